This design comes from an exercise in tuning for small area on the open sky130 flow, not from production work.
RTL that was checked went through simulation tests only; none was proved equivalent to the original.
Runs are listed by start time; runs that overlapped did not see each other's results, and the first one shown may already differ from the original design.
Some runs may be left out. An edit can pass the tests and still lose a function that they never use.
Only the layout flow was run in run 8; the RTL was not checked for function there.
No activity file was given, so power comes from the tool's default toggle rates. The clock port is modelled as an ideal driver; clocking choices that lean on that would not hold on a real chip.

$ cat flow/config.mk
export PLATFORM = sky130hd
export DESIGN_NAME = double_ended_queue_top
export DESIGN_NICKNAME = double_ended_queue_top
export VERILOG_FILES = /design/flow/design.v
export SDC_FILE = /design/flow/constraint.sdc
export NUM_CORES = 4
export LEC_CHECK = 0
export CAP_MARGIN = 20
export CORE_MARGIN = 2
export CORE_UTILIZATION = 30
export SLEW_MARGIN = 20
$ cat flow/constraint.sdc
create_clock -name core_clock -period 5.0 [get_ports {clock}]
set_input_delay 1.0000 -clock core_clock [delete_from_list [all_inputs] [get_ports {clock}]]
set_output_delay 1.0000 -clock core_clock [all_outputs]
set_load 0.01 [all_outputs]
$ cat flow/design.v
`timescale 1ns / 1ps
`timescale 1ns / 1ps
`timescale 1ns / 1ps
`timescale 1ns / 1ps
module double_ended_queue_top (
   input  logic        clock,
   input  logic        reset,
   input  logic        req_tvalid,
   output logic        req_tready,
   input  logic [31:0] req_tdata,
   input  logic [2:0]  req_tuser,
   output logic        rsp_tvalid,
   input  logic        rsp_tready,
   output logic [31:0] rsp_tdata,
   output logic [1:0]  rsp_tuser,
   output logic        rsp_tlast
);
   logic [31:0] mem [16];
   logic [3:0] head_ff, tailp1_ff;
   logic       full_ff, dump_ff;
   logic       rsp_valid_ff, rsp_isdata_ff, rsp_last_ff;
   logic [1:0] rsp_stat_ff;
   logic [3:0] rsp_idx_ff;
   logic       out_free, accept, is_empty;
   logic [3:0] head_dec, head_inc, tailp1_dec, tailp1_inc, idx_inc;
   assign out_free   = !rsp_valid_ff || rsp_tready;
   assign req_tready = !dump_ff && out_free;
   assign accept     = req_tvalid && req_tready;
   assign is_empty   = (head_ff == tailp1_ff) && !full_ff;
   assign head_dec   = head_ff - 4'd1;
   assign head_inc   = head_ff + 4'd1;
   assign tailp1_dec = tailp1_ff - 4'd1;
   assign tailp1_inc = tailp1_ff + 4'd1;
   assign idx_inc    = rsp_idx_ff + 4'd1;
   logic       do_push, do_pop, op_back;
   assign op_back = req_tuser[0];
   assign do_push = accept && (req_tuser[2:1] == 2'b00) && !full_ff;
   assign do_pop  = accept && (req_tuser[2:1] == 2'b01) && !is_empty;
   logic [3:0] waddr;
   assign waddr = op_back ? tailp1_ff : head_dec;
   genvar gi;
   generate
      for (gi = 0; gi < 16; gi++) begin : g_mem
         always_ff @(posedge clock) begin
            if (do_push && waddr == 4'(gi)) mem[gi] <= req_tdata;
         end
      end
   endgenerate
   always_ff @(posedge clock) begin
      if (reset) begin
         head_ff      <= '0;
         tailp1_ff    <= '0;
         full_ff      <= 1'b0;
         dump_ff      <= 1'b0;
         rsp_valid_ff <= 1'b0;
      end else begin
         if (rsp_tready) rsp_valid_ff <= 1'b0;
         if (dump_ff) begin
            if (out_free) begin
               rsp_valid_ff <= 1'b1;
               if (idx_inc == tailp1_dec) dump_ff <= 1'b0;
            end
         end else if (accept) begin
            unique case (req_tuser)
               3'd0, 3'd1: begin
                  rsp_valid_ff <= 1'b1;
                  if (!full_ff) begin
                     if (op_back) tailp1_ff <= tailp1_inc;
                     else         head_ff   <= head_dec;
                     full_ff <= (op_back ? tailp1_inc : tailp1_ff) == (op_back ? head_ff : head_dec);
                  end
               end
               3'd2, 3'd3: begin
                  rsp_valid_ff <= 1'b1;
                  if (!is_empty) begin
                     if (op_back) tailp1_ff <= tailp1_dec;
                     else         head_ff   <= head_inc;
                     full_ff <= 1'b0;
                  end
               end
               3'd4: begin
                  if (is_empty) rsp_valid_ff <= 1'b1;
                  else          dump_ff      <= 1'b1;
               end
               default: begin
               end
            endcase
         end
      end
   end
   always_ff @(posedge clock) begin
      if (dump_ff) begin
         if (out_free) begin
            rsp_idx_ff    <= idx_inc;
            rsp_isdata_ff <= 1'b1;
            rsp_stat_ff   <= 2'd0;
            rsp_last_ff   <= (idx_inc == tailp1_dec);
         end
      end else if (accept) begin
         rsp_last_ff   <= 1'b1;
         rsp_isdata_ff <= do_pop;
         rsp_idx_ff    <= (req_tuser == 3'd4) ? head_dec : (op_back ? tailp1_dec : head_ff);
         rsp_stat_ff   <= (req_tuser[2:1] == 2'b00) ? (full_ff ? 2'd2 : 2'd0) : (is_empty ? 2'd1 : 2'd0);
      end
   end
   always_comb begin
      rsp_tdata = '0;
      for (int i = 0; i < 16; i++) begin
         if (rsp_isdata_ff && rsp_idx_ff == 4'(i)) rsp_tdata = rsp_tdata | mem[i];
      end
   end
   assign rsp_tvalid = rsp_valid_ff;
   assign rsp_tuser  = rsp_stat_ff;
   assign rsp_tlast  = rsp_last_ff;
endmodule
$ cat flow/run.sh
#!/bin/bash
# synth_recipe.tcl (not shown) runs the flow's synth.tcl, then flattens the netlist and writes it again
# the make line also repeats each setting of config.mk as NAME=value (left out here)
make -C /OpenROAD-flow-scripts/flow DESIGN_CONFIG=/design/flow/config.mk WORK_HOME=/design/flow/orfs CLKGATE_MAP_FILE= SYNTH_SCRIPT=/design/flow/synth_recipe.tcl finish
==> impl_metrics.tcl, run 1 <==
set metrics [dict create \
    synth_ff_type "edfxtp_1" \
    htree_levels 2 \
    setup_viol 0 \
    core_area_um2 68700 \
    hold_violations 0 \
    slew_headroom 0.413 \
    worst_pin_slew_ps 879 \
    ys_seq_area_frac 0.760 \
    start_util 0.303 \
    synthCells 1199 \
    cp.required_ps 4000 \
    grt_util_all_layers 0.156 \
    wl_met1_um 22800 \
    design_area_um2 24700 \
    async_flop_share 0 \
    cap_violations 0 \
    grt_antenna_before_repair 4 \
    setup_tns_ps 0 \
    nets 1367 \
    critPathKind "flop to output pin" \
    instances_no_fill 2290 \
    placed_cell_area_um2 23100 \
    wl_met3_um 4080 \
    drtAntennaViolNets 0 \
    top_layer "met5" \
    cp-start-kind "flop" \
    cp_max_fo 10 \
    min_period_ps 4740 \
    grt_pass1_wl_um 81500 \
    cp_cell_sequence "ha_1 -> nand2_1 -> nor2_1 -> buf_4 -> a222oi_1 -> o21ai_0 -> or3_1 -> clkdlybuf4s50_1" \
    ys_warn_count 2 \
    numCtsBuffers 50 \
    p_leak_nw 7.80 \
    preCtsSetupSlack_ps 784 \
    syn_to_final_growth_pct 18.3 \
    wirelength_um 55700 \
    fin_worst_skew_ps 24.7 \
    place_congestion 0.826 \
    ys_ff_latch 531 \
    hp-class "flop to flop" \
    drcViolationCount 0 \
    viasPerCell 5.09 \
    crit_path_end_kind "output pin" \
    clk_latency_ps 610 \
    vias 11700 \
    grt_pass1_vias 11900 \
    arrival_ps 3740 \
    finalPower_w 0.00941 \
    die_h_um 268 \
    seqCellArea_um2 15800 \
    grt_max_degree 57 \
    slew_violations 0 \
    status "complete, no violations" \
    clk_pin_slew_ps 60 \
    synth_nets 1246 \
    layout_setup_ws_ps 261 \
    grt_overflow_total 0 \
    num_io_pins 76 \
    dp_hpwl_um 34400 \
    first_pass_iters 5 \
    cts_root_buf "clkbuf_16" \
    cts_tree "built" \
    die-area_um2 71600 \
    yosysUniqueCellTypes 65 \
    cts_buffer_depth 3 \
    cpPeakStageDelay_ps 500 \
    synth_area_um2 20800 \
    dr.first_iter.drc_count 1185 \
    rsz0062_at_grt "no" \
    cts_sinks 531 \
    synth_edf_count 520 \
    numPortBuffers 75 \
    rows 96 \
    slowest_stage "edfxtp_1" \
    power_density_nw_per_um2 382 \
    multi_input_area_um2 4770 \
    fp.dieW_um 268 \
    finalCritPeriodShare 0.948 \
    drive_above_1_share 0.144 \
    syn_avg_cell_area_um2 17.4 \
    fmax_mhz 211 \
    vdd_drop_max_mv 0.260 \
    post-place-cells 2199 \
    wl_per_cell_um 24.3 \
    nFillCells 6472 \
    post_cts_buffers 0 \
    wl_met2_um 27400 \
]
==> metal layers <==
layer | track usage | vias to the layer above
met1 | 0.199 | 6025
met4 | 0.0547 | 6
li1 | - | 5112
met5 | 0 | -
met2 | 0.260 | 429
met3 | 0.0346 | 83
==> final timing paths <==
check	cells past startpoint	to	slack (ps)	from
setup / recovery	8	rsp_tdata[24]	260	rsp_idx_ff[0]
hold / removal	2	head_ff[3]	600	head_ff[3]
setup reg to reg	7	mem[12][14]	1830	head_ff[0]
hold reg to reg	2	head_ff[3]	600	head_ff[3]
==> flip-flops by register name, indices dropped and copies added, names as in the netlist <==
name           cells
dump_ff            1
rsp_valid_ff       1
rsp_idx_ff         4
rsp_last_ff        1
head_ff            4
full_ff            1
mem              512
rsp_stat_ff        2
rsp_isdata_ff      1
tailp1_ff          4
==> cells by family (layout without fill, tap and decap cells) <==
| group | Yosys count | after routing | share of synthesized area |
|---|---|---|---|
| AOI/OAI and AO/OA | 219 | 219 | 0.0796 |
| xor gates and xnor gates | 24 | 24 | 0.0101 |
| adders and majority gates | 8 | 8 | 0.00480 |
| buffers and inverters | 73 | 232 | 0.0184 |
| DFF | 531 | 531 | 0.760 |
| muxes | 129 | 129 | 0.0770 |
| other | 0 | 1 | 0 |
| and+or+nand+nor | 215 | 215 | 0.0503 |
==> critical path, delay by kind of cell (launching register included) <==
family                   cells  cell delay (ps)
AND/OR/NAND/NOR              3             1120
adder cells (fa/ha/maj)      1              350
buffers and inverters        2              710
flip-flops                   1              500
AO/OA/AOI/OAI                2              460
==> synthesized netlist by cell type, types with 5 or more instances <==
cell,number,share of area
nor3_1,13,0.0031
a22oi_1,43,0.015
a211oi_1,11,0.0040
a31oi_1,6,0.0018
nor2b_1,5,0.0015
nand2_1,46,0.0083
mux2_2,21,0.011
a221oi_1,24,0.010
a222oi_1,16,0.0077
inv_1,8,0.0014
o2bb2ai_1,14,0.0059
xor2_1,10,0.0042
nor2_1,65,0.012
or3_1,8,0.0024
nand4_1,10,0.0030
clkbuf_1,12,0.0022
o21ai_0,23,0.0055
buf_2,40,0.0096
edfxtp_1,520,0.75
a21oi_1,20,0.0048
ha_1,8,0.0048
a22o_1,14,0.0059
dfxtp_1,11,0.011
mux4_2,23,0.025
mux2i_1,85,0.041
o22ai_1,16,0.0048
nand2b_1,8,0.0024
xnor2_1,14,0.0059
nand3_1,32,0.0077
and2_1,6,0.0018
buf_4,8,0.0029
o22a_1,5,0.0021
==> stage by stage <==
step                hold WS [ps]   util
floorplan                    522      -
global placement             569  0.336
detailed placement           575  0.336
CTS                          594  0.359
global route                 620  0.359
finish                       596  0.359
==> power breakdown <==
group / internal, W / switching (W) / total, W
Combinational: 0.000333 / 0.000506 / 0.000839
Clock: 0.00199 / 0.00163 / 0.00361
Sequential: 0.00493 / 0.0000284 / 0.00496
==> cell type report <==
cell class                      count  area share
Sequential cell                   531       0.642
Multi-Input combinational cell    595       0.193
Inverter                            9     0.00137
Clock buffer                       64      0.0537
Timing Repair Buffer              133      0.0527
Antenna cell                        1    0.000102
Tap cell                          931      0.0473
Clock inverter                     26     0.00914
==> cells in the final DEF, fill, tap and decap left out, drive strengths merged, types with 5 or more instances in the layout <==
| master | n |
|---|---|
| mux2 | 21 |
| nor2b | 5 |
| a211oi | 11 |
| nand3 | 32 |
| nor2 | 67 |
| edfxtp | 520 |
| mux4 | 23 |
| or3 | 9 |
| dfxtp | 11 |
| and2 | 6 |
| a22oi | 43 |
| xnor2 | 14 |
| xor2 | 10 |
| a222oi | 16 |
| nand2b | 8 |
| buf | 58 |
| o21ai | 24 |
| a21oi | 20 |
| nand2 | 46 |
| mux2i | 85 |
| nand4 | 10 |
| nor3 | 15 |
| inv | 10 |
| a221oi | 24 |
| o22ai | 16 |
| clkdlybuf4s50 | 75 |
| a31oi | 6 |
| a22o | 14 |
| clkinv | 21 |
| o22a | 5 |
| clkbuf | 64 |
| o211ai | 5 |
| ha | 8 |
| o2bb2ai | 14 |
==> what timing repair did <==
action	CTS	global route
endpoints found under the setup margin	0	1
gates resized for setup	0	1
hold buffers	0	0
==> inputs of run 2 (changes only) <==
--- a/flow/design.v
+++ b/flow/design.v
@@ -104,12 +104,51 @@
       end
    end
+   logic [15:0] rsel;
    always_comb begin
-      rsp_tdata = '0;
-      for (int i = 0; i < 16; i++) begin
-         if (rsp_isdata_ff && rsp_idx_ff == 4'(i)) rsp_tdata = rsp_tdata | mem[i];
+      for (int i = 0; i < 16; i++) rsel[i] = rsp_isdata_ff && rsp_idx_ff == 4'(i);
+   end
+   generate
+      for (gi = 0; gi < 32; gi++) begin : g_rd
+         logic [15:0] col;
+         for (genvar j = 0; j < 16; j++) begin : g_col
+            assign col[j] = mem[j][gi];
+         end
+         deq_rd_bit u_rd (.d(col), .s(rsel), .y(rsp_tdata[gi]));
       end
-   end
+   endgenerate
    assign rsp_tvalid = rsp_valid_ff;
    assign rsp_tuser  = rsp_stat_ff;
    assign rsp_tlast  = rsp_last_ff;
 endmodule
+module deq_rd_bit (
+   input  logic [15:0] d,
+   input  logic [15:0] s,
+   output logic        y
+);
+   logic [5:0] n;
+   for (genvar k = 0; k < 5; k++) begin : g_aoi
+      deq_aoi222 u_aoi (.a(d[3*k+2:3*k]), .b(s[3*k+2:3*k]), .y(n[k]));
+   end
+   deq_nand2 u_nand (.a(d[15]), .b(s[15]), .y(n[5]));
+   deq_nand6 u_or (.a(n), .y(y));
+endmodule
+module deq_aoi222 (
+   input  logic [2:0] a,
+   input  logic [2:0] b,
+   output logic       y
+);
+   assign y = !((a[0] & b[0]) | (a[1] & b[1]) | (a[2] & b[2]));
+endmodule
+module deq_nand2 (
+   input  logic a,
+   input  logic b,
+   output logic y
+);
+   assign y = !(a & b);
+endmodule
+module deq_nand6 (
+   input  logic [5:0] a,
+   output logic       y
+);
+   assign y = !(&a);
+endmodule
--- a/flow/config.mk
+++ b/flow/config.mk
@@ -10,2 +10,3 @@
 export CORE_UTILIZATION = 30
 export SLEW_MARGIN = 20
+export SYNTH_HIERARCHICAL = 1
==> impl_metrics.tcl, run 2 <==
set metrics [dict create \
    syn_avg_cell_area_um2 19.4 \
    ys_ff_latch 531 \
    cp.depth 8 \
    ys_warn_count 8 \
    vdd_drop_max_mv 0.276 \
    p_leak_nw 7.12 \
    cpPeakStageDelay_ps 630 \
    numPortBuffers 75 \
    drcViolationCount 0 \
    regMostFlops "mem" \
    hp-class "flop to flop" \
    async_flop_share 0 \
    yosysUniqueCellTypes 43 \
    ctsResizeCount 0 \
    synth-simple-area-share 0.0568 \
    drive_above_1_share 0.134 \
    finalCritPeriodShare 0.942 \
    clk_latency_ps 610 \
    r2r_slack_ps 1640 \
    rsz0062_at_grt "no" \
    rows 93 \
    start_util 0.302 \
    layout_common_cells "edfxtp_1, a222oi_1, clkdlybuf4s50_1, nand2_1, clkbuf_16" \
    worstRegToRegCells 8 \
    htree_levels 2 \
    grt_pass1_vias 11000 \
    wl_per_cell_um 23.9 \
    ys_seq_area_frac 0.819 \
    hold_violations 0 \
    synth_area_um2 19300 \
    fmax_mhz 212 \
    synth_edf_count 520 \
    num_io_pins 76 \
    power_density_nw_per_um2 404 \
    clk_pin_slew_ps 60 \
    vias 10800 \
    numCtsBuffers 50 \
    synth_nets 1045 \
    cp-endpoint "rsp_tdata[21]" \
    nFillCells 5892 \
    holdWs_ps 646 \
    yosys.area.top_type "edfxtp_1" \
    core_area_um2 64100 \
    status "complete, no violations" \
    dp_hpwl_um 28500 \
    grt_antenna_before_repair 1 \
    cts_sinks 531 \
    synth_compound_area_frac 0.0942 \
    wirelength_um 49000 \
    placed_cell_area_um2 21600 \
    drtAntennaViolNets 0 \
    setup_viol 0 \
    instances_no_fill 2046 \
    seqCellArea_um2 15800 \
    synth_top_cells_by_count "edfxtp_1, a222oi_1, nand2_1" \
    viasPerCell 5.26 \
    synth_area_leaders "edfxtp_1, a222oi_1, and4_1, dfxtp_1, nand2_1" \
    arrival_ps 3710 \
    post-place-cells 1955 \
    cts_buffer_depth 3 \
    grt_max_degree 33 \
    fin_worst_skew_ps 35.7 \
    synth.area.mux_share 0.00595 \
    cts_root_buf "clkbuf_16" \
    synth_ff_type "edfxtp_1" \
    crit_start "rsp_idx_ff[0]" \
    grt_util_all_layers 0.146 \
    largest_register_ffs 512 \
    synthCells 998 \
    cap_violations 0 \
    grt_pass1_wl_um 72500 \
    dr.first_iter.drc_count 1512 \
    synth_xor_xnor_area_share 0.0113 \
    critPathKind "flop to output pin" \
    cp-start-kind "flop" \
    crit_path_end_kind "output pin" \
    r2r_end "mem[14][21]" \
    holdBufCountCts 0 \
    setup_tns_ps 0 \
    fp.dieW_um 258 \
    crit_family "simple AND/OR/NAND/NOR gates" \
    synth_top_area_frac 0.808 \
    slew_violations 0 \
    post_cts_buffers 0 \
    synth_comb_area_leader "compound AO/OA/AOI/OAI gates" \
    syn_to_final_growth_pct 20.7 \
    first_pass_iters 11 \
    cp.required_ps 4000 \
    die_h_um 258 \
    place_congestion 0.722 \
    nets 1199 \
    slew_headroom 0.455 \
    cts_tree "built" \
    die-area_um2 66500 \
    cp_cell_sequence "ha_1 -> nand2b_1 -> nor2_2 -> buf_4 -> a222oi_1 -> and4_1 -> nand3_1 -> clkdlybuf4s50_1" \
    grt_overflow_total 0 \
    cp_max_fo 17 \
    min_period_ps 4710 \
    slowest_stage "nor2_2" \
    multi_input_area_um2 3540 \
    design_area_um2 23300 \
    cp_num_buf_inv 2 \
    layout_commonest_cell "edfxtp_1" \
    synthAdderAreaFrac 0.00518 \
    synth.most_common_cell "edfxtp_1" \
    worst_pin_slew_ps 816 \
    antennaDiodeCount 0 \
    r2r_start "head_ff[0]" \
]
run 2: cell types whose count changed after synthesis, sizes merged, moves of 20 or more:
cell and change:
a221oi -24, and4 +31, nor2 -20, mux2i -78, a22oi -41, a222oi +144, buf -44, mux4 -23
run 2: cell type report:
type | count | area share
Inverter | 9 | 0.00145
Sequential cell | 531 | 0.679
Timing Repair Buffer | 117 | 0.0494
Clock buffer | 59 | 0.0560
Tap cell | 855 | 0.0458
Clock inverter | 32 | 0.0171
Multi-Input combinational cell | 443 | 0.152
run 2: kinds of logic (layout without fill, tap and decap cells):
logic type,count (synthesis),count (layout)
flops,531,531
simple gates,210,210
buf+inv,24,217
xor+xnor,24,24
fa+ha+maj,8,8
compound gates,190,190
mux,11,11
run 2: routing by layer:
metal	vias to the layer above	share of wire	global-route usage
met5	-	0.00014	0
met4	2	0.021	0.0416
met3	63	0.068	0.0267
met2	426	0.50	0.249
met1	5573	0.41	0.190
li1	4705	-	-
run 2: Yosys stat by module (local to each module, per instance), a selection:
| module | times used | area, um^2 | flops+latches |
|---|---|---|---|
| deq_aoi222 | 160 | 10.0 | 0 |
| double_ended_queue_top | 1 | 17200 | 531 |
| deq_nand2 | 32 | 3.75 | 0 |
| deq_nand6 | 32 | 13.8 | 0 |
run 2: power by group:
group / leakage, nW / switching, W / total (W) / internal [W]
Sequential: 4.77 / 0.0000255 / 0.00495 / 0.00493
Clock: 0.824 / 0.00163 / 0.00392 / 0.00229
Combinational: 1.52 / 0.000341 / 0.000566 / 0.000225
run 2: worst register-to-register path: cells and delay by family, from the launching register on:
| family | cells | cell delay (ps) |
|---|---|---|
| muxes | 1 | 120 |
| and+or+nand+nor | 3 | 1520 |
| buffers and inverters | 3 | 540 |
| DFF | 1 | 530 |
| adders and majority gates | 1 | 370 |
run 2: metrics by stage:
stage	setup slack (ps)	util	total power, W
2_1_floorplan	1180	-	0.00530
3_3_place_gp	933	0.337	0.00561
3_5_place_dp	903	0.337	0.00562
4_1_cts	260	0.364	0.00952
5_1_grt	141	0.364	0.00974
6_report	290	0.364	0.00944
run 2: worst min path at each step:
| stage | from | end | cells past startpoint |
|---|---|---|---|
| 6_report | tailp1_ff[1] | tailp1_ff[1] | 2 |
| 3_5_place_dp | head_ff[1] | head_ff[1] | 2 |
| 4_1_cts | head_ff[1] | head_ff[1] | 2 |
| 2_1_floorplan | dump_ff | rsp_isdata_ff | 1 |
| 5_1_grt | head_ff[1] | head_ff[1] | 2 |
| 3_3_place_gp | head_ff[1] | head_ff[1] | 2 |
==> inputs of run 3 (changes only) <==
--- a/flow/config.mk
+++ b/flow/config.mk
@@ -6,7 +6,8 @@
 export NUM_CORES = 4
 export LEC_CHECK = 0
-export CAP_MARGIN = 20
+export CAP_MARGIN = 0
 export CORE_MARGIN = 2
 export CORE_UTILIZATION = 30
-export SLEW_MARGIN = 20
+export CTS_BUF_LIST = sky130_fd_sc_hd__clkbuf_4 sky130_fd_sc_hd__clkbuf_8
+export SLEW_MARGIN = 0
 export SYNTH_HIERARCHICAL = 1
==> impl_metrics.tcl, run 3 <==
set metrics [dict create \
    cts_sinks 531 \
    clk_latency_ps 660 \
    die-area_um2 66500 \
    hp-class "flop to flop" \
    vias 10900 \
    ys_seq_area_frac 0.819 \
    min_period_ps 4760 \
    synth_top_cells_by_count "edfxtp_1, a222oi_1, nand2_1" \
    power_frac_seq 0.552 \
    synthAdderAreaFrac 0.00518 \
    synth_nets 1045 \
    combinationalPowerShare 0.063 \
    drcViolationCount 0 \
    cts_buffer_depth 3 \
    crit_path_end_kind "output pin" \
    htree_levels 3 \
    critPathKind "flop to output pin" \
    numCtsBuffers 83 \
    synthCells 998 \
    finalCritPeriodShare 0.953 \
    fin_worst_skew_ps 28.0 \
    nFillCells 5900 \
    layout_commonest_cell "edfxtp_1" \
    synth_comb_area_leader "compound AO/OA/AOI/OAI gates" \
    slowest_stage "nor2_2" \
    regMostFlops "mem" \
    synth.area.mux_share 0.00595 \
    intPower_w 0.00699 \
    cts_tree "built" \
    place_congestion 0.722 \
    dp_hpwl_um 28500 \
    layout_common_cells "edfxtp_1, a222oi_1, clkbuf_8, clkdlybuf4s50_1, nand2_1" \
    first_pass_iters 10 \
    grt_util_all_layers 0.147 \
    cp-start-kind "flop" \
    grt_max_degree 33 \
    core_area_um2 64100 \
    synth_area_um2 19300 \
    setup_viol 0 \
    top_layer "met5" \
    setup_tns_ps 0 \
    num_io_pins 76 \
    cp_max_fo 17 \
    wirelength_um 49200 \
    sw_frac_of_total 0.222 \
    start_util 0.302 \
    slew_headroom 0.468 \
    synth_ff_type "edfxtp_1" \
    cpPeakStageDelay_ps 610 \
    grt_pass1_wl_um 72900 \
    ys_warn_count 8 \
    drive_above_1_share 0.164 \
    synth_edf_count 520 \
    cp_cell_sequence "ha_1 -> nand2b_1 -> nor2_2 -> buf_4 -> a222oi_1 -> and4_1 -> nand3_1 -> clkdlybuf4s50_1" \
    p_sw_w 0.00199 \
    numPortBuffers 75 \
    cp.required_ps 4000 \
    async_flop_share 0 \
    vdd_drop_max_mv 0.168 \
    synth_compound_area_frac 0.0942 \
    wl_met3_um 3580 \
    syn_avg_cell_area_um2 19.4 \
    crit_family "simple AND/OR/NAND/NOR gates" \
    wl_met2_um 24300 \
    die_h_um 258 \
    ys_ff_latch 531 \
    synth_xor_xnor_area_share 0.0113 \
    rows 93 \
    viasPerCell 5.20 \
    yosysUniqueCellTypes 43 \
    power_density_nw_per_um2 388 \
    grt_overflow_total 0 \
    synth.most_common_cell "edfxtp_1" \
    nets 1232 \
    clk_pin_slew_ps 50 \
    p_leak_nw 7.11 \
    hold_violations 0 \
    wl_met1_um 20300 \
    clkPwrFrac 0.386 \
    cap_violations 0 \
    post_cts_buffers 0 \
    synth-simple-area-share 0.0568 \
    slew_violations 0 \
    rsz0062_at_grt "no" \
    drtAntennaViolNets 0 \
    arrival_ps 3760 \
    wl_per_cell_um 23.5 \
    fmax_mhz 210 \
    synth_area_leaders "edfxtp_1, a222oi_1, and4_1, dfxtp_1, nand2_1" \
    syn_to_final_growth_pct 19.9 \
    dr.first_iter.drc_count 1558 \
    holdBufCountCts 0 \
    ctsResizeCount 0 \
    worst_pin_slew_ps 796 \
    yosys.area.top_type "edfxtp_1" \
    status "complete, no violations" \
    cp_num_buf_inv 2 \
    grt_pass1_vias 11200 \
    antennaDiodeCount 0 \
    cts_root_buf "clkbuf_8" \
    grt_antenna_before_repair 1 \
    largest_register_ffs 512 \
    finalPower_w 0.00899 \
    fp.dieW_um 258 \
    synth_top_area_frac 0.808 \
]
run 3: cell counts after synthesis:
No cell type changed its count.
run 3: final timing paths:
check | startpoint | to | slack [ps] | cells after the start
worst max register to register | head_ff[0] | mem[14][19] | 1630 | 8
worst min register to register | tailp1_ff[1] | tailp1_ff[1] | 640 | 2
worst max-delay path | rsp_idx_ff[0] | rsp_tdata[21] | 240 | 8
worst min-delay path | tailp1_ff[1] | tailp1_ff[1] | 640 | 2
run 3: stage by stage:
step / util / cells / hold slack [ps] / cell area, um^2 / worst slack (ps)
CTS: 0.362 / 2099 / 639 / 23200 / 160
floorplan: - / 998 / 576 / 19300 / 1180
global route: 0.362 / 2099 / 668 / 23200 / 69.7
finish: 0.362 / 2099 / 639 / 23200 / 236
global placement: 0.337 / 1955 / 625 / 21600 / 933
detailed placement: 0.337 / 1955 / 632 / 21600 / 903
run 3: power groups by stage:
stage / registers (W) / clock network [W] / logic, W
2_1_floorplan: 0.00504 / 0 / 0.000261
3_3_place_gp: 0.00505 / 0 / 0.000563
3_5_place_dp: 0.00505 / 0 / 0.000572
4_1_cts: 0.00496 / 0.00356 / 0.000574
5_1_grt: 0.00496 / 0.00374 / 0.000614
6_report: 0.00496 / 0.00347 / 0.000564
run 3: kinds of logic after synthesis:
family,count (synthesis)
compound gates,190
xor+xnor,24
fa+ha+maj,8
buf+inv,24
flops,531
mux,11
simple gates,210
run 3: area by class of cell:
type | instances | area (um^2) | share of cell area
Clock buffer | 105 | 1330 | 0.0572
Clock inverter | 39 | 228 | 0.00982
Inverter | 9 | 33.8 | 0.00146
Multi-Input combinational cell | 443 | 3540 | 0.153
Sequential cell | 531 | 15800 | 0.683
Tap cell | 855 | 1070 | 0.0461
Timing Repair Buffer | 117 | 1150 | 0.0498
run 3: modules after synthesis (local to each module, per instance), excerpt:
module                  copies in the design  flip-flops and latches  cells
deq_nand6                                 32                       0      2
deq_aoi222                               160                       0      1
double_ended_queue_top                     1                     531    742
deq_nand2                                 32                       0      1
run 3: worst register-to-register path: stages (launching register included):
cell and delay (ps):
dfxtp_1 520, inv_1 110, ha_1 370, inv_1 110
mux2i_1 120, nor4b_1 500, nand2_1 350, nor2_4 690
buf_4 330
run 3: layer usage:
| layer | up-vias | GRT usage |
|---|---|---|
| met5 | - | 0 |
| met4 | 2 | 0.0530 |
| met3 | 78 | 0.0284 |
| met2 | 470 | 0.246 |
| met1 | 5597 | 0.190 |
| li1 | 4766 | - |
==> inputs of run 4 (changes only) <==
==> flow/flow/run.sh (new file) <==
#!/bin/bash
# Standard ORFS layout (standard.sh), with two changes:
#  - port buffers are buf_1 cells instead of the tool's default pick;
#  - CTS clusters more sinks per leaf buffer and adds no dummy loads.
# make's full output goes to standard.log; ORFS keeps each step's log under orfs/logs.
set -euo pipefail
bash standard.sh \
  "BUFFER_PORTS_ARGS=-buffer_cell sky130_fd_sc_hd__buf_1" \
  "CTS_ARGS=-sink_clustering_enable -repair_clock_nets -dont_use_dummy_load -buf_list sky130_fd_sc_hd__clkbuf_16 -sink_clustering_size 32 -sink_clustering_max_diameter 150" \
  finish > standard.log 2>&1
==> flow/standard.sh (new file) <==
#!/bin/bash
# synth_recipe.tcl (not shown) runs the flow's synth.tcl, then flattens the netlist and writes it again
# the make line also repeats each setting of config.mk as NAME=value (left out here)
make -C /OpenROAD-flow-scripts/flow DESIGN_CONFIG=/design/flow/config.mk WORK_HOME=/design/flow/orfs CLKGATE_MAP_FILE= SYNTH_SCRIPT=/design/flow/synth_recipe.tcl "${@:-finish}"
==> flow/config.mk (replaced) <==
export PLATFORM = sky130hd
export DESIGN_NAME = double_ended_queue_top
export DESIGN_NICKNAME = double_ended_queue_top
export VERILOG_FILES = /design/flow/design.v
export SDC_FILE = /design/flow/constraint.sdc
export NUM_CORES = 4
export LEC_CHECK = 0
export CAP_MARGIN = 20
export CORE_MARGIN = 2
export CORE_UTILIZATION = 60
export SLEW_MARGIN = 20
export SYNTH_HIERARCHICAL = 1
removed: flow/run.sh
==> impl_metrics.tcl, run 4 <==
set metrics [dict create \
    layout_common_cells "edfxtp_1, a222oi_1, buf_1, nand2_1, nand3_1" \
    cts_root_buf "clkbuf_16" \
    numCtsBuffers 20 \
    finalCritPeriodShare 0.821 \
    grt_util_met3 0.0242 \
    slew_violations 0 \
    holdBufCountCts 0 \
    design_area_um2 21200 \
    hp-class "flop to flop" \
    crit_family "simple AND/OR/NAND/NOR gates" \
    critPathKind "flop to output pin" \
    cp_num_buf_inv 2 \
    fin_worst_skew_ps 30.7 \
    cp.required_ps 4000 \
    num_io_pins 76 \
    worst_pin_slew_ps 888 \
    post_cts_buffers 0 \
    clk_latency_ps 550 \
    async_flop_share 0 \
    grt_overflow_total 0 \
    synth_area_leaders "edfxtp_1, a222oi_1, and4_1, dfxtp_1, nand2_1" \
    layout_commonest_cell "edfxtp_1" \
    cp_max_fo 18 \
    hold_violations 0 \
    synth_top_cells_by_count "edfxtp_1, a222oi_1, nand2_1" \
    numPortBuffers 75 \
    ctsResizeCount 0 \
    viasPerCell 6.89 \
    grt_util_all_layers 0.266 \
    drive_above_1_share 0.0930 \
    regMostFlops "mem" \
    vdd_drop_max_mv 0.270 \
    synth_ff_type "edfxtp_1" \
    drtAntennaViolNets 0 \
    cts_tree "built" \
    clk_pin_slew_ps 90 \
    top_usage_layer "met2" \
    dp_hpwl_um 26300 \
    cts_buffer_depth 3 \
    synth_top_area_frac 0.808 \
    synth_nets 1045 \
    grt_pass1_vias 10400 \
    cp-start-kind "flop" \
    syn_avg_cell_area_um2 19.4 \
    met2_usage 0.450 \
    slew_headroom 0.406 \
    drcViolationCount 0 \
    cts_sinks 531 \
    ys_seq_area_frac 0.819 \
    cp_cell_sequence "nand2b_1 -> nor2_4 -> buf_4 -> a222oi_1 -> and4_1 -> nand3_1 -> buf_1" \
    ys_ff_latch 531 \
    cpPeakStageDelay_ps 680 \
    place_congestion 0.806 \
    antennaDiodeCount 0 \
    min_period_ps 4100 \
    yosys.area.top_type "edfxtp_1" \
    cap_violations 0 \
    ys_warn_count 8 \
    wirelength_um 44400 \
    vias 10500 \
    placed_cell_area_um2 20700 \
    start_util 0.611 \
    synth_area_um2 19300 \
    largest_register_ffs 512 \
    setup_viol 0 \
    arrival_ps 3100 \
    grt_antenna_before_repair 0 \
    syn_to_final_growth_pct 9.42 \
    grt_pass1_wl_um 65400 \
    rows 65 \
    fmax_mhz 244 \
    core_area_um2 31600 \
    setup_tns_ps 0 \
    synthCells 998 \
    synth.most_common_cell "edfxtp_1" \
    rsz0062_at_grt "no" \
    grtUsageMet1 0.383 \
    crit_path_end_kind "output pin" \
    nets 1167 \
    die-area_um2 33700 \
    wl_per_cell_um 29.2 \
    slowest_stage "nor2_4" \
    power_density_nw_per_um2 347 \
    synth_edf_count 520 \
    first_pass_iters 7 \
    htree_levels 1 \
    fp.dieW_um 184 \
    dr.first_iter.drc_count 1579 \
    die_h_um 184 \
    status "complete, no violations" \
    p_leak_nw 6.34 \
    yosysUniqueCellTypes 43 \
    grt_max_degree 33 \
]
==> run 4: per-layer routing <==
layer / routed length, um / vias up
li1: - / 4590
met1: 18400 / 5386
met2: 22000 / 433
met3: 2920 / 63
met4: 978 / 0
met5: 0 / -
==> run 4: kinds of logic (layout without fill, tap and decap cells) <==
| logic type | count (synthesis) | after routing | share of synthesized area |
|---|---|---|---|
| compound gates | 190 | 190 | 0.0942 |
| buf+inv | 24 | 144 | 0.00751 |
| fa+ha+maj | 8 | 8 | 0.00518 |
| xor+xnor | 24 | 24 | 0.0113 |
| mux | 11 | 11 | 0.00595 |
| flops | 531 | 531 | 0.819 |
| simple gates | 210 | 210 | 0.0568 |
==> run 4: final timing paths <==
kind	cells past startpoint	from	slack (ps)	end
worst max-delay path	7	rsp_idx_ff[3]	900	rsp_tdata[29]
worst min-delay path	2	tailp1_ff[1]	650	tailp1_ff[1]
worst max register to register	8	head_ff[0]	1700	mem[3][7]
worst min register to register	2	tailp1_ff[1]	650	tailp1_ff[1]
==> run 4: through the flow <==
step / utilization / total power (W) / hold WS (ps) / std cells / setup slack, ps
final: 0.669 / 0.00734 / 655 / 1520 / 897
after floorplan: - / 0.00530 / 576 / 998 / 1180
after detailed placement: 0.653 / 0.00552 / 644 / 1500 / 1450
after global placement: 0.653 / 0.00552 / 641 / 1500 / 1470
after global routing: 0.669 / 0.00755 / 717 / 1520 / 751
after CTS: 0.669 / 0.00738 / 658 / 1520 / 881
==> run 4: cell type report <==
cell class                 instances  area [um^2]
tap                              402          503
sequential                       531        15800
clock buffer                      20          500
inverter                           9         33.8
multi-input combinational        443         3590
timing repair buffer             115          694
fill                            2098        10500
==> run 4: tightest hold or removal path, cell delays in order, from the launching register on <==
cell and delay (ps):
dfxtp_1 420, nor2_1 140, a211oi_1 50
==> run 4: where the power goes <==
| group | internal, W | total (W) | switching [W] |
|---|---|---|---|
| combinational | 0.000147 | 0.000471 | 0.000324 |
| sequential | 0.00492 | 0.00495 | 0.0000255 |
| clock | 0.000727 | 0.00193 | 0.00120 |
==> run 4: per-module statistics from Yosys (local to each module, per instance), a selection <==
module,flip-flops and latches,copies in the design
double_ended_queue_top,531,1
deq_nand2,0,32
deq_aoi222,0,160
deq_nand6,0,32
==> inputs of run 5 (changes only) <==
--- a/flow/config.mk
+++ b/flow/config.mk
@@ -6,7 +6,7 @@
 export NUM_CORES = 4
 export LEC_CHECK = 0
-export CAP_MARGIN = 20
+export CAP_MARGIN = 0
 export CORE_MARGIN = 2
 export CORE_UTILIZATION = 60
-export SLEW_MARGIN = 20
+export SLEW_MARGIN = 0
 export SYNTH_HIERARCHICAL = 1
==> impl_metrics.tcl, run 5 <==
set metrics [dict create \
    status "complete, no violations" \
    rows 65 \
    synth_top_area_frac 0.808 \
    sw_frac_of_total 0.211 \
    synth_area_um2 19300 \
    ys_seq_area_frac 0.819 \
    r2r_slack_ps 1700 \
    vdd_drop_max_mv 0.270 \
    start_util 0.611 \
    power_density_nw_per_um2 347 \
    clk_pin_slew_ps 90 \
    wirelength_um 44400 \
    syn_avg_cell_area_um2 19.4 \
    first_pass_iters 7 \
    cp-start-kind "flop" \
    hold_start "tailp1_ff[1]" \
    dr.first_iter.drc_count 1579 \
    whs_path_depth 2 \
    synth_nets 1045 \
    holdBufCountCts 0 \
    cts_sinks 531 \
    arrival_ps 3100 \
    worstRegToRegCells 8 \
    power_frac_seq 0.674 \
    async_flop_share 0 \
    cts_tree "built" \
    intPower_w 0.00580 \
    nFillCells 2098 \
    yosysUniqueCellTypes 43 \
    drive_above_1_share 0.0930 \
    crit_path_end_kind "output pin" \
    instances_no_fill 1520 \
    wl_per_cell_um 29.2 \
    finalCritPeriodShare 0.821 \
    fin_worst_skew_ps 30.7 \
    cp_cell_sequence "nand2b_1 -> nor2_4 -> buf_4 -> a222oi_1 -> and4_1 -> nand3_1 -> buf_1" \
    cpPeakStageDelay_ps 680 \
    critPathKind "flop to output pin" \
    cts_buffer_depth 3 \
    ctsResizeCount 0 \
    dp_hpwl_um 26300 \
    layout_commonest_cell "edfxtp_1" \
    hp-class "flop to flop" \
    num_io_pins 76 \
    drcViolationCount 0 \
    seqCellArea_um2 15800 \
    grt_max_degree 33 \
    antennaDiodeCount 0 \
    die_h_um 184 \
    synth.most_common_cell "edfxtp_1" \
    clk_latency_ps 550 \
    r2r_end "mem[3][7]" \
    slew_headroom 0.406 \
    holdPathEnd "tailp1_ff[1]" \
    fmax_mhz 244 \
    setup_viol 0 \
    ys_warn_count 8 \
    cp.required_ps 4000 \
    grt_util_all_layers 0.266 \
    synth_area_leaders "edfxtp_1, a222oi_1, and4_1, dfxtp_1, nand2_1" \
    top_usage_layer "met2" \
    synth_edf_count 520 \
    post-place-cells 1500 \
    hold_violations 0 \
    drtAntennaViolNets 0 \
    yosys.area.top_type "edfxtp_1" \
    min_period_ps 4100 \
    cap_violations 0 \
    multi_input_area_um2 3590 \
    cp_max_fo 18 \
    largest_register_ffs 512 \
    grt_pass1_wl_um 65400 \
    p_sw_w 0.00155 \
    htree_levels 1 \
    synth_ff_type "edfxtp_1" \
    numPortBuffers 75 \
    synth_top_cells_by_count "edfxtp_1, a222oi_1, nand2_1" \
    numCtsBuffers 20 \
    cts_root_buf "clkbuf_16" \
    synthCells 998 \
    met2_usage 0.450 \
    slew_violations 0 \
    design_area_um2 21200 \
    placed_cell_area_um2 20700 \
    setup_tns_ps 0 \
    grt_util_met3 0.0242 \
    regMostFlops "mem" \
    nets 1167 \
    grt_overflow_total 0 \
    die-area_um2 33700 \
    rsz0062_at_grt "no" \
    grt_pass1_vias 10400 \
    ys_ff_latch 531 \
    r2r_start "head_ff[0]" \
    grt_antenna_before_repair 0 \
    clkPwrFrac 0.262 \
    fp.dieW_um 184 \
    vias 10500 \
    core_area_um2 31600 \
    layout_common_cells "edfxtp_1, a222oi_1, buf_1, nand2_1, nand3_1" \
    combinationalPowerShare 0.064 \
    grtUsageMet1 0.383 \
    worst_pin_slew_ps 888 \
    post_cts_buffers 0 \
    p_leak_nw 6.34 \
    slowest_stage "nor2_4" \
    syn_to_final_growth_pct 9.42 \
    viasPerCell 6.89 \
    place_congestion 0.806 \
]
-- run 5: power by group through the flow --
stage | Clock, W | Sequential [W] | Combinational [W]
after floorplan | 0 | 0.00504 | 0.000261
after global placement | 0 | 0.00505 | 0.000469
after detailed placement | 0 | 0.00505 | 0.000473
after CTS | 0.00196 | 0.00495 | 0.000475
after global routing | 0.00208 | 0.00495 | 0.000517
final | 0.00193 | 0.00495 | 0.000471
-- run 5: area by class of cell --
class                      count  share of cell area
clock buffer                  20              0.0237
sequential                   531               0.749
tap                          402              0.0238
timing repair buffer         115              0.0328
multi-input combinational    443               0.170
inverter                       9             0.00160
-- run 5: Yosys stat by module (local to each module, per instance), excerpt --
module                  copies in the design  flops+latches  cell area [um^2]  cells inside
deq_nand2                                 32              0              3.75             1
double_ended_queue_top                     1            531             17200           742
deq_nand6                                 32              0              13.8             2
deq_aoi222                               160              0              10.0             1
-- run 5: logic make-up (layout without fill, tap and decap cells) --
family,after synthesis,in the layout,synth area share
compound gates,190,190,0.0942
xor+xnor,24,24,0.0113
fa+ha+maj,8,8,0.00518
buf+inv,24,144,0.00751
flops,531,531,0.819
mux,11,11,0.00595
simple gates,210,210,0.0568
-- run 5: how the worst max path moves through the flow --
| stage | to | start | cells after the start | slack (ps) |
|---|---|---|---|---|
| 4_1_cts | rsp_tdata[29] | rsp_idx_ff[3] | 7 | 880 |
| 6_report | rsp_tdata[29] | rsp_idx_ff[3] | 7 | 900 |
| 2_1_floorplan | rsp_tdata[0] | rsp_idx_ff[0] | 6 | 1180 |
| 3_3_place_gp | rsp_tdata[29] | rsp_idx_ff[3] | 7 | 1470 |
| 5_1_grt | rsp_tdata[16] | rsp_idx_ff[0] | 9 | 750 |
| 3_5_place_dp | rsp_tdata[29] | rsp_idx_ff[3] | 7 | 1450 |
-- run 5: per-layer routing --
layer / vias to the layer above / wire (um) / part of all wire
li1: 4590 / - / -
met4: 0 / 978 / 0.022
met5: - / 0 / 0
met3: 63 / 2920 / 0.066
met1: 5386 / 18400 / 0.42
met2: 433 / 22000 / 0.50
-- run 5: worst max-delay path, delay by kind of cell, from the launching register on --
family | cells | cell delay [ps]
buf+inv | 2 | 460
flops | 1 | 540
simple gates | 4 | 1460
compound gates | 1 | 120
-- run 5: through the flow --
| step | total power, W | util | hold WS, ps | setup WS, ps |
|---|---|---|---|---|
| after floorplan | 0.00530 | - | 576 | 1180 |
| after global placement | 0.00552 | 0.653 | 641 | 1470 |
| after detailed placement | 0.00552 | 0.653 | 644 | 1450 |
| after CTS | 0.00738 | 0.669 | 658 | 881 |
| after global routing | 0.00755 | 0.669 | 717 | 751 |
| final | 0.00734 | 0.669 | 655 | 897 |
==> inputs of run 6 (changes only) <==
--- a/flow/config.mk
+++ b/flow/config.mk
@@ -9,4 +9,5 @@
 export CORE_MARGIN = 2
 export CORE_UTILIZATION = 60
+export GPL_TIMING_DRIVEN = 0
 export SLEW_MARGIN = 0
 export SYNTH_HIERARCHICAL = 1
==> impl_metrics.tcl, run 6 <==
set metrics [dict create \
    status "complete, no violations" \
    sw_frac_of_total 0.211 \
    ys_warn_count 8 \
    cts_root_buf "clkbuf_16" \
    clkPwrFrac 0.262 \
    drtAntennaViolNets 0 \
    syn_avg_cell_area_um2 19.4 \
    num_io_pins 76 \
    crit_top_cell "buf_8" \
    nets 1177 \
    clk_latency_ps 550 \
    dr.first_iter.drc_count 1749 \
    synth.most_common_cell "edfxtp_1" \
    holdBufCountCts 0 \
    start_util 0.611 \
    first_pass_iters 10 \
    core_area_um2 31600 \
    p_sw_w 0.00156 \
    rows 65 \
    fin_worst_skew_ps 48.3 \
    p_leak_nw 6.48 \
    synthAdderAreaFrac 0.00518 \
    slew_headroom 0.223 \
    viasPerCell 6.96 \
    synth_compound_area_frac 0.0942 \
    grt_max_degree 33 \
    setup_viol 0 \
    power_density_nw_per_um2 342 \
    finalCritPeriodShare 0.868 \
    synth_xor_xnor_area_share 0.0113 \
    cp_max_fo 10 \
    grt_pass1_vias 10500 \
    synth-simple-area-share 0.0568 \
    async_flop_share 0 \
    layout_common_cells "edfxtp_1, a222oi_1, buf_1, nand2_1, nand3_1" \
    wl_per_cell_um 30.5 \
    arrival_ps 3340 \
    htree_levels 1 \
    numPortBuffers 73 \
    synth_area_um2 19300 \
    regMostFlops "mem" \
    layout_commonest_cell "edfxtp_1" \
    wirelength_um 46700 \
    numCtsBuffers 20 \
    cpPeakStageDelay_ps 940 \
    crit_path_end_kind "output pin" \
    fp.dieW_um 184 \
    cp-start-kind "flop" \
    hp-class "flop to flop" \
    grt_antenna_before_repair 0 \
    antennaDiodeCount 0 \
    synth_area_leaders "edfxtp_1, a222oi_1, and4_1, dfxtp_1, nand2_1" \
    synth_ff_type "edfxtp_1" \
    power_frac_seq 0.670 \
    fin_util 0.682 \
    ys_ff_latch 531 \
    post_cts_buffers 0 \
    worst_pin_slew_ps 1160 \
    largest_register_ffs 512 \
    rsz0062_at_grt "no" \
    cp_cell_sequence "inv_1 -> ha_1 -> nand2_1 -> nor3_2 -> buf_8 -> buf_8 -> a222oi_1 -> nand3_1 -> buf_1" \
    grt_overflow_total 0 \
    fmax_mhz 230 \
    grt_util_all_layers 0.280 \
    hold_violations 0 \
    drcViolationCount 0 \
    yosys.area.top_type "edfxtp_1" \
    die_h_um 184 \
    ctsResizeCount 0 \
    cts_tree "built" \
    drive_above_1_share 0.100 \
    syn_to_final_growth_pct 11.6 \
    finalPower_w 0.00737 \
    combinationalPowerShare 0.068 \
    synth_comb_area_leader "compound AO/OA/AOI/OAI gates" \
    setup_tns_ps 0 \
    nFillCells 2097 \
    dp_hpwl_um 27400 \
    synth_nets 1045 \
    synth_top_area_frac 0.808 \
    intPower_w 0.00581 \
    min_period_ps 4340 \
    synth_top_cells_by_count "edfxtp_1, a222oi_1, nand2_1" \
    cts_buffer_depth 3 \
    place_congestion 0.826 \
    synthCells 998 \
    slowest_stage "nor3_2" \
    cts_sinks 531 \
    vdd_drop_max_mv 0.282 \
    cp.required_ps 4000 \
    critPathKind "flop to output pin" \
    synth_edf_count 520 \
    ys_seq_area_frac 0.819 \
    clk_pin_slew_ps 110 \
    synth.area.mux_share 0.00595 \
    vias 10700 \
    grt_pass1_wl_um 67700 \
    yosysUniqueCellTypes 43 \
    die-area_um2 33700 \
    slew_violations 0 \
    cap_violations 0 \
]
run 6: changes by cell type in the layout (fill, tap and decap cells not counted), moves of 4 or more:
cell,previous run,this run
buf_6,0,4
buf_12,9,26
buf_2,0,6
buf_16,0,4
clkbuf_8,0,4
buf_4,31,2
run 6: worst paths after layout:
check | startpoint | to | slack, ps | cells after the start
max reg2reg | head_ff[0] | mem[3][24] | 1520 | 9
min reg2reg | dump_ff | rsp_valid_ff | 670 | 2
max | rsp_idx_ff[0] | rsp_tdata[14] | 660 | 9
min | dump_ff | rsp_valid_ff | 670 | 2
run 6: power groups by stage:
stage	registers [W]	clock network, W	logic [W]
floorplan	0.00504	0	0.000261
global placement	0.00504	0	0.000449
detailed placement	0.00504	0	0.000503
CTS	0.00494	0.00196	0.000504
global route	0.00494	0.00210	0.000544
finish	0.00494	0.00193	0.000503
run 6: worst max-delay path: cells and delay by family (launching register included):
kind                       cells  cell delay [ps]
adders and majority gates      1              150
and+or+nand+nor                3             1320
AOI/OAI and AO/OA              1               90
buffers and inverters          4              700
DFF                            1              510
run 6: cell type report:
type	instances	area, um^2	share of cell area
Sequential cell	531	15800	0.734
Multi-Input combinational cell	443	3590	0.166
Timing Repair Buffer	110	995	0.0461
Tap cell	402	503	0.0233
Clock buffer	20	500	0.0232
Buffer	15	111	0.00516
Inverter	9	33.8	0.00157
run 6: metal layers:
metal / part of all wire / GRT usage
met1: 0.40 / 0.405
met2: 0.49 / 0.464
met3: 0.087 / 0.0335
met4: 0.024 / 0.0650
met5: 0 / 0
run 6: stage by stage:
step,hold slack [ps],area [um^2],setup slack (ps),instances
finish,667,21600,658,1530
global route,694,21600,571,1530
CTS,662,21600,685,1530
detailed placement,641,21100,1300,1510
global placement,646,20100,-2540,1473
floorplan,576,19300,1180,998
run 6: cell families (layout without fill, tap and decap cells):
| logic type | count (synthesis) | count (layout) |
|---|---|---|
| buffers and inverters | 24 | 154 |
| AND/OR/NAND/NOR | 210 | 210 |
| adder cells (fa/ha/maj) | 8 | 8 |
| XOR/XNOR | 24 | 24 |
| flip-flops | 531 | 531 |
| AO/OA/AOI/OAI | 190 | 190 |
| multiplexers | 11 | 11 |
run 6: per-module statistics from Yosys (local to each module, per instance), excerpt:
module / flops+latches / cell area (um^2)
deq_aoi222: 0 / 10.0
deq_nand2: 0 / 3.75
deq_nand6: 0 / 13.8
double_ended_queue_top: 531 / 17200
==> inputs of run 7 (changes only) <==
--- a/flow/config.mk
+++ b/flow/config.mk
@@ -6,8 +6,7 @@
 export NUM_CORES = 4
 export LEC_CHECK = 0
-export CAP_MARGIN = 0
+export CAP_MARGIN = 20
 export CORE_MARGIN = 2
-export CORE_UTILIZATION = 60
-export GPL_TIMING_DRIVEN = 0
-export SLEW_MARGIN = 0
+export CORE_UTILIZATION = 75
+export SLEW_MARGIN = 20
 export SYNTH_HIERARCHICAL = 1
==> impl_metrics.tcl, run 7 <==
set metrics [dict create \
    status "complete, no violations" \
    cp-start-kind "flop" \
    grt_pass1_wl_um 66000 \
    grt_overflow_total 0 \
    worst_pin_slew_ps 1070 \
    min_period_ps 4270 \
    fmax_mhz 234 \
    drive_above_1_share 0.0889 \
    dr.first_iter.drc_count 2188 \
    slew_headroom 0.286 \
    start_util 0.766 \
    wl_per_cell_um 30.9 \
    sw_frac_of_total 0.208 \
    met2_usage 0.564 \
    post-place-cells 1423 \
    combinationalPowerShare 0.066 \
    layout_setup_ws_ps 726 \
    ctsResizeCount 0 \
    clkPwrFrac 0.257 \
    intPower_w 0.00579 \
    fp.dieW_um 165 \
    holdBufCountCts 0 \
    die_h_um 165 \
    wirelength_um 44600 \
    cpPeakStageDelay_ps 780 \
    grt_max_degree 33 \
    power_frac_seq 0.677 \
    setup_viol 0 \
    ys_ff_latch 531 \
    synthCells 998 \
    rows 58 \
    num_io_pins 76 \
    place_congestion 0.857 \
    holdWs_ps 648 \
    syn_to_final_growth_pct 8.31 \
    crit_path_end_kind "output pin" \
    nets 1162 \
    slew_violations 0 \
    ys_seq_area_frac 0.819 \
    synth_top_cells_by_count "edfxtp_1, a222oi_1, nand2_1" \
    hp-class "flop to flop" \
    p_leak_nw 6.30 \
    synth_area_um2 19300 \
    async_flop_share 0 \
    cap_violations 0 \
    hold_violations 0 \
    cts_buffer_depth 3 \
    synth_ff_type "edfxtp_1" \
    yosysUniqueCellTypes 43 \
    syn_avg_cell_area_um2 19.4 \
    synth_nets 1045 \
    yosys.area.top_type "edfxtp_1" \
    clk_latency_ps 550 \
    grt_antenna_before_repair 0 \
    synth.most_common_cell "edfxtp_1" \
    synth_edf_count 520 \
    cp.required_ps 4000 \
    layout_common_cells "edfxtp_1, a222oi_1, buf_1, nand2_1, nand3_1" \
    grt_pass1_vias 10600 \
    p_sw_w 0.00152 \
    layout_commonest_cell "edfxtp_1" \
    critPathKind "flop to output pin" \
    instances_no_fill 1443 \
    largest_register_ffs 512 \
    regMostFlops "mem" \
    vias 11000 \
    fin_util 0.829 \
    power_density_nw_per_um2 349 \
    clk_pin_slew_ps 110 \
    core_area_um2 25300 \
    ys_warn_count 8 \
    cts_root_buf "clkbuf_16" \
    slowest_stage "nor2_4" \
    arrival_ps 3270 \
    cp_cell_sequence "inv_1 -> ha_1 -> nand2_1 -> nor2_4 -> a222oi_1 -> and4_1 -> nand3_1 -> buf_1" \
    fin_worst_skew_ps 45.5 \
    rsz0062_at_grt "no" \
    top_usage_layer "met2" \
    die-area_um2 27100 \
    numPortBuffers 75 \
    finalCritPeriodShare 0.855 \
    dp_hpwl_um 27000 \
    cp_max_fo 25 \
    post_cts_buffers 0 \
    drtAntennaViolNets 0 \
    setup_tns_ps 0 \
    first_pass_iters 15 \
    synth_top_area_frac 0.808 \
    grt_util_all_layers 0.339 \
    vdd_drop_max_mv 0.312 \
    grtUsageMet1 0.468 \
    preCtsSetupSlack_ps 1400 \
    cts_tree "built" \
    synth_area_leaders "edfxtp_1, a222oi_1, and4_1, dfxtp_1, nand2_1" \
    htree_levels 1 \
    viasPerCell 7.62 \
    grt_util_met3 0.0507 \
    cts_sinks 531 \
    numCtsBuffers 20 \
    drcViolationCount 0 \
    antennaDiodeCount 0 \
]
## run 7: cell counts after synthesis
Identical to the previous run, type by type.
## run 7: Yosys stat by module (local to each module, per instance), excerpt
module                  times used  cells  flops+latches
deq_nand2                       32      1              0
deq_nand6                       32      2              0
double_ended_queue_top           1    742            531
deq_aoi222                     160      1              0
## run 7: final timing paths
kind | startpoint | to | slack [ps] | cells past startpoint
worst max-delay path | rsp_idx_ff[0] | rsp_tdata[29] | 730 | 8
worst min-delay path | tailp1_ff[1] | tailp1_ff[1] | 650 | 2
worst max register to register | head_ff[0] | mem[14][8] | 1600 | 8
worst min register to register | tailp1_ff[1] | tailp1_ff[1] | 650 | 2
## run 7: per-layer routing
metal	wire length (um)	vias up
met5	0	-
met4	1600	0
met3	5030	89
met2	22500	878
met1	15400	5443
li1	-	4581
## run 7: metrics by stage
stage                     instance area (um^2)  total power (W)
after floorplan                          19300          0.00530
after global placement                   20400          0.00551
after detailed placement                 20400          0.00552
after CTS                                20900          0.00730
after global routing                     20900          0.00748
final                                    20900          0.00731
## run 7: layout make-up
class	count	area [um^2]
inverters	9	33.8
repair buffers	110	569
well taps	330	413
clock buffers	20	500
multi-input cells	443	3590
fillers	1197	4320
flip-flops and latches	531	15800
## run 7: cells by family (layout without fill, tap and decap cells)
group,after synthesis,in the layout,synth area share
buffers and inverters,24,139,0.00751
muxes,11,11,0.00595
xor gates and xnor gates,24,24,0.0113
AOI/OAI and AO/OA,190,190,0.0942
adders and majority gates,8,8,0.00518
DFF,531,531,0.819
and+or+nand+nor,210,210,0.0568
## run 7: critical path: cells and delay by family, from the launching register on
| kind | cells | cell delay (ps) |
|---|---|---|
| buffers and inverters | 2 | 310 |
| AND/OR/NAND/NOR | 4 | 1440 |
| flip-flops | 1 | 500 |
| AO/OA/AOI/OAI | 1 | 310 |
| adder cells (fa/ha/maj) | 1 | 150 |
## run 7: power by group through the flow
| stage | Sequential [W] | Combinational, W | Clock [W] |
|---|---|---|---|
| after floorplan | 0.00504 | 0.000261 | 0 |
| after global placement | 0.00505 | 0.000466 | 0 |
| after detailed placement | 0.00505 | 0.000475 | 0 |
| after CTS | 0.00495 | 0.000478 | 0.00188 |
| after global routing | 0.00495 | 0.000517 | 0.00201 |
| final | 0.00495 | 0.000481 | 0.00188 |
==> inputs of run 8 (changes only) <==
--- a/flow/design.v
+++ b/flow/design.v
@@ -39,9 +39,13 @@
    logic [3:0] waddr;
    assign waddr = op_back ? tailp1_ff : head_dec;
+   logic [15:0] we_lo, we_hi;
+   deq_dec u_wdec_lo (.en(do_push), .a(waddr), .y(we_lo));
+   deq_dec u_wdec_hi (.en(do_push), .a(waddr), .y(we_hi));
    genvar gi;
    generate
       for (gi = 0; gi < 16; gi++) begin : g_mem
          always_ff @(posedge clock) begin
-            if (do_push && waddr == 4'(gi)) mem[gi] <= req_tdata;
+            if (we_lo[gi]) mem[gi][15:0]  <= req_tdata[15:0];
+            if (we_hi[gi]) mem[gi][31:16] <= req_tdata[31:16];
          end
       end
@@ -104,8 +108,7 @@
       end
    end
-   logic [15:0] rsel;
-   always_comb begin
-      for (int i = 0; i < 16; i++) rsel[i] = rsp_isdata_ff && rsp_idx_ff == 4'(i);
-   end
+   logic [15:0] rsel_lo, rsel_hi;
+   deq_dec u_rdec_lo (.en(rsp_isdata_ff), .a(rsp_idx_ff), .y(rsel_lo));
+   deq_dec u_rdec_hi (.en(rsp_isdata_ff), .a(rsp_idx_ff), .y(rsel_hi));
    generate
       for (gi = 0; gi < 32; gi++) begin : g_rd
@@ -114,5 +117,5 @@
             assign col[j] = mem[j][gi];
          end
-         deq_rd_bit u_rd (.d(col), .s(rsel), .y(rsp_tdata[gi]));
+         deq_rd_bit u_rd (.d(col), .s(gi < 16 ? rsel_lo : rsel_hi), .y(rsp_tdata[gi]));
       end
    endgenerate
@@ -120,4 +123,13 @@
    assign rsp_tuser  = rsp_stat_ff;
    assign rsp_tlast  = rsp_last_ff;
+endmodule
+module deq_dec (
+   input  logic        en,
+   input  logic [3:0]  a,
+   output logic [15:0] y
+);
+   always_comb begin
+      for (int i = 0; i < 16; i++) y[i] = en && a == 4'(i);
+   end
 endmodule
 module deq_rd_bit (
--- a/flow/config.mk
+++ b/flow/config.mk
@@ -8,5 +8,5 @@
 export CAP_MARGIN = 20
 export CORE_MARGIN = 2
-export CORE_UTILIZATION = 75
+export CORE_UTILIZATION = 60
 export SLEW_MARGIN = 20
 export SYNTH_HIERARCHICAL = 1
==> impl_metrics.tcl, run 8 <==
set metrics [dict create \
    viasPerCell 6.89 \
    preCtsSetupSlack_ps 1220 \
    grt_pass1_wl_um 65900 \
    ctsResizeCount 0 \
    multi_input_area_um2 3660 \
    layout_commonest_cell "edfxtp_1" \
    top_layer "met4" \
    layout_common_cells "edfxtp_1, a222oi_1, buf_1, buf_4, nand2_1" \
    first_pass_iters 9 \
    slowest_stage "edfxtp_1" \
    async_flop_share 0 \
    synth_top_cells_by_count "edfxtp_1, a222oi_1, nor2_1" \
    numCtsBuffers 20 \
    crit_family "simple AND/OR/NAND/NOR gates" \
    yosys.area.top_type "edfxtp_1" \
    die_h_um 184 \
    p_leak_nw 6.42 \
    cp_max_fo 18 \
    place_congestion 0.758 \
    vias 10800 \
    cts_tree "built" \
    synth.most_common_cell "edfxtp_1" \
    cp_num_buf_inv 2 \
    r2r_end "mem[13][8]" \
    clk_latency_ps 540 \
    whs_path_depth 2 \
    cts_buffer_depth 3 \
    wl_met1_um 18700 \
    core_area_um2 31700 \
    cts_sinks 531 \
    num_io_pins 76 \
    largest_register_ffs 512 \
    die-area_um2 33900 \
    drcViolationCount 0 \
    synth_ff_type "edfxtp_1" \
    min_period_ps 4400 \
    layout_setup_ws_ps 602 \
    worstRegToRegCells 6 \
    dp_hpwl_um 27400 \
    hp-class "flop to flop" \
    nFillCells 2163 \
    yosysUniqueCellTypes 43 \
    r2r_start "head_ff[0]" \
    power_density_nw_per_um2 344 \
    ys_warn_count 9 \
    synth_edf_count 520 \
    cp.depth 7 \
    holdBufCountCts 0 \
    start_util 0.614 \
    synthCells 1027 \
    seqCellArea_um2 15800 \
    cap_violations 0 \
    rows 65 \
    slew_headroom 0.270 \
    hold_start "tailp1_ff[3]" \
    wl_met2_um 20600 \
    cp_cell_sequence "nand2_1 -> nor2_1 -> buf_4 -> a222oi_1 -> and4_1 -> nand3_1 -> buf_1" \
    rsz0062_at_grt "no" \
    status "complete, no violations" \
    synth_nets 1071 \
    drtAntennaViolNets 0 \
    clk_pin_slew_ps 120 \
    fp.dieW_um 184 \
    finalCritPeriodShare 0.880 \
    setup_viol 0 \
    dr.first_iter.drc_count 1646 \
    critPathKind "flop to output pin" \
    post_cts_buffers 0 \
    regMostFlops "mem" \
    synth_area_um2 19500 \
    drive_above_1_share 0.115 \
    crit_path_end_kind "output pin" \
    holdPathEnd "tailp1_ff[3]" \
    grt_util_all_layers 0.268 \
    setup_tns_ps 0 \
    cpPeakStageDelay_ps 900 \
    slew_violations 0 \
    vdd_drop_max_mv 0.291 \
    cp.required_ps 4000 \
    wirelength_um 45000 \
    cts_root_buf "clkbuf_16" \
    arrival_ps 3400 \
    numPortBuffers 75 \
    ys_ff_latch 531 \
    grt_pass1_vias 10600 \
    wl_per_cell_um 28.7 \
    worst_pin_slew_ps 1070 \
    grt_overflow_total 0 \
    wl_met3_um 4640 \
    cp-start-kind "flop" \
    fmax_mhz 227 \
    htree_levels 1 \
    syn_avg_cell_area_um2 19.0 \
    synth_top_area_frac 0.802 \
    grt_max_degree 33 \
    hold_violations 0 \
    r2r_slack_ps 1590 \
    fin_worst_skew_ps 22.4 \
    grt_antenna_before_repair 1 \
    ys_seq_area_frac 0.813 \
    synth_area_leaders "edfxtp_1, a222oi_1, and4_1, nor2_1, dfxtp_1" \
    nets 1212 \
    syn_to_final_growth_pct 9.20 \
]
-- run 8: cell types whose count changed after synthesis, moves of 6 or more --
cell | previous run | this run
nor2_1 | 46 | 60
nand3b_1 | 3 | 9
nor3_1 | 7 | 18
nand2_1 | 58 | 47
-- run 8: per-module statistics from Yosys (local to each module, per instance), a selection --
module                  cells  cell area [um^2]  flip-flops and latches
deq_nand6                   2              13.8                       0
deq_nand2                   1              3.75                       0
deq_dec                    23               118                       0
deq_aoi222                  1              10.0                       0
double_ended_queue_top    679             16800                     531
-- run 8: worst max path at each step --
stage	startpoint	endpoint	slack (ps)
2_1_floorplan	req_tuser[0]	mem[4][0]	1110
3_3_place_gp	rsp_idx_ff[0]	rsp_tdata[7]	1320
3_5_place_dp	rsp_idx_ff[0]	rsp_tdata[7]	1220
4_1_cts	rsp_idx_ff[0]	rsp_tdata[7]	630
5_1_grt	rsp_idx_ff[0]	rsp_tdata[7]	420
6_report	rsp_idx_ff[0]	rsp_tdata[7]	600
-- run 8: layout make-up --
| cell class | instances | area share |
|---|---|---|
| well taps | 402 | 0.0237 |
| repair buffers | 133 | 0.0339 |
| clock buffers | 20 | 0.0235 |
| flip-flops and latches | 531 | 0.745 |
| multi-input cells | 473 | 0.172 |
| diodes | 1 | 0.000118 |
| inverters | 9 | 0.00159 |
-- run 8: worst min-delay path: cells and delay by family, from the launching register on --
family,cells,cell delay [ps]
AOI/OAI and AO/OA,2,170
DFF,1,400
-- run 8: cells by family after synthesis --
family | synth area share
AOI/OAI and AO/OA | 0.0924
adders and majority gates | 0.00321
muxes | 0.00591
buffers and inverters | 0.00591
xor gates and xnor gates | 0.0108
and+or+nand+nor | 0.0684
DFF | 0.813
-- run 8: layer usage --
layer / up-vias / global-route usage
met2: 550 / 0.411
met1: 5454 / 0.401
met3: 59 / 0.0549
met5: - / 0
met4: 0 / 0.0672
li1: 4750 / -
-- run 8: power by group --
| group | switching, W | internal, W | total (W) |
|---|---|---|---|
| registers | 0.0000312 | 0.00492 | 0.00495 |
| logic | 0.000312 | 0.000149 | 0.000461 |
| clock network | 0.00118 | 0.000727 | 0.00191 |
| total | 0.00153 | 0.00579 | 0.00732 |
-- run 8: per-stage QoR --
step	util	cells	total power [W]	hold slack (ps)	cell area, um^2
2_1_floorplan	-	1027	0.00529	522	19500
3_3_place_gp	0.654	1547	0.00550	586	20700
3_5_place_dp	0.654	1547	0.00551	573	20700
4_1_cts	0.670	1567	0.00736	594	21200
5_1_grt	0.670	1569	0.00754	629	21300
6_report	0.670	1569	0.00732	599	21300
==> inputs of run 9 (changes only) <==
--- a/flow/design.v
+++ b/flow/design.v
@@ -39,13 +39,9 @@
    logic [3:0] waddr;
    assign waddr = op_back ? tailp1_ff : head_dec;
-   logic [15:0] we_lo, we_hi;
-   deq_dec u_wdec_lo (.en(do_push), .a(waddr), .y(we_lo));
-   deq_dec u_wdec_hi (.en(do_push), .a(waddr), .y(we_hi));
    genvar gi;
    generate
       for (gi = 0; gi < 16; gi++) begin : g_mem
          always_ff @(posedge clock) begin
-            if (we_lo[gi]) mem[gi][15:0]  <= req_tdata[15:0];
-            if (we_hi[gi]) mem[gi][31:16] <= req_tdata[31:16];
+            if (do_push && waddr == 4'(gi)) mem[gi] <= req_tdata;
          end
       end
@@ -108,7 +104,8 @@
       end
    end
-   logic [15:0] rsel_lo, rsel_hi;
-   deq_dec u_rdec_lo (.en(rsp_isdata_ff), .a(rsp_idx_ff), .y(rsel_lo));
-   deq_dec u_rdec_hi (.en(rsp_isdata_ff), .a(rsp_idx_ff), .y(rsel_hi));
+   logic [15:0] rsel;
+   always_comb begin
+      for (int i = 0; i < 16; i++) rsel[i] = rsp_isdata_ff && rsp_idx_ff == 4'(i);
+   end
    generate
       for (gi = 0; gi < 32; gi++) begin : g_rd
@@ -117,5 +114,5 @@
             assign col[j] = mem[j][gi];
          end
-         deq_rd_bit u_rd (.d(col), .s(gi < 16 ? rsel_lo : rsel_hi), .y(rsp_tdata[gi]));
+         deq_rd_bit u_rd (.d(col), .s(rsel), .y(rsp_tdata[gi]));
       end
    endgenerate
@@ -123,13 +120,4 @@
    assign rsp_tuser  = rsp_stat_ff;
    assign rsp_tlast  = rsp_last_ff;
-endmodule
-module deq_dec (
-   input  logic        en,
-   input  logic [3:0]  a,
-   output logic [15:0] y
-);
-   always_comb begin
-      for (int i = 0; i < 16; i++) y[i] = en && a == 4'(i);
-   end
 endmodule
 module deq_rd_bit (
--- a/flow/flow/run.sh
+++ b/flow/flow/run.sh
@@ -8,3 +8,4 @@
   "BUFFER_PORTS_ARGS=-buffer_cell sky130_fd_sc_hd__buf_1" \
   "CTS_ARGS=-sink_clustering_enable -repair_clock_nets -dont_use_dummy_load -buf_list sky130_fd_sc_hd__clkbuf_16 -sink_clustering_size 32 -sink_clustering_max_diameter 150" \
+  RECOVER_POWER=100 \
   finish > standard.log 2>&1
==> impl_metrics.tcl, run 9 <==
set metrics [dict create \
    status "failed layout checks" \
    so.violations "capacitance limit, slew limit" \
    critPathKind "flop to output pin" \
    ys_seq_area_frac 0.819 \
    numPortBuffers 75 \
    wl_per_cell_um 29.3 \
    clk_latency_ps 550 \
    async_flop_share 0 \
    start_util 0.611 \
    place_congestion 0.806 \
    cp-endpoint "rsp_tdata[29]" \
    cts_sinks 531 \
    ys_warn_count 8 \
    synth_nets 1045 \
    combinationalPowerShare 0.062 \
    dr.first_iter.drc_count 1546 \
    grt_antenna_before_repair 0 \
    vdd_drop_max_mv 0.272 \
    r2r_start "head_ff[0]" \
    drtAntennaViolNets 0 \
    rows 65 \
    hp-class "flop to flop" \
    fmax_mhz 221 \
    yosysUniqueCellTypes 43 \
    power_frac_seq 0.675 \
    synth_area_um2 19300 \
    drcViolationCount 0 \
    cp_cell_sequence "nand2b_1 -> nor2_2 -> buf_4 -> a222oi_1 -> and4_1 -> nand3_1 -> buf_1" \
    instances_no_fill 1520 \
    viasPerCell 6.89 \
    synth_top_area_frac 0.808 \
    cts_tree "built" \
    cpPeakStageDelay_ps 1070 \
    cp-start-kind "flop" \
    ctsResizeCount 0 \
    num_io_pins 76 \
    grt_overflow_total 0 \
    syn_to_final_growth_pct 8.41 \
    die_h_um 184 \
    arrival_ps 3520 \
    grt_pass1_wl_um 65400 \
    holdBufCountCts 0 \
    whs_path_depth 2 \
    grt_max_degree 33 \
    cp.required_ps 4000 \
    slowest_stage "nor2_2" \
    dp_hpwl_um 26300 \
    synth_area_leaders "edfxtp_1, a222oi_1, and4_1, dfxtp_1, nand2_1" \
    crit_start "rsp_idx_ff[3]" \
    power_density_nw_per_um2 350 \
    sw_frac_of_total 0.210 \
    ys_ff_latch 531 \
    cp_max_fo 18 \
    vias 10500 \
    layout_commonest_cell "edfxtp_1" \
    synth_top_cells_by_count "edfxtp_1, a222oi_1, nand2_1" \
    post-place-cells 1500 \
    yosys.area.top_type "edfxtp_1" \
    setup_tns_ps 0 \
    finalCritPeriodShare 0.904 \
    largest_register_ffs 512 \
    synth_ff_type "edfxtp_1" \
    synth.most_common_cell "edfxtp_1" \
    grt_pass1_vias 10400 \
    intPower_w 0.00579 \
    p_leak_nw 6.29 \
    cts_buffer_depth 3 \
    r2r_slack_ps 720 \
    syn_avg_cell_area_um2 19.4 \
    synth_edf_count 520 \
    htree_levels 1 \
    r2r_end "mem[11][25]" \
    worstRegToRegCells 8 \
    slew_violations 268 \
    p_sw_w 0.00154 \
    setup_viol 0 \
    min_period_ps 4520 \
    synthCells 998 \
    grt_util_all_layers 0.266 \
    crit_path_end_kind "output pin" \
    worst_pin_slew_ps 2490 \
    regMostFlops "mem" \
    fp.dieW_um 184 \
    slew_headroom -0.663 \
    nets 1167 \
    first_pass_iters 8 \
    drive_above_1_share 0.0689 \
    clkPwrFrac 0.263 \
    cap_violations 14 \
    die-area_um2 33700 \
    cts_root_buf "clkbuf_16" \
    wirelength_um 44600 \
    hold_violations 0 \
    antennaDiodeCount 0 \
    core_area_um2 31600 \
    fin_worst_skew_ps 32.3 \
    layout_common_cells "edfxtp_1, a222oi_1, nand2_1, clkbuf_1, buf_1" \
    numCtsBuffers 20 \
    rsz0062_at_grt "no" \
    clk_pin_slew_ps 90 \
    post_cts_buffers 0 \
]
## run 9: cell count changes after synthesis, moves of 6 or more
| cell | delta |
|---|---|
| nand2_1 | +11 |
| nand3b_1 | -6 |
| nor2_1 | -14 |
| nor3_1 | -11 |
## run 9: layer usage
metal / up-vias / share of wire / routed length, um / GRT usage
met5: - / 0 / 0 / 0
met4: 0 / 0.020 / 905 / 0.0634
met3: 58 / 0.062 / 2780 / 0.0242
met2: 440 / 0.50 / 22200 / 0.450
met1: 5390 / 0.42 / 18700 / 0.383
li1: 4584 / - / - / -
## run 9: final cells by class
cell class | count | area (um^2)
Tap cell | 402 | 503
Inverter | 9 | 33.8
Sequential cell | 531 | 15800
Multi-Input combinational cell | 443 | 3440
Timing Repair Buffer | 115 | 642
Fill cell | 2126 | 10700
Clock buffer | 20 | 500
## run 9: worst max-delay path: cells and delay by family (launching register included)
family                 cells  cell delay [ps]
buffers and inverters      2              500
AND/OR/NAND/NOR            4             1830
flip-flops                 1              530
AO/OA/AOI/OAI              1              120
## run 9: logic make-up after synthesis
| kind of cell | share of synthesized area |
|---|---|
| XOR/XNOR | 0.0113 |
| multiplexers | 0.00595 |
| AND/OR/NAND/NOR | 0.0568 |
| adder cells (fa/ha/maj) | 0.00518 |
| flip-flops | 0.819 |
| buffers and inverters | 0.00751 |
| AO/OA/AOI/OAI | 0.0942 |
## run 9: power by group through the flow
stage	combinational, W	clock [W]	sequential (W)
2_1_floorplan	0.000261	0	0.00504
3_3_place_gp	0.000469	0	0.00505
3_5_place_dp	0.000473	0	0.00505
4_1_cts	0.000475	0.00196	0.00495
5_1_grt	0.000499	0.00208	0.00495
6_report	0.000455	0.00193	0.00495
## run 9: per-stage QoR
step	hold WS, ps	util	total power [W]	instance area, um^2	setup WS, ps
after detailed placement	644	0.653	0.00552	20700	1450
final	660	0.662	0.00733	21000	478
after floorplan	576	-	0.00530	19300	1180
after global placement	641	0.653	0.00552	20700	1470
after CTS	658	0.669	0.00738	21200	881
after global routing	717	0.662	0.00753	21000	432
## run 9: how the worst min path moves through the flow
stage	slack, ps	endpoint	from
floorplan	580	rsp_isdata_ff	dump_ff
finish	660	tailp1_ff[1]	tailp1_ff[1]
detailed placement	640	tailp1_ff[1]	tailp1_ff[1]
global route	720	head_ff[3]	head_ff[3]
global placement	640	tailp1_ff[1]	tailp1_ff[1]
CTS	660	tailp1_ff[1]	tailp1_ff[1]
## run 9: modules after synthesis (local to each module, per instance), a selection
module,area (um^2),times used,flip-flops and latches
deq_aoi222,10.0,160,0
deq_nand2,3.75,32,0
double_ended_queue_top,17200,1,531
deq_nand6,13.8,32,0
==> inputs of run 10 (changes only) <==
--- a/flow/design.v
+++ b/flow/design.v
@@ -39,9 +39,11 @@
    logic [3:0] waddr;
    assign waddr = op_back ? tailp1_ff : head_dec;
+   logic [15:0] we;
+   deq_dec u_wdec (.en(do_push), .a(waddr), .y(we));
    genvar gi;
    generate
       for (gi = 0; gi < 16; gi++) begin : g_mem
          always_ff @(posedge clock) begin
-            if (do_push && waddr == 4'(gi)) mem[gi] <= req_tdata;
+            if (we[gi]) mem[gi] <= req_tdata;
          end
       end
@@ -105,7 +107,5 @@
    end
    logic [15:0] rsel;
-   always_comb begin
-      for (int i = 0; i < 16; i++) rsel[i] = rsp_isdata_ff && rsp_idx_ff == 4'(i);
-   end
+   deq_dec u_rdec (.en(rsp_isdata_ff), .a(rsp_idx_ff), .y(rsel));
    generate
       for (gi = 0; gi < 32; gi++) begin : g_rd
@@ -120,4 +120,27 @@
    assign rsp_tuser  = rsp_stat_ff;
    assign rsp_tlast  = rsp_last_ff;
+endmodule
+module deq_dec (
+   input  logic        en,
+   input  logic [3:0]  a,
+   output logic [15:0] y
+);
+   logic [3:0] lo, hi;
+   always_comb begin
+      for (int k = 0; k < 4; k++) begin
+         lo[k] = en && a[1:0] == 2'(k);
+         hi[k] = a[3:2] == 2'(k);
+      end
+   end
+   for (genvar i = 0; i < 16; i++) begin : g_and
+      deq_and2 u_and (.a(lo[i % 4]), .b(hi[i / 4]), .y(y[i]));
+   end
+endmodule
+module deq_and2 (
+   input  logic a,
+   input  logic b,
+   output logic y
+);
+   assign y = a & b;
 endmodule
 module deq_rd_bit (
--- a/flow/flow/run.sh
+++ b/flow/flow/run.sh
@@ -8,4 +8,3 @@
   "BUFFER_PORTS_ARGS=-buffer_cell sky130_fd_sc_hd__buf_1" \
   "CTS_ARGS=-sink_clustering_enable -repair_clock_nets -dont_use_dummy_load -buf_list sky130_fd_sc_hd__clkbuf_16 -sink_clustering_size 32 -sink_clustering_max_diameter 150" \
-  RECOVER_POWER=100 \
   finish > standard.log 2>&1
--- a/flow/config.mk
+++ b/flow/config.mk
@@ -8,5 +8,5 @@
 export CAP_MARGIN = 20
 export CORE_MARGIN = 2
-export CORE_UTILIZATION = 60
+export CORE_UTILIZATION = 70
 export SLEW_MARGIN = 20
 export SYNTH_HIERARCHICAL = 1
==> impl_metrics.tcl, run 10 <==
set metrics [dict create \
    status "complete, no violations" \
    cp_max_fo 17 \
    vias 10400 \
    clk_pin_slew_ps 90 \
    grt_overflow_total 0 \
    synth_area_um2 19300 \
    power_frac_seq 0.682 \
    cts_sinks 531 \
    syn_to_final_growth_pct 6.60 \
    critPathKind "flop to output pin" \
    ys_seq_area_frac 0.819 \
    fmax_mhz 242 \
    regMostFlops "mem" \
    cts_tree "built" \
    cp_cell_sequence "and3b_1 -> and2_1 -> buf_4 -> a222oi_1 -> nand3_1 -> buf_1" \
    async_flop_share 0 \
    ctsResizeCount 0 \
    setup_viol 0 \
    crit_path_end_kind "output pin" \
    fp.dieW_um 170 \
    cp-start-kind "flop" \
    numCtsBuffers 20 \
    wirelength_um 40700 \
    finalPower_w 0.00724 \
    clk_latency_ps 540 \
    die_h_um 170 \
    slew_headroom 0.269 \
    cap_violations 0 \
    antennaDiodeCount 0 \
    fin_worst_skew_ps 35.8 \
    num_io_pins 76 \
    p_leak_nw 6.23 \
    setup_tns_ps 0 \
    grt_max_degree 33 \
    synth_top_cells_by_count "edfxtp_1, a222oi_1, nand2_1" \
    worst_pin_slew_ps 1100 \
    grt_pass1_wl_um 61100 \
    clkPwrFrac 0.261 \
    hp-class "flop to flop" \
    drive_above_1_share 0.0638 \
    yosys.area.top_type "edfxtp_1" \
    synth_nets 1027 \
    power_density_nw_per_um2 351 \
    syn_avg_cell_area_um2 19.7 \
    synth_area_leaders "edfxtp_1, a222oi_1, and4_1, dfxtp_1, and2_1" \
    layout_commonest_cell "edfxtp_1" \
    cts_root_buf "clkbuf_16" \
    arrival_ps 3130 \
    synth_top_area_frac 0.808 \
    rsz0062_at_grt "no" \
    dp_hpwl_um 23200 \
    combinationalPowerShare 0.057 \
    p_sw_w 0.00146 \
    holdBufCountCts 0 \
    synth_ff_type "edfxtp_1" \
    grt_util_all_layers 0.286 \
    hold_violations 0 \
    wl_per_cell_um 28.6 \
    intPower_w 0.00578 \
    synth_edf_count 520 \
    cts_buffer_depth 3 \
    htree_levels 1 \
    slew_violations 0 \
    finalCritPeriodShare 0.826 \
    viasPerCell 7.32 \
    dr.first_iter.drc_count 1628 \
    sw_frac_of_total 0.201 \
    grt_pass1_vias 10300 \
    core_area_um2 27000 \
    cpPeakStageDelay_ps 830 \
    start_util 0.715 \
    slowest_stage "and2_1" \
    rows 60 \
    drtAntennaViolNets 0 \
    place_congestion 0.797 \
    grt_antenna_before_repair 1 \
    die-area_um2 28900 \
    synthCells 983 \
    layout_common_cells "edfxtp_1, a222oi_1, buf_1, nand2_1, nand3_1" \
    largest_register_ffs 512 \
    first_pass_iters 11 \
    cp.required_ps 4000 \
    numPortBuffers 75 \
    synth.most_common_cell "edfxtp_1" \
    ys_ff_latch 531 \
    post_cts_buffers 0 \
    min_period_ps 4130 \
    yosysUniqueCellTypes 46 \
    ys_warn_count 9 \
    vdd_drop_max_mv 0.354 \
    nets 1127 \
    drcViolationCount 0 \
]
==> run 10: area by class of cell <==
class	instances	area (um^2)
Fill cell	1529	6430
Inverter	9	33.8
Tap cell	341	427
Timing Repair Buffer	92	409
Sequential cell	531	15800
Clock buffer	20	500
Multi-Input combinational cell	429	3390
==> run 10: path summary, 6_finish.rpt <==
check,start,endpoint,slack (ps),cells past startpoint
setup / recovery,rsp_idx_ff[0],rsp_tdata[10],870,6
hold / removal,tailp1_ff[3],tailp1_ff[3],600,2
setup reg to reg,head_ff[0],mem[5][10],2050,6
hold reg to reg,tailp1_ff[3],tailp1_ff[3],600,2
==> run 10: power by group through the flow <==
stage	Combinational, W	Clock (W)	Sequential, W
CTS	0.000412	0.00191	0.00494
finish	0.000411	0.00189	0.00494
floorplan	0.000236	0	0.00503
global route	0.000451	0.00205	0.00494
global placement	0.000402	0	0.00504
detailed placement	0.000410	0	0.00504
==> run 10: logic make-up (layout without fill, tap and decap cells) <==
family          count (synthesis)  after routing  synth area share
compound gates                190            190            0.0931
xor+xnor                       24             24            0.0109
fa+ha+maj                       5              5           0.00324
buf+inv                        23            121           0.00596
flops                         531            531             0.819
mux                            11             11           0.00596
simple gates                  199            199            0.0614
==> run 10: worst max-delay path: cells and delay by family (launching register included) <==
kind,cells,cell delay [ps]
buffers and inverters,2,590
and+or+nand+nor,3,1340
AOI/OAI and AO/OA,1,160
DFF,1,530
==> run 10: metrics by stage <==
stage	cell area [um^2]	hold slack [ps]	util	setup slack [ps]	std cells
detailed placement	20100	574	0.744	1430	1402
CTS	20600	589	0.762	912	1422
floorplan	19300	522	-	1520	983
finish	20600	596	0.762	871	1422
global placement	20100	574	0.744	1520	1402
global route	20600	643	0.762	747	1422
==> run 10: metal layers <==
layer / global-route usage / wire length, um
met2: 0.478 / 20100
met4: 0.0606 / 825
met3: 0.0309 / 3920
met5: 0 / 13
met1: 0.421 / 15800
==> run 10: Yosys stat by module, one instance, submodules excluded, a selection <==
module,cells,flip-flops and latches
deq_nand6,2,0
double_ended_queue_top,679,531
deq_nand2,1,0
deq_aoi222,1,0
deq_and2,1,0
deq_dec,8,0
==> inputs of run 11 (changes only) <==
--- a/flow/config.mk
+++ b/flow/config.mk
@@ -8,5 +8,5 @@
 export CAP_MARGIN = 20
 export CORE_MARGIN = 2
-export CORE_UTILIZATION = 70
+export CORE_UTILIZATION = 60
 export SLEW_MARGIN = 20
 export SYNTH_HIERARCHICAL = 1
==> impl_metrics.tcl, run 11 <==
set metrics [dict create \
    fmax_mhz 243 \
    ctsResizeCount 0 \
    synth_top_area_frac 0.808 \
    ys_seq_area_frac 0.819 \
    clk_pin_slew_ps 120 \
    core_area_um2 31600 \
    place_congestion 0.776 \
    viasPerCell 6.97 \
    synthCells 983 \
    regMostFlops "mem" \
    grt_max_degree 33 \
    synth-simple-area-share 0.0614 \
    start_util 0.611 \
    crit_start "rsp_idx_ff[0]" \
    cp_cell_sequence "and3b_1 -> and2_2 -> a222oi_1 -> and4_1 -> nand3_1 -> buf_1" \
    synthAdderAreaFrac 0.00324 \
    num_io_pins 76 \
    rows 65 \
    hold_start "tailp1_ff[3]" \
    drtAntennaViolNets 0 \
    status "complete, no violations" \
    critPathKind "flop to output pin" \
    wl_per_cell_um 29.1 \
    post_cts_buffers 0 \
    slowest_stage "and2_2" \
    placed_cell_area_um2 20100 \
    syn_avg_cell_area_um2 19.7 \
    setup_viol 0 \
    ys_ff_latch 531 \
    numCtsBuffers 20 \
    numPortBuffers 75 \
    drive_above_1_share 0.0682 \
    slew_violations 0 \
    setup_tns_ps 0 \
    r2r_start "head_ff[0]" \
    cts_sinks 531 \
    htree_levels 1 \
    hp-class "flop to flop" \
    synth_compound_area_frac 0.0931 \
    synth_area_leaders "edfxtp_1, a222oi_1, and4_1, dfxtp_1, and2_1" \
    vias 10300 \
    slew_headroom 0.274 \
    grt_pass1_wl_um 63400 \
    dr.first_iter.drc_count 1436 \
    ys_warn_count 9 \
    crit_path_end_kind "output pin" \
    design_area_um2 20600 \
    fin_worst_skew_ps 36.8 \
    cts_tree "built" \
    cp-start-kind "flop" \
    vdd_drop_max_mv 0.283 \
    cts_buffer_depth 3 \
    grt_util_all_layers 0.254 \
    synth_top_cells_by_count "edfxtp_1, a222oi_1, nand2_1" \
    holdBufCountCts 0 \
    synth_nets 1027 \
    synth.area.mux_share 0.00596 \
    power_density_nw_per_um2 353 \
    die_h_um 183 \
    layout_common_cells "edfxtp_1, a222oi_1, buf_1, nand2_1" \
    p_leak_nw 6.18 \
    cpPeakStageDelay_ps 740 \
    antennaDiodeCount 0 \
    crit_family "simple AND/OR/NAND/NOR gates" \
    cp_num_buf_inv 1 \
    rsz0062_at_grt "no" \
    grt_antenna_before_repair 0 \
    clk_latency_ps 550 \
    arrival_ps 3120 \
    wirelength_um 42800 \
    yosys.area.top_type "edfxtp_1" \
    synth.most_common_cell "edfxtp_1" \
    dp_hpwl_um 23900 \
    layout_commonest_cell "edfxtp_1" \
    min_period_ps 4120 \
    syn_to_final_growth_pct 6.66 \
    async_flop_share 0 \
    drcViolationCount 0 \
    cap_violations 0 \
    grt_overflow_total 0 \
    first_pass_iters 9 \
    synth_comb_area_leader "compound AO/OA/AOI/OAI gates" \
    cp_max_fo 32 \
    synth_edf_count 520 \
    synth_ff_type "edfxtp_1" \
    cts_root_buf "clkbuf_16" \
    yosysUniqueCellTypes 46 \
    worst_pin_slew_ps 1090 \
    hold_violations 0 \
    grt_pass1_vias 10100 \
    synth_xor_xnor_area_share 0.0109 \
    largest_register_ffs 512 \
    finalCritPeriodShare 0.824 \
    synth_area_um2 19300 \
    die-area_um2 33700 \
    cp.required_ps 4000 \
    fp.dieW_um 183 \
    nets 1116 \
]
## run 11: cell type report
class                      count  area [um^2]
fill                        2158        11000
timing repair buffer          81          327
tap                          402          503
multi-input combinational    429         3410
clock buffer                  20          500
inverter                       9         33.8
sequential                   531        15800
## run 11: cells by family (layout without fill, tap and decap cells)
kind of cell    Yosys count  count (layout)
mux                      11              11
buf+inv                  23             110
xor+xnor                 24              24
simple gates            199             199
compound gates          190             190
flops                   531             531
fa+ha+maj                 5               5
## run 11: per-layer routing
metal	part of all wire	vias up	GRT usage
li1	-	4482	-
met1	0.42	5340	0.366
met2	0.50	393	0.433
met3	0.066	39	0.0293
met4	0.013	0	0.0432
met5	0	-	0
## run 11: metrics by stage
stage	cells	setup slack [ps]	hold slack (ps)	total power (W)	utilization
final	1472	878	586	0.00727	0.651
after floorplan	983	1520	522	0.00527	-
after global routing	1472	721	642	0.00748	0.651
after detailed placement	1452	1450	568	0.00546	0.636
after CTS	1472	856	585	0.00731	0.651
after global placement	1452	1560	560	0.00545	0.636
## run 11: path summary, 6_finish.rpt
kind              cells past startpoint       endpoint  slack [ps]
setup / recovery                      6  rsp_tdata[10]         880
hold / removal                        2   tailp1_ff[3]         590
setup reg to reg                      6     mem[7][11]        1990
hold reg to reg                       2   tailp1_ff[3]         590
## run 11: worst min-delay path, delay by kind of cell (launching register included)
kind               cells  cell delay [ps]
DFF                    1              390
AOI/OAI and AO/OA      2              160
## run 11: power breakdown
group | internal, W | switching (W) | leakage [nW]
Clock | 0.000727 | 0.00119 | 0.246
Combinational | 0.000135 | 0.000279 | 1.16
Sequential | 0.00492 | 0.0000207 | 4.77
## run 11: per-module statistics from Yosys, one instance, submodules excluded, a selection
module | copies in the design | area, um^2
deq_aoi222 | 160 | 10.0
deq_nand6 | 32 | 13.8
double_ended_queue_top | 1 | 16800
deq_nand2 | 32 | 3.75
deq_and2 | 32 | 6.26
deq_dec | 2 | 62.6
==> inputs of run 12 (changes only) <==
--- a/flow/flow/run.sh
+++ b/flow/flow/run.sh
@@ -7,4 +7,4 @@
 bash standard.sh \
   "BUFFER_PORTS_ARGS=-buffer_cell sky130_fd_sc_hd__buf_1" \
-  "CTS_ARGS=-sink_clustering_enable -repair_clock_nets -dont_use_dummy_load -buf_list sky130_fd_sc_hd__clkbuf_16 -sink_clustering_size 32 -sink_clustering_max_diameter 150" \
+  "CTS_ARGS=-sink_clustering_enable -repair_clock_nets -dont_use_dummy_load -buf_list sky130_fd_sc_hd__clkbuf_8 -sink_clustering_size 18 -sink_clustering_max_diameter 60" \
   finish > standard.log 2>&1
==> impl_metrics.tcl, run 12 <==
set metrics [dict create \
    syn_avg_cell_area_um2 19.7 \
    arrival_ps 3110 \
    grt_pass1_wl_um 63800 \
    drcViolationCount 0 \
    setup_viol 0 \
    regMostFlops "mem" \
    critPathKind "flop to output pin" \
    drive_above_1_share 0.0828 \
    ys_ff_latch 531 \
    setup_tns_ps 0 \
    synth_area_leaders "edfxtp_1, a222oi_1, and4_1, dfxtp_1, and2_1" \
    synth_top_cells_by_count "edfxtp_1, a222oi_1, nand2_1" \
    cts_sinks 531 \
    cpPeakStageDelay_ps 610 \
    antennaDiodeCount 0 \
    first_pass_iters 12 \
    vdd_drop_max_mv 0.249 \
    synth_top_area_frac 0.808 \
    rows 65 \
    grt_max_degree 33 \
    grt_util_all_layers 0.257 \
    fp.dieW_um 183 \
    grt_overflow_total 0 \
    clk_pin_slew_ps 90 \
    multi_input_area_um2 3410 \
    cp-start-kind "flop" \
    cp_max_fo 21 \
    finalCritPeriodShare 0.821 \
    yosys.area.top_type "edfxtp_1" \
    layout_commonest_cell "edfxtp_1" \
    ys_warn_count 9 \
    numPortBuffers 75 \
    synth_ff_type "edfxtp_1" \
    status "complete, no violations" \
    post_cts_buffers 0 \
    synth_area_um2 19300 \
    synth_edf_count 520 \
    syn_to_final_growth_pct 6.71 \
    numCtsBuffers 37 \
    yosysUniqueCellTypes 46 \
    cts_buffer_depth 3 \
    dp_hpwl_um 23900 \
    holdWs_ps 579 \
    grt_pass1_vias 10200 \
    ys_seq_area_frac 0.819 \
    wirelength_um 43200 \
    synth_nets 1027 \
    design_area_um2 20600 \
    preCtsSetupSlack_ps 1450 \
    nFillCells 2163 \
    min_period_ps 4110 \
    p_leak_nw 6.20 \
    ctsResizeCount 0 \
    die-area_um2 33700 \
    cp.required_ps 4000 \
    synth.most_common_cell "edfxtp_1" \
    slew_headroom 0.282 \
    die_h_um 183 \
    placed_cell_area_um2 20100 \
    worst_pin_slew_ps 1080 \
    fin_worst_skew_ps 69.8 \
    layout_common_cells "edfxtp_1, a222oi_1, buf_1, nand2_1, clkbuf_8" \
    grt_antenna_before_repair 0 \
    clk_latency_ps 570 \
    place_congestion 0.776 \
    cp_cell_sequence "nor3b_2 -> and2_1 -> buf_4 -> a222oi_1 -> and4_1 -> nand3_1 -> buf_1" \
    dr.first_iter.drc_count 1475 \
    slowest_stage "and2_1" \
    largest_register_ffs 512 \
    cap_violations 0 \
    cts_root_buf "clkbuf_8" \
    drtAntennaViolNets 0 \
    power_density_nw_per_um2 351 \
    holdBufCountCts 0 \
    nets 1133 \
    wl_per_cell_um 29.0 \
    seqCellArea_um2 15800 \
    core_area_um2 31600 \
    cts_tree "built" \
    hp-class "flop to flop" \
    slew_violations 0 \
    layout_setup_ws_ps 893 \
    async_flop_share 0 \
    crit_path_end_kind "output pin" \
    fmax_mhz 243 \
    num_io_pins 76 \
    rsz0062_at_grt "no" \
    hold_violations 0 \
    synthCells 983 \
    vias 10300 \
    viasPerCell 6.94 \
    htree_levels 2 \
    start_util 0.611 \
]
==> run 12: cell counts after synthesis <==
Identical to the previous run, type by type.
==> run 12: power breakdown <==
group	total, W	internal (W)	switching, W	leakage [nW]
clock network	0.00188	0.000669	0.00121	0.266
logic	0.000413	0.000135	0.000279	1.16
registers	0.00494	0.00492	0.0000209	4.77
==> run 12: final timing paths <==
check | start | end | slack (ps) | cells after the start
max | rsp_idx_ff[0] | rsp_tdata[8] | 890 | 7
min | tailp1_ff[3] | tailp1_ff[3] | 580 | 2
max reg2reg | head_ff[0] | mem[7][0] | 2060 | 6
min reg2reg | tailp1_ff[3] | tailp1_ff[3] | 580 | 2
==> run 12: final cells by class <==
cell class                      count  area share
Multi-Input combinational cell    429       0.165
Clock buffer                       37      0.0247
Tap cell                          402      0.0244
Sequential cell                   531       0.768
Inverter                            9     0.00164
Timing Repair Buffer               81      0.0158
==> run 12: logic make-up (layout without fill, tap and decap cells) <==
family                     Yosys count  after routing  share of synthesized area
AOI/OAI and AO/OA                  190            190                     0.0931
xor gates and xnor gates            24             24                     0.0109
adders and majority gates            5              5                    0.00324
buffers and inverters               23            127                    0.00596
DFF                                531            531                      0.819
muxes                               11             11                    0.00596
and+or+nand+nor                    199            199                     0.0614
==> run 12: layer usage <==
metal | wire length, um | part of all wire | GRT usage
met5 | 0 | 0 | 0
met4 | 507 | 0.012 | 0.0464
met3 | 3200 | 0.074 | 0.0331
met2 | 21500 | 0.50 | 0.434
met1 | 18000 | 0.42 | 0.370
==> run 12: worst max-delay path: cells and delay by family, from the launching register on <==
| family | cells | cell delay (ps) |
|---|---|---|
| AOI/OAI and AO/OA | 1 | 170 |
| DFF | 1 | 530 |
| and+or+nand+nor | 4 | 1250 |
| buffers and inverters | 2 | 610 |
==> run 12: through the flow <==
stage | utilization | cells | total power (W)
global route | 0.652 | 1489 | 0.00747
global placement | 0.636 | 1452 | 0.00545
detailed placement | 0.636 | 1452 | 0.00546
floorplan | - | 983 | 0.00527
CTS | 0.652 | 1489 | 0.00729
finish | 0.652 | 1489 | 0.00723
==> run 12: per-module statistics from Yosys, one instance, submodules excluded, excerpt <==
module                  copies in the design  flops+latches
double_ended_queue_top                     1            531
deq_dec                                    2              0
deq_nand6                                 32              0
deq_aoi222                               160              0
deq_and2                                  32              0
deq_nand2                                 32              0
==> inputs of run 13 (changes only) <==
--- a/flow/flow/run.sh
+++ b/flow/flow/run.sh
@@ -7,4 +7,4 @@
 bash standard.sh \
   "BUFFER_PORTS_ARGS=-buffer_cell sky130_fd_sc_hd__buf_1" \
-  "CTS_ARGS=-sink_clustering_enable -repair_clock_nets -dont_use_dummy_load -buf_list sky130_fd_sc_hd__clkbuf_8 -sink_clustering_size 18 -sink_clustering_max_diameter 60" \
+  "CTS_ARGS=-sink_clustering_enable -repair_clock_nets -dont_use_dummy_load -buf_list sky130_fd_sc_hd__clkbuf_16 -sink_clustering_size 36 -sink_clustering_max_diameter 80" \
   finish > standard.log 2>&1
==> impl_metrics.tcl, run 13 <==
set metrics [dict create \
    status "complete, no violations" \
    cp-endpoint "rsp_tdata[10]" \
    start_util 0.611 \
    worst_pin_slew_ps 1110 \
    layout_commonest_cell "edfxtp_1" \
    grt_max_degree 37 \
    p_leak_nw 6.18 \
    post_cts_buffers 0 \
    synth_top_area_frac 0.808 \
    largest_register_ffs 512 \
    holdBufCountCts 0 \
    synthCells 983 \
    power_frac_seq 0.680 \
    cp.required_ps 4000 \
    htree_levels 1 \
    yosys.area.top_type "edfxtp_1" \
    power_density_nw_per_um2 352 \
    r2r_start "dump_ff" \
    drive_above_1_share 0.0682 \
    num_io_pins 76 \
    setup_viol 0 \
    combinationalPowerShare 0.057 \
    drcViolationCount 0 \
    clk_pin_slew_ps 100 \
    arrival_ps 3100 \
    sw_frac_of_total 0.204 \
    min_period_ps 4100 \
    clkPwrFrac 0.263 \
    fp.dieW_um 183 \
    dp_hpwl_um 23900 \
    cp_cell_sequence "and3b_1 -> and2_2 -> a222oi_1 -> and4_1 -> nand3_1 -> buf_1" \
    cpPeakStageDelay_ps 750 \
    numCtsBuffers 20 \
    slew_violations 0 \
    cts_buffer_depth 3 \
    r2r_slack_ps 2050 \
    async_flop_share 0 \
    synth_nets 1027 \
    r2r_end "mem[4][30]" \
    fmax_mhz 244 \
    nets 1116 \
    wirelength_um 43000 \
    synth_area_um2 19300 \
    hp-class "flop to flop" \
    synth_top_cells_by_count "edfxtp_1, a222oi_1, nand2_1" \
    p_sw_w 0.00148 \
    antennaDiodeCount 0 \
    cp-start-kind "flop" \
    hold_violations 0 \
    rsz0062_at_grt "no" \
    fin_util 0.651 \
    cts_sinks 531 \
    die_h_um 183 \
    grt_util_all_layers 0.254 \
    ys_ff_latch 531 \
    finalCritPeriodShare 0.821 \
    synth.most_common_cell "edfxtp_1" \
    syn_to_final_growth_pct 6.66 \
    slew_headroom 0.263 \
    ys_seq_area_frac 0.819 \
    wl_per_cell_um 29.2 \
    synth_edf_count 520 \
    drtAntennaViolNets 0 \
    fin_worst_skew_ps 62.5 \
    rows 65 \
    grt_antenna_before_repair 0 \
    grt_pass1_wl_um 63400 \
    worstRegToRegCells 5 \
    grt_overflow_total 0 \
    place_congestion 0.776 \
    setup_tns_ps 0 \
    crit_path_end_kind "output pin" \
    crit_start "rsp_idx_ff[0]" \
    vdd_drop_max_mv 0.274 \
    synth_area_leaders "edfxtp_1, a222oi_1, and4_1, dfxtp_1, and2_1" \
    cap_violations 0 \
    critPathKind "flop to output pin" \
    grt_pass1_vias 10100 \
    ys_warn_count 9 \
    first_pass_iters 7 \
    core_area_um2 31600 \
    numPortBuffers 75 \
    ctsResizeCount 0 \
    viasPerCell 6.97 \
    clk_latency_ps 560 \
    cp_max_fo 32 \
    dr.first_iter.drc_count 1428 \
    vias 10300 \
    synth_ff_type "edfxtp_1" \
    slowest_stage "and2_2" \
    regMostFlops "mem" \
    layout_common_cells "edfxtp_1, a222oi_1, buf_1, nand2_1" \
    intPower_w 0.00578 \
    die-area_um2 33700 \
    cts_tree "built" \
    cts_root_buf "clkbuf_16" \
    syn_avg_cell_area_um2 19.7 \
    yosysUniqueCellTypes 46 \
]
[run 13: kinds of logic (layout without fill, tap and decap cells)]
| logic type | count (synthesis) | after routing | share of synthesized area |
|---|---|---|---|
| multiplexers | 11 | 11 | 0.00596 |
| flip-flops | 531 | 531 | 0.819 |
| AND/OR/NAND/NOR | 199 | 199 | 0.0614 |
| buffers and inverters | 23 | 110 | 0.00596 |
| adder cells (fa/ha/maj) | 5 | 5 | 0.00324 |
| AO/OA/AOI/OAI | 190 | 190 | 0.0931 |
| XOR/XNOR | 24 | 24 | 0.0109 |
[run 13: cell type report]
cell class | instances | area, um^2
clock buffer | 20 | 500
sequential | 531 | 15800
tap | 402 | 503
inverter | 9 | 33.8
multi-input combinational | 429 | 3410
timing repair buffer | 81 | 327
fill | 2165 | 11000
[run 13: power groups by stage]
stage / Clock (W) / Sequential, W / Combinational [W]
after floorplan: 0 / 0.00503 / 0.000236
after global placement: 0 / 0.00504 / 0.000411
after detailed placement: 0 / 0.00504 / 0.000417
after CTS: 0.00196 / 0.00494 / 0.000418
after global routing: 0.00208 / 0.00494 / 0.000453
final: 0.00191 / 0.00494 / 0.000414
[run 13: Yosys stat by module (local to each module, per instance), excerpt]
module / times used / area (um^2) / cells / flip-flops and latches
deq_and2: 32 / 6.26 / 1 / 0
deq_aoi222: 160 / 10.0 / 1 / 0
deq_dec: 2 / 62.6 / 8 / 0
deq_nand2: 32 / 3.75 / 1 / 0
deq_nand6: 32 / 13.8 / 2 / 0
double_ended_queue_top: 1 / 16800 / 679 / 531
[run 13: worst min path at each step]
stage	from	endpoint	slack [ps]	cells past startpoint
floorplan	tailp1_ff[3]	tailp1_ff[3]	520	2
global placement	tailp1_ff[3]	tailp1_ff[3]	560	2
detailed placement	tailp1_ff[3]	tailp1_ff[3]	570	2
CTS	tailp1_ff[3]	tailp1_ff[3]	580	2
global route	tailp1_ff[3]	tailp1_ff[3]	630	2
finish	tailp1_ff[3]	tailp1_ff[3]	580	2
[run 13: stage by stage]
stage,hold WS (ps),setup WS [ps],instance area [um^2],total power [W],cells
global route,633,765,20600,0.00748,1472
finish,580,895,20600,0.00726,1472
floorplan,522,1520,19300,0.00527,983
detailed placement,568,1450,20100,0.00546,1452
CTS,576,897,20600,0.00732,1472
global placement,560,1560,20100,0.00545,1452
[run 13: metal layers]
layer,track usage,vias up,part of all wire
li1,-,4481,-
met3,0.0267,38,0.070
met5,0,-,0
met4,0.0438,0,0.013
met2,0.435,432,0.50
met1,0.366,5316,0.42
[run 13: worst max-delay path, delay by kind of cell (launching register included)]
kind                   cells  cell delay (ps)
buffers and inverters      1              160
AND/OR/NAND/NOR            4             1520
flip-flops                 1              530
AO/OA/AOI/OAI              1              360
==> inputs of run 14 (changes only) <==
==> flow/design.v (replaced) <==
`timescale 1ns / 1ps
`timescale 1ns / 1ps
`timescale 1ns / 1ps
module deq_ctl(reset, req_tvalid, req_tuser, rsp_tready, head, tailp1, full, dump, rvalid, risdata, rlast, rstat, ridx, req_tready, we_lo, we_hi, rs_lo, rs_hi, head_n, tailp1_n, full_n
, dump_n, rvalid_n, risdata_n, rlast_n, rstat_n, ridx_n);
  input reset;
  wire reset;
  input req_tvalid;
  wire req_tvalid;
  input [2:0] req_tuser;
  wire [2:0] req_tuser;
  input rsp_tready;
  wire rsp_tready;
  input [3:0] head;
  wire [3:0] head;
  input [3:0] tailp1;
  wire [3:0] tailp1;
  input full;
  wire full;
  input dump;
  wire dump;
  input rvalid;
  wire rvalid;
  input risdata;
  wire risdata;
  input rlast;
  wire rlast;
  input [1:0] rstat;
  wire [1:0] rstat;
  input [3:0] ridx;
  wire [3:0] ridx;
  output req_tready;
  wire req_tready;
  output [3:0] we_lo;
  wire [3:0] we_lo;
  output [3:0] we_hi;
  wire [3:0] we_hi;
  output [3:0] rs_lo;
  wire [3:0] rs_lo;
  output [3:0] rs_hi;
  wire [3:0] rs_hi;
  output [3:0] head_n;
  wire [3:0] head_n;
  output [3:0] tailp1_n;
  wire [3:0] tailp1_n;
  output full_n;
  wire full_n;
  output dump_n;
  wire dump_n;
  output rvalid_n;
  wire rvalid_n;
  output risdata_n;
  wire risdata_n;
  output rlast_n;
  wire rlast_n;
  output [1:0] rstat_n;
  wire [1:0] rstat_n;
  output [3:0] ridx_n;
  wire [3:0] ridx_n;
  wire _000_;
  wire _001_;
  wire _002_;
  wire _003_;
  wire _004_;
  wire _005_;
  wire _006_;
  wire _007_;
  wire _008_;
  wire _009_;
  wire _010_;
  wire _011_;
  wire _012_;
  wire _013_;
  wire _014_;
  wire _015_;
  wire _016_;
  wire _017_;
  wire _018_;
  wire _019_;
  wire _020_;
  wire _021_;
  wire _022_;
  wire _023_;
  wire _024_;
  wire _025_;
  wire _026_;
  wire _027_;
  wire _028_;
  wire _029_;
  wire _030_;
  wire _031_;
  wire _032_;
  wire _033_;
  wire _034_;
  wire _035_;
  wire _036_;
  wire _037_;
  wire _038_;
  wire _039_;
  wire _040_;
  wire _041_;
  wire _042_;
  wire _043_;
  wire _044_;
  wire _045_;
  wire _046_;
  wire _047_;
  wire _048_;
  wire _049_;
  wire _050_;
  wire _051_;
  wire _052_;
  wire _053_;
  wire _054_;
  wire _055_;
  wire _056_;
  wire _057_;
  wire _058_;
  wire _059_;
  wire _060_;
  wire _061_;
  wire _062_;
  wire _063_;
  wire _064_;
  wire _065_;
  wire _066_;
  wire _067_;
  wire _068_;
  wire _069_;
  wire _070_;
  wire _071_;
  wire _072_;
  wire _073_;
  wire _074_;
  wire _075_;
  wire _076_;
  wire _077_;
  wire _078_;
  wire _079_;
  wire _080_;
  wire _081_;
  wire _082_;
  wire _083_;
  wire _084_;
  wire _085_;
  wire _086_;
  wire _087_;
  wire _088_;
  wire _089_;
  wire _090_;
  wire _091_;
  wire _092_;
  wire _093_;
  wire _094_;
  wire _095_;
  wire _096_;
  wire _097_;
  wire _098_;
  wire _099_;
  wire _100_;
  wire _101_;
  wire _102_;
  wire _103_;
  wire _104_;
  wire _105_;
  wire _106_;
  wire _107_;
  wire _108_;
  wire _109_;
  wire _110_;
  wire _111_;
  wire _112_;
  wire _113_;
  wire _114_;
  wire _115_;
  wire _116_;
  wire _117_;
  wire _118_;
  wire _119_;
  wire _120_;
  wire _121_;
  wire _122_;
  wire _123_;
  wire _124_;
  wire _125_;
  wire _126_;
  wire _127_;
  wire _128_;
  wire _129_;
  wire _130_;
  wire _131_;
  deq_g_clkinv _132_ (
    .A(head[2]),
    .Y(_095_)
  );
  deq_g_clkinv _133_ (
    .A(req_tvalid),
    .Y(_096_)
  );
  deq_g_clkinv _134_ (
    .A(rsp_tready),
    .Y(_097_)
  );
  deq_g_nand2 _135_ (
    .A(_097_),
    .B(rvalid),
    .Y(_098_)
  );
  deq_g_clkinv _136_ (
    .A(_098_),
    .Y(_099_)
  );
  deq_g_nor2 _137_ (
    .A(dump),
    .B(_099_),
    .Y(req_tready)
  );
  deq_g_clkinv _138_ (
    .A(req_tready),
    .Y(_100_)
  );
  deq_g_nor2 _139_ (
    .A(_096_),
    .B(_100_),
    .Y(_101_)
  );
  deq_g_clkinv _140_ (
    .A(_101_),
    .Y(_102_)
  );
  deq_g_nor2 _141_ (
    .A(req_tuser[2]),
    .B(_102_),
    .Y(_103_)
  );
  deq_g_clkinv _142_ (
    .A(_103_),
    .Y(_104_)
  );
  deq_g_nor2 _143_ (
    .A(req_tuser[1]),
    .B(_104_),
    .Y(_105_)
  );
  deq_g_clkinv _144_ (
    .A(_105_),
    .Y(_106_)
  );
  deq_g_nor2 _145_ (
    .A(full),
    .B(_106_),
    .Y(_107_)
  );
  deq_g_clkinv _146_ (
    .A(_107_),
    .Y(_108_)
  );
  deq_g_clkinv _147_ (
    .A(req_tuser[1]),
    .Y(_109_)
  );
  deq_g_clkinv _148_ (
    .A(tailp1[0]),
    .Y(_110_)
  );
  deq_g_nor2 _149_ (
    .A(head[0]),
    .B(_110_),
    .Y(_111_)
  );
  deq_g_clkinv _150_ (
    .A(head[0]),
    .Y(_112_)
  );
  deq_g_clkinv _151_ (
    .A(tailp1[1]),
    .Y(_113_)
  );
  deq_g_nand2 _152_ (
    .A(_113_),
    .B(head[1]),
    .Y(_114_)
  );
  deq_g_xnor2 _153_ (
    .A(tailp1[2]),
    .B(head[2]),
    .Y(_115_)
  );
  deq_g_o211ai _154_ (
    .A1(tailp1[0]),
    .A2(_112_),
    .B1(_114_),
    .C1(_115_),
    .Y(_116_)
  );
  deq_g_clkinv _155_ (
    .A(tailp1[3]),
    .Y(_117_)
  );
  deq_g_nor2 _156_ (
    .A(head[1]),
    .B(_113_),
    .Y(_118_)
  );
  deq_g_a21oi _157_ (
    .A1(_117_),
    .A2(head[3]),
    .B1(_118_),
    .Y(_119_)
  );
  deq_g_o21ai _158_ (
    .A1(_117_),
    .A2(head[3]),
    .B1(_119_),
    .Y(_120_)
  );
  deq_g_nor4 _159_ (
    .A(full),
    .B(_111_),
    .C(_116_),
    .D(_120_),
    .Y(_121_)
  );
  deq_g_nor3 _160_ (
    .A(_109_),
    .B(_121_),
    .C(_104_),
    .Y(_122_)
  );
  deq_g_clkinv _161_ (
    .A(_122_),
    .Y(_123_)
  );
  deq_g_nand2 _162_ (
    .A(_108_),
    .B(_123_),
    .Y(_124_)
  );
  deq_g_clkinv _163_ (
    .A(req_tuser[0]),
    .Y(_125_)
  );
  deq_g_nand2 _164_ (
    .A(_124_),
    .B(_125_),
    .Y(_126_)
  );
  deq_g_clkinv _165_ (
    .A(reset),
    .Y(_127_)
  );
  deq_g_nand2 _166_ (
    .A(_126_),
    .B(_127_),
    .Y(_128_)
  );
  deq_g_nor2 _167_ (
    .A(reset),
    .B(_126_),
    .Y(_129_)
  );
  deq_g_nor2 _168_ (
    .A(req_tuser[1]),
    .B(head[0]),
    .Y(_130_)
  );
  deq_g_clkinv _169_ (
    .A(_130_),
    .Y(_131_)
  );
  deq_g_nor2 _170_ (
    .A(head[1]),
    .B(_131_),
    .Y(_000_)
  );
  deq_g_clkinv _171_ (
    .A(_000_),
    .Y(_001_)
  );
  deq_g_nand2 _172_ (
    .A(_001_),
    .B(head[2]),
    .Y(_002_)
  );
  deq_g_nand2 _173_ (
    .A(_000_),
    .B(_095_),
    .Y(_003_)
  );
  deq_g_nand3 _174_ (
    .A(req_tuser[1]),
    .B(head[0]),
    .C(head[1]),
    .Y(_004_)
  );
  deq_g_nor2 _175_ (
    .A(_095_),
    .B(_004_),
    .Y(_005_)
  );
  deq_g_a31oi _176_ (
    .A1(_002_),
    .A2(_003_),
    .A3(_004_),
    .B1(_005_),
    .Y(_006_)
  );
  deq_g_nand2 _177_ (
    .A(_129_),
    .B(_006_),
    .Y(_007_)
  );
  deq_g_o21ai _178_ (
    .A1(_095_),
    .A2(_128_),
    .B1(_007_),
    .Y(head_n[2])
  );
  deq_g_nand2 _179_ (
    .A(req_tuser[1]),
    .B(head[0]),
    .Y(_008_)
  );
  deq_g_a21oi _180_ (
    .A1(_008_),
    .A2(_131_),
    .B1(_126_),
    .Y(_009_)
  );
  deq_g_o21ai _181_ (
    .A1(head[1]),
    .A2(_009_),
    .B1(_127_),
    .Y(_010_)
  );
  deq_g_a21oi _182_ (
    .A1(head[1]),
    .A2(_009_),
    .B1(_010_),
    .Y(head_n[1])
  );
  deq_g_nand2 _183_ (
    .A(_129_),
    .B(_112_),
    .Y(_011_)
  );
  deq_g_o21ai _184_ (
    .A1(_112_),
    .A2(_128_),
    .B1(_011_),
    .Y(head_n[0])
  );
  deq_g_clkinv _185_ (
    .A(tailp1[2]),
    .Y(_012_)
  );
  deq_g_nand2 _186_ (
    .A(_124_),
    .B(req_tuser[0]),
    .Y(_013_)
  );
  deq_g_nand2 _187_ (
    .A(_013_),
    .B(_127_),
    .Y(_014_)
  );
  deq_g_nor2 _188_ (
    .A(tailp1[0]),
    .B(tailp1[1]),
    .Y(_015_)
  );
  deq_g_clkinv _189_ (
    .A(_015_),
    .Y(_016_)
  );
  deq_g_nand3 _190_ (
    .A(_109_),
    .B(tailp1[0]),
    .C(tailp1[1]),
    .Y(_017_)
  );
  deq_g_o21ai _191_ (
    .A1(_109_),
    .A2(_016_),
    .B1(_017_),
    .Y(_018_)
  );
  deq_g_xor2 _192_ (
    .A(_012_),
    .B(_018_),
    .X(_019_)
  );
  deq_g_nor2 _193_ (
    .A(reset),
    .B(_013_),
    .Y(_020_)
  );
  deq_g_clkinv _194_ (
    .A(_020_),
    .Y(_021_)
  );
  deq_g_o22ai _195_ (
    .A1(_012_),
    .A2(_014_),
    .B1(_019_),
    .B2(_021_),
    .Y(tailp1_n[2])
  );
  deq_g_o21ai _196_ (
    .A1(_110_),
    .A2(_113_),
    .B1(req_tuser[1]),
    .Y(_022_)
  );
  deq_g_nor2 _197_ (
    .A(_109_),
    .B(_016_),
    .Y(_023_)
  );
  deq_g_a31oi _198_ (
    .A1(_022_),
    .A2(_016_),
    .A3(_017_),
    .B1(_023_),
    .Y(_024_)
  );
  deq_g_o22ai _199_ (
    .A1(_113_),
    .A2(_014_),
    .B1(_024_),
    .B2(_021_),
    .Y(tailp1_n[1])
  );
  deq_g_nand2 _200_ (
    .A(_020_),
    .B(_110_),
    .Y(_025_)
  );
  deq_g_o21ai _201_ (
    .A1(_110_),
    .A2(_014_),
    .B1(_025_),
    .Y(tailp1_n[0])
  );
  deq_g_nand2 _202_ (
    .A(_098_),
    .B(dump),
    .Y(_026_)
  );
  deq_g_clkinv _203_ (
    .A(_026_),
    .Y(_027_)
  );
  deq_g_nor2 _204_ (
    .A(_027_),
    .B(_101_),
    .Y(_028_)
  );
  deq_g_a32o _205_ (
    .A1(_106_),
    .A2(_101_),
    .A3(_121_),
    .B1(rstat[0]),
    .B2(_028_),
    .X(rstat_n[0])
  );
  deq_g_clkinv _206_ (
    .A(ridx[0]),
    .Y(_029_)
  );
  deq_g_nor2 _207_ (
    .A(_110_),
    .B(_029_),
    .Y(_030_)
  );
  deq_g_nor2 _208_ (
    .A(tailp1[0]),
    .B(ridx[0]),
    .Y(_031_)
  );
  deq_g_clkinv _209_ (
    .A(ridx[2]),
    .Y(_032_)
  );
  deq_g_xnor2 _210_ (
    .A(tailp1[3]),
    .B(ridx[3]),
    .Y(_033_)
  );
  deq_g_clkinv _211_ (
    .A(_033_),
    .Y(_034_)
  );
  deq_g_a21oi _212_ (
    .A1(tailp1[2]),
    .A2(_032_),
    .B1(_034_),
    .Y(_035_)
  );
  deq_g_nand2 _213_ (
    .A(_012_),
    .B(ridx[2]),
    .Y(_036_)
  );
  deq_g_nand2 _214_ (
    .A(_034_),
    .B(_036_),
    .Y(_037_)
  );
  deq_g_nand3 _215_ (
    .A(_037_),
    .B(_113_),
    .C(ridx[1]),
    .Y(_038_)
  );
  deq_g_clkinv _216_ (
    .A(ridx[1]),
    .Y(_039_)
  );
  deq_g_nand4 _217_ (
    .A(_035_),
    .B(tailp1[1]),
    .C(_039_),
    .D(_036_),
    .Y(_040_)
  );
  deq_g_o21ai _218_ (
    .A1(_035_),
    .A2(_038_),
    .B1(_040_),
    .Y(_041_)
  );
  deq_g_o21ai _219_ (
    .A1(_030_),
    .A2(_031_),
    .B1(_041_),
    .Y(_042_)
  );
  deq_g_clkinv _220_ (
    .A(_028_),
    .Y(_043_)
  );
  deq_g_nor2 _221_ (
    .A(rlast),
    .B(_043_),
    .Y(_044_)
  );
  deq_g_a21oi _222_ (
    .A1(_027_),
    .A2(_042_),
    .B1(_044_),
    .Y(rlast_n)
  );
  deq_g_nor2 _223_ (
    .A(_029_),
    .B(_026_),
    .Y(_045_)
  );
  deq_g_clkinv _224_ (
    .A(_045_),
    .Y(_046_)
  );
  deq_g_nor2 _225_ (
    .A(_039_),
    .B(_046_),
    .Y(_047_)
  );
  deq_g_a21oi _226_ (
    .A1(_047_),
    .A2(ridx[2]),
    .B1(_101_),
    .Y(_048_)
  );
  deq_g_o21ai _227_ (
    .A1(ridx[2]),
    .A2(_047_),
    .B1(_048_),
    .Y(_049_)
  );
  deq_g_nor2 _228_ (
    .A(req_tuser[0]),
    .B(_102_),
    .Y(_050_)
  );
  deq_g_nand2 _229_ (
    .A(_002_),
    .B(_003_),
    .Y(_051_)
  );
  deq_g_nand2 _230_ (
    .A(_050_),
    .B(_051_),
    .Y(_052_)
  );
  deq_g_o311ai _231_ (
    .A1(_125_),
    .A2(_102_),
    .A3(_019_),
    .B1(_049_),
    .C1(_052_),
    .Y(ridx_n[2])
  );
  deq_g_a32o _232_ (
    .A1(_103_),
    .A2(full),
    .A3(_109_),
    .B1(rstat[1]),
    .B2(_028_),
    .X(rstat_n[1])
  );
  deq_g_xor2 _233_ (
    .A(head[3]),
    .B(_003_),
    .X(_053_)
  );
  deq_g_nand2 _234_ (
    .A(_023_),
    .B(_012_),
    .Y(_054_)
  );
  deq_g_o21ai _235_ (
    .A1(_012_),
    .A2(_017_),
    .B1(_054_),
    .Y(_055_)
  );
  deq_g_xor2 _236_ (
    .A(tailp1[3]),
    .B(_055_),
    .X(_056_)
  );
  deq_g_nor3 _237_ (
    .A(_125_),
    .B(_102_),
    .C(_056_),
    .Y(_057_)
  );
  deq_g_clkinv _238_ (
    .A(ridx[3]),
    .Y(_058_)
  );
  deq_g_a21oi _239_ (
    .A1(_047_),
    .A2(ridx[2]),
    .B1(_058_),
    .Y(_059_)
  );
  deq_g_nor2 _240_ (
    .A(ridx[3]),
    .B(_048_),
    .Y(_060_)
  );
  deq_g_nor2 _241_ (
    .A(_059_),
    .B(_060_),
    .Y(_061_)
  );
  deq_g_a211oi _242_ (
    .A1(_050_),
    .A2(_053_),
    .B1(_057_),
    .C1(_061_),
    .Y(ridx_n[3])
  );
  deq_g_clkinv _243_ (
    .A(head[3]),
    .Y(_062_)
  );
  deq_g_mux2i _244_ (
    .A0(_053_),
    .A1(head[3]),
    .S(_005_),
    .Y(_063_)
  );
  deq_g_nand2 _245_ (
    .A(_129_),
    .B(_063_),
    .Y(_064_)
  );
  deq_g_o21ai _246_ (
    .A1(_062_),
    .A2(_128_),
    .B1(_064_),
    .Y(head_n[3])
  );
  deq_g_nand2 _247_ (
    .A(_020_),
    .B(_056_),
    .Y(_065_)
  );
  deq_g_o21ai _248_ (
    .A1(_117_),
    .A2(_014_),
    .B1(_065_),
    .Y(tailp1_n[3])
  );
  deq_g_clkinv _249_ (
    .A(_118_),
    .Y(_066_)
  );
  deq_g_a21oi _250_ (
    .A1(_066_),
    .A2(_114_),
    .B1(_111_),
    .Y(_067_)
  );
  deq_g_o21ai _251_ (
    .A1(_115_),
    .A2(_118_),
    .B1(_116_),
    .Y(_068_)
  );
  deq_g_nor3 _252_ (
    .A(_067_),
    .B(_068_),
    .C(_104_),
    .Y(_069_)
  );
  deq_g_xor2 _253_ (
    .A(_062_),
    .B(_056_),
    .X(_070_)
  );
  deq_g_a21oi _254_ (
    .A1(_069_),
    .A2(_070_),
    .B1(full),
    .Y(_071_)
  );
  deq_g_nor3 _255_ (
    .A(reset),
    .B(_122_),
    .C(_071_),
    .Y(full_n)
  );
  deq_g_nor3 _256_ (
    .A(req_tuser[1]),
    .B(req_tuser[0]),
    .C(_096_),
    .Y(_072_)
  );
  deq_g_a211oi _257_ (
    .A1(_121_),
    .A2(_072_),
    .B1(_100_),
    .C1(_103_),
    .Y(_073_)
  );
  deq_g_nand2 _258_ (
    .A(_073_),
    .B(_072_),
    .Y(_074_)
  );
  deq_g_o21ai _259_ (
    .A1(_099_),
    .A2(_042_),
    .B1(dump),
    .Y(_075_)
  );
  deq_g_a21oi _260_ (
    .A1(_074_),
    .A2(_075_),
    .B1(reset),
    .Y(dump_n)
  );
  deq_g_nor2 _261_ (
    .A(reset),
    .B(_073_),
    .Y(rvalid_n)
  );
  deq_g_nor2 _262_ (
    .A(_032_),
    .B(_058_),
    .Y(rs_hi[3])
  );
  deq_g_clkinv _263_ (
    .A(risdata),
    .Y(_076_)
  );
  deq_g_nor3 _264_ (
    .A(_029_),
    .B(_039_),
    .C(_076_),
    .Y(rs_lo[3])
  );
  deq_g_nand2 _265_ (
    .A(_006_),
    .B(_125_),
    .Y(_077_)
  );
  deq_g_o21ai _266_ (
    .A1(_012_),
    .A2(_125_),
    .B1(_077_),
    .Y(_078_)
  );
  deq_g_clkinv _267_ (
    .A(_078_),
    .Y(_079_)
  );
  deq_g_nand2 _268_ (
    .A(_063_),
    .B(_125_),
    .Y(_080_)
  );
  deq_g_o21ai _269_ (
    .A1(_117_),
    .A2(_125_),
    .B1(_080_),
    .Y(_081_)
  );
  deq_g_clkinv _270_ (
    .A(_081_),
    .Y(_082_)
  );
  deq_g_nor2 _271_ (
    .A(_079_),
    .B(_082_),
    .Y(we_hi[3])
  );
  deq_g_nor2 _272_ (
    .A(_110_),
    .B(_125_),
    .Y(_083_)
  );
  deq_g_a21oi _273_ (
    .A1(_112_),
    .A2(_125_),
    .B1(_083_),
    .Y(_084_)
  );
  deq_g_a32oi _274_ (
    .A1(_112_),
    .A2(head[1]),
    .A3(_125_),
    .B1(_083_),
    .B2(_113_),
    .Y(_085_)
  );
  deq_g_nor3b _275_ (
    .A(_084_),
    .B(_108_),
    .C_N(_085_),
    .Y(we_lo[3])
  );
  deq_g_nor2 _276_ (
    .A(ridx[2]),
    .B(_058_),
    .Y(rs_hi[2])
  );
  deq_g_nor3 _277_ (
    .A(ridx[0]),
    .B(_039_),
    .C(_076_),
    .Y(rs_lo[2])
  );
  deq_g_nor2 _278_ (
    .A(_078_),
    .B(_082_),
    .Y(we_hi[2])
  );
  deq_g_clkinv _279_ (
    .A(_024_),
    .Y(_086_)
  );
  deq_g_nand2 _280_ (
    .A(_131_),
    .B(head[1]),
    .Y(_087_)
  );
  deq_g_nand3 _281_ (
    .A(_001_),
    .B(_125_),
    .C(_087_),
    .Y(_088_)
  );
  deq_g_o21ai _282_ (
    .A1(_125_),
    .A2(_086_),
    .B1(_088_),
    .Y(_089_)
  );
  deq_g_nand2 _283_ (
    .A(_107_),
    .B(_084_),
    .Y(_090_)
  );
  deq_g_nor2 _284_ (
    .A(_089_),
    .B(_090_),
    .Y(we_lo[2])
  );
  deq_g_nor2 _285_ (
    .A(ridx[3]),
    .B(_032_),
    .Y(rs_hi[1])
  );
  deq_g_nor3 _286_ (
    .A(ridx[1]),
    .B(_029_),
    .C(_076_),
    .Y(rs_lo[1])
  );
  deq_g_nor2 _287_ (
    .A(_079_),
    .B(_081_),
    .Y(we_hi[1])
  );
  deq_g_nor2 _288_ (
    .A(_085_),
    .B(_108_),
    .Y(we_lo[1])
  );
  deq_g_nor2 _289_ (
    .A(ridx[2]),
    .B(ridx[3]),
    .Y(rs_hi[0])
  );
  deq_g_nor3 _290_ (
    .A(ridx[0]),
    .B(ridx[1]),
    .C(_076_),
    .Y(rs_lo[0])
  );
  deq_g_nor2 _291_ (
    .A(_078_),
    .B(_081_),
    .Y(we_hi[0])
  );
  deq_g_clkinv _292_ (
    .A(_089_),
    .Y(_091_)
  );
  deq_g_nor2 _293_ (
    .A(_091_),
    .B(_090_),
    .Y(we_lo[0])
  );
  deq_g_nor3 _294_ (
    .A(ridx[1]),
    .B(_045_),
    .C(_101_),
    .Y(_092_)
  );
  deq_g_a211oi _295_ (
    .A1(_089_),
    .A2(_101_),
    .B1(_047_),
    .C1(_092_),
    .Y(ridx_n[1])
  );
  deq_g_nand3 _296_ (
    .A(_050_),
    .B(_008_),
    .C(_131_),
    .Y(_093_)
  );
  deq_g_nand2 _297_ (
    .A(_093_),
    .B(_046_),
    .Y(_094_)
  );
  deq_g_a221oi _298_ (
    .A1(_029_),
    .A2(_028_),
    .B1(_101_),
    .B2(_083_),
    .C1(_094_),
    .Y(ridx_n[0])
  );
  deq_g_o211ai _299_ (
    .A1(_076_),
    .A2(_101_),
    .B1(_026_),
    .C1(_123_),
    .Y(risdata_n)
  );
endmodule
module deq_g_a211oi (input logic A1, input logic A2, input logic B1, input logic C1, output logic Y);
   assign Y = (!A1&!B1&!C1) | (!A2&!B1&!C1);
endmodule
module deq_g_a21oi (input logic A1, input logic A2, input logic B1, output logic Y);
   assign Y = (!A1&!B1) | (!A2&!B1);
endmodule
module deq_g_a221oi (input logic A1, input logic A2, input logic B1, input logic B2, input logic C1, output logic Y);
   assign Y = (!A1&!B1&!C1) | (!A1&!B2&!C1) | (!A2&!B1&!C1) | (!A2&!B2&!C1);
endmodule
module deq_g_a31oi (input logic A1, input logic A2, input logic A3, input logic B1, output logic Y);
   assign Y = (!A1&!B1) | (!A2&!B1) | (!A3&!B1);
endmodule
module deq_g_a32o (input logic A1, input logic A2, input logic A3, input logic B1, input logic B2, output logic X);
   assign X = (A1&A2&A3) | (B1&B2);
endmodule
module deq_g_a32oi (input logic A1, input logic A2, input logic A3, input logic B1, input logic B2, output logic Y);
   assign Y = (!A1&!B1) | (!A1&!B2) | (!A2&!B1) | (!A3&!B1) | (!A2&!B2) | (!A3&!B2);
endmodule
module deq_g_clkinv (input logic A, output logic Y);
   assign Y = (!A);
endmodule
module deq_g_mux2i (input logic A0, input logic A1, input logic S, output logic Y);
   assign Y = (!A0&!S) | (!A1&S);
endmodule
module deq_g_nand2 (input logic A, input logic B, output logic Y);
   assign Y = (!A) | (!B);
endmodule
module deq_g_nand3 (input logic A, input logic B, input logic C, output logic Y);
   assign Y = (!A) | (!B) | (!C);
endmodule
module deq_g_nand4 (input logic A, input logic B, input logic C, input logic D, output logic Y);
   assign Y = (!A) | (!B) | (!C) | (!D);
endmodule
module deq_g_nor2 (input logic A, input logic B, output logic Y);
   assign Y = (!A&!B);
endmodule
module deq_g_nor3 (input logic A, input logic B, input logic C, output logic Y);
   assign Y = (!A&!B&!C);
endmodule
module deq_g_nor3b (input logic A, input logic B, input logic C_N, output logic Y);
   assign Y = (!A&!B&C_N);
endmodule
module deq_g_nor4 (input logic A, input logic B, input logic C, input logic D, output logic Y);
   assign Y = (!A&!B&!C&!D);
endmodule
module deq_g_o211ai (input logic A1, input logic A2, input logic B1, input logic C1, output logic Y);
   assign Y = (!A1&!A2) | (!B1) | (!C1);
endmodule
module deq_g_o21ai (input logic A1, input logic A2, input logic B1, output logic Y);
   assign Y = (!A1&!A2) | (!B1);
endmodule
module deq_g_o22ai (input logic A1, input logic A2, input logic B1, input logic B2, output logic Y);
   assign Y = (!B1&!B2) | (!A1&!A2);
endmodule
module deq_g_o311ai (input logic A1, input logic A2, input logic A3, input logic B1, input logic C1, output logic Y);
   assign Y = (!A1&!A2&!A3) | (!B1) | (!C1);
endmodule
module deq_g_xnor2 (input logic A, input logic B, output logic Y);
   assign Y = (!A&!B) | (A&B);
endmodule
module deq_g_xor2 (input logic A, input logic B, output logic X);
   assign X = (A&!B) | (!A&B);
endmodule
`timescale 1ns / 1ps
module double_ended_queue_top (
   input  logic        clock,
   input  logic        reset,
   input  logic        req_tvalid,
   output logic        req_tready,
   input  logic [31:0] req_tdata,
   input  logic [2:0]  req_tuser,
   output logic        rsp_tvalid,
   input  logic        rsp_tready,
   output logic [31:0] rsp_tdata,
   output logic [1:0]  rsp_tuser,
   output logic        rsp_tlast
);
   logic [31:0] mem [16];
   logic [3:0] head_ff, tailp1_ff;
   logic       full_ff, dump_ff;
   logic       rsp_valid_ff, rsp_isdata_ff, rsp_last_ff;
   logic [1:0] rsp_stat_ff;
   logic [3:0] rsp_idx_ff;
   logic [3:0] head_n, tailp1_n;
   logic       full_n, dump_n;
   logic       rsp_valid_n, rsp_isdata_n, rsp_last_n;
   logic [1:0] rsp_stat_n;
   logic [3:0] rsp_idx_n;
   logic [3:0] we_lo, we_hi, rs_lo, rs_hi;
   deq_ctl u_ctl (
      .reset      (reset),
      .req_tvalid (req_tvalid),
      .req_tuser  (req_tuser),
      .rsp_tready (rsp_tready),
      .head       (head_ff),
      .tailp1     (tailp1_ff),
      .full       (full_ff),
      .dump       (dump_ff),
      .rvalid     (rsp_valid_ff),
      .risdata    (rsp_isdata_ff),
      .rlast      (rsp_last_ff),
      .rstat      (rsp_stat_ff),
      .ridx       (rsp_idx_ff),
      .req_tready (req_tready),
      .we_lo      (we_lo),
      .we_hi      (we_hi),
      .rs_lo      (rs_lo),
      .rs_hi      (rs_hi),
      .head_n     (head_n),
      .tailp1_n   (tailp1_n),
      .full_n     (full_n),
      .dump_n     (dump_n),
      .rvalid_n   (rsp_valid_n),
      .risdata_n  (rsp_isdata_n),
      .rlast_n    (rsp_last_n),
      .rstat_n    (rsp_stat_n),
      .ridx_n     (rsp_idx_n)
   );
   always_ff @(posedge clock) begin
      head_ff       <= head_n;
      tailp1_ff     <= tailp1_n;
      full_ff       <= full_n;
      dump_ff       <= dump_n;
      rsp_valid_ff  <= rsp_valid_n;
      rsp_isdata_ff <= rsp_isdata_n;
      rsp_last_ff   <= rsp_last_n;
      rsp_stat_ff   <= rsp_stat_n;
      rsp_idx_ff    <= rsp_idx_n;
   end
   logic [15:0] we;
   deq_dec u_wdec (.lo(we_lo), .hi(we_hi), .y(we));
   genvar gi;
   generate
      for (gi = 0; gi < 16; gi++) begin : g_mem
         always_ff @(posedge clock) begin
            if (we[gi]) mem[gi] <= req_tdata;
         end
      end
   endgenerate
   logic [15:0] rsel;
   deq_dec u_rdec (.lo(rs_lo), .hi(rs_hi), .y(rsel));
   generate
      for (gi = 0; gi < 32; gi++) begin : g_rd
         logic [15:0] col;
         for (genvar j = 0; j < 16; j++) begin : g_col
            assign col[j] = mem[j][gi];
         end
         deq_rd_bit u_rd (.d(col), .s(rsel), .y(rsp_tdata[gi]));
      end
   endgenerate
   assign rsp_tvalid = rsp_valid_ff;
   assign rsp_tuser  = rsp_stat_ff;
   assign rsp_tlast  = rsp_last_ff;
endmodule
module deq_dec (
   input  logic [3:0]  lo,
   input  logic [3:0]  hi,
   output logic [15:0] y
);
   for (genvar i = 0; i < 16; i++) begin : g_and
      deq_and2 u_and (.a(lo[i % 4]), .b(hi[i / 4]), .y(y[i]));
   end
endmodule
module deq_and2 (
   input  logic a,
   input  logic b,
   output logic y
);
   assign y = a & b;
endmodule
module deq_rd_bit (
   input  logic [15:0] d,
   input  logic [15:0] s,
   output logic        y
);
   logic [5:0] n;
   for (genvar k = 0; k < 5; k++) begin : g_aoi
      deq_aoi222 u_aoi (.a(d[3*k+2:3*k]), .b(s[3*k+2:3*k]), .y(n[k]));
   end
   deq_nand2 u_nand (.a(d[15]), .b(s[15]), .y(n[5]));
   deq_nand6 u_or (.a(n), .y(y));
endmodule
module deq_aoi222 (
   input  logic [2:0] a,
   input  logic [2:0] b,
   output logic       y
);
   assign y = !((a[0] & b[0]) | (a[1] & b[1]) | (a[2] & b[2]));
endmodule
module deq_nand2 (
   input  logic a,
   input  logic b,
   output logic y
);
   assign y = !(a & b);
endmodule
module deq_nand6 (
   input  logic [5:0] a,
   output logic       y
);
   assign y = !(&a);
endmodule
==> flow/flow/run.sh (replaced) <==
#!/bin/bash
# Standard ORFS layout (standard.sh), with three changes:
#  - port buffers are buf_1 cells instead of the tool's default pick;
#  - CTS clusters more sinks per leaf buffer and adds no dummy loads;
#  - before global placement, flow/downsize.tcl sets small combinational
#    cells to drive strength 1 and the row-enable/select AND gates to and2_2.
# make's full output goes to standard.log; ORFS keeps each step's log under orfs/logs.
set -euo pipefail
bash standard.sh \
  "BUFFER_PORTS_ARGS=-buffer_cell sky130_fd_sc_hd__buf_1" \
  "CTS_ARGS=-sink_clustering_enable -repair_clock_nets -dont_use_dummy_load -buf_list sky130_fd_sc_hd__clkbuf_16 -sink_clustering_size 32 -sink_clustering_max_diameter 150" \
  "PRE_GLOBAL_PLACE_TCL=$(pwd)/flow/downsize.tcl" \
  finish > standard.log 2>&1
==> flow/flow/downsize.tcl (new file) <==
# Before global placement: set small combinational cells to drive strength 1
# (synthesis picks larger drives for some small gates), and give the AND
# gates that drive a whole row of the buffer (row enables and read selects)
# drive strength 2. Placement's repair and the later timing repair still
# size cells wherever load or timing needs it.
set db [ord::get_db]
set n_small 0
set n_big 0
foreach inst [[ord::get_db_block] getInsts] {
  set master [$inst getMaster]
  set name [$master getName]
  if {![regexp {^(sky130_fd_sc_hd__([a-z0-9]+))_([0-9]+)$} $name -> base kind size]} { continue }
  if {[string match "*df*" $kind] || [string match "*dl*" $kind] || [string match "tap*" $kind]} { continue }
  set fanout 0
  foreach it [$inst getITerms] {
    if {[$it isOutputSignal]} {
      set net [$it getNet]
      if {$net ne "NULL"} { set fanout [expr {max($fanout, [llength [$net getITerms]] - 1)}] }
    }
  }
  if {$fanout >= 12} {
    if {$kind eq "and2" && $size ne "2"} {
      $inst swapMaster [$db findMaster "${base}_2"]
      incr n_big
    }
    continue
  }
  if {$size eq "1"} { continue }
  set small [$db findMaster "${base}_1"]
  if {$small eq "NULL"} { continue }
  $inst swapMaster $small
  incr n_small
}
puts "downsize.tcl: $n_small cells set to drive strength 1, $n_big row drivers to and2_2"
==> impl_metrics.tcl, run 14 <==
set metrics [dict create \
    drtAntennaViolNets 0 \
    crit_path_end_kind "output pin" \
    fp.dieW_um 182 \
    cts_root_buf "clkbuf_16" \
    instances_no_fill 1506 \
    ys_seq_area_frac 0.828 \
    syn_avg_cell_area_um2 19.3 \
    worstRegToRegCells 16 \
    drive_above_1_share 0.0662 \
    clk_pin_slew_ps 80 \
    nets 1144 \
    yosys.area.top_type "edfxtp_1" \
    vias 10400 \
    seqCellArea_um2 15800 \
    holdBufCountCts 0 \
    numPortBuffers 75 \
    synth_comb_area_leader "compound AO/OA/AOI/OAI gates" \
    htree_levels 1 \
    grt_max_degree 33 \
    fmax_mhz 233 \
    synth_top_cells_by_count "edfxtp_1, a222oi_1, nand2_1" \
    rows 65 \
    multi_input_area_um2 3050 \
    dr.first_iter.drc_count 2099 \
    regMostFlops "mem" \
    drcViolationCount 0 \
    first_pass_iters 13 \
    async_flop_share 0 \
    slew_violations 0 \
    synth.area.mux_share 0.000526 \
    clk_latency_ps 550 \
    hp-class "flop to flop" \
    nFillCells 2201 \
    placed_cell_area_um2 20000 \
    synth-simple-area-share 0.0606 \
    num_io_pins 76 \
    grt_antenna_before_repair 1 \
    synth_area_leaders "edfxtp_1, a222oi_1, dfxtp_1, and4_1, nand2_1" \
    synth.most_common_cell "edfxtp_1" \
    cts_buffer_depth 3 \
    viasPerCell 6.93 \
    synth_area_um2 19000 \
    dp_hpwl_um 30300 \
    ctsResizeCount 0 \
    grt_util_all_layers 0.282 \
    synth_nets 1026 \
    syn_to_final_growth_pct 7.56 \
    setup_viol 0 \
    synth_xor_xnor_area_share 0.00276 \
    synth_ff_type "edfxtp_1" \
    cts_tree "built" \
    hold_violations 0 \
    largest_register_ffs 512 \
    min_period_ps 4290 \
    critPathKind "flop to output pin" \
    finalCritPeriodShare 0.859 \
    setup_tns_ps 0 \
    design_area_um2 20500 \
    synth_compound_area_frac 0.101 \
    status "complete, no violations" \
    ys_ff_latch 531 \
    post-place-cells 1485 \
    cp-start-kind "flop" \
    wl_per_cell_um 30.9 \
    layout_common_cells "edfxtp_1, a222oi_1, buf_1, nand2_1" \
    whs_path_depth 1 \
    grt_pass1_vias 9800 \
    power_density_nw_per_um2 366 \
    slew_headroom 0.277 \
    die_h_um 182 \
    fin_worst_skew_ps 29.7 \
    yosysUniqueCellTypes 26 \
    cp_max_fo 32 \
    start_util 0.606 \
    cp.required_ps 4000 \
    numCtsBuffers 20 \
    arrival_ps 3290 \
    grt_pass1_wl_um 66900 \
    synth_edf_count 512 \
    synthAdderAreaFrac 0 \
    post_cts_buffers 0 \
    vdd_drop_max_mv 0.314 \
    layout_commonest_cell "edfxtp_1" \
    cts_sinks 531 \
    place_congestion 0.908 \
    core_area_um2 31400 \
    synthCells 987 \
    ys_warn_count 8 \
    p_leak_nw 6.21 \
    die-area_um2 33200 \
    synth_top_area_frac 0.808 \
    grt_overflow_total 0 \
    wirelength_um 46500 \
    worst_pin_slew_ps 1080 \
    rsz0062_at_grt "no" \
    cap_violations 0 \
]
run 14: kinds of logic (layout without fill, tap and decap cells):
logic type / after synthesis / in the layout
buffers and inverters: 37 / 153
and+or+nand+nor: 209 / 209
other: 0 / 1
AOI/OAI and AO/OA: 203 / 203
DFF: 531 / 531
xor gates and xnor gates: 6 / 6
muxes: 1 / 1
run 14: final cells by class:
type,instances,area share
antenna,1,0.000122
timing repair buffer,96,0.0257
clock buffer,20,0.0244
multi-input combinational,419,0.149
tap,402,0.0246
sequential,531,0.769
inverter,37,0.00678
run 14: path summary, 6_finish.rpt:
path	endpoint	start	slack, ps
worst max-delay path	rsp_tdata[25]	rsp_idx_ff[1]	710
worst min-delay path	rsp_stat_ff[1]	rsp_stat_ff[1]	480
worst max register to register	mem[3][25]	rsp_valid_ff	1580
worst min register to register	rsp_stat_ff[1]	rsp_stat_ff[1]	480
run 14: per-module statistics from Yosys, one instance, submodules excluded, excerpt:
module       times used  flops+latches
deq_g_a32oi           1              0
deq_aoi222          160              0
deq_g_nand4           1              0
deq_g_a31oi           2              0
deq_g_a21oi          11              0
deq_g_mux2i           1              0
run 14: worst max-delay path, cell delays in order, from the launching register on:
cell and delay [ps]:
dfxtp_1 410, inv_1 110, nor3_1 430, and2_2 730, a222oi_1 400, and4_1 310
nand3_1 160, buf_1 190
run 14: metal layers:
| metal | GRT usage | vias up | share of wire |
|---|---|---|---|
| met2 | 0.418 | 541 | 0.45 |
| met5 | 0 | - | 0 |
| met4 | 0.0316 | 0 | 0.0082 |
| met1 | 0.441 | 5348 | 0.43 |
| met3 | 0.0762 | 31 | 0.11 |
| li1 | - | 4516 | - |
run 14: power breakdown:
part | internal (W) | switching (W) | total [W]
registers | 0.00491 | 0.0000268 | 0.00494
logic | 0.000189 | 0.000468 | 0.000656
clock network | 0.000728 | 0.00118 | 0.00190
total | 0.00583 | 0.00167 | 0.00750
run 14: per-stage QoR:
| step | util | hold slack (ps) | power (W) | worst slack, ps |
|---|---|---|---|---|
| after floorplan | - | 486 | 0.00539 | 845 |
| after global placement | 0.636 | 467 | 0.00569 | 922 |
| after detailed placement | 0.636 | 464 | 0.00570 | 815 |
| after CTS | 0.652 | 488 | 0.00754 | 774 |
| after global routing | 0.652 | 518 | 0.00775 | 517 |
| final | 0.652 | 484 | 0.00750 | 706 |
==> inputs of run 15 (changes only) <==
--- a/flow/flow/run.sh
+++ b/flow/flow/run.sh
@@ -4,5 +4,5 @@
 #  - CTS clusters more sinks per leaf buffer and adds no dummy loads;
 #  - before global placement, flow/downsize.tcl sets small combinational
-#    cells to drive strength 1 and the row-enable/select AND gates to and2_2.
+#    cells to drive strength 1 and the row-enable/select AND gates to and2_4.
 # make's full output goes to standard.log; ORFS keeps each step's log under orfs/logs.
 set -euo pipefail
--- a/flow/flow/downsize.tcl
+++ b/flow/flow/downsize.tcl
@@ -2,5 +2,5 @@
 # (synthesis picks larger drives for some small gates), and give the AND
 # gates that drive a whole row of the buffer (row enables and read selects)
-# drive strength 2. Placement's repair and the later timing repair still
+# drive strength 4. Placement's repair and the later timing repair still
 # size cells wherever load or timing needs it.
 set db [ord::get_db]
@@ -20,6 +20,6 @@
   }
   if {$fanout >= 12} {
-    if {$kind eq "and2" && $size ne "2"} {
-      $inst swapMaster [$db findMaster "${base}_2"]
+    if {$kind eq "and2" && $size ne "4"} {
+      $inst swapMaster [$db findMaster "${base}_4"]
       incr n_big
     }
@@ -32,3 +32,3 @@
   incr n_small
 }
-puts "downsize.tcl: $n_small cells set to drive strength 1, $n_big row drivers to and2_2"
+puts "downsize.tcl: $n_small cells set to drive strength 1, $n_big row drivers to and2_4"
==> impl_metrics.tcl, run 15 <==
set metrics [dict create \
    status "complete, no violations" \
    grt_antenna_before_repair 0 \
    regMostFlops "mem" \
    viasPerCell 6.76 \
    critPathKind "flop to output pin" \
    grt_overflow_total 0 \
    dr.first_iter.drc_count 1462 \
    rsz0062_at_grt "no" \
    layout_common_cells "edfxtp_1, a222oi_1, buf_1, nand2_1" \
    p_leak_nw 6.09 \
    setup_viol 0 \
    cp_max_fo 32 \
    synth_area_leaders "edfxtp_1, a222oi_1, dfxtp_1, and4_1, nand2_1" \
    cts_tree "built" \
    worst_pin_slew_ps 710 \
    num_io_pins 76 \
    synth_area_um2 19000 \
    placed_cell_area_um2 19800 \
    post_cts_buffers 0 \
    finalCritPeriodShare 0.765 \
    cp-start-kind "flop" \
    r2r_start "rsp_valid_ff" \
    slew_violations 0 \
    synthCells 987 \
    cts_sinks 531 \
    numCtsBuffers 20 \
    start_util 0.606 \
    vias 10000 \
    antennaDiodeCount 0 \
    dp_hpwl_um 21300 \
    core_area_um2 31400 \
    cap_violations 0 \
    synth_ff_type "edfxtp_1" \
    die-area_um2 33200 \
    clk_latency_ps 560 \
    cts_root_buf "clkbuf_16" \
    ys_warn_count 8 \
    synth.most_common_cell "edfxtp_1" \
    ys_ff_latch 531 \
    setup_tns_ps 0 \
    ys_seq_area_frac 0.828 \
    first_pass_iters 9 \
    fp.dieW_um 182 \
    clk_pin_slew_ps 80 \
    die_h_um 182 \
    largest_register_ffs 512 \
    grt_pass1_vias 9795 \
    wl_per_cell_um 27.3 \
    post-place-cells 1464 \
    hold_start "rsp_stat_ff[0]" \
    layout_commonest_cell "edfxtp_1" \
    synth_top_area_frac 0.808 \
    hp-class "flop to flop" \
    ctsResizeCount 0 \
    vdd_drop_max_mv 0.305 \
    wirelength_um 40600 \
    yosys.area.top_type "edfxtp_1" \
    place_congestion 0.868 \
    numPortBuffers 75 \
    holdWs_ps 473 \
    rows 65 \
    grt_max_degree 33 \
    hold_violations 0 \
    htree_levels 1 \
    nets 1123 \
    arrival_ps 2830 \
    power_density_nw_per_um2 367 \
    syn_avg_cell_area_um2 19.3 \
    grt_util_all_layers 0.246 \
    holdBufCountCts 0 \
    instances_no_fill 1484 \
    drive_above_1_share 0.0481 \
    grt_pass1_wl_um 60900 \
    async_flop_share 0 \
    cts_buffer_depth 3 \
    drcViolationCount 0 \
    crit_path_end_kind "output pin" \
    design_area_um2 20300 \
    yosysUniqueCellTypes 26 \
    cp.required_ps 4000 \
    slew_headroom 0.526 \
    synth_nets 1026 \
    fin_worst_skew_ps 46.3 \
    finalPower_w 0.00744 \
    drtAntennaViolNets 0 \
    synth_edf_count 512 \
    synth_top_cells_by_count "edfxtp_1, a222oi_1, nand2_1" \
    min_period_ps 3830 \
    syn_to_final_growth_pct 6.47 \
    crit_start "rsp_idx_ff[1]" \
    fmax_mhz 261 \
]
[run 15: cell counts after synthesis]
No cell type changed its count.
[run 15: final cells by class]
class                   instances  area [um^2]
fillers                      2233        11100
repair buffers                 75          282
multi-input cells             419         3090
inverters                      37          139
well taps                     402          503
clock buffers                  20          500
flip-flops and latches        531        15800
[run 15: critical path, stage by stage (launching register included)]
cell and delay, ps:
dfxtp_1 420, inv_1 120, nor3_1 430, and2_4 590
a222oi_1 190, and4_1 270, nand3_1 110, buf_1 160
[run 15: worst paths after layout]
path                          to  slack (ps)  cells after the start
setup / recovery   rsp_tdata[25]        1170                      7
hold / removal    rsp_stat_ff[0]         470                      1
setup reg to reg      mem[3][27]        1610                     14
hold reg to reg   rsp_stat_ff[0]         470                      1
[run 15: logic make-up (layout without fill, tap and decap cells)]
| family | after synthesis | in the layout | share of synthesized area |
|---|---|---|---|
| compound gates | 203 | 203 | 0.101 |
| simple gates | 209 | 209 | 0.0606 |
| xor+xnor | 6 | 6 | 0.00276 |
| flops | 531 | 531 | 0.828 |
| buf+inv | 37 | 132 | 0.00729 |
| mux | 1 | 1 | 0.000526 |
[run 15: report_power, final]
part,internal (W),switching [W],total (W)
Combinational,0.000188,0.000395,0.000583
Sequential,0.00491,0.0000258,0.00494
Clock,0.000727,0.00119,0.00191
[run 15: routing by layer]
metal | track usage | wire (um)
met3 | 0.0216 | 2720
met1 | 0.360 | 17500
met4 | 0.0471 | 643
met2 | 0.416 | 19700
met5 | 0 | 0
[run 15: metrics by stage]
| step | worst slack [ps] | util |
|---|---|---|
| global placement | 943 | 0.630 |
| detailed placement | 813 | 0.630 |
| global route | 990 | 0.646 |
| CTS | 1160 | 0.646 |
| floorplan | 845 | - |
| finish | 1170 | 0.646 |
[run 15: per-module statistics from Yosys (local to each module, per instance), a selection]
module / cells / times used / area [um^2]
deq_g_nand4: 1 / 1 / 6.26
deq_g_a21oi: 1 / 11 / 8.76
deq_g_a211oi: 1 / 3 / 12.5
deq_g_nor4: 1 / 1 / 12.5
deq_g_nand2: 1 / 27 / 3.75
deq_g_xnor2: 1 / 2 / 8.76
deq_g_nor3: 1 / 10 / 10.0
deq_nand6: 2 / 32 / 13.8
deq_g_nor2: 1 / 36 / 3.75
deq_g_clkinv: 1 / 37 / 3.75
deq_g_nand3: 1 / 5 / 5.00
deq_aoi222: 1 / 160 / 10.0
==> inputs of run 16 (changes only) <==
==> flow/design.v (replaced) <==
`timescale 1ns / 1ps
`timescale 1ns / 1ps
`timescale 1ns / 1ps
module deq_ctl(reset, req_tvalid, req_tuser, rsp_tready, head, tailp1, full, dump, rvalid, risdata, rlast, rstat, ridx, req_tready, we_lo, we_hi, rs_lo, rs_hi, head_n, tailp1_n, full_n
, dump_n, rvalid_n, risdata_n, rlast_n, rstat_n, ridx_n);
  input reset;
  wire reset;
  input req_tvalid;
  wire req_tvalid;
  input [2:0] req_tuser;
  wire [2:0] req_tuser;
  input rsp_tready;
  wire rsp_tready;
  input [3:0] head;
  wire [3:0] head;
  input [3:0] tailp1;
  wire [3:0] tailp1;
  input full;
  wire full;
  input dump;
  wire dump;
  input rvalid;
  wire rvalid;
  input risdata;
  wire risdata;
  input rlast;
  wire rlast;
  input [1:0] rstat;
  wire [1:0] rstat;
  input [3:0] ridx;
  wire [3:0] ridx;
  output req_tready;
  wire req_tready;
  output [3:0] we_lo;
  wire [3:0] we_lo;
  output [3:0] we_hi;
  wire [3:0] we_hi;
  output [3:0] rs_lo;
  wire [3:0] rs_lo;
  output [3:0] rs_hi;
  wire [3:0] rs_hi;
  output [3:0] head_n;
  wire [3:0] head_n;
  output [3:0] tailp1_n;
  wire [3:0] tailp1_n;
  output full_n;
  wire full_n;
  output dump_n;
  wire dump_n;
  output rvalid_n;
  wire rvalid_n;
  output risdata_n;
  wire risdata_n;
  output rlast_n;
  wire rlast_n;
  output [1:0] rstat_n;
  wire [1:0] rstat_n;
  output [3:0] ridx_n;
  wire [3:0] ridx_n;
  wire _000_;
  wire _001_;
  wire _002_;
  wire _003_;
  wire _004_;
  wire _005_;
  wire _006_;
  wire _007_;
  wire _008_;
  wire _009_;
  wire _010_;
  wire _011_;
  wire _012_;
  wire _013_;
  wire _014_;
  wire _015_;
  wire _016_;
  wire _017_;
  wire _018_;
  wire _019_;
  wire _020_;
  wire _021_;
  wire _022_;
  wire _023_;
  wire _024_;
  wire _025_;
  wire _026_;
  wire _027_;
  wire _028_;
  wire _029_;
  wire _030_;
  wire _031_;
  wire _032_;
  wire _033_;
  wire _034_;
  wire _035_;
  wire _036_;
  wire _037_;
  wire _038_;
  wire _039_;
  wire _040_;
  wire _041_;
  wire _042_;
  wire _043_;
  wire _044_;
  wire _045_;
  wire _046_;
  wire _047_;
  wire _048_;
  wire _049_;
  wire _050_;
  wire _051_;
  wire _052_;
  wire _053_;
  wire _054_;
  wire _055_;
  wire _056_;
  wire _057_;
  wire _058_;
  wire _059_;
  wire _060_;
  wire _061_;
  wire _062_;
  wire _063_;
  wire _064_;
  wire _065_;
  wire _066_;
  wire _067_;
  wire _068_;
  wire _069_;
  wire _070_;
  wire _071_;
  wire _072_;
  wire _073_;
  wire _074_;
  wire _075_;
  wire _076_;
  wire _077_;
  wire _078_;
  wire _079_;
  wire _080_;
  wire _081_;
  wire _082_;
  wire _083_;
  wire _084_;
  wire _085_;
  wire _086_;
  wire _087_;
  wire _088_;
  wire _089_;
  wire _090_;
  wire _091_;
  wire _092_;
  wire _093_;
  wire _094_;
  wire _095_;
  wire _096_;
  wire _097_;
  wire _098_;
  wire _099_;
  wire _100_;
  wire _101_;
  wire _102_;
  wire _103_;
  wire _104_;
  wire _105_;
  wire _106_;
  wire _107_;
  wire _108_;
  wire _109_;
  wire _110_;
  wire _111_;
  deq_g_nor2b _112_ (
    .A(rsp_tready),
    .B_N(rvalid),
    .Y(_075_)
  );
  deq_g_nor2 _113_ (
    .A(dump),
    .B(_075_),
    .Y(req_tready)
  );
  deq_g_nand2 _114_ (
    .A(req_tvalid),
    .B(req_tready),
    .Y(_076_)
  );
  deq_g_or2 _115_ (
    .A(req_tuser[2]),
    .B(_076_),
    .X(_077_)
  );
  deq_g_nor2 _116_ (
    .A(req_tuser[1]),
    .B(_077_),
    .Y(_078_)
  );
  deq_g_clkinv _117_ (
    .A(_078_),
    .Y(_079_)
  );
  deq_g_nor2 _118_ (
    .A(full),
    .B(_079_),
    .Y(_080_)
  );
  deq_g_clkinv _119_ (
    .A(req_tuser[1]),
    .Y(_081_)
  );
  deq_g_clkinv _120_ (
    .A(head[0]),
    .Y(_082_)
  );
  deq_g_clkinv _121_ (
    .A(tailp1[3]),
    .Y(_083_)
  );
  deq_g_clkinv _122_ (
    .A(tailp1[1]),
    .Y(_084_)
  );
  deq_g_nor2 _123_ (
    .A(_084_),
    .B(head[1]),
    .Y(_085_)
  );
  deq_g_a21oi _124_ (
    .A1(_083_),
    .A2(head[3]),
    .B1(_085_),
    .Y(_086_)
  );
  deq_g_o21ai _125_ (
    .A1(_083_),
    .A2(head[3]),
    .B1(_086_),
    .Y(_087_)
  );
  deq_g_clkinv _126_ (
    .A(tailp1[2]),
    .Y(_088_)
  );
  deq_g_clkinv _127_ (
    .A(head[2]),
    .Y(_089_)
  );
  deq_g_o22ai _128_ (
    .A1(tailp1[2]),
    .A2(head[2]),
    .B1(_088_),
    .B2(_089_),
    .Y(_090_)
  );
  deq_g_clkinv _129_ (
    .A(tailp1[0]),
    .Y(_091_)
  );
  deq_g_clkinv _130_ (
    .A(head[1]),
    .Y(_092_)
  );
  deq_g_nor2 _131_ (
    .A(tailp1[1]),
    .B(_092_),
    .Y(_093_)
  );
  deq_g_a21oi _132_ (
    .A1(_091_),
    .A2(head[0]),
    .B1(_093_),
    .Y(_094_)
  );
  deq_g_nand2 _133_ (
    .A(_090_),
    .B(_094_),
    .Y(_095_)
  );
  deq_g_a2111oi _134_ (
    .A1(tailp1[0]),
    .A2(_082_),
    .B1(full),
    .C1(_087_),
    .D1(_095_),
    .Y(_096_)
  );
  deq_g_nor3 _135_ (
    .A(_081_),
    .B(_077_),
    .C(_096_),
    .Y(_097_)
  );
  deq_g_nor2 _136_ (
    .A(_080_),
    .B(_097_),
    .Y(_098_)
  );
  deq_g_or3 _137_ (
    .A(req_tuser[0]),
    .B(_098_),
    .C(reset),
    .X(_099_)
  );
  deq_g_nor3 _138_ (
    .A(_081_),
    .B(_082_),
    .C(_092_),
    .Y(_100_)
  );
  deq_g_nor2 _139_ (
    .A(req_tuser[1]),
    .B(head[0]),
    .Y(_101_)
  );
  deq_g_clkinv _140_ (
    .A(_101_),
    .Y(_102_)
  );
  deq_g_nor2 _141_ (
    .A(head[1]),
    .B(_102_),
    .Y(_103_)
  );
  deq_g_clkinv _142_ (
    .A(_103_),
    .Y(_104_)
  );
  deq_g_nor2 _143_ (
    .A(head[2]),
    .B(_104_),
    .Y(_105_)
  );
  deq_g_clkinv _144_ (
    .A(_105_),
    .Y(_106_)
  );
  deq_g_o21ai _145_ (
    .A1(_089_),
    .A2(_103_),
    .B1(_106_),
    .Y(_107_)
  );
  deq_g_nand2 _146_ (
    .A(head[2]),
    .B(_100_),
    .Y(_108_)
  );
  deq_g_o21ai _147_ (
    .A1(_100_),
    .A2(_107_),
    .B1(_108_),
    .Y(_109_)
  );
  deq_g_nor2 _148_ (
    .A(req_tuser[0]),
    .B(_098_),
    .Y(_110_)
  );
  deq_g_or2 _149_ (
    .A(reset),
    .B(_110_),
    .X(_111_)
  );
  deq_g_o22ai _150_ (
    .A1(_099_),
    .A2(_109_),
    .B1(_089_),
    .B2(_111_),
    .Y(head_n[2])
  );
  deq_g_o21ai _151_ (
    .A1(_081_),
    .A2(_082_),
    .B1(_102_),
    .Y(_000_)
  );
  deq_g_nand2 _152_ (
    .A(_110_),
    .B(_000_),
    .Y(_001_)
  );
  deq_g_nor2 _153_ (
    .A(_092_),
    .B(_001_),
    .Y(_002_)
  );
  deq_g_a211oi _154_ (
    .A1(_092_),
    .A2(_001_),
    .B1(reset),
    .C1(_002_),
    .Y(head_n[1])
  );
  deq_g_a22oi _155_ (
    .A1(head[0]),
    .A2(_111_),
    .B1(_082_),
    .B2(_099_),
    .Y(head_n[0])
  );
  deq_g_clkinv _156_ (
    .A(req_tuser[0]),
    .Y(_003_)
  );
  deq_g_or3 _157_ (
    .A(_003_),
    .B(_098_),
    .C(reset),
    .X(_004_)
  );
  deq_g_nand2 _158_ (
    .A(_091_),
    .B(_084_),
    .Y(_005_)
  );
  deq_g_nor2 _159_ (
    .A(_081_),
    .B(_005_),
    .Y(_006_)
  );
  deq_g_nor3 _160_ (
    .A(_091_),
    .B(_084_),
    .C(req_tuser[1]),
    .Y(_007_)
  );
  deq_g_nor2 _161_ (
    .A(_006_),
    .B(_007_),
    .Y(_008_)
  );
  deq_g_nand2 _162_ (
    .A(_088_),
    .B(_008_),
    .Y(_009_)
  );
  deq_g_o21ai _163_ (
    .A1(_088_),
    .A2(_008_),
    .B1(_009_),
    .Y(_010_)
  );
  deq_g_o21bai _164_ (
    .A1(_003_),
    .A2(_098_),
    .B1_N(reset),
    .Y(_011_)
  );
  deq_g_o22ai _165_ (
    .A1(_004_),
    .A2(_010_),
    .B1(_088_),
    .B2(_011_),
    .Y(tailp1_n[2])
  );
  deq_g_clkinv _166_ (
    .A(_007_),
    .Y(_012_)
  );
  deq_g_o21ai _167_ (
    .A1(_091_),
    .A2(_084_),
    .B1(req_tuser[1]),
    .Y(_013_)
  );
  deq_g_a31oi _168_ (
    .A1(_005_),
    .A2(_012_),
    .A3(_013_),
    .B1(_006_),
    .Y(_014_)
  );
  deq_g_o22ai _169_ (
    .A1(_084_),
    .A2(_011_),
    .B1(_004_),
    .B2(_014_),
    .Y(tailp1_n[1])
  );
  deq_g_a22oi _170_ (
    .A1(tailp1[0]),
    .A2(_011_),
    .B1(_091_),
    .B2(_004_),
    .Y(tailp1_n[0])
  );
  deq_g_clkinv _171_ (
    .A(_096_),
    .Y(_015_)
  );
  deq_g_clkinv _172_ (
    .A(rstat[0]),
    .Y(_016_)
  );
  deq_g_nor2b _173_ (
    .A(_075_),
    .B_N(dump),
    .Y(_017_)
  );
  deq_g_clkinv _174_ (
    .A(_017_),
    .Y(_018_)
  );
  deq_g_nand2 _175_ (
    .A(_076_),
    .B(_018_),
    .Y(_019_)
  );
  deq_g_o32ai _176_ (
    .A1(_076_),
    .A2(_078_),
    .A3(_015_),
    .B1(_016_),
    .B2(_019_),
    .Y(rstat_n[0])
  );
  deq_g_clkinv _177_ (
    .A(ridx[3]),
    .Y(_020_)
  );
  deq_g_o22ai _178_ (
    .A1(tailp1[3]),
    .A2(ridx[3]),
    .B1(_083_),
    .B2(_020_),
    .Y(_021_)
  );
  deq_g_clkinv _179_ (
    .A(ridx[2]),
    .Y(_022_)
  );
  deq_g_nor2 _180_ (
    .A(tailp1[2]),
    .B(_022_),
    .Y(_023_)
  );
  deq_g_o21ai _181_ (
    .A1(_088_),
    .A2(ridx[2]),
    .B1(_021_),
    .Y(_024_)
  );
  deq_g_o2111a _182_ (
    .A1(_021_),
    .A2(_023_),
    .B1(_084_),
    .C1(ridx[1]),
    .D1(_024_),
    .X(_025_)
  );
  deq_g_nor4 _183_ (
    .A(_084_),
    .B(ridx[1]),
    .C(_023_),
    .D(_024_),
    .Y(_026_)
  );
  deq_g_clkinv _184_ (
    .A(ridx[0]),
    .Y(_027_)
  );
  deq_g_o22ai _185_ (
    .A1(_091_),
    .A2(_027_),
    .B1(tailp1[0]),
    .B2(ridx[0]),
    .Y(_028_)
  );
  deq_g_o21ai _186_ (
    .A1(_025_),
    .A2(_026_),
    .B1(_028_),
    .Y(_029_)
  );
  deq_g_nor2 _187_ (
    .A(rlast),
    .B(_019_),
    .Y(_030_)
  );
  deq_g_a21oi _188_ (
    .A1(_017_),
    .A2(_029_),
    .B1(_030_),
    .Y(rlast_n)
  );
  deq_g_clkinv _189_ (
    .A(_107_),
    .Y(_031_)
  );
  deq_g_nand3 _190_ (
    .A(req_tvalid),
    .B(_003_),
    .C(req_tready),
    .Y(_032_)
  );
  deq_g_clkinv _191_ (
    .A(_076_),
    .Y(_033_)
  );
  deq_g_nand2 _192_ (
    .A(req_tuser[0]),
    .B(_033_),
    .Y(_034_)
  );
  deq_g_clkinv _193_ (
    .A(ridx[1]),
    .Y(_035_)
  );
  deq_g_nand2 _194_ (
    .A(ridx[0]),
    .B(_017_),
    .Y(_036_)
  );
  deq_g_nor2 _195_ (
    .A(_035_),
    .B(_036_),
    .Y(_037_)
  );
  deq_g_nor3 _196_ (
    .A(_035_),
    .B(_036_),
    .C(_022_),
    .Y(_038_)
  );
  deq_g_nor2 _197_ (
    .A(_033_),
    .B(_038_),
    .Y(_039_)
  );
  deq_g_o21ai _198_ (
    .A1(ridx[2]),
    .A2(_037_),
    .B1(_039_),
    .Y(_040_)
  );
  deq_g_o221ai _199_ (
    .A1(_031_),
    .A2(_032_),
    .B1(_010_),
    .B2(_034_),
    .C1(_040_),
    .Y(ridx_n[2])
  );
  deq_g_a32o _200_ (
    .A1(_076_),
    .A2(_018_),
    .A3(rstat[1]),
    .B1(full),
    .B2(_078_),
    .X(rstat_n[1])
  );
  deq_g_o22ai _201_ (
    .A1(_088_),
    .A2(_007_),
    .B1(tailp1[2]),
    .B2(_006_),
    .Y(_041_)
  );
  deq_g_nor2 _202_ (
    .A(_083_),
    .B(_041_),
    .Y(_042_)
  );
  deq_g_a21oi _203_ (
    .A1(_083_),
    .A2(_041_),
    .B1(_042_),
    .Y(_043_)
  );
  deq_g_clkinv _204_ (
    .A(head[3]),
    .Y(_044_)
  );
  deq_g_o22ai _205_ (
    .A1(_044_),
    .A2(_105_),
    .B1(head[3]),
    .B2(_106_),
    .Y(_045_)
  );
  deq_g_o22ai _206_ (
    .A1(ridx[3]),
    .A2(_039_),
    .B1(_020_),
    .B2(_038_),
    .Y(_046_)
  );
  deq_g_o221a _207_ (
    .A1(_034_),
    .A2(_043_),
    .B1(_032_),
    .B2(_045_),
    .C1(_046_),
    .X(ridx_n[3])
  );
  deq_g_clkinv _208_ (
    .A(_108_),
    .Y(_047_)
  );
  deq_g_o22ai _209_ (
    .A1(_044_),
    .A2(_108_),
    .B1(_047_),
    .B2(_045_),
    .Y(_048_)
  );
  deq_g_o22ai _210_ (
    .A1(_099_),
    .A2(_048_),
    .B1(_044_),
    .B2(_111_),
    .Y(head_n[3])
  );
  deq_g_clkinv _211_ (
    .A(_043_),
    .Y(_049_)
  );
  deq_g_o22ai _212_ (
    .A1(_004_),
    .A2(_049_),
    .B1(_083_),
    .B2(_011_),
    .Y(tailp1_n[3])
  );
  deq_g_o22ai _213_ (
    .A1(_091_),
    .A2(head[0]),
    .B1(_093_),
    .B2(_085_),
    .Y(_050_)
  );
  deq_g_o211ai _214_ (
    .A1(_090_),
    .A2(_085_),
    .B1(_095_),
    .C1(_050_),
    .Y(_051_)
  );
  deq_g_a22oi _215_ (
    .A1(head[3]),
    .A2(_043_),
    .B1(_044_),
    .B2(_049_),
    .Y(_052_)
  );
  deq_g_nor3 _216_ (
    .A(_077_),
    .B(_051_),
    .C(_052_),
    .Y(_053_)
  );
  deq_g_nor2 _217_ (
    .A(full),
    .B(_053_),
    .Y(_054_)
  );
  deq_g_nor3 _218_ (
    .A(reset),
    .B(_097_),
    .C(_054_),
    .Y(full_n)
  );
  deq_g_nand3 _219_ (
    .A(req_tvalid),
    .B(_003_),
    .C(_081_),
    .Y(_055_)
  );
  deq_g_o211ai _220_ (
    .A1(_015_),
    .A2(_055_),
    .B1(req_tready),
    .C1(_077_),
    .Y(_056_)
  );
  deq_g_o21ai _221_ (
    .A1(_075_),
    .A2(_029_),
    .B1(dump),
    .Y(_057_)
  );
  deq_g_o21a _222_ (
    .A1(_055_),
    .A2(_056_),
    .B1(_057_),
    .X(_058_)
  );
  deq_g_nor2 _223_ (
    .A(reset),
    .B(_058_),
    .Y(dump_n)
  );
  deq_g_nor2b _224_ (
    .A(reset),
    .B_N(_056_),
    .Y(rvalid_n)
  );
  deq_g_nor2 _225_ (
    .A(_022_),
    .B(_020_),
    .Y(rs_hi[3])
  );
  deq_g_clkinv _226_ (
    .A(risdata),
    .Y(_059_)
  );
  deq_g_nor3 _227_ (
    .A(_027_),
    .B(_059_),
    .C(_035_),
    .Y(rs_lo[3])
  );
  deq_g_a22oi _228_ (
    .A1(_003_),
    .A2(_109_),
    .B1(_088_),
    .B2(req_tuser[0]),
    .Y(_060_)
  );
  deq_g_clkinv _229_ (
    .A(_060_),
    .Y(_061_)
  );
  deq_g_o22ai _230_ (
    .A1(_083_),
    .A2(_003_),
    .B1(req_tuser[0]),
    .B2(_048_),
    .Y(_062_)
  );
  deq_g_clkinv _231_ (
    .A(_062_),
    .Y(_063_)
  );
  deq_g_nor2 _232_ (
    .A(_061_),
    .B(_063_),
    .Y(we_hi[3])
  );
  deq_g_nand2 _233_ (
    .A(tailp1[0]),
    .B(req_tuser[0]),
    .Y(_064_)
  );
  deq_g_nand2 _234_ (
    .A(_082_),
    .B(_003_),
    .Y(_065_)
  );
  deq_g_nand2 _235_ (
    .A(_064_),
    .B(_065_),
    .Y(_066_)
  );
  deq_g_o22a _236_ (
    .A1(tailp1[1]),
    .A2(_064_),
    .B1(_092_),
    .B2(_065_),
    .X(_067_)
  );
  deq_g_and3 _237_ (
    .A(_066_),
    .B(_067_),
    .C(_080_),
    .X(we_lo[3])
  );
  deq_g_nor2 _238_ (
    .A(ridx[2]),
    .B(_020_),
    .Y(rs_hi[2])
  );
  deq_g_nor3 _239_ (
    .A(ridx[0]),
    .B(_059_),
    .C(_035_),
    .Y(rs_lo[2])
  );
  deq_g_nor2 _240_ (
    .A(_060_),
    .B(_063_),
    .Y(we_hi[2])
  );
  deq_g_nand3 _241_ (
    .A(_064_),
    .B(_065_),
    .C(_080_),
    .Y(_068_)
  );
  deq_g_o211ai _242_ (
    .A1(_092_),
    .A2(_101_),
    .B1(_003_),
    .C1(_104_),
    .Y(_069_)
  );
  deq_g_a21boi _243_ (
    .A1(req_tuser[0]),
    .A2(_014_),
    .B1_N(_069_),
    .Y(_070_)
  );
  deq_g_nor2b _244_ (
    .A(_068_),
    .B_N(_070_),
    .Y(we_lo[2])
  );
  deq_g_nor2 _245_ (
    .A(_022_),
    .B(ridx[3]),
    .Y(rs_hi[1])
  );
  deq_g_nor3 _246_ (
    .A(_027_),
    .B(_059_),
    .C(ridx[1]),
    .Y(rs_lo[1])
  );
  deq_g_nor2 _247_ (
    .A(_061_),
    .B(_062_),
    .Y(we_hi[1])
  );
  deq_g_nor3 _248_ (
    .A(full),
    .B(_079_),
    .C(_067_),
    .Y(we_lo[1])
  );
  deq_g_nor2 _249_ (
    .A(ridx[2]),
    .B(ridx[3]),
    .Y(rs_hi[0])
  );
  deq_g_nor3 _250_ (
    .A(ridx[0]),
    .B(_059_),
    .C(ridx[1]),
    .Y(rs_lo[0])
  );
  deq_g_nor2 _251_ (
    .A(_060_),
    .B(_062_),
    .Y(we_hi[0])
  );
  deq_g_nor2 _252_ (
    .A(_068_),
    .B(_070_),
    .Y(we_lo[0])
  );
  deq_g_nor2 _253_ (
    .A(_076_),
    .B(_070_),
    .Y(_071_)
  );
  deq_g_a311oi _254_ (
    .A1(_035_),
    .A2(_076_),
    .A3(_036_),
    .B1(_037_),
    .C1(_071_),
    .Y(ridx_n[1])
  );
  deq_g_nor2 _255_ (
    .A(_076_),
    .B(_064_),
    .Y(_072_)
  );
  deq_g_o21ai _256_ (
    .A1(_000_),
    .A2(_032_),
    .B1(_036_),
    .Y(_073_)
  );
  deq_g_nor2 _257_ (
    .A(ridx[0]),
    .B(_019_),
    .Y(_074_)
  );
  deq_g_nor3 _258_ (
    .A(_072_),
    .B(_073_),
    .C(_074_),
    .Y(ridx_n[0])
  );
  deq_g_a211o _259_ (
    .A1(risdata),
    .A2(_076_),
    .B1(_017_),
    .C1(_097_),
    .X(risdata_n)
  );
endmodule
module deq_g_a2111oi (input logic A1, input logic A2, input logic B1, input logic C1, input logic D1, output logic Y);
   assign Y = (!A1&!B1&!C1&!D1) | (!A2&!B1&!C1&!D1);
endmodule
module deq_g_a211o (input logic A1, input logic A2, input logic B1, input logic C1, output logic X);
   assign X = (A1&A2) | (B1) | (C1);
endmodule
module deq_g_a211oi (input logic A1, input logic A2, input logic B1, input logic C1, output logic Y);
   assign Y = (!A1&!B1&!C1) | (!A2&!B1&!C1);
endmodule
module deq_g_a21boi (input logic A1, input logic A2, input logic B1_N, output logic Y);
   assign Y = (!A1&B1_N) | (!A2&B1_N);
endmodule
module deq_g_a21oi (input logic A1, input logic A2, input logic B1, output logic Y);
   assign Y = (!A1&!B1) | (!A2&!B1);
endmodule
module deq_g_a22oi (input logic A1, input logic A2, input logic B1, input logic B2, output logic Y);
   assign Y = (!A1&!B1) | (!A1&!B2) | (!A2&!B1) | (!A2&!B2);
endmodule
module deq_g_a311oi (input logic A1, input logic A2, input logic A3, input logic B1, input logic C1, output logic Y);
   assign Y = (!A1&!B1&!C1) | (!A2&!B1&!C1) | (!A3&!B1&!C1);
endmodule
module deq_g_a31oi (input logic A1, input logic A2, input logic A3, input logic B1, output logic Y);
   assign Y = (!A1&!B1) | (!A2&!B1) | (!A3&!B1);
endmodule
module deq_g_a32o (input logic A1, input logic A2, input logic A3, input logic B1, input logic B2, output logic X);
   assign X = (A1&A2&A3) | (B1&B2);
endmodule
module deq_g_and3 (input logic A, input logic B, input logic C, output logic X);
   assign X = (A&B&C);
endmodule
module deq_g_clkinv (input logic A, output logic Y);
   assign Y = (!A);
endmodule
module deq_g_nand2 (input logic A, input logic B, output logic Y);
   assign Y = (!A) | (!B);
endmodule
module deq_g_nand3 (input logic A, input logic B, input logic C, output logic Y);
   assign Y = (!A) | (!B) | (!C);
endmodule
module deq_g_nor2 (input logic A, input logic B, output logic Y);
   assign Y = (!A&!B);
endmodule
module deq_g_nor2b (input logic A, input logic B_N, output logic Y);
   assign Y = (!A&B_N);
endmodule
module deq_g_nor3 (input logic A, input logic B, input logic C, output logic Y);
   assign Y = (!A&!B&!C);
endmodule
module deq_g_nor4 (input logic A, input logic B, input logic C, input logic D, output logic Y);
   assign Y = (!A&!B&!C&!D);
endmodule
module deq_g_o2111a (input logic A1, input logic A2, input logic B1, input logic C1, input logic D1, output logic X);
   assign X = (A1&B1&C1&D1) | (A2&B1&C1&D1);
endmodule
module deq_g_o211ai (input logic A1, input logic A2, input logic B1, input logic C1, output logic Y);
   assign Y = (!A1&!A2) | (!B1) | (!C1);
endmodule
module deq_g_o21a (input logic A1, input logic A2, input logic B1, output logic X);
   assign X = (A1&B1) | (A2&B1);
endmodule
module deq_g_o21ai (input logic A1, input logic A2, input logic B1, output logic Y);
   assign Y = (!A1&!A2) | (!B1);
endmodule
module deq_g_o21bai (input logic A1, input logic A2, input logic B1_N, output logic Y);
   assign Y = (!A1&!A2) | (B1_N);
endmodule
module deq_g_o221a (input logic A1, input logic A2, input logic B1, input logic B2, input logic C1, output logic X);
   assign X = (A1&B1&C1) | (A2&B1&C1) | (A1&B2&C1) | (A2&B2&C1);
endmodule
module deq_g_o221ai (input logic A1, input logic A2, input logic B1, input logic B2, input logic C1, output logic Y);
   assign Y = (!B1&!B2) | (!A1&!A2) | (!C1);
endmodule
module deq_g_o22a (input logic A1, input logic A2, input logic B1, input logic B2, output logic X);
   assign X = (A1&B1) | (A2&B1) | (A1&B2) | (A2&B2);
endmodule
module deq_g_o22ai (input logic A1, input logic A2, input logic B1, input logic B2, output logic Y);
   assign Y = (!B1&!B2) | (!A1&!A2);
endmodule
module deq_g_o32ai (input logic A1, input logic A2, input logic A3, input logic B1, input logic B2, output logic Y);
   assign Y = (!A1&!A2&!A3) | (!B1&!B2);
endmodule
module deq_g_or2 (input logic A, input logic B, output logic X);
   assign X = (A) | (B);
endmodule
module deq_g_or3 (input logic A, input logic B, input logic C, output logic X);
   assign X = (A) | (B) | (C);
endmodule
`timescale 1ns / 1ps
module double_ended_queue_top (
   input  logic        clock,
   input  logic        reset,
   input  logic        req_tvalid,
   output logic        req_tready,
   input  logic [31:0] req_tdata,
   input  logic [2:0]  req_tuser,
   output logic        rsp_tvalid,
   input  logic        rsp_tready,
   output logic [31:0] rsp_tdata,
   output logic [1:0]  rsp_tuser,
   output logic        rsp_tlast
);
   logic [31:0] mem [16];
   logic [3:0] head_ff, tailp1_ff;
   logic       full_ff, dump_ff;
   logic       rsp_valid_ff, rsp_isdata_ff, rsp_last_ff;
   logic [1:0] rsp_stat_ff;
   logic [3:0] rsp_idx_ff;
   logic [3:0] head_n, tailp1_n;
   logic       full_n, dump_n;
   logic       rsp_valid_n, rsp_isdata_n, rsp_last_n;
   logic [1:0] rsp_stat_n;
   logic [3:0] rsp_idx_n;
   logic [3:0] we_lo, we_hi, rs_lo, rs_hi;
   deq_ctl u_ctl (
      .reset      (reset),
      .req_tvalid (req_tvalid),
      .req_tuser  (req_tuser),
      .rsp_tready (rsp_tready),
      .head       (head_ff),
      .tailp1     (tailp1_ff),
      .full       (full_ff),
      .dump       (dump_ff),
      .rvalid     (rsp_valid_ff),
      .risdata    (rsp_isdata_ff),
      .rlast      (rsp_last_ff),
      .rstat      (rsp_stat_ff),
      .ridx       (rsp_idx_ff),
      .req_tready (req_tready),
      .we_lo      (we_lo),
      .we_hi      (we_hi),
      .rs_lo      (rs_lo),
      .rs_hi      (rs_hi),
      .head_n     (head_n),
      .tailp1_n   (tailp1_n),
      .full_n     (full_n),
      .dump_n     (dump_n),
      .rvalid_n   (rsp_valid_n),
      .risdata_n  (rsp_isdata_n),
      .rlast_n    (rsp_last_n),
      .rstat_n    (rsp_stat_n),
      .ridx_n     (rsp_idx_n)
   );
   always_ff @(posedge clock) begin
      head_ff       <= head_n;
      tailp1_ff     <= tailp1_n;
      full_ff       <= full_n;
      dump_ff       <= dump_n;
      rsp_valid_ff  <= rsp_valid_n;
      rsp_isdata_ff <= rsp_isdata_n;
      rsp_last_ff   <= rsp_last_n;
      rsp_stat_ff   <= rsp_stat_n;
      rsp_idx_ff    <= rsp_idx_n;
   end
   logic [15:0] we;
   deq_dec u_wdec (.lo(we_lo), .hi(we_hi), .y(we));
   genvar gi;
   generate
      for (gi = 0; gi < 16; gi++) begin : g_mem
         always_ff @(posedge clock) begin
            if (we[gi]) mem[gi] <= req_tdata;
         end
      end
   endgenerate
   logic [15:0] rsel;
   deq_dec u_rdec (.lo(rs_lo), .hi(rs_hi), .y(rsel));
   generate
      for (gi = 0; gi < 32; gi++) begin : g_rd
         logic [15:0] col;
         for (genvar j = 0; j < 16; j++) begin : g_col
            assign col[j] = mem[j][gi];
         end
         deq_rd_bit u_rd (.d(col), .s(rsel), .y(rsp_tdata[gi]));
      end
   endgenerate
   assign rsp_tvalid = rsp_valid_ff;
   assign rsp_tuser  = rsp_stat_ff;
   assign rsp_tlast  = rsp_last_ff;
endmodule
module deq_dec (
   input  logic [3:0]  lo,
   input  logic [3:0]  hi,
   output logic [15:0] y
);
   for (genvar i = 0; i < 16; i++) begin : g_and
      deq_and2 u_and (.a(lo[i % 4]), .b(hi[i / 4]), .y(y[i]));
   end
endmodule
module deq_and2 (
   input  logic a,
   input  logic b,
   output logic y
);
   assign y = a & b;
endmodule
module deq_rd_bit (
   input  logic [15:0] d,
   input  logic [15:0] s,
   output logic        y
);
   logic [5:0] n;
   for (genvar k = 0; k < 5; k++) begin : g_aoi
      deq_aoi222 u_aoi (.a(d[3*k+2:3*k]), .b(s[3*k+2:3*k]), .y(n[k]));
   end
   deq_nand2 u_nand (.a(d[15]), .b(s[15]), .y(n[5]));
   deq_nand6 u_or (.a(n), .y(y));
endmodule
module deq_aoi222 (
   input  logic [2:0] a,
   input  logic [2:0] b,
   output logic       y
);
   assign y = !((a[0] & b[0]) | (a[1] & b[1]) | (a[2] & b[2]));
endmodule
module deq_nand2 (
   input  logic a,
   input  logic b,
   output logic y
);
   assign y = !(a & b);
endmodule
module deq_nand6 (
   input  logic [5:0] a,
   output logic       y
);
   assign y = !(&a);
endmodule
==> impl_metrics.tcl, run 16 <==
set metrics [dict create \
    crit_path_end_kind "output pin" \
    synth_top_cells_by_count "edfxtp_1, a222oi_1, nand2_1" \
    dr.first_iter.drc_count 1441 \
    yosysUniqueCellTypes 34 \
    synth_area_leaders "edfxtp_1, a222oi_1, dfxtp_1, and4_1, and2_1" \
    antennaDiodeCount 0 \
    grt_antenna_before_repair 0 \
    core_area_um2 31400 \
    drcViolationCount 0 \
    critPathKind "flop to output pin" \
    place_congestion 0.893 \
    synth_top_area_frac 0.807 \
    synthCells 967 \
    clk_pin_slew_ps 110 \
    syn_avg_cell_area_um2 19.7 \
    start_util 0.607 \
    fp.dieW_um 182 \
    drive_above_1_share 0.0490 \
    die_h_um 182 \
    numCtsBuffers 20 \
    post_cts_buffers 0 \
    fmax_mhz 268 \
    fin_util 0.644 \
    setup_tns_ps 0 \
    cp_max_fo 32 \
    synth_ff_type "edfxtp_1" \
    syn_to_final_growth_pct 6.26 \
    wirelength_um 40000 \
    hold_violations 0 \
    whs_path_depth 2 \
    ys_warn_count 8 \
    regMostFlops "mem" \
    arrival_ps 2730 \
    synth_edf_count 512 \
    finalCritPeriodShare 0.745 \
    worstRegToRegCells 10 \
    synth_nets 1006 \
    num_io_pins 76 \
    layout_common_cells "edfxtp_1, a222oi_1, buf_1, nand2_1, nand3_1" \
    cts_sinks 531 \
    grt_pass1_vias 9846 \
    yosys.area.top_type "edfxtp_1" \
    rows 65 \
    cap_violations 0 \
    ys_ff_latch 531 \
    synth.most_common_cell "edfxtp_1" \
    setup_viol 0 \
    rsz0062_at_grt "no" \
    slew_violations 0 \
    worst_pin_slew_ps 882 \
    htree_levels 1 \
    min_period_ps 3730 \
    cts_tree "built" \
    layout_commonest_cell "edfxtp_1" \
    dp_hpwl_um 22200 \
    drtAntennaViolNets 0 \
    nets 1103 \
    fin_worst_skew_ps 44.3 \
    hp-class "flop to flop" \
    grt_pass1_wl_um 61000 \
    largest_register_ffs 512 \
    ctsResizeCount 0 \
    grt_max_degree 33 \
    die-area_um2 33200 \
    ys_seq_area_frac 0.827 \
    synth_area_um2 19000 \
    cts_buffer_depth 3 \
    p_leak_nw 6.05 \
    viasPerCell 6.86 \
    wl_per_cell_um 27.3 \
    status "complete, no violations" \
    vias 10000 \
    vdd_drop_max_mv 0.327 \
    cp-start-kind "flop" \
    async_flop_share 0 \
    cp.required_ps 4000 \
    holdBufCountCts 0 \
    first_pass_iters 10 \
    power_density_nw_per_um2 389 \
    grt_util_all_layers 0.246 \
    clk_latency_ps 550 \
    grt_overflow_total 0 \
    cts_root_buf "clkbuf_16" \
    slew_headroom 0.412 \
    numPortBuffers 75 \
]
==> run 16: cell types whose count changed after synthesis, sizes merged, moves of 4 or more <==
cell / before / now
o22ai: 2 / 14
nand2: 59 / 44
a21oi: 11 / 4
nor2b: 0 / 4
xor2: 4 / 0
o21ai: 18 / 11
a22oi: 0 / 4
inv: 37 / 29
nor2: 36 / 32
==> run 16: path summary, 6_finish.rpt <==
path | end | start | slack [ps]
max | rsp_tdata[6] | rsp_isdata_ff | 1270
min | rsp_stat_ff[0] | rsp_stat_ff[0] | 480
max reg2reg | mem[4][15] | rsp_valid_ff | 1870
min reg2reg | rsp_stat_ff[0] | rsp_stat_ff[0] | 480
==> run 16: cells by family after synthesis <==
group | after synthesis | share of synthesized area
buffers and inverters | 29 | 0.00572
AND/OR/NAND/NOR | 197 | 0.0609
flip-flops | 531 | 0.827
AO/OA/AOI/OAI | 210 | 0.106
==> run 16: layer usage <==
| layer | track usage | vias up | part of all wire |
|---|---|---|---|
| li1 | - | 4448 | - |
| met1 | 0.370 | 5147 | 0.43 |
| met3 | 0.0313 | 35 | 0.078 |
| met5 | 0 | - | 0 |
| met2 | 0.401 | 410 | 0.48 |
| met4 | 0.0419 | 0 | 0.013 |
==> run 16: power breakdown <==
group / total, W / internal, W / switching, W
Sequential: 0.00501 / 0.00496 / 0.0000494
Clock: 0.00190 / 0.000727 / 0.00117
Combinational: 0.000952 / 0.000320 / 0.000632
Total: 0.00786 / 0.00601 / 0.00186
==> run 16: stage by stage <==
stage          area [um^2]  hold slack [ps]  setup slack, ps  total power [W]  instances
6_report             20200              476             1270          0.00786       1464
5_1_grt              20200              507             1060          0.00817       1464
4_1_cts              20200              479             1270          0.00792       1464
3_5_place_dp         19700              460             1270          0.00606       1444
3_3_place_gp         19700              471             1390          0.00606       1444
2_1_floorplan        19000              439             1130          0.00571        967
==> run 16: cell type report <==
| cell class | instances | area, um^2 |
|---|---|---|
| clock buffers | 20 | 500 |
| well taps | 402 | 503 |
| repair buffers | 75 | 282 |
| inverters | 29 | 109 |
| flip-flops and latches | 531 | 15800 |
| fillers | 2179 | 11200 |
| multi-input cells | 407 | 3080 |
==> run 16: worst max-delay path: stages (launching register included) <==
cell	delay (ps)
dfxtp_1	370
inv_1	90
nor3_1	440
and2_4	520
a222oi_1	270
and4_1	250
nand3_1	80
buf_1	160
==> run 16: per-module statistics from Yosys, one instance, submodules excluded, excerpt <==
module / cells / area [um^2] / flip-flops and latches / times used
deq_g_o221a: 1 / 11.3 / 0 / 1
deq_g_nor3: 1 / 10.0 / 0 / 12
deq_nand6: 2 / 13.8 / 0 / 32
deq_g_a31oi: 1 / 6.26 / 0 / 1
deq_and2: 1 / 6.26 / 0 / 32
deq_g_or3: 1 / 6.26 / 0 / 2
deq_g_o21ai: 1 / 5.00 / 0 / 11
==> inputs of run 17 (changes only) <==
--- a/flow/config.mk
+++ b/flow/config.mk
@@ -8,5 +8,5 @@
 export CAP_MARGIN = 20
 export CORE_MARGIN = 2
-export CORE_UTILIZATION = 60
+export CORE_UTILIZATION = 70
 export SLEW_MARGIN = 20
 export SYNTH_HIERARCHICAL = 1
==> impl_metrics.tcl, run 17 <==
set metrics [dict create \
    cp_cell_sequence "inv_1 -> nor3_1 -> and2_4 -> a222oi_1 -> and4_1 -> nand3_1 -> buf_1" \
    antennaDiodeCount 0 \
    grt_max_degree 33 \
    min_period_ps 3790 \
    p_leak_nw 6.05 \
    cp_max_fo 32 \
    first_pass_iters 9 \
    grt_overflow_total 0 \
    critPathKind "flop to output pin" \
    fp.dieW_um 169 \
    num_io_pins 76 \
    async_flop_share 0 \
    status "complete, no violations" \
    fmax_mhz 264 \
    cap_violations 0 \
    dp_hpwl_um 21600 \
    holdBufCountCts 0 \
    vdd_drop_max_mv 0.322 \
    cpPeakStageDelay_ps 570 \
    finalCritPeriodShare 0.758 \
    numPortBuffers 75 \
    ys_ff_latch 531 \
    synth.most_common_cell "edfxtp_1" \
    cts_sinks 531 \
    grt_antenna_before_repair 0 \
    synthCells 967 \
    crit_start "rsp_idx_ff[0]" \
    synth_edf_count 512 \
    drive_above_1_share 0.0490 \
    cp.required_ps 4000 \
    r2r_start "rsp_valid_ff" \
    synth_area_um2 19000 \
    grt_util_all_layers 0.276 \
    hp-class "flop to flop" \
    die-area_um2 28500 \
    rows 60 \
    yosys.area.top_type "edfxtp_1" \
    syn_to_final_growth_pct 5.86 \
    layout_commonest_cell "edfxtp_1" \
    cp_num_buf_inv 2 \
    hold_violations 0 \
    slew_headroom 0.484 \
    post-place-cells 1383 \
    setup_viol 0 \
    slew_violations 0 \
    cp-start-kind "flop" \
    ys_seq_area_frac 0.827 \
    numCtsBuffers 20 \
    synth_top_area_frac 0.807 \
    nets 1103 \
    start_util 0.710 \
    core_area_um2 26800 \
    layout_common_cells "edfxtp_1, a222oi_1, buf_1, nand2_1, nand3_1" \
    cts_tree "built" \
    wirelength_um 39300 \
    place_congestion 0.936 \
    dr.first_iter.drc_count 1677 \
    syn_avg_cell_area_um2 19.7 \
    wl_per_cell_um 28.0 \
    ctsResizeCount 0 \
    setup_tns_ps 0 \
    clk_pin_slew_ps 110 \
    drtAntennaViolNets 0 \
    regMostFlops "mem" \
    crit_family "simple AND/OR/NAND/NOR gates" \
    synth_top_cells_by_count "edfxtp_1, a222oi_1, nand2_1" \
    synth_ff_type "edfxtp_1" \
    worst_pin_slew_ps 774 \
    grt_pass1_vias 9779 \
    die_h_um 169 \
    cts_root_buf "clkbuf_16" \
    slowest_stage "and2_4" \
    largest_register_ffs 512 \
    synth_area_leaders "edfxtp_1, a222oi_1, dfxtp_1, and4_1, and2_1" \
    htree_levels 1 \
    post_cts_buffers 0 \
    instances_no_fill 1403 \
    grt_pass1_wl_um 58300 \
    drcViolationCount 0 \
    synth_nets 1006 \
    hold_start "rsp_stat_ff[0]" \
    arrival_ps 2790 \
    ys_warn_count 8 \
    fin_worst_skew_ps 40.1 \
    power_density_nw_per_um2 389 \
    clk_latency_ps 540 \
    cts_buffer_depth 3 \
    viasPerCell 7.28 \
    yosysUniqueCellTypes 34 \
    crit_path_end_kind "output pin" \
    vias 10200 \
    rsz0062_at_grt "no" \
]
-- run 17: cell counts in the layout (fill, tap and decap cells not counted) --
Identical to the previous run, type by type.
-- run 17: final cells by class --
class / count / area [um^2]
sequential: 531 / 15800
multi-input combinational: 407 / 3080
timing repair buffer: 75 / 282
fill: 1544 / 6650
tap: 341 / 427
inverter: 29 / 109
clock buffer: 20 / 500
-- run 17: cells by family after synthesis --
kind of cell           count (synthesis)  synth area share
buffers and inverters                 29           0.00572
and+or+nand+nor                      197            0.0609
AOI/OAI and AO/OA                    210             0.106
DFF                                  531             0.827
-- run 17: power by group --
part           total, W  switching, W  internal [W]
clock           0.00187       0.00115      0.000727
sequential      0.00501     0.0000505       0.00496
combinational  0.000948      0.000628      0.000320
total           0.00783       0.00183       0.00601
-- run 17: stage by stage --
step | total power [W] | worst slack [ps] | util | hold slack [ps] | area [um^2]
floorplan | 0.00571 | 1130 | - | 439 | 19000
global placement | 0.00604 | 1390 | 0.733 | 473 | 19700
detailed placement | 0.00606 | 1220 | 0.733 | 462 | 19700
CTS | 0.00786 | 1230 | 0.752 | 483 | 20200
global route | 0.00808 | 1020 | 0.752 | 490 | 20200
finish | 0.00783 | 1210 | 0.752 | 478 | 20200
-- run 17: path summary, 6_finish.rpt --
| kind | cells past startpoint | slack, ps | to |
|---|---|---|---|
| min | 2 | 480 | rsp_stat_ff[0] |
| min reg2reg | 2 | 480 | rsp_stat_ff[0] |
| max | 7 | 1210 | rsp_tdata[31] |
| max reg2reg | 10 | 1870 | mem[2][11] |
-- run 17: metal layers --
layer,vias up,part of all wire,track usage
li1,4434,-,-
met1,5178,0.40,0.399
met2,554,0.50,0.467
met3,52,0.084,0.0290
met4,0,0.020,0.0633
met5,-,0,0
-- run 17: worst min-delay path, stage by stage, from the launching register on --
cell	delay (ps)
dfxtp_1	320
inv_1	40
o32ai_1	70
-- run 17: Yosys stat by module (local to each module, per instance), excerpt --
module | cells inside | times used | flops+latches
deq_g_o22a | 1 | 1 | 0
deq_g_a2111oi | 1 | 1 | 0
deq_g_a211o | 1 | 1 | 0
deq_g_o21bai | 1 | 1 | 0
deq_g_o22ai | 1 | 14 | 0
deq_nand6 | 2 | 32 | 0
deq_g_nor4 | 1 | 1 | 0
deq_g_a32o | 1 | 1 | 0
==> inputs of run 18 (changes only) <==
--- a/flow/flow/run.sh
+++ b/flow/flow/run.sh
@@ -9,5 +9,5 @@
 bash standard.sh \
   "BUFFER_PORTS_ARGS=-buffer_cell sky130_fd_sc_hd__buf_1" \
-  "CTS_ARGS=-sink_clustering_enable -repair_clock_nets -dont_use_dummy_load -buf_list sky130_fd_sc_hd__clkbuf_16 -sink_clustering_size 32 -sink_clustering_max_diameter 150" \
+  "CTS_ARGS=-sink_clustering_enable -repair_clock_nets -dont_use_dummy_load -buf_list sky130_fd_sc_hd__clkbuf_16 -root_buf sky130_fd_sc_hd__clkbuf_8 -tree_buf sky130_fd_sc_hd__clkbuf_8 -sink_clustering_size 32 -sink_clustering_max_diameter 150" \
   "PRE_GLOBAL_PLACE_TCL=$(pwd)/flow/downsize.tcl" \
   finish > standard.log 2>&1
--- a/flow/config.mk
+++ b/flow/config.mk
@@ -8,5 +8,5 @@
 export CAP_MARGIN = 20
 export CORE_MARGIN = 2
-export CORE_UTILIZATION = 70
+export CORE_UTILIZATION = 60
 export SLEW_MARGIN = 20
 export SYNTH_HIERARCHICAL = 1
==> impl_metrics.tcl, run 18 <==
set metrics [dict create \
    first_pass_iters 10 \
    nFillCells 2184 \
    r2r_start "rsp_valid_ff" \
    hold_violations 0 \
    cpPeakStageDelay_ps 520 \
    nets 1103 \
    fp.dieW_um 182 \
    ys_seq_area_frac 0.827 \
    start_util 0.607 \
    cp.depth 7 \
    layout_common_cells "edfxtp_1, a222oi_1, buf_1, nand2_1, nand3_1" \
    slew_headroom 0.387 \
    num_io_pins 76 \
    clk_latency_ps 630 \
    drtAntennaViolNets 0 \
    regMostFlops "mem" \
    numPortBuffers 75 \
    setup_tns_ps 0 \
    drcViolationCount 0 \
    vdd_drop_max_mv 0.328 \
    cts_root_buf "clkbuf_8" \
    rsz0062_at_grt "no" \
    synth_area_leaders "edfxtp_1, a222oi_1, dfxtp_1, and4_1, and2_1" \
    synth_area_um2 19000 \
    crit_path_end_kind "output pin" \
    grt_max_degree 33 \
    holdBufCountCts 0 \
    cp.required_ps 4000 \
    cts_buffer_depth 3 \
    min_period_ps 3820 \
    r2r_slack_ps 1870 \
    cp_max_fo 32 \
    ys_ff_latch 531 \
    r2r_end "mem[4][15]" \
    cap_violations 0 \
    worst_pin_slew_ps 919 \
    cts_tree "built" \
    synth_top_area_frac 0.807 \
    dr.first_iter.drc_count 1528 \
    fmax_mhz 262 \
    grt_overflow_total 0 \
    wirelength_um 40100 \
    grt_pass1_vias 9831 \
    cp_cell_sequence "inv_1 -> nor3_1 -> and2_4 -> a222oi_1 -> and4_1 -> nand3_1 -> buf_1" \
    antennaDiodeCount 0 \
    ys_warn_count 8 \
    hp-class "flop to flop" \
    synth_nets 1006 \
    grt_pass1_wl_um 61000 \
    fin_worst_skew_ps 48.7 \
    power_density_nw_per_um2 387 \
    synth.most_common_cell "edfxtp_1" \
    numCtsBuffers 20 \
    arrival_ps 2820 \
    multi_input_area_um2 3080 \
    grt_util_all_layers 0.246 \
    finalCritPeriodShare 0.763 \
    cts_sinks 531 \
    synthCells 967 \
    async_flop_share 0 \
    slew_violations 0 \
    cp-endpoint "rsp_tdata[17]" \
    wl_per_cell_um 27.4 \
    crit_start "rsp_isdata_ff" \
    seqCellArea_um2 15800 \
    crit_family "simple AND/OR/NAND/NOR gates" \
    synth_ff_type "edfxtp_1" \
    syn_to_final_growth_pct 6.08 \
    yosys.area.top_type "edfxtp_1" \
    layout_commonest_cell "edfxtp_1" \
    largest_register_ffs 512 \
    slowest_stage "and2_4" \
    post_cts_buffers 0 \
    yosysUniqueCellTypes 34 \
    core_area_um2 31400 \
    dp_hpwl_um 22200 \
    drive_above_1_share 0.0490 \
    clk_pin_slew_ps 110 \
    htree_levels 1 \
    place_congestion 0.893 \
    cp_num_buf_inv 2 \
    critPathKind "flop to output pin" \
    status "complete, no violations" \
    synth_edf_count 512 \
    finalPower_w 0.00781 \
    setup_viol 0 \
    p_leak_nw 6.04 \
    worstRegToRegCells 10 \
    synth_top_cells_by_count "edfxtp_1, a222oi_1, nand2_1" \
    holdWs_ps 477 \
    cp-start-kind "flop" \
    die-area_um2 33200 \
    syn_avg_cell_area_um2 19.7 \
    rows 65 \
    ctsResizeCount 0 \
    vias 10000 \
    grt_antenna_before_repair 0 \
    die_h_um 182 \
    viasPerCell 6.84 \
]
==> run 18: layout make-up <==
class / instances / area share
flip-flops and latches: 531 / 0.780
multi-input cells: 407 / 0.153
well taps: 402 / 0.0249
clock buffers: 20 / 0.0231
repair buffers: 75 / 0.0139
inverters: 29 / 0.00539
==> run 18: layer usage <==
| layer | up-vias | track usage | part of all wire |
|---|---|---|---|
| met5 | - | 0 | 0 |
| met4 | 0 | 0.0419 | 0.013 |
| met3 | 33 | 0.0307 | 0.081 |
| met2 | 429 | 0.402 | 0.47 |
| met1 | 5096 | 0.369 | 0.43 |
| li1 | 4449 | - | - |
==> run 18: worst min path at each step <==
stage	depth (start not counted)	endpoint	slack (ps)	start
after CTS	2	rsp_stat_ff[0]	480	rsp_stat_ff[0]
after detailed placement	2	rsp_stat_ff[0]	460	rsp_stat_ff[0]
after global routing	2	rsp_stat_ff[0]	510	rsp_stat_ff[0]
final	2	rsp_stat_ff[0]	480	rsp_stat_ff[0]
after global placement	1	rsp_isdata_ff	470	rsp_isdata_ff
after floorplan	1	rsp_isdata_ff	440	rsp_isdata_ff
==> run 18: per-module statistics from Yosys, one instance, submodules excluded, excerpt <==
module         cells  flip-flops and latches  times used  cell area [um^2]
deq_g_a2111oi      1                       0           1              15.0
deq_g_a211oi       1                       0           1              12.5
deq_g_a311oi       1                       0           1              8.76
deq_g_a31oi        1                       0           1              6.26
deq_g_o21ai        1                       0          11              5.00
deq_g_o221ai       1                       0           1              15.0
deq_g_o22a         1                       0           1              8.76
==> run 18: power breakdown <==
part           switching, W  total, W  leakage (nW)  internal (W)
Sequential        0.0000494   0.00501          4.76       0.00496
Clock               0.00118   0.00185         0.231      0.000666
Combinational      0.000634  0.000954          1.05      0.000320
==> run 18: kinds of logic after synthesis <==
| kind of cell | Yosys count | synth area share |
|---|---|---|
| buffers and inverters | 29 | 0.00572 |
| and+or+nand+nor | 197 | 0.0609 |
| DFF | 531 | 0.827 |
| AOI/OAI and AO/OA | 210 | 0.106 |
==> run 18: through the flow <==
stage	util	instance area [um^2]	instances	worst slack, ps
global route	0.643	20200	1464	990
finish	0.643	20200	1464	1180
detailed placement	0.629	19700	1444	1270
global placement	0.629	19700	1444	1390
floorplan	-	19000	967	1130
CTS	0.643	20200	1464	1190
==> run 18: worst register-to-register path, cell delays in order (launching register included) <==
cell and delay (ps):
dfxtp_1 330, nor2b_1 150, nor2_1 240, nand2_1 250, or2_1 340, nor2_1 190, inv_1 80, nor2_1 170
nand3_1 120, nor2_1 260, and2_4 610
==> inputs of run 19 (changes only) <==
==> flow/flow/run.sh (replaced) <==
#!/bin/bash
# Standard ORFS layout (standard.sh), with three changes:
#  - port buffers are buf_1 cells instead of the tool's default pick;
#  - CTS clusters more sinks per leaf buffer, uses small root/tree buffers
#    and adds no dummy loads;
#  - before global placement, flow/downsize.tcl sets small combinational
#    cells to drive strength 1 and sizes the row-enable/select AND gates.
# make's full output goes to standard.log; ORFS keeps each step's log under orfs/logs.
set -euo pipefail
bash standard.sh \
  "BUFFER_PORTS_ARGS=-buffer_cell sky130_fd_sc_hd__buf_1" \
  "CTS_ARGS=-sink_clustering_enable -repair_clock_nets -dont_use_dummy_load -buf_list sky130_fd_sc_hd__clkbuf_16 -root_buf sky130_fd_sc_hd__clkbuf_4 -tree_buf sky130_fd_sc_hd__clkbuf_4 -sink_clustering_size 32 -sink_clustering_max_diameter 150" \
  "PRE_GLOBAL_PLACE_TCL=$(pwd)/flow/downsize.tcl" \
  finish > standard.log 2>&1
==> flow/flow/downsize.tcl (replaced) <==
# Before global placement: set small combinational cells to drive strength 1
# (synthesis picks larger drives for some small gates), and size the AND
# gates that drive a whole row of the buffer: and2_4 for the row write
# enables (32 flip-flop enable pins each), and2_2 for the read selects.
# Placement's repair and the later timing repair still size cells wherever
# load or timing needs it.
set db [ord::get_db]
set n_small 0
set n_big 0
foreach inst [[ord::get_db_block] getInsts] {
  set master [$inst getMaster]
  set name [$master getName]
  if {![regexp {^(sky130_fd_sc_hd__([a-z0-9]+))_([0-9]+)$} $name -> base kind size]} { continue }
  if {[string match "*df*" $kind] || [string match "*dl*" $kind] || [string match "tap*" $kind]} { continue }
  set fanout 0
  set to_flops 0
  foreach it [$inst getITerms] {
    if {[$it isOutputSignal]} {
      set net [$it getNet]
      if {$net eq "NULL"} { continue }
      set fanout [expr {max($fanout, [llength [$net getITerms]] - 1)}]
      foreach sink [$net getITerms] {
        if {[string match "*edfxtp*" [[[$sink getInst] getMaster] getName]]} { set to_flops 1 }
      }
    }
  }
  if {$fanout >= 12} {
    if {$kind eq "and2"} {
      set want [expr {$to_flops ? "${base}_4" : "${base}_2"}]
      if {$name ne $want} {
        $inst swapMaster [$db findMaster $want]
        incr n_big
      }
    }
    continue
  }
  if {$size eq "1"} { continue }
  set small [$db findMaster "${base}_1"]
  if {$small eq "NULL"} { continue }
  $inst swapMaster $small
  incr n_small
}
puts "downsize.tcl: $n_small cells set to drive strength 1, $n_big row drivers resized"
==> impl_metrics.tcl, run 19 <==
set metrics [dict create \
    status "complete, no violations" \
    cp_num_buf_inv 2 \
    fp.dieW_um 182 \
    power_frac_seq 0.645 \
    synth_comb_area_leader "compound AO/OA/AOI/OAI gates" \
    ctsResizeCount 0 \
    num_io_pins 76 \
    combinationalPowerShare 0.121 \
    cts_root_buf "clkbuf_4" \
    cap_violations 0 \
    design_area_um2 20200 \
    regMostFlops "mem" \
    crit_path_end_kind "output pin" \
    wirelength_um 41100 \
    cts_sinks 531 \
    start_util 0.607 \
    dp_hpwl_um 22300 \
    yosys.area.top_type "edfxtp_1" \
    cp_cell_sequence "inv_1 -> nor3_1 -> and2_2 -> a222oi_1 -> and4_1 -> nand3_1 -> buf_1" \
    grt_pass1_wl_um 61400 \
    vdd_drop_max_mv 0.261 \
    power_density_nw_per_um2 385 \
    async_flop_share 0 \
    critPathKind "flop to output pin" \
    wl_per_cell_um 28.1 \
    place_congestion 0.892 \
    grt_antenna_before_repair 1 \
    synth_nets 1006 \
    drive_above_1_share 0.0490 \
    layout_commonest_cell "edfxtp_1" \
    synthCells 967 \
    placed_cell_area_um2 19700 \
    synth_edf_count 512 \
    hp-class "flop to flop" \
    largest_register_ffs 512 \
    slowest_stage "and2_2" \
    arrival_ps 3250 \
    cts_tree "built" \
    yosysUniqueCellTypes 34 \
    synth_top_area_frac 0.807 \
    numPortBuffers 75 \
    rows 65 \
    viasPerCell 6.88 \
    cp.required_ps 4000 \
    numCtsBuffers 20 \
    synth_ff_type "edfxtp_1" \
    clk_pin_slew_ps 120 \
    ys_warn_count 8 \
    hold_violations 0 \
    synth_compound_area_frac 0.106 \
    min_period_ps 4250 \
    first_pass_iters 9 \
    htree_levels 1 \
    worst_pin_slew_ps 971 \
    synthAdderAreaFrac 0 \
    synth_area_leaders "edfxtp_1, a222oi_1, dfxtp_1, and4_1, and2_1" \
    die-area_um2 33200 \
    drtAntennaViolNets 0 \
    slew_violations 0 \
    intPower_w 0.00591 \
    nets 1103 \
    synth.most_common_cell "edfxtp_1" \
    cts_buffer_depth 3 \
    crit_family "simple AND/OR/NAND/NOR gates" \
    die_h_um 182 \
    rsz0062_at_grt "no" \
    ys_ff_latch 531 \
    setup_viol 0 \
    cp_max_fo 32 \
    post_cts_buffers 0 \
    layout_common_cells "edfxtp_1, a222oi_1, buf_1, nand2_1, nand3_1" \
    clkPwrFrac 0.234 \
    grt_pass1_vias 10000 \
    fin_worst_skew_ps 93.3 \
    synth_xor_xnor_area_share 0 \
    vias 10100 \
    grt_max_degree 33 \
    cpPeakStageDelay_ps 760 \
    post-place-cells 1444 \
    syn_to_final_growth_pct 5.89 \
    setup_tns_ps 0 \
    synth_top_cells_by_count "edfxtp_1, a222oi_1, nand2_1" \
    p_sw_w 0.00186 \
    cp-start-kind "flop" \
    ys_seq_area_frac 0.827 \
    synth-simple-area-share 0.0609 \
    synth.area.mux_share 0 \
    fin_util 0.642 \
    drcViolationCount 0 \
    synth_area_um2 19000 \
    dr.first_iter.drc_count 1558 \
    finalCritPeriodShare 0.850 \
    holdBufCountCts 0 \
    syn_avg_cell_area_um2 19.7 \
    instances_no_fill 1465 \
    fmax_mhz 235 \
    clk_latency_ps 800 \
    p_leak_nw 6.02 \
    grt_util_all_layers 0.249 \
    slew_headroom 0.353 \
    holdWs_ps 499 \
    core_area_um2 31400 \
    grt_overflow_total 0 \
    sw_frac_of_total 0.240 \
]
## run 19: changes by cell type in the layout (fill, tap and decap cells not counted)
| cell | change |
|---|---|
| diode_2 | +1 |
| and2_4 | -16 |
| clkbuf_4 | +3 |
| and2_2 | +16 |
| clkbuf_8 | -3 |
## run 19: cell families (layout without fill, tap and decap cells)
logic type	count (synthesis)	after routing
buffers and inverters	29	124
DFF	531	531
AOI/OAI and AO/OA	210	210
and+or+nand+nor	197	197
other	0	1
## run 19: Yosys stat by module (local to each module, per instance), excerpt
module / copies in the design / flip-flops and latches / cells
deq_g_a31oi: 1 / 0 / 1
deq_g_nor2b: 4 / 0 / 1
deq_g_o21bai: 1 / 0 / 1
deq_g_o32ai: 1 / 0 / 1
deq_g_clkinv: 29 / 0 / 1
deq_g_or2: 2 / 0 / 1
deq_g_a211oi: 1 / 0 / 1
deq_g_nor3: 12 / 0 / 1
deq_g_o22ai: 14 / 0 / 1
deq_g_a22oi: 4 / 0 / 1
double_ended_queue_top: 1 / 531 / 531
deq_g_o21a: 1 / 0 / 1
deq_g_nor2: 32 / 0 / 1
deq_g_o21ai: 11 / 0 / 1
deq_nand6: 32 / 0 / 2
deq_g_o211ai: 3 / 0 / 1
## run 19: power by group through the flow
stage	Clock (W)	Sequential, W	Combinational (W)
5_1_grt	0.00198	0.00502	0.00103
4_1_cts	0.00186	0.00501	0.000947
3_3_place_gp	0	0.00511	0.000935
2_1_floorplan	0	0.00511	0.000606
3_5_place_dp	0	0.00511	0.000943
6_report	0.00182	0.00501	0.000942
## run 19: metal layers
layer  global-route usage  vias to the layer above  wire length (um)
met5                    0                        -                 0
met4               0.0474                        0               722
met3               0.0335                       45              3200
met2                0.409                      419             19700
met1                0.366                     5167             17500
li1                     -                     4444                 -
## run 19: worst paths after layout
kind | start | end | slack [ps] | cells past startpoint
worst max-delay path | rsp_idx_ff[1] | rsp_tdata[8] | 750 | 7
worst min-delay path | rsp_stat_ff[0] | rsp_stat_ff[0] | 500 | 2
worst max register to register | rsp_valid_ff | mem[4][11] | 1890 | 10
worst min register to register | rsp_stat_ff[0] | rsp_stat_ff[0] | 500 | 2
## run 19: final cells by class
cell class / count / area [um^2]
Antenna cell: 1 / 2.50
Clock buffer: 20 / 448
Fill cell: 2231 / 11200
Inverter: 29 / 109
Multi-Input combinational cell: 407 / 3060
Sequential cell: 531 / 15800
Tap cell: 402 / 503
Timing Repair Buffer: 75 / 282
## run 19: tightest hold or removal path, stage by stage, from the launching register on
cell	delay [ps]
dfxtp_1	320
inv_1	50
o32ai_1	80
## run 19: stage by stage
stage | total power (W) | setup WS, ps
2_1_floorplan | 0.00571 | 1130
3_3_place_gp | 0.00604 | 1360
3_5_place_dp | 0.00605 | 1250
4_1_cts | 0.00782 | 683
5_1_grt | 0.00804 | 494
6_report | 0.00777 | 750

[afterwards: timing with drivers on the ports]
Ports are ideal in the flow. The routed layouts listed here were re-timed in OpenROAD.
Step 1, drivers: a clkbuf_16 drives clock and a buf_2 each remaining input, both assumed.
Step 2 also shifts input and output timing later by t, the mid clock arrival at the registers, as if the neighbouring blocks saw the same clock.
Slacks: ideal ports / drivers / drivers and shift; pairs: ideal ports / drivers.
| run | shift t [ns] | setup slack, ns | worst hold slack (ns) | latest minus earliest clock arrival (ns) | slew at the worst register clock pin (ns) |
|---|---|---|---|---|---|
| run 1 | 0.657 | 0.261 / 0.203 / 0.861 | 0.596 / 0.596 / 0.596 | 0.028 / 0.027 | 0.07 / 0.07 |
| run 2 | 0.643 | 0.290 / 0.235 / 0.877 | 0.646 / 0.646 / 0.646 | 0.039 / 0.039 | 0.07 / 0.07 |
| run 3 | 0.697 | 0.236 / 0.183 / 0.880 | 0.639 / 0.639 / 0.639 | 0.035 / 0.035 | 0.07 / 0.07 |
| run 4 | 0.589 | 0.897 / 0.844 / 1.432 | 0.655 / 0.655 / 0.655 | 0.031 / 0.031 | 0.12 / 0.12 |
| run 5 | 0.589 | 0.897 / 0.844 / 1.432 | 0.655 / 0.655 / 0.655 | 0.031 / 0.031 | 0.12 / 0.12 |
| run 6 | 0.581 | 0.658 / 0.605 / 1.186 | 0.667 / 0.667 / 0.667 | 0.049 / 0.048 | 0.12 / 0.12 |
| run 7 | 0.576 | 0.726 / 0.676 / 1.251 | 0.648 / 0.648 / 0.648 | 0.045 / 0.045 | 0.11 / 0.11 |
| run 8 | 0.589 | 0.602 / 0.551 / 1.140 | 0.599 / 0.599 / 0.599 | 0.036 / 0.037 | 0.12 / 0.12 |
| run 9 | 0.587 | 0.478 / 0.425 / 0.348 | 0.660 / 0.660 / 0.660 | 0.033 / 0.032 | 0.12 / 0.12 |
| run 10 | 0.575 | 0.871 / 0.819 / 1.394 | 0.596 / 0.596 / 0.596 | 0.036 / 0.036 | 0.11 / 0.11 |
| run 11 | 0.589 | 0.878 / 0.822 / 1.401 | 0.586 / 0.586 / 0.586 | 0.038 / 0.037 | 0.12 / 0.12 |
| run 12 | 0.580 | 0.893 / 0.845 / 1.411 | 0.579 / 0.579 / 0.579 | 0.070 / 0.070 | 0.11 / 0.11 |
| run 13 | 0.578 | 0.895 / 0.842 / 1.407 | 0.580 / 0.580 / 0.580 | 0.063 / 0.062 | 0.13 / 0.13 |
| run 14 | 0.587 | 0.706 / 0.653 / 0.785 | 0.484 / 0.484 / 0.484 | 0.037 / 0.037 | 0.12 / 0.12 |
| run 15 | 0.587 | 1.174 / 1.119 / 0.783 | 0.473 / 0.473 / 0.473 | 0.047 / 0.047 | 0.12 / 0.12 |
| run 16 | 0.578 | 1.275 / 1.223 / 1.202 | 0.476 / 0.476 / 0.476 | 0.046 / 0.046 | 0.11 / 0.11 |
| run 17 | 0.578 | 1.212 / 1.158 / 1.172 | 0.478 / 0.478 / 0.478 | 0.041 / 0.041 | 0.11 / 0.11 |
| run 18 | 0.657 | 1.183 / 1.135 / 1.205 | 0.477 / 0.477 / 0.477 | 0.049 / 0.049 | 0.12 / 0.12 |
| run 19 | 0.800 | 0.750 / 0.703 / 1.161 | 0.499 / 0.499 / 0.499 | 0.095 / 0.095 | 0.12 / 0.12 |
The setup slack of run 15, which loses most, moves by -0.055 ns with the drivers and by -0.391 ns with both steps.
